This design comes from an exercise in tuning for small area, a short achievable clock period and few clock cycles per item on the open sky130 flow, not from production work. RTL that was checked went through simulation tests only; none was proved equivalent to the original. Order is by start time. A run may have started before the one above it ended, and the first run may already hold edits. Not every run is shown, and edits may drop behaviour that the tests do not exercise. The RTL of runs 3 to 8 and 25 was laid out without a check of its function. Power is estimated from default activity; no workload was simulated.

`flow/run.sh`:
```
#!/bin/bash
# synth_recipe.tcl (not shown) runs the flow's synth.tcl, then flattens the netlist and writes it again
# the make line also repeats each setting of config.mk as NAME=value (left out here)
make -C /OpenROAD-flow-scripts/flow DESIGN_CONFIG=/design/flow/config.mk WORK_HOME=/design/flow/orfs CLKGATE_MAP_FILE= SYNTH_SCRIPT=/design/flow/synth_recipe.tcl finish
```
`flow/config.mk`:
```
export PLATFORM = sky130hd
export DESIGN_NAME = scalar_kalman_filter_unit
export DESIGN_NICKNAME = scalar_kalman_filter_unit
export VERILOG_FILES = /design/flow/design.v
export SDC_FILE = /design/flow/constraint.sdc
export NUM_CORES = 4
export LEC_CHECK = 0
export CAP_MARGIN = 20
export CORE_MARGIN = 2
export CORE_UTILIZATION = 40
export SLEW_MARGIN = 20
```
`flow/constraint.sdc`:
```
create_clock -name core_clock -period 12.0 [get_ports {i_clk}]
set_input_delay 2.4000 -clock core_clock [delete_from_list [all_inputs] [get_ports {i_clk}]]
set_output_delay 2.4000 -clock core_clock [all_outputs]
set_load 0.01 [all_outputs]
```
`flow/design.v`:
```
package skf_pkg;
    localparam int VALUE_W   = 32;
    localparam int COV_FRAC  = 30;
    localparam int COV_W     = COV_FRAC + 2;
    localparam int REG_W     = COV_W;
    localparam int CFG_IDX_W = 2;
    localparam int MUL_A_W   = COV_FRAC + 1;
    localparam int MUL_B_W   = (VALUE_W > COV_W) ? VALUE_W : COV_W;
    localparam int PROD_W    = MUL_A_W + MUL_B_W;
    localparam int SHR_W     = PROD_W - COV_FRAC;
    localparam int EST_W     = VALUE_W + 3;
    localparam int DIV_CNT_W = $clog2(COV_FRAC);
    localparam logic [DIV_CNT_W-1:0] DIV_LAST = DIV_CNT_W'(COV_FRAC - 1);
    localparam logic [CFG_IDX_W-1:0] REG_PROCESS_NOISE     = CFG_IDX_W'(0);
    localparam logic [CFG_IDX_W-1:0] REG_MEASUREMENT_NOISE = CFG_IDX_W'(1);
    localparam logic [REG_W-1:0]     Q_RESET   = REG_W'(1073742);
    localparam logic [REG_W-1:0]     R_RESET   = REG_W'(10737418);
    localparam logic [COV_W-1:0]     COV_ONE   = COV_W'(1) << COV_FRAC;
    localparam logic [COV_FRAC-1:0]  GAIN_MAX  = '1;
    localparam logic [MUL_A_W-1:0]   GAIN_ONE  = MUL_A_W'(1) << COV_FRAC;
    typedef enum logic [3:0] {
        S_IDLE,
        S_PRED,
        S_DEN,
        S_DIV_START,
        S_DIV_WAIT,
        S_MUL_GAIN,
        S_EST,
        S_MUL_COV,
        S_COV,
        S_DONE
    } t_state;
    function automatic logic [COV_W-1:0] sat_add_cov(input logic [COV_W-1:0] a,
                                                     input logic [COV_W-1:0] b);
        logic [COV_W:0] sum;
        sum = {1'b0, a} + {1'b0, b};
        sat_add_cov = sum[COV_W] ? {COV_W{1'b1}} : sum[COV_W-1:0];
    endfunction
endpackage
import skf_pkg::*;
module skf_div (
    input  logic                          i_clk,
    input  logic                          i_rst_n,
    input  logic                          i_start,
    input  logic [skf_pkg::COV_W-1:0]     i_num,
    input  logic [skf_pkg::COV_W-1:0]     i_den,
    output logic                          o_done,
    output logic [skf_pkg::COV_FRAC-1:0]  o_quotient
);
    logic [COV_W-1:0]     r_rem, n_rem;
    logic [COV_W-1:0]     r_den, n_den;
    logic [COV_FRAC-1:0]  r_quo, n_quo;
    logic [DIV_CNT_W-1:0] r_cnt, n_cnt;
    logic                 r_busy, n_busy;
    logic                 r_done, n_done;
    logic [COV_W:0]       shifted;
    logic [COV_W:0]       trial;
    always_comb begin
        shifted = {r_rem, 1'b0};
        trial   = shifted - {1'b0, r_den};
    end
    always_comb begin
        n_rem  = r_rem;
        n_den  = r_den;
        n_quo  = r_quo;
        n_cnt  = r_cnt;
        n_busy = r_busy;
        n_done = 1'b0;
        if (i_start) begin
            n_den = i_den;
            n_rem = i_num;
            n_cnt = '0;
            if (i_den == '0) begin
                n_quo  = '0;
                n_done = 1'b1;
            end else if (i_num >= i_den) begin
                n_quo  = GAIN_MAX;
                n_done = 1'b1;
            end else begin
                n_quo  = '0;
                n_busy = 1'b1;
            end
        end else if (r_busy) begin
            if (!trial[COV_W]) begin
                n_rem = trial[COV_W-1:0];
                n_quo = {r_quo[COV_FRAC-2:0], 1'b1};
            end else begin
                n_rem = shifted[COV_W-1:0];
                n_quo = {r_quo[COV_FRAC-2:0], 1'b0};
            end
            n_cnt = r_cnt + DIV_CNT_W'(1);
            if (r_cnt == DIV_LAST) begin
                n_busy = 1'b0;
                n_done = 1'b1;
            end
        end
    end
    always_ff @(posedge i_clk) begin
        if (!i_rst_n) begin
            r_busy <= 1'b0;
            r_done <= 1'b0;
            r_cnt  <= '0;
        end else begin
            r_busy <= n_busy;
            r_done <= n_done;
            r_cnt  <= n_cnt;
        end
        r_rem <= n_rem;
        r_den <= n_den;
        r_quo <= n_quo;
    end
    assign o_done     = r_done;
    assign o_quotient = r_quo;
endmodule
import skf_pkg::*;
module scalar_kalman_filter_unit (
    input  logic                                 i_clk,
    input  logic                                 i_rst_n,
    input  logic                                 i_in_valid,
    output logic                                 o_in_stall,
    input  logic signed [skf_pkg::VALUE_W-1:0]   i_sample,
    output logic                                 o_out_valid,
    input  logic                                 i_out_stall,
    output logic signed [skf_pkg::VALUE_W-1:0]   o_estimate,
    input  logic                                 i_cfg_we,
    input  logic [skf_pkg::CFG_IDX_W-1:0]        i_cfg_index,
    input  logic [skf_pkg::REG_W-1:0]            i_cfg_data
);
    skf_pkg::t_state r_state, n_state;
    logic [REG_W-1:0]           r_q, r_r;
    logic signed [VALUE_W-1:0]  r_est;
    logic [COV_W-1:0]           r_cov;
    logic signed [VALUE_W-1:0]  r_sample;
    logic [COV_W-1:0]           r_pred;
    logic [COV_W-1:0]           r_den;
    logic                       r_neg;
    logic [VALUE_W-1:0]         r_mag;
    logic [PROD_W-1:0]          r_prod;
    logic                       r_out_valid;
    logic signed [VALUE_W-1:0]  r_out_est;
    logic accept, out_free;
    logic ld_pred, ld_den, div_start, ld_prod_gain, ld_est, ld_prod_cov, ld_cov, ld_out;
    logic div_done;
    logic [COV_FRAC-1:0] gain;
    logic signed [VALUE_W:0]    diff;
    logic [VALUE_W:0]           diff_abs;
    logic [MUL_A_W-1:0]         mul_a;
    logic [MUL_B_W-1:0]         mul_b;
    logic [PROD_W-1:0]          product;
    logic [SHR_W-1:0]           prod_shr;
    logic                       prod_rest;
    logic [EST_W-1:0]           corr_mag;
    logic signed [EST_W-1:0]    corr;
    logic signed [EST_W-1:0]    est_sum;
    logic signed [VALUE_W-1:0]  est_next;
    logic [COV_W-1:0]           cov_next;
    logic [COV_W:0]             pred_sum;
    logic [COV_W:0]             den_sum;
    logic [COV_W-1:0]           pred_sat;
    logic [COV_W-1:0]           den_sat;
    skf_div u_div (
        .i_clk      (i_clk),
        .i_rst_n    (i_rst_n),
        .i_start    (div_start),
        .i_num      (r_pred),
        .i_den      (r_den),
        .o_done     (div_done),
        .o_quotient (gain)
    );
    assign out_free = !r_out_valid || !i_out_stall;
    assign accept   = i_in_valid && !o_in_stall;
    always_comb begin
        n_state = r_state;
        case (r_state)
            S_IDLE:      if (i_in_valid) n_state = S_PRED;
            S_PRED:      n_state = S_DEN;
            S_DEN:       n_state = S_DIV_START;
            S_DIV_START: n_state = S_DIV_WAIT;
            S_DIV_WAIT:  if (div_done) n_state = S_MUL_GAIN;
            S_MUL_GAIN:  n_state = S_EST;
            S_EST:       n_state = S_MUL_COV;
            S_MUL_COV:   n_state = S_COV;
            S_COV:       n_state = S_DONE;
            S_DONE:      if (out_free) n_state = S_IDLE;
            default:     n_state = S_IDLE;
        endcase
    end
    always_comb begin
        o_in_stall   = 1'b1;
        ld_pred      = 1'b0;
        ld_den       = 1'b0;
        div_start    = 1'b0;
        ld_prod_gain = 1'b0;
        ld_est       = 1'b0;
        ld_prod_cov  = 1'b0;
        ld_cov       = 1'b0;
        ld_out       = 1'b0;
        case (r_state)
            S_IDLE:      o_in_stall   = 1'b0;
            S_PRED:      ld_pred      = 1'b1;
            S_DEN:       ld_den       = 1'b1;
            S_DIV_START: div_start    = 1'b1;
            S_DIV_WAIT:  ;
            S_MUL_GAIN:  ld_prod_gain = 1'b1;
            S_EST:       ld_est       = 1'b1;
            S_MUL_COV:   ld_prod_cov  = 1'b1;
            S_COV:       ld_cov       = 1'b1;
            S_DONE:      ld_out       = out_free;
            default:     ;
        endcase
    end
    always_comb begin
        diff     = (VALUE_W+1)'(r_sample) - (VALUE_W+1)'(r_est);
        diff_abs = diff[VALUE_W] ? (VALUE_W+1)'(-diff) : diff;
    end
    always_comb begin
        pred_sum = {1'b0, r_cov} + {1'b0, r_q};
        pred_sat = pred_sum[COV_W] ? {COV_W{1'b1}} : pred_sum[COV_W-1:0];
        den_sum  = {1'b0, r_pred} + {1'b0, r_r};
        den_sat  = den_sum[COV_W] ? {COV_W{1'b1}} : den_sum[COV_W-1:0];
    end
    always_comb begin
        if (ld_prod_cov) begin
            mul_a = GAIN_ONE - {1'b0, gain};
            mul_b = MUL_B_W'(r_pred);
        end else begin
            mul_a = {1'b0, gain};
            mul_b = MUL_B_W'(r_mag);
        end
        product = PROD_W'(mul_a) * PROD_W'(mul_b);
    end
    always_comb begin
        prod_shr  = r_prod[PROD_W-1:COV_FRAC];
        prod_rest = |r_prod[COV_FRAC-1:0];
        if (r_neg) begin
            corr_mag = EST_W'(prod_shr) + EST_W'(prod_rest);
            corr     = -signed'(corr_mag);
        end else begin
            corr_mag = EST_W'(prod_shr);
            corr     = signed'(corr_mag);
        end
        est_sum = EST_W'(r_est) + corr;
        if (est_sum[EST_W-1:VALUE_W-1] == '0 || est_sum[EST_W-1:VALUE_W-1] == '1) begin
            est_next = est_sum[VALUE_W-1:0];
        end else if (est_sum[EST_W-1]) begin
            est_next = {1'b1, {(VALUE_W-1){1'b0}}};
        end else begin
            est_next = {1'b0, {(VALUE_W-1){1'b1}}};
        end
        if (prod_shr[SHR_W-1:COV_W] != '0) begin
            cov_next = '1;
        end else begin
            cov_next = prod_shr[COV_W-1:0];
        end
    end
    always_ff @(posedge i_clk) begin
        if (!i_rst_n) begin
            r_state     <= S_IDLE;
            r_q         <= Q_RESET;
            r_r         <= R_RESET;
            r_est       <= '0;
            r_cov       <= COV_ONE;
            r_out_valid <= 1'b0;
        end else begin
            r_state <= n_state;
            if (i_cfg_we) begin
                case (i_cfg_index)
                    REG_PROCESS_NOISE:     r_q <= i_cfg_data;
                    REG_MEASUREMENT_NOISE: r_r <= i_cfg_data;
                    default:               ;
                endcase
            end
            if (ld_est) r_est <= est_next;
            if (ld_cov) r_cov <= cov_next;
            if (ld_out) begin
                r_out_valid <= 1'b1;
            end else if (!i_out_stall) begin
                r_out_valid <= 1'b0;
            end
        end
        if (accept) r_sample <= i_sample;
        if (ld_pred) r_pred <= pred_sat;
        if (ld_den) begin
            r_den <= den_sat;
            r_neg <= diff[VALUE_W];
            r_mag <= diff_abs[VALUE_W-1:0];
        end
        if (ld_prod_gain || ld_prod_cov) r_prod <= product;
        if (ld_out) r_out_est <= r_est;
    end
    assign o_out_valid = r_out_valid;
    assign o_estimate  = r_out_est;
endmodule
```
==> flow_summary_export.csv, run 1 <==
group,metric,value,unit
cts,cts_tree,"done",
global_routing,grt_usage,26.71,%
sta,rsz0062_at_grt,"false",
routing,drc,0,
placement,hpwlAfterDp,160200,um
floorplan,die_h,391.7,um
placement,io_buffers,104,
routing,first_pass_iters,7,
routing,avgViaCountPerCell,5.469,
sta,layout_min_cycle_time,11.51,ns
routing,drtIter0Drc,3993,
global_routing,grt_antenna_before_repair,11,
logic_synthesis,yosysSeqAreaShare,20.54,%
worst_setup_path,cp_slowest_cell,"o41ai_1",
global_routing,grt_overflow,0,
placement,place_congestion,0.9645,
routing,wl_per_cell,22.99,um
cts,cts_hold_buf,0,
global_routing,grt_pass1_wl,307400,um
routing,drtAntennaViolNets,0,
cts,clock_latency,0.69,ns
cells_and_area,layout_commonest_cell,"inv_1",
floorplan,io_pins,105,
cells_and_area,drive_gt1_share,5.644,%
flow_run,cap_violations,0,
cts,cts_max_path_buffers,3,
cells_and_area,final_cell_mix,"1,097 x inv_1, 1,061 x nand2_1, 871 x fa_1",
cells_and_area,layout.nets,8136,
worst_setup_path,reg2reg_depth,33,
cells_and_area,multiInputGateArea,42880,um2
logic_synthesis,synth-edff-count,318,
cts,h-tree-depth,2,
worst_setup_path,path_common_cell,"fa_1",
cells_and_area,syn2layout_area_growth,9.989,%
logic_synthesis,yosys_register_bits,458,
worst_hold_path,hold_path_class,"register to register",
sta,skew,0.07457,ns
floorplan,start_util,40.19,%
logic_synthesis,syn_nets,8085,
cts,cts_resized,0,
sta,slew-limit-headroom,20.01,%
cts,cts_setup_buffers,0,
routing,vias,47970,
floorplan,rows,142,
worst_setup_path,critical_path_class,"register to register",
logic_synthesis,yosysUniqueCellTypes,96,
sta,tightest_slew,1.197,ns
sta,finalCritPeriodShare,95.92,%
cts,cts_root_buf,"clkbuf_16",
logic_synthesis,syn-instance-count,6653,
floorplan,core,149600,um2
sta,setup_viol,0,
worst_hold_path,hold-path-cell-count,2,
cells_and_area,register_area,12350,um2
logic_synthesis,synth.avg_cell_area,9.037,um2
floorplan,die_w,391.7,um
worst_setup_path,cp_slowest_stage_delay,0.69,ns
worst_setup_path,worstPathRequired,12.43,ns
cts,clk_pin_slew,0.07,ns
logic_synthesis,yosys_warnings,2,
cts,cts.sinks,458,
logic_synthesis,async_flop_share,0,%
sta,hold_viol,0,
sta,fin_tns_setup,0,ns
worst_setup_path,start_kind,"register",
worst_setup_path,worst_ep_arrival_time,11.94,ns
floorplan,die_area,153400,um2
sta,slew_violations,0,
global_routing,grt_pass1_vias,49622,
sta,max_freq,86.88,MHz
status,outcome,"complete, no violations",
logic_synthesis,ys.flop_type,"edfxtp_1",
global_routing,grt_max_degree,78,
cts,cts-buffers-inserted,55,
worst_setup_path,crit_fanout,9,
routing,finalWirelength,201700,um
logic_synthesis,synth_area,60120,um2
worst_setup_path,cp-end-kind,"register",
cells_and_area,nFillCells,14705,
## area by class of cell
cell class / count / share of cell area, %
antenna: 5 / 0.01892
clock buffer: 67 / 2.274
tap: 2016 / 3.814
timing repair buffer: 271 / 3.487
multi-input combinational: 4818 / 64.85
clock inverter: 36 / 0.6338
sequential: 458 / 18.68
inverter: 1100 / 6.244
## critical path: cells and delay by family (launching register included)
| family | cells | cell delay, ns |
|---|---|---|
| fa+ha+maj | 9 | 4.43 |
| compound gates | 9 | 2.86 |
| flops | 1 | 0.49 |
| simple gates | 7 | 2.01 |
| xor+xnor | 2 | 0.77 |
| buf+inv | 6 | 0.73 |
## worst paths after layout
path                        from          to  slack, ns
hold / removal           r_r[28]     r_r[28]       0.47
setup reg to reg  u_div.r_quo[6]  r_prod[57]       0.49
hold reg to reg          r_r[28]     r_r[28]       0.47
setup / recovery  u_div.r_quo[6]  r_prod[57]       0.49
## Yosys cell counts (16+ instances only)
cell type / count / area, um2
o211a_1: 33 / 330.3
a32oi_2: 30 / 488.0
o21a_1: 32 / 240.2
nand4_1: 34 / 212.7
ha_1: 490 / 6131
nor2b_1: 25 / 156.4
fa_1: 871 / 17440
nand3_1: 105 / 525.5
a21oi_1: 278 / 1391
edfxtp_1: 318 / 9549
xor2_1: 104 / 910.9
o31ai_1: 16 / 120.1
a31oi_1: 38 / 237.7
a21boi_0: 52 / 390.4
nand2_1: 1066 / 4001
nor3_1: 53 / 265.3
o21ai_0: 171 / 855.8
and2_1: 24 / 150.1
xnor2_1: 189 / 1655
mux2i_1: 47 / 470.5
a211oi_1: 18 / 135.1
and3_1: 31 / 193.9
clkbuf_1: 242 / 908.4
nor2_1: 601 / 2256
a21o_1: 170 / 1276
dfxtp_1: 140 / 2803
o21bai_1: 48 / 360.4
nand2b_1: 51 / 319.1
nor4_1: 25 / 156.4
inv_1: 1098 / 4121
## metrics by stage
stage,hold WS (ns),setup WS (ns),cell area (um2),util (%),cells
finish,0.4726,0.4897,66130,44.20,8771
global route,0.4940,0.04377,66120,44.20,8766
CTS,0.4768,0.6625,66100,44.18,8765
detailed placement,0.4676,0.6770,64170,42.90,8662
global placement,0.4662,0.5231,64150,42.88,8661
floorplan,0.4472,2.262,60120,-,6653
## metal layers
layer,part of all wire [%],track usage [%],vias to the layer above
met5,0.026,0,-
met3,8.0,4.955,535
met2,45,43.00,1996
li1,-,-,21512
met1,40,34.12,23919
met4,6.4,14.23,8
## sequential cells by signal, summed over array words and instances (netlist names), 32 cells and up
signal and count:
r_pred 32, r_q 32, u_div.r_den 32, u_div.r_rem 32, r_mag 32, r_den 32
r_cov 32, r_sample 32, r_prod 63, r_r 32, r_out_est 32, r_est 32
## cells by family (layout without fill, tap and decap cells)
group,count (synthesis),after routing,synth area share [%]
mux,49,49,0.8199
buf+inv,1377,1474,8.686
xor+xnor,296,296,4.349
compound gates,1027,1027,11.75
fa+ha+maj,1361,1361,39.20
other cells,0,5,0
flops,458,458,20.54
simple gates,2085,2085,14.65
Testbench counts, summed over its fixed seeds: cycles 82,016, items 2,048.
Power of run 1 is not shown: default switching activity piles up to over one toggle a cycle in this logic, so the estimate is an artifact.
==> run 2: changes to the inputs <==
==> flow/design.v (replaced) <==
package skf_pkg;
    localparam int VALUE_W   = 32;
    localparam int COV_FRAC  = 30;
    localparam int COV_W     = COV_FRAC + 2;
    localparam int REG_W     = COV_W;
    localparam int CFG_IDX_W = 2;
    localparam int HI_W      = COV_FRAC;           
    localparam int CNT_W     = $clog2(COV_FRAC);
    localparam logic [CNT_W-1:0] CNT_LAST = CNT_W'(COV_FRAC - 1);
    localparam logic [CFG_IDX_W-1:0] REG_PROCESS_NOISE     = CFG_IDX_W'(0);
    localparam logic [CFG_IDX_W-1:0] REG_MEASUREMENT_NOISE = CFG_IDX_W'(1);
    localparam logic [REG_W-1:0] Q_RESET = REG_W'(1073742);
    localparam logic [REG_W-1:0] R_RESET = REG_W'(10737418);
    localparam logic [HI_W-1:0]  COV_HI_RESET = HI_W'(1) << (COV_FRAC - 2);
endpackage
import skf_pkg::*;
module skf_div (
    input  logic [COV_W-1:0]  i_rem,
    input  logic [COV_W-1:0]  i_den,
    input  logic              i_f0,       
    input  logic              i_f1,       
    input  logic [COV_W-1:0]  i_pred,
    input  logic [COV_W-1:0]  i_cl,
    input  logic [HI_W-1:0]   i_ch,
    input  logic [VALUE_W-1:0] i_s,
    input  logic [VALUE_W-1:0] i_est,
    input  logic [VALUE_W-1:0] i_el,
    input  logic [HI_W-1:0]   i_eh,
    output logic [COV_W-1:0]  o_rem,
    output logic [COV_W-1:0]  o_cl,
    output logic [HI_W-1:0]   o_ch,
    output logic [VALUE_W-1:0] o_el,
    output logic [HI_W-1:0]   o_eh
);
    logic [COV_W+1:0]   trial;
    logic               q;
    logic [COV_W+1:0]   ct;
    logic [VALUE_W+1:0] et;
    logic [VALUE_W-1:0] x;
    always_comb begin
        trial = {1'b0, i_rem, 1'b0} - {2'b0, i_den};
        q     = !i_f0 && (i_f1 || !trial[COV_W+1]);
        o_rem = trial[COV_W+1] ? {i_rem[COV_W-2:0], 1'b0} : trial[COV_W-1:0];
        ct    = {1'b0, i_cl, 1'b0} - (q ? {2'b0, i_pred} : '0);
        o_cl  = ct[COV_W-1:0];
        o_ch  = {i_ch[HI_W-2:0] - HI_W'(ct[COV_W+1]), ct[COV_W]};
        x     = q ? i_s : i_est;
        et    = {1'b0, i_el, 1'b0} + {2'b0, x};
        o_el  = et[VALUE_W-1:0];
        o_eh  = {i_eh[HI_W-2:0] + HI_W'(et[VALUE_W+1]), et[VALUE_W]};
    end
endmodule
import skf_pkg::*;
module scalar_kalman_filter_unit (
    input  logic                                 i_clk,
    input  logic                                 i_rst_n,
    input  logic                                 i_in_valid,
    output logic                                 o_in_stall,
    input  logic signed [skf_pkg::VALUE_W-1:0]   i_sample,
    output logic                                 o_out_valid,
    input  logic                                 i_out_stall,
    output logic signed [skf_pkg::VALUE_W-1:0]   o_estimate,
    input  logic                                 i_cfg_we,
    input  logic [skf_pkg::CFG_IDX_W-1:0]        i_cfg_index,
    input  logic [skf_pkg::REG_W-1:0]            i_cfg_data
);
    logic [REG_W-1:0]   r_q, r_r;
    logic [COV_W-1:0]   r_pred, r_den, r_rem, r_cl;
    logic [HI_W-1:0]    r_ch;
    logic [VALUE_W-1:0] r_s;         
    logic [VALUE_W-1:0] r_est;       
    logic [VALUE_W-1:0] r_el;
    logic [HI_W-1:0]    r_eh;
    logic [CNT_W-1:0]   r_cnt;
    logic               r_busy, r_pend, r_out_valid;
    logic               start, fin, last;
    logic [COV_W-1:0]   cov;
    logic [COV_W:0]     pq_sum;
    logic [COV_W+1:0]   pqr_sum;
    logic [COV_W-1:0]   pred, den;
    logic [VALUE_W:0]   fin_sum;
    logic [VALUE_W-1:0] est_next;
    logic               f0, f1;
    logic [COV_W-1:0]   n_rem, n_cl;
    logic [HI_W-1:0]    n_ch, n_eh;
    logic [VALUE_W-1:0] n_el;
    assign o_in_stall = r_busy || (r_pend && r_out_valid);
    assign start      = i_in_valid && !o_in_stall;
    assign fin        = r_pend && !r_out_valid;
    assign last       = r_cnt == CNT_LAST;
    always_comb begin
        cov     = {r_ch, r_cl[COV_W-1:COV_W-2]};
        pq_sum  = {1'b0, cov} + {1'b0, r_q};
        pqr_sum = {2'b0, cov} + {2'b0, r_q} + {2'b0, r_r};
        pred    = pq_sum[COV_W] ? '1 : pq_sum[COV_W-1:0];
        den     = (pqr_sum[COV_W+1:COV_W] != 2'b0) ? '1 : pqr_sum[COV_W-1:0];
    end
    always_comb begin
        fin_sum  = {1'b0, r_el} + {1'b0, r_est};
        est_next = {r_eh, 2'b00} + VALUE_W'(fin_sum[VALUE_W:VALUE_W-2]);
    end
    assign f0 = r_den == '0;
    assign f1 = r_pred == r_den;
    skf_div u_step (
        .i_rem  (r_rem),
        .i_den  (r_den),
        .i_f0   (f0),
        .i_f1   (f1),
        .i_pred (r_pred),
        .i_cl   (r_cl),
        .i_ch   (r_ch),
        .i_s    (r_s),
        .i_est  (r_est),
        .i_el   (r_el),
        .i_eh   (r_eh),
        .o_rem  (n_rem),
        .o_cl   (n_cl),
        .o_ch   (n_ch),
        .o_el   (n_el),
        .o_eh   (n_eh)
    );
    always_ff @(posedge i_clk) begin
        if (!i_rst_n) begin
            r_q         <= Q_RESET;
            r_r         <= R_RESET;
            r_ch        <= COV_HI_RESET;
            r_cl[COV_W-1:COV_W-2] <= 2'b00;
            r_est       <= {1'b1, {(VALUE_W-1){1'b0}}};
            r_busy      <= 1'b0;
            r_pend      <= 1'b0;
            r_out_valid <= 1'b0;
        end else begin
            if (i_cfg_we) begin
                case (i_cfg_index)
                    REG_PROCESS_NOISE:     r_q <= i_cfg_data;
                    REG_MEASUREMENT_NOISE: r_r <= i_cfg_data;
                    default:               ;
                endcase
            end
            if (start) begin
                r_cl  <= pred;
                r_ch  <= '0;
            end else if (r_busy) begin
                r_cl  <= n_cl;
                r_ch  <= n_ch;
            end
            if (fin) r_est <= est_next;
            if (start) r_busy <= 1'b1;
            else if (r_busy && last) r_busy <= 1'b0;
            if (r_busy && last) r_pend <= 1'b1;
            else if (fin) r_pend <= 1'b0;
            r_out_valid <= fin || (r_out_valid && i_out_stall);
        end
        if (start) begin
            r_pred <= pred;
            r_den  <= den;
            r_rem  <= pred;
            r_s    <= {~i_sample[VALUE_W-1], i_sample[VALUE_W-2:0]};
            r_el   <= '0;
            r_eh   <= '0;
            r_cnt  <= '0;
        end else if (r_busy) begin
            r_rem  <= n_rem;
            r_el   <= n_el;
            r_eh   <= n_eh;
            r_cnt  <= r_cnt + CNT_W'(1);
        end
    end
    assign o_out_valid = r_out_valid;
    assign o_estimate  = {~r_est[VALUE_W-1], r_est[VALUE_W-2:0]};
endmodule
==> run 2 against run 1 <==
Still clean on timing, DRC and antenna. Worst setup slack improved by 3.4 ns. Fmax is 42% higher. Die area shrank 59%. Critical path type unchanged. Largest cell class unchanged.
==> flow_summary_export.csv, run 2 <==
group,metric,value,unit
cts,h-tree-depth,2,
logic_synthesis,yosys_register_bits,356,
routing,drtAntennaViolNets,0,
logic_synthesis,syn_nets,3037,
power_and_ir_drop,leakagePower,0.01161,uW
cts,cts_setup_buffers,0,
sta,hold_viol,0,
worst_hold_path,hold_path_class,"register to register",
routing,highest_layer,"met5",
sta,fin_tns_setup,0,ns
routing,met2_length,28870,um
global_routing,grt_max_degree,70,
cts,cts_hold_buf,0,
cells_and_area,utilization,45.29,%
floorplan,die_w,250.8,um
floorplan,rows,90,
cts,clock_latency,0.59,ns
sta,slew_violations,0,
placement,io_buffers,104,
logic_synthesis,yosysSeqAreaShare,35.76,%
cells_and_area,syn2layout_area_growth,12.02,%
routing,avgViaCountPerCell,5.624,
routing,drtIter0Drc,1689,
worst_setup_path,start_kind,"register",
sta,setup_viol,0,
placement,place_congestion,0.9097,
logic_synthesis,async_flop_share,0,%
status,outcome,"complete, no violations",
logic_synthesis,syn-instance-count,2734,
logic_synthesis,yosysUniqueCellTypes,76,
cells_and_area,drive_gt1_share,5.071,%
power_and_ir_drop,p_per_area,204.2,nW/um2
routing,wl_per_cell,18.80,um
cells_and_area,layout.nets,3068,
cts,cts_root_buf,"clkbuf_16",
sta,skew,0.02442,ns
floorplan,die_area,62880,um2
sta,tightest_slew,1.090,ns
global_routing,grt_pass1_vias,19162,
routing,vias,20152,
logic_synthesis,ys.flop_type,"dfxtp_1",
floorplan,io_pins,105,
cts,cts-buffers-inserted,43,
cts,cts_resized,0,
logic_synthesis,synthTopCellsByArea,"edfxtp_1 19%, dfxtp_1 16%, ha_1 10%",
worst_setup_path,cp_slowest_cell,"a21oi_1",
routing,drc,0,
sta,layout_min_cycle_time,8.121,ns
routing,first_pass_iters,7,
routing,finalWirelength,67360,um
worst_setup_path,cp_slowest_stage_delay,0.60,ns
worst_setup_path,worst_ep_arrival_time,8.59,ns
global_routing,grt_pass1_wl,107100,um
routing,route.met3.wl,4093,um
cts,cts_tree,"done",
sta,rsz0062_at_grt,"false",
floorplan,core,60250,um2
logic_synthesis,synth.avg_cell_area,8.908,um2
global_routing,grt_overflow,0,
worst_setup_path,crit_fanout,23,
flow_run,cap_violations,0,
logic_synthesis,yosys_warnings,2,
logic_synthesis,synth-edff-count,158,
worst_setup_path,cp-end-kind,"register",
global_routing,grt_antenna_before_repair,1,
worst_setup_path,worstPathRequired,12.47,ns
logic_synthesis,synth_area,24350,um2
placement,hpwlAfterDp,50290,um
logic_synthesis,synth_top_area_cell,"edfxtp_1",
cts,cts.sinks,356,
floorplan,die_h,250.8,um
global_routing,grt_usage,21.21,%
cts,clk_pin_slew,0.06,ns
logic_synthesis,yosysMostFrequentCell,"nand2_1",
sta,finalCritPeriodShare,67.67,%
cells_and_area,layout_commonest_cell,"nand2_1",
power_and_ir_drop,peakVddDrop,0.0001012,V
routing,wl_met1,32700,um
logic_synthesis,netlist_top_cells_count,"412 x nand2_1, 198 x dfxtp_1, 195 x ha_1",
worst_setup_path,path_common_cell,"ha_1",
cts,cts_max_path_buffers,3,
worst_setup_path,critical_path_class,"register to register",
cells_and_area,final_cell_mix,"410 x nand2_1, 197 x dfxtp_1, 195 x ha_1",
sta,slew-limit-headroom,27.29,%
sta,max_freq,123.1,MHz
logic_synthesis,netlist.area_leader.share,19.48,%
floorplan,start_util,40.43,%
==> run 2: cell types whose count changed after synthesis, moves of 31 or more <==
cell / before / now
mux2_2: 1 / 32
a21oi_1: 278 / 176
clkbuf_1: 242 / 93
mux2i_1: 47 / 6
a21o_1: 170 / 93
fa_1: 871 / 37
inv_1: 1098 / 99
nor2_1: 601 / 131
nand2_1: 1066 / 412
nand3_1: 105 / 69
dfxtp_1: 140 / 198
xnor2_1: 189 / 114
edfxtp_1: 318 / 158
ha_1: 490 / 195
==> run 2: worst paths after layout <==
check	startpoint	to	slack, ns	cells past startpoint
max reg2reg	r_den[1]	r_ch[29]	3.88	31
min reg2reg	r_r[0]	r_r[0]	0.47	2
max	r_den[1]	r_ch[29]	3.88	31
min	r_r[0]	r_r[0]	0.47	2
==> run 2: worst max-delay path, delay by kind of cell (launching register included) <==
family | cells | cell delay (ns)
compound gates | 16 | 4.21
xor+xnor | 1 | 0.09
fa+ha+maj | 4 | 0.98
buf+inv | 1 | 0.07
flops | 1 | 0.43
simple gates | 9 | 2.23
==> run 2: cell families (layout without fill, tap and decap cells) <==
logic type	after synthesis	in the layout	synth area share, %
AOI/OAI and AO/OA	757	757	20.20
muxes	38	38	1.726
other	0	1	0
DFF	356	356	35.76
and+or+nand+nor	888	888	16.94
xor gates and xnor gates	227	227	8.163
buffers and inverters	236	302	4.161
adders and majority gates	232	232	13.06
==> run 2: layer usage <==
layer	up-vias	global-route usage, %
li1	9895	-
met5	-	0
met3	97	3.054
met4	2	6.108
met1	9632	31.19
met2	526	32.25
==> run 2: stage by stage <==
step / setup slack, ns / area (um2) / std cells / total power (uW) / hold WS, ns
floorplan: 4.958 / 24350 / 2734 / 3658 / 0.4394
global placement: 4.073 / 25930 / 3502 / 4221 / 0.4554
detailed placement: 3.891 / 25930 / 3502 / 4268 / 0.4686
CTS: 3.844 / 27280 / 3582 / 5570 / 0.4771
global route: 2.994 / 27280 / 3582 / 5984 / 0.5068
finish: 3.879 / 27280 / 3583 / 5572 / 0.4730
==> run 2: final cells by class <==
type | count | area (um2)
inverters | 99 | 374.1
well taps | 782 | 978.4
diodes | 1 | 2.502
clock buffers | 62 | 1181
flip-flops and latches | 356 | 8712
clock inverters | 18 | 168.9
fillers | 5775 | 32960
repair buffers | 123 | 1181
multi-input cells | 2142 | 14680
==> run 2: where the power goes <==
part	leakage [uW]	internal [uW]	total [uW]	switching, uW
Sequential	0.00314	1540	1700	161
Clock	0.000651	732	1270	542
Combinational	0.00782	1090	2600	1500
Testbench counts for the RTL of run 2, summed over its fixed seeds: cycles 63,616, items 2,048.
==> run 3: changes to the inputs <==
==> flow/design.v (replaced) <==
package skf_pkg;
    localparam int VALUE_W   = 32;
    localparam int COV_FRAC  = 30;
    localparam int COV_W     = COV_FRAC + 2;
    localparam int REG_W     = COV_W;
    localparam int CFG_IDX_W = 2;
    localparam int HI_W      = COV_FRAC;           
    localparam int CNT_W     = $clog2(COV_FRAC);
    localparam logic [CNT_W-1:0] CNT_LAST = CNT_W'(COV_FRAC - 1);
    localparam logic [CFG_IDX_W-1:0] REG_PROCESS_NOISE     = CFG_IDX_W'(0);
    localparam logic [CFG_IDX_W-1:0] REG_MEASUREMENT_NOISE = CFG_IDX_W'(1);
    localparam logic [REG_W-1:0] Q_RESET = REG_W'(1073742);
    localparam logic [REG_W-1:0] R_RESET = REG_W'(10737418);
    localparam logic [HI_W-1:0]  COV_HI_RESET = HI_W'(1) << (COV_FRAC - 2);
endpackage
import skf_pkg::*;
module skf_div (
    input  logic               i_first,    
    input  logic [COV_W-1:0]   i_rem,
    input  logic [COV_W-1:0]   i_den,
    input  logic               i_f0,       
    input  logic               i_f1,       
    input  logic [COV_W-1:0]   i_pred,
    input  logic [COV_W-1:0]   i_cl,
    input  logic [HI_W-1:0]    i_ch,
    input  logic [VALUE_W-1:0] i_s,
    input  logic [VALUE_W-1:0] i_est,
    input  logic [VALUE_W-1:0] i_el,
    input  logic [HI_W-1:0]    i_eh,
    output logic [COV_W-1:0]   o_rem,
    output logic [COV_W-1:0]   o_cl,
    output logic [HI_W-1:0]    o_ch,
    output logic [VALUE_W-1:0] o_el,
    output logic [HI_W-1:0]    o_eh
);
    logic [COV_W+1:0]   trial;
    logic               q;
    logic [COV_W-1:0]   cl;
    logic [HI_W-1:0]    ch, ch_dec;
    logic [COV_W+1:0]   ct;
    logic [VALUE_W-1:0] el;
    logic [HI_W-1:0]    eh, eh_inc;
    logic [VALUE_W+1:0] et0, et1;
    logic [COV_W-1:0]   cl0, cl1;
    logic [HI_W-1:0]    ch0, ch1;
    logic [VALUE_W-1:0] el0, el1;
    logic [HI_W-1:0]    eh0, eh1;
    always_comb begin
        trial = {1'b0, i_rem, 1'b0} - {2'b0, i_den};
        q     = !i_f0 && (i_f1 || !trial[COV_W+1]);
        o_rem = trial[COV_W+1] ? {i_rem[COV_W-2:0], 1'b0} : trial[COV_W-1:0];
        cl     = i_first ? i_pred : i_cl;
        ch     = i_first ? '0 : i_ch;
        ch_dec = ch - HI_W'(1);
        ct     = {1'b0, cl, 1'b0} - {2'b0, i_pred};
        cl0    = {cl[COV_W-2:0], 1'b0};
        ch0    = {ch[HI_W-2:0], cl[COV_W-1]};
        cl1    = ct[COV_W-1:0];
        ch1    = {ct[COV_W+1] ? ch_dec[HI_W-2:0] : ch[HI_W-2:0], ct[COV_W]};
        el     = i_first ? '0 : i_el;
        eh     = i_first ? '0 : i_eh;
        eh_inc = eh + HI_W'(1);
        et0    = {1'b0, el, 1'b0} + {2'b0, i_est};
        et1    = {1'b0, el, 1'b0} + {2'b0, i_s};
        el0    = et0[VALUE_W-1:0];
        eh0    = {et0[VALUE_W+1] ? eh_inc[HI_W-2:0] : eh[HI_W-2:0], et0[VALUE_W]};
        el1    = et1[VALUE_W-1:0];
        eh1    = {et1[VALUE_W+1] ? eh_inc[HI_W-2:0] : eh[HI_W-2:0], et1[VALUE_W]};
        o_cl = q ? cl1 : cl0;
        o_ch = q ? ch1 : ch0;
        o_el = q ? el1 : el0;
        o_eh = q ? eh1 : eh0;
    end
endmodule
import skf_pkg::*;
module scalar_kalman_filter_unit (
    input  logic                                 i_clk,
    input  logic                                 i_rst_n,
    input  logic                                 i_in_valid,
    output logic                                 o_in_stall,
    input  logic signed [skf_pkg::VALUE_W-1:0]   i_sample,
    output logic                                 o_out_valid,
    input  logic                                 i_out_stall,
    output logic signed [skf_pkg::VALUE_W-1:0]   o_estimate,
    input  logic                                 i_cfg_we,
    input  logic [skf_pkg::CFG_IDX_W-1:0]        i_cfg_index,
    input  logic [skf_pkg::REG_W-1:0]            i_cfg_data
);
    logic [REG_W-1:0]   r_q, r_r;
    logic [COV_W-1:0]   r_pred, r_den, r_rem, r_cl;
    logic [HI_W-1:0]    r_ch;
    logic [VALUE_W-1:0] r_s;         
    logic [VALUE_W-1:0] r_est;       
    logic [VALUE_W-1:0] r_el;
    logic [HI_W-1:0]    r_eh;
    logic [CNT_W-1:0]   r_cnt;
    logic               r_busy, r_first, r_pend, r_out_valid, r_stall;
    logic               start, fin, last;
    logic               n_busy, n_pend, n_out_valid;
    logic [COV_W-1:0]   cov;
    logic [COV_W:0]     pq_sum;
    logic [COV_W+1:0]   pqr_sum;
    logic [COV_W-1:0]   pred, den;
    logic [VALUE_W-1:0] est_u;
    logic [VALUE_W:0]   fin_sum;
    logic [VALUE_W-1:0] est_next;
    logic               f0, f1;
    logic [COV_W-1:0]   n_rem, n_cl;
    logic [HI_W-1:0]    n_ch, n_eh;
    logic [VALUE_W-1:0] n_el;
    assign start = i_in_valid && !r_stall;
    assign fin   = r_pend && !r_out_valid;
    assign last  = r_cnt == CNT_LAST;
    assign est_u = {~r_est[VALUE_W-1], r_est[VALUE_W-2:0]};
    always_comb begin
        cov     = {r_ch, r_cl[COV_W-1:COV_W-2]};
        pq_sum  = {1'b0, cov} + {1'b0, r_q};
        pqr_sum = {2'b0, cov} + {2'b0, r_q} + {2'b0, r_r};
        pred    = pq_sum[COV_W] ? '1 : pq_sum[COV_W-1:0];
        den     = (pqr_sum[COV_W+1:COV_W] != 2'b0) ? '1 : pqr_sum[COV_W-1:0];
    end
    always_comb begin
        fin_sum  = {1'b0, r_el} + {1'b0, est_u};
        est_next = {r_eh, 2'b00} + VALUE_W'(fin_sum[VALUE_W:VALUE_W-2]);
    end
    assign f0 = r_den == '0;
    assign f1 = r_pred == r_den;
    skf_div u_step (
        .i_first (r_first),
        .i_rem   (r_rem),
        .i_den   (r_den),
        .i_f0    (f0),
        .i_f1    (f1),
        .i_pred  (r_pred),
        .i_cl    (r_cl),
        .i_ch    (r_ch),
        .i_s     (r_s),
        .i_est   (est_u),
        .i_el    (r_el),
        .i_eh    (r_eh),
        .o_rem   (n_rem),
        .o_cl    (n_cl),
        .o_ch    (n_ch),
        .o_el    (n_el),
        .o_eh    (n_eh)
    );
    always_comb begin
        n_busy      = start || (r_busy && !last);
        n_pend      = (r_busy && last) || (r_pend && !fin);
        n_out_valid = fin || (r_out_valid && i_out_stall);
    end
    always_ff @(posedge i_clk) begin
        if (!i_rst_n) begin
            r_q         <= Q_RESET;
            r_r         <= R_RESET;
            r_ch        <= COV_HI_RESET;
            r_cl[COV_W-1:COV_W-2] <= 2'b00;
            r_est       <= '0;
            r_busy      <= 1'b0;
            r_first     <= 1'b0;
            r_pend      <= 1'b0;
            r_out_valid <= 1'b0;
            r_stall     <= 1'b0;
        end else begin
            if (i_cfg_we) begin
                case (i_cfg_index)
                    REG_PROCESS_NOISE:     r_q <= i_cfg_data;
                    REG_MEASUREMENT_NOISE: r_r <= i_cfg_data;
                    default:               ;
                endcase
            end
            if (r_busy) begin
                r_cl <= n_cl;
                r_ch <= n_ch;
            end
            if (fin) r_est <= {~est_next[VALUE_W-1], est_next[VALUE_W-2:0]};
            r_busy      <= n_busy;
            r_first     <= start;
            r_pend      <= n_pend;
            r_out_valid <= n_out_valid;
            r_stall     <= n_busy || (n_pend && n_out_valid);
        end
        if (!r_busy) begin
            r_pred <= pred;
            r_den  <= den;
            r_rem  <= pred;
            r_s    <= {~i_sample[VALUE_W-1], i_sample[VALUE_W-2:0]};
            r_cnt  <= '0;
        end else begin
            r_rem  <= n_rem;
            r_el   <= n_el;
            r_eh   <= n_eh;
            r_cnt  <= r_cnt + CNT_W'(1);
        end
    end
    assign o_in_stall  = r_stall;
    assign o_out_valid = r_out_valid;
    assign o_estimate  = r_est;
endmodule
==> run 3 against run 2 <==
Still clean on timing, DRC and antenna. Cell area rose by 9.6%. Non-clock buffer count fell by 2. Wire length rose by 13%. Global-route usage rose by 0.78 points. Critical endpoint is now r_eh[9]. Highest routed layer is now met4.
==> flow_summary_export.csv, run 3 <==
group,metric,value,unit
status,outcome,"complete, no violations",
worst_setup_path,critical_path_class,"register to register",
floorplan,start_util,40.38,%
sta,setup_viol,0,
global_routing,grt_usage,21.99,%
flow_run,cap_violations,0,
logic_synthesis,syn-instance-count,3016,
power_and_ir_drop,p_per_area,222.9,nW/um2
logic_synthesis,syn_nets,3349,
power_and_ir_drop,peakVddDrop,0.0001141,V
worst_setup_path,ff2ff_setup_slack,6.64,ns
cts,cts_max_path_buffers,3,
sta,tightest_slew,1.108,ns
logic_synthesis,synth-edff-count,188,
cts,cts_tree,"done",
logic_synthesis,yosys-mux-area-fraction,2.168,%
placement,io_buffers,104,
cells_and_area,drive_gt1_share,6.140,%
cells_and_area,final_cell_mix,"386 x nand2_1, 268 x a21oi_1, 224 x ha_1",
worst_setup_path,crit_fanout,61,
logic_synthesis,synth_area,26550,um2
routing,first_pass_iters,5,
worst_setup_path,cp-end-kind,"register",
sta,rsz0062_at_grt,"false",
logic_synthesis,synth_top_area_cell,"edfxtp_1",
sta,fin_tns_setup,0,ns
cts,cts_setup_buffers,0,
cts,cts-buffers-inserted,46,
worst_setup_path,cp_slowest_stage_delay,0.62,ns
power_and_ir_drop,leakagePower,0.01229,uW
logic_synthesis,yosysSeqAreaShare,34.08,%
floorplan,die_h,261.6,um
worst_setup_path,worstPathRequired,12.34,ns
routing,finalWirelength,76400,um
worst_setup_path,path_buf_inv,1,
global_routing,grt_overflow,0,
worst_setup_path,worst_ep_arrival_time,5.69,ns
floorplan,rows,94,
placement,place_ws,6.713,ns
worst_setup_path,start_kind,"register",
routing,wl_per_cell,19.22,um
logic_synthesis,yosysMostFrequentCell,"nand2_1",
global_routing,grt_max_degree,92,
logic_synthesis,synth_xor_area_share,7.324,%
sta,max_freq,186.7,MHz
cells_and_area,layout_commonest_cell,"nand2_1",
cells_and_area,insertedDiodeCount,0,
global_routing,grt_antenna_before_repair,0,
logic_synthesis,synth.avg_cell_area,8.803,um2
cts,cts_hold_buf,0,
worst_hold_path,hold_path_class,"register to register",
logic_synthesis,synth_compound_gate_area_share,21.86,%
cts,h-tree-depth,2,
logic_synthesis,synth-adder-area-share,13.42,%
worst_setup_path,critical_path.top_delay_family,"compound AO/OA/AOI/OAI gates",
sta,whs,0.4574,ns
floorplan,die_area,68450,um2
logic_synthesis,yosys_register_bits,358,
power_and_ir_drop,intPower,3814,uW
cts,cts_root_buf,"clkbuf_16",
cts,clk_pin_slew,0.06,ns
logic_synthesis,netlist_top_cells_count,"386 x nand2_1, 268 x a21oi_1, 224 x ha_1",
sta,slew-limit-headroom,24.22,%
global_routing,grt_pass1_vias,21949,
routing,drtIter0Drc,1910,
power_and_ir_drop,power,6663,uW
power_and_ir_drop,combPwrFrac,50.3,%
sta,fin_ws,6.645,ns
logic_synthesis,ys.flop_type,"edfxtp_1",
logic_synthesis,synth_comb_area_leader,"compound AO/OA/AOI/OAI gates",
cts,cts_resized,0,
logic_synthesis,yosys_warnings,2,
sta,hold_viol,0,
power_and_ir_drop,clkPwrFrac,20.9,%
logic_synthesis,synth_simple_gate_area_share,17.44,%
logic_synthesis,async_flop_share,0,%
worst_setup_path,path_common_cell,"o21ai_2",
logic_synthesis,yosysUniqueCellTypes,96,
routing,avgViaCountPerCell,5.677,
global_routing,grt_pass1_wl,120100,um
cts,cts.sinks,358,
cts,clock_latency,0.60,ns
cells_and_area,layout.nets,3407,
routing,drtAntennaViolNets,0,
sta,layout_min_cycle_time,5.355,ns
floorplan,core,65750,um2
power_and_ir_drop,p_sw,2849,uW
placement,hpwlAfterDp,57930,um
cells_and_area,syn2layout_area_growth,12.62,%
worst_setup_path,path_cells,"buf_4, nor2b_1, ha_1, fa_1, a211oi_1, o21ai_2, a32oi_1, o21ai_2, a31oi_1, nor4_2, o21ai_2, a211oi_4, nand4_1, mux2_1",
placement,place_congestion,0.9377,
routing,vias,22567,
floorplan,io_pins,105,
routing,drc,0,
sta,finalCritPeriodShare,44.63,%
sta,skew,0.03347,ns
floorplan,die_w,261.6,um
logic_synthesis,netlist.area_leader.share,21.26,%
logic_synthesis,synthTopCellsByArea,"edfxtp_1 21%, dfxtp_1 13%, ha_1 11%",
power_and_ir_drop,seqPwrFrac,28.8,%
power_and_ir_drop,switching_share,42.76,%
worst_setup_path,cp_slowest_cell,"buf_4",
sta,slew_violations,0,
==> run 3: cell types whose count changed in the layout (fill, tap and decap cells not counted), sizes merged, moves of 25 or more <==
cell    delta
a21oi     +92
nor2      +77
a21boi    -50
inv       +43
nor2b     +39
xor2      -36
o211a     -33
xnor2     +31
a211oi    +30
edfxtp    +30
ha        +29
dfxtp     -28
nand2     -25
==> run 3: through the flow <==
step	std cells	util (%)	cell area, um2
after floorplan	3016	-	26550
after global placement	3889	43.15	28370
after detailed placement	3889	43.15	28370
after CTS	3974	45.47	29890
after global routing	3975	45.48	29900
final	3975	45.48	29900
==> run 3: power by group through the flow <==
| stage | sequential (uW) | clock, uW | combinational (uW) |
|---|---|---|---|
| floorplan | 1820 | 0 | 2580 |
| global placement | 1940 | 0 | 3240 |
| detailed placement | 1940 | 0 | 3290 |
| CTS | 1920 | 1430 | 3320 |
| global route | 1950 | 1470 | 3730 |
| finish | 1920 | 1390 | 3350 |
==> run 3: final cells by class <==
| cell class | instances | area, um2 |
|---|---|---|
| tap | 864 | 1081 |
| inverter | 144 | 543.0 |
| clock buffer | 60 | 1285 |
| sequential | 358 | 9056 |
| fill | 6336 | 35850 |
| clock inverter | 25 | 235.2 |
| timing repair buffer | 121 | 1166 |
| multi-input combinational | 2403 | 16530 |
==> run 3: tightest hold or removal path, stage by stage, from the launching register on <==
cell,delay (ns)
dfxtp_1,0.31
nand2_1,0.05
a21oi_1,0.05
==> run 3: layer usage <==
layer	global-route usage (%)	vias to the layer above	part of all wire (%)
li1	-	11099	-
met1	29.83	10714	46
met2	36.80	627	47
met3	2.527	127	5.0
met4	6.534	0	2.5
met5	0	-	0
==> run 3: path summary, 6_finish.rpt <==
| check | startpoint | to | cells after the start |
|---|---|---|---|
| hold / removal | r_r[0] | r_r[0] | 2 |
| setup / recovery | r_first | r_eh[9] | 14 |
| hold reg to reg | r_r[0] | r_r[0] | 2 |
| setup reg to reg | r_first | r_eh[9] | 14 |
==> run 3: kinds of logic (layout without fill, tap and decap cells) <==
| family | count (synthesis) | count (layout) |
|---|---|---|
| and+or+nand+nor | 980 | 980 |
| xor gates and xnor gates | 222 | 222 |
| buffers and inverters | 255 | 350 |
| AOI/OAI and AO/OA | 886 | 886 |
| DFF | 358 | 358 |
| muxes | 53 | 53 |
| adders and majority gates | 262 | 262 |
==> run 4: changes to the inputs <==
==> flow/flow/run.sh (new file) <==
#!/bin/bash
# Standard layout, with timing repair aiming for 8.5 ns of setup slack.
set -euo pipefail
bash standard.sh SETUP_SLACK_MARGIN=8.5 finish > flow_make.log 2>&1
==> flow/standard.sh (new file) <==
#!/bin/bash
# synth_recipe.tcl (not shown) runs the flow's synth.tcl, then flattens the netlist and writes it again
# the make line also repeats each setting of config.mk as NAME=value (left out here)
make -C /OpenROAD-flow-scripts/flow DESIGN_CONFIG=/design/flow/config.mk WORK_HOME=/design/flow/orfs CLKGATE_MAP_FILE= SYNTH_SCRIPT=/design/flow/synth_recipe.tcl "${@:-finish}"
removed: flow/run.sh
==> run 4 against run 3 <==
Still clean. Area after synthesis stayed put. Wire length is 15% higher. Non-clock buffer count increased by 223. Sequential power about the same. Clock power up 4%. Clock-buffer cell count increased by 8. Die area did not move. Sequential share of layout area decreased by 4.0 points. Via count up 7.8%. Worst hold slack lost 0.0033 ns. Critical endpoint is now r_eh[12]. Largest cell class unchanged.
==> flow_summary_export.csv, run 4 <==
group,metric,value,unit
status,outcome,"complete, no violations",
sta,hold_viol,0,
floorplan,die_h,261.6,um
logic_synthesis,yosys_register_bits,358,
logic_synthesis,yosysUniqueCellTypes,96,
cts,cts_max_path_buffers,3,
global_routing,use_met2,41.97,%
routing,vias,24319,
logic_synthesis,yosysSeqAreaShare,34.08,%
logic_synthesis,yosys_warnings,2,
logic_synthesis,netlist.area_leader.share,21.26,%
global_routing,grt_busiest_layer,"met2",
power_and_ir_drop,p_sw,3348,uW
logic_synthesis,synthTopCellsByArea,"edfxtp_1 21%, dfxtp_1 13%, ha_1 11%",
logic_synthesis,async_flop_share,0,%
worst_hold_path,hold_path_class,"register to register",
worst_setup_path,crit_fanout,7,
power_and_ir_drop,power,7840,uW
flow_run,cap_violations,0,
routing,wl_per_cell,20.91,um
logic_synthesis,syn-instance-count,3016,
logic_synthesis,synth_area,26550,um2
floorplan,start_util,40.38,%
cts,clock_latency,0.60,ns
cells_and_area,final_cell_mix,"353 x nand2_1, 221 x a21oi_1, 188 x edfxtp_1",
global_routing,grt_pass1_vias,23645,
floorplan,die_w,261.6,um
placement,hpwlAfterDp,57360,um
worst_setup_path,start_kind,"register",
cells_and_area,insertedDiodeCount,0,
sta,layout_min_cycle_time,3.855,ns
sta,skew,0.02946,ns
logic_synthesis,yosysMostFrequentCell,"nand2_1",
logic_synthesis,synth.avg_cell_area,8.803,um2
sta,tightest_slew,1.125,ns
power_and_ir_drop,p_per_area,222.6,nW/um2
worst_setup_path,worstPathRequired,12.35,ns
worst_hold_path,hold-path-cell-count,1,
power_and_ir_drop,peakVddDrop,0.0001281,V
cts,cts-buffers-inserted,47,
cells_and_area,syn2layout_area_growth,32.66,%
global_routing,grt.met3_usage,2.672,%
floorplan,die_area,68450,um2
cells_and_area,design_area,35220,um2
cts,cts.sinks,358,
placement,dp_cells,3889,
cells_and_area,layout.nets,3635,
power_and_ir_drop,leakagePower,0.01424,uW
cells_and_area,layout_commonest_cell,"nand2_1",
cts,cts_hold_buf,0,
global_routing,grt_antenna_before_repair,2,
logic_synthesis,synth-edff-count,188,
routing,drtIter0Drc,1846,
routing,avgViaCountPerCell,5.785,
global_routing,grt_overflow,0,
floorplan,io_pins,105,
sta,finalCritPeriodShare,32.12,%
sta,slew_violations,0,
global_routing,grt_pass1_wl,132500,um
routing,drtAntennaViolNets,0,
cells_and_area,fin_cells,4204,
routing,finalWirelength,87890,um
cts,h-tree-depth,2,
sta,slew-limit-headroom,24.43,%
power_and_ir_drop,intPower,4492,uW
power_and_ir_drop,combPwrFrac,57.1,%
logic_synthesis,ys.flop_type,"edfxtp_1",
worst_setup_path,cp-end-kind,"register",
worst_setup_path,worst_ep_arrival_time,4.20,ns
global_routing,grt_max_degree,97,
floorplan,core,65750,um2
worst_setup_path,critical_path_class,"register to register",
logic_synthesis,netlist_top_cells_count,"386 x nand2_1, 268 x a21oi_1, 224 x ha_1",
sta,max_freq,259.4,MHz
global_routing,met1_usage,31.68,%
placement,placed_cell_area,28470,um2
placement,place_congestion,0.9560,
power_and_ir_drop,clkPwrFrac,18.5,%
cells_and_area,drive_gt1_share,25.81,%
worst_setup_path,reg2reg_depth,16,
routing,drc,0,
sta,fin_tns_setup,0,ns
routing,first_pass_iters,6,
power_and_ir_drop,seqPwrFrac,24.5,%
power_and_ir_drop,switching_share,42.70,%
sta,whs,0.4541,ns
global_routing,grt_usage,24.44,%
sta,setup_viol,0,
logic_synthesis,syn_nets,3349,
logic_synthesis,synth_top_area_cell,"edfxtp_1",
cts,cts_root_buf,"clkbuf_16",
placement,io_buffers,104,
cts,cts_tree,"done",
cts,clk_pin_slew,0.06,ns
floorplan,rows,94,
sta,rsz0062_at_grt,"true",
## run 4: cell count changes in the layout (fill, tap and decap cells not counted), sizes merged, moves of 3 or more
| cell | change |
|---|---|
| buf | +253 |
| bufbuf | +3 |
| clkbuf | +8 |
| clkdlybuf4s50 | -34 |
| clkinv | -7 |
## run 4: cell type report
type | count | area [um2]
fill | 5659 | 30530
sequential | 358 | 9254
clock inverter | 19 | 172.7
inverter | 144 | 589.3
timing repair buffer | 344 | 3593
tap | 864 | 1081
clock buffer | 68 | 1395
multi-input combinational | 2407 | 19130
## run 4: critical path, stage by stage (launching register included)
cell	delay [ns]
dfxtp_4	0.38
buf_6	0.14
buf_16	0.13
nor2b_4	0.16
ha_4	0.16
fa_2	0.24
a211oi_4	0.07
o21ai_2	0.18
a32oi_2	0.17
o21ai_2	0.24
a31oi_4	0.17
nor4_4	0.38
o21ai_4	0.09
buf_12	0.15
a211oi_4	0.30
or4b_4	0.50
xnor2_1	0.13
## run 4: logic make-up after synthesis
kind of cell	after synthesis	share of synthesized area, %
compound gates	886	21.86
xor+xnor	222	7.324
mux	53	2.168
flops	358	34.08
fa+ha+maj	262	13.42
simple gates	980	17.44
buf+inv	255	3.700
## run 4: routing by layer
metal | routed length, um | vias up | part of all wire, %
met5 | 19 | - | 0.022
met4 | 3279 | 2 | 3.7
met3 | 4828 | 208 | 5.5
met2 | 42110 | 846 | 48
met1 | 37660 | 11681 | 43
li1 | - | 11582 | -
## run 4: per-stage QoR
stage | setup WS (ns) | utilization [%]
after floorplan | 7.969 | -
after global placement | 7.001 | 43.30
after detailed placement | 6.897 | 43.30
after CTS | 7.984 | 51.01
after global routing | 8.017 | 53.57
final | 8.146 | 53.57
## run 4: final timing paths
path | startpoint | to | slack [ns]
min reg2reg | r_cnt[0] | r_cnt[0] | 0.45
max reg2reg | r_first | r_eh[12] | 8.15
max | r_first | r_eh[12] | 8.15
min | r_cnt[0] | r_cnt[0] | 0.45
## run 4: power by group through the flow
stage                     Combinational (uW)  Sequential, uW  Clock (uW)
after floorplan                         2590            1820           0
after global placement                  3260            1930           0
after detailed placement                3320            1930           0
after CTS                               3960            1910        1480
after global routing                    4840            1940        1520
final                                   4470            1920        1450
## run 4: what timing repair did
item,CTS,global route
setup buffers,137,75
setup endpoints to repair,363,223
hold endpoints to repair,0,0
cloned,15,1
gates resized for setup,649,241
pin swaps,153,144
==> run 5: changes to the inputs <==
==> flow/flow/run.sh (replaced) <==
#!/bin/bash
# Standard layout, with timing repair aiming for 7 ns of setup slack.
set -euo pipefail
bash standard.sh SETUP_SLACK_MARGIN=7 finish > flow_make.log 2>&1
==> run 5 against run 4 <==
Clock power down 4%. Critical path depth down 1. Worst setup slack worse by 0.88 ns. Combinational power down 24%. Fmax decreased by 19%. Sequential share of layout area increased by 3.9 points. Core utilization decreased by 8.0 points. Critical endpoint is now r_den[5]. Highest routed layer is now met4.
==> flow_summary_export.csv, run 5 <==
group,metric,value,unit
placement,place_congestion,0.9377,
cells_and_area,nFillCells,6333,
sta,tightest_slew,1.087,ns
routing,wl_met1,34850,um
logic_synthesis,yosysSeqAreaShare,34.08,%
worst_hold_path,hold_path_end,"r_r[0]",
logic_synthesis,netlist.area_leader.share,21.26,%
placement,hpwlAfterDp,57930,um
routing,highest_layer,"met4",
routing,met2_length,35930,um
cts,cts-buffers-inserted,46,
cts,cts_root_buf,"clkbuf_16",
global_routing,grt_antenna_before_repair,0,
sta,setup_viol,0,
floorplan,rows,94,
routing,first_pass_iters,6,
worst_setup_path,cp-end-kind,"register",
cells_and_area,register_area,9056,um2
routing,drc,0,
worst_setup_path,reg2reg_depth,15,
worst_setup_path,crit_fanout,31,
worst_hold_path,hold_path_class,"register to register",
routing,drtAntennaViolNets,0,
logic_synthesis,synth-edff-count,188,
sta,slew-limit-headroom,25.64,%
floorplan,die_h,261.6,um
global_routing,grt_usage,21.99,%
routing,avgViaCountPerCell,5.695,
worst_hold_path,hold_start,"r_r[0]",
global_routing,grt_pass1_wl,120200,um
cells_and_area,multiInputGateArea,16570,um2
routing,finalWirelength,76570,um
worst_setup_path,worstPathRequired,12.35,ns
routing,drtIter0Drc,1834,
worst_setup_path,reg2reg_from,"r_cl[31]",
sta,slew_violations,0,
worst_hold_path,hold-path-cell-count,2,
logic_synthesis,synth.avg_cell_area,8.803,um2
logic_synthesis,yosys_register_bits,358,
logic_synthesis,synth_top_area_cell,"edfxtp_1",
worst_setup_path,path_cells,"fa_1, ha_1, inv_1, fa_1, nor2b_1, o31ai_1, a21oi_1, a21oi_1, o21ai_0, a211o_1, a21oi_1, and3_1, o21a_1, buf_4, a21bo_2",
logic_synthesis,yosysMostFrequentCell,"nand2_1",
worst_setup_path,path_common_cell,"a21oi_1",
cts,h-tree-depth,2,
global_routing,grt_max_degree,92,
power_and_ir_drop,leakagePower,0.01231,uW
floorplan,core,65750,um2
sta,hold_viol,0,
sta,layout_min_cycle_time,4.735,ns
flow_run,cap_violations,0,
cells_and_area,layout.nets,3411,
cells_and_area,utilization,45.59,%
power_and_ir_drop,peakVddDrop,0.0001127,V
cells_and_area,final_cell_mix,"386 x nand2_1, 268 x a21oi_1, 224 x ha_1",
global_routing,grt_overflow,0,
logic_synthesis,ys.flop_type,"edfxtp_1",
logic_synthesis,netlist_top_cells_count,"386 x nand2_1, 268 x a21oi_1, 224 x ha_1",
worst_setup_path,start_kind,"register",
worst_setup_path,crit_path_start,"r_cl[31]",
sta,rsz0062_at_grt,"false",
sta,finalCritPeriodShare,39.46,%
cells_and_area,drive_gt1_share,6.388,%
routing,wl_per_cell,19.24,um
worst_setup_path,worst_ep_arrival_time,5.08,ns
sta,skew,0.03123,ns
worst_setup_path,ff2ff_setup_slack,7.26,ns
logic_synthesis,async_flop_share,0,%
cts,cts_tree,"done",
sta,whs,0.4574,ns
sta,max_freq,211.2,MHz
cts,clk_pin_slew,0.06,ns
routing,route.met3.wl,3901,um
worst_setup_path,critical_path_class,"register to register",
worst_setup_path,cp_slowest_stage_delay,0.52,ns
status,outcome,"complete, no violations",
logic_synthesis,syn_nets,3349,
cells_and_area,layout_commonest_cell,"nand2_1",
sta,fin_tns_setup,0,ns
cells_and_area,syn2layout_area_growth,12.90,%
floorplan,die_w,261.6,um
floorplan,start_util,40.38,%
floorplan,die_area,68450,um2
logic_synthesis,yosys_warnings,2,
logic_synthesis,syn-instance-count,3016,
logic_synthesis,yosysUniqueCellTypes,96,
cts,cts_max_path_buffers,3,
power_and_ir_drop,p_per_area,223.1,nW/um2
cts,clock_latency,0.60,ns
logic_synthesis,synth_area,26550,um2
logic_synthesis,synthTopCellsByArea,"edfxtp_1 21%, dfxtp_1 13%, ha_1 11%",
floorplan,io_pins,105,
cts,cts.sinks,358,
cells_and_area,insertedDiodeCount,0,
worst_setup_path,cp_slowest_cell,"dfxtp_1",
global_routing,grt_pass1_vias,21941,
placement,io_buffers,104,
worst_setup_path,reg2reg_to,"r_den[5]",
routing,vias,22660,
-- run 5: cell counts after synthesis --
Identical to the previous run, type by type.
-- run 5: report_power, final --
| part | total, uW | internal (uW) | switching [uW] |
|---|---|---|---|
| registers | 1920 | 1660 | 264 |
| logic | 3380 | 1360 | 2010 |
| clock network | 1390 | 805 | 585 |
-- run 5: cell families after synthesis --
kind of cell / Yosys count / share of synthesized area (%)
AOI/OAI and AO/OA: 886 / 21.86
xor gates and xnor gates: 222 / 7.324
adders and majority gates: 262 / 13.42
buffers and inverters: 255 / 3.700
DFF: 358 / 34.08
muxes: 53 / 2.168
and+or+nand+nor: 980 / 17.44
-- run 5: worst max path at each step --
stage                          end  slack [ns]  depth (start not counted)
after floorplan           r_den[0]        7.18                          3
after global placement     r_eh[9]        6.86                         14
after detailed placement   r_eh[9]        6.71                         14
after CTS                 r_eh[12]        7.07                         14
after global routing      r_el[30]        7.01                         13
final                     r_den[5]        7.26                         15
-- run 5: cell type report --
class / count / share of cell area [%]
Clock buffer: 60 / 4.287
Inverter: 144 / 1.824
Clock inverter: 25 / 0.7847
Sequential cell: 358 / 30.21
Tap cell: 864 / 3.606
Multi-Input combinational cell: 2404 / 55.28
Timing Repair Buffer: 124 / 4.007
-- run 5: per-stage QoR --
step | total power, uW | worst slack [ns] | area, um2 | instances
floorplan | 4401 | 7.181 | 26550 | 3016
global placement | 5175 | 6.864 | 28370 | 3889
detailed placement | 5234 | 6.713 | 28370 | 3889
CTS | 6663 | 7.070 | 29910 | 3974
global route | 7176 | 7.009 | 29980 | 3979
finish | 6688 | 7.265 | 29980 | 3979
-- run 5: metal layers --
layer | GRT usage [%] | up-vias
li1 | - | 11122
met4 | 6.487 | 0
met2 | 36.81 | 622
met5 | 0 | -
met1 | 29.84 | 10793
met3 | 2.527 | 123
-- run 5: critical path, delay by kind of cell (launching register included) --
family / cells / cell delay [ns]
AND/OR/NAND/NOR: 2 / 0.27
adder cells (fa/ha/maj): 3 / 0.88
flip-flops: 1 / 0.52
AO/OA/AOI/OAI: 8 / 2.37
buffers and inverters: 2 / 0.41
-- run 5: what timing repair did --
item,in CTS,in global routing
pin swaps,0,1
resized for setup,3,5
setup buffers,0,3
hold buffers,0,0
gates cloned,0,1
endpoints found under the setup margin,20,20
==> run 6: changes to the inputs <==
--- a/flow/design.v
+++ b/flow/design.v
@@ -38,8 +38,7 @@
     logic [COV_W-1:0]   cl;
     logic [HI_W-1:0]    ch, ch_dec;
     logic [COV_W+1:0]   ct;
-    logic [VALUE_W-1:0] el;
-    logic [HI_W-1:0]    eh, eh_inc;
+    logic [HI_W-1:0]    eh_inc;
     logic [VALUE_W+1:0] et0, et1;
     logic [COV_W-1:0]   cl0, cl1;
     logic [HI_W-1:0]    ch0, ch1;
@@ -51,21 +50,19 @@
         o_rem = trial[COV_W+1] ? {i_rem[COV_W-2:0], 1'b0} : trial[COV_W-1:0];
         cl     = i_first ? i_pred : i_cl;
         ch     = i_first ? '0 : i_ch;
-        ch_dec = ch - HI_W'(1);
+        ch_dec = i_ch - HI_W'(1);
         ct     = {1'b0, cl, 1'b0} - {2'b0, i_pred};
         cl0    = {cl[COV_W-2:0], 1'b0};
         ch0    = {ch[HI_W-2:0], cl[COV_W-1]};
         cl1    = ct[COV_W-1:0];
         ch1    = {ct[COV_W+1] ? ch_dec[HI_W-2:0] : ch[HI_W-2:0], ct[COV_W]};
-        el     = i_first ? '0 : i_el;
-        eh     = i_first ? '0 : i_eh;
-        eh_inc = eh + HI_W'(1);
-        et0    = {1'b0, el, 1'b0} + {2'b0, i_est};
-        et1    = {1'b0, el, 1'b0} + {2'b0, i_s};
+        eh_inc = i_eh + HI_W'(1);
+        et0    = {1'b0, i_el, 1'b0} + {2'b0, i_est};
+        et1    = {1'b0, i_el, 1'b0} + {2'b0, i_s};
         el0    = et0[VALUE_W-1:0];
-        eh0    = {et0[VALUE_W+1] ? eh_inc[HI_W-2:0] : eh[HI_W-2:0], et0[VALUE_W]};
+        eh0    = {et0[VALUE_W+1] ? eh_inc[HI_W-2:0] : i_eh[HI_W-2:0], et0[VALUE_W]};
         el1    = et1[VALUE_W-1:0];
-        eh1    = {et1[VALUE_W+1] ? eh_inc[HI_W-2:0] : eh[HI_W-2:0], et1[VALUE_W]};
+        eh1    = {et1[VALUE_W+1] ? eh_inc[HI_W-2:0] : i_eh[HI_W-2:0], et1[VALUE_W]};
         o_cl = q ? cl1 : cl0;
         o_ch = q ? ch1 : ch0;
         o_el = q ? el1 : el0;
@@ -86,42 +83,49 @@
     input  logic [skf_pkg::CFG_IDX_W-1:0]        i_cfg_index,
     input  logic [skf_pkg::REG_W-1:0]            i_cfg_data
 );
+    logic               r_rst_n;
     logic [REG_W-1:0]   r_q, r_r;
     logic [COV_W-1:0]   r_pred, r_den, r_rem, r_cl;
     logic [HI_W-1:0]    r_ch;
+    logic               r_cov_one;   
     logic [VALUE_W-1:0] r_s;         
     logic [VALUE_W-1:0] r_est;       
     logic [VALUE_W-1:0] r_el;
     logic [HI_W-1:0]    r_eh;
     logic [CNT_W-1:0]   r_cnt;
     logic               r_busy, r_first, r_pend, r_out_valid, r_stall;
-    logic               start, fin, last;
+    logic               start, fin, last, clr_e;
     logic               n_busy, n_pend, n_out_valid;
     logic [COV_W-1:0]   cov;
     logic [COV_W:0]     pq_sum;
     logic [COV_W+1:0]   pqr_sum;
     logic [COV_W-1:0]   pred, den;
     logic [VALUE_W-1:0] est_u;
-    logic [VALUE_W:0]   fin_sum;
+    logic               c29;
+    logic [2:0]         fin_k;
+    logic [HI_W-1:0]    eh_inc;
     logic [VALUE_W-1:0] est_next;
     logic               f0, f1;
     logic [COV_W-1:0]   n_rem, n_cl;
     logic [HI_W-1:0]    n_ch, n_eh;
     logic [VALUE_W-1:0] n_el;
-    assign start = i_in_valid && !r_stall;
+    assign start = i_in_valid && !o_in_stall;
     assign fin   = r_pend && !r_out_valid;
+    assign clr_e = !r_pend || !r_out_valid;
     assign last  = r_cnt == CNT_LAST;
     assign est_u = {~r_est[VALUE_W-1], r_est[VALUE_W-2:0]};
     always_comb begin
-        cov     = {r_ch, r_cl[COV_W-1:COV_W-2]};
+        cov     = r_cov_one ? COV_W'(1) << COV_FRAC : {r_ch, r_cl[COV_W-1:COV_W-2]};
         pq_sum  = {1'b0, cov} + {1'b0, r_q};
         pqr_sum = {2'b0, cov} + {2'b0, r_q} + {2'b0, r_r};
         pred    = pq_sum[COV_W] ? '1 : pq_sum[COV_W-1:0];
         den     = (pqr_sum[COV_W+1:COV_W] != 2'b0) ? '1 : pqr_sum[COV_W-1:0];
     end
     always_comb begin
-        fin_sum  = {1'b0, r_el} + {1'b0, est_u};
-        est_next = {r_eh, 2'b00} + VALUE_W'(fin_sum[VALUE_W:VALUE_W-2]);
+        c29      = ({1'b0, r_el[COV_FRAC-1:0]} + {1'b0, est_u[COV_FRAC-1:0]}) >> COV_FRAC;
+        fin_k    = {1'b0, r_el[VALUE_W-1:COV_FRAC]} + {1'b0, est_u[VALUE_W-1:COV_FRAC]} + {2'b0, c29};
+        eh_inc   = r_eh + HI_W'(1);
+        est_next = {fin_k[2] ? eh_inc : r_eh, fin_k[1:0]};
     end
     assign f0 = r_den == '0;
     assign f1 = r_pred == r_den;
@@ -150,11 +154,13 @@
         n_out_valid = fin || (r_out_valid && i_out_stall);
     end
     always_ff @(posedge i_clk) begin
-        if (!i_rst_n) begin
-            r_q         <= Q_RESET;
-            r_r         <= R_RESET;
-            r_ch        <= COV_HI_RESET;
-            r_cl[COV_W-1:COV_W-2] <= 2'b00;
+        r_rst_n <= i_rst_n;
+        if (i_cfg_we && i_cfg_index == REG_PROCESS_NOISE) r_q <= i_cfg_data;
+        else if (!r_rst_n) r_q <= Q_RESET;
+        if (i_cfg_we && i_cfg_index == REG_MEASUREMENT_NOISE) r_r <= i_cfg_data;
+        else if (!r_rst_n) r_r <= R_RESET;
+        if (!r_rst_n) begin
+            r_cov_one   <= 1'b1;
             r_est       <= '0;
             r_busy      <= 1'b0;
             r_first     <= 1'b0;
@@ -162,17 +168,7 @@
             r_out_valid <= 1'b0;
             r_stall     <= 1'b0;
         end else begin
-            if (i_cfg_we) begin
-                case (i_cfg_index)
-                    REG_PROCESS_NOISE:     r_q <= i_cfg_data;
-                    REG_MEASUREMENT_NOISE: r_r <= i_cfg_data;
-                    default:               ;
-                endcase
-            end
-            if (r_busy) begin
-                r_cl <= n_cl;
-                r_ch <= n_ch;
-            end
+            if (start) r_cov_one <= 1'b0;
             if (fin) r_est <= {~est_next[VALUE_W-1], est_next[VALUE_W-2:0]};
             r_busy      <= n_busy;
             r_first     <= start;
@@ -180,12 +176,20 @@
             r_out_valid <= n_out_valid;
             r_stall     <= n_busy || (n_pend && n_out_valid);
         end
+        if (r_busy) begin
+            r_cl <= n_cl;
+            r_ch <= n_ch;
+        end
         if (!r_busy) begin
             r_pred <= pred;
             r_den  <= den;
             r_rem  <= pred;
             r_s    <= {~i_sample[VALUE_W-1], i_sample[VALUE_W-2:0]};
             r_cnt  <= '0;
+            if (clr_e) begin
+                r_el <= '0;
+                r_eh <= '0;
+            end
         end else begin
             r_rem  <= n_rem;
             r_el   <= n_el;
@@ -193,7 +197,7 @@
             r_cnt  <= r_cnt + CNT_W'(1);
         end
     end
-    assign o_in_stall  = r_stall;
-    assign o_out_valid = r_out_valid;
+    assign o_in_stall  = r_stall || !r_rst_n;
+    assign o_out_valid = r_out_valid && r_rst_n;
     assign o_estimate  = r_est;
 endmodule
==> flow/flow/run.sh (replaced) <==
#!/bin/bash
# Standard layout, with timing repair aiming for 8.5 ns of setup slack.
set -euo pipefail
bash standard.sh SETUP_SLACK_MARGIN=8.5 finish > flow_make.log 2>&1
==> run 6 against run 5 <==
Still clean on timing, DRC and antenna. Non-clock buffer count increased by 188. Worst hold slack improved by 0.018 ns. First-iteration DRC count decreased by 3.0%. Final cell count increased by 2.2%. Combinational power increased by 49%. Worst setup slack improved by 0.83 ns. Core utilization increased by 6.5 points. Total power increased by 26%. Critical path depth unchanged. Highest routed layer unchanged.
==> flow_summary_export.csv, run 6 <==
group,metric,value,unit
cts,cts_tree,"done",
cts,cts_max_path_buffers,3,
sta,skew,0.03901,ns
sta,setup_viol,0,
worst_setup_path,cp-end-kind,"register",
routing,vias,23320,
logic_synthesis,yosysSeqAreaShare,37.43,%
cells_and_area,final_cell_mix,"284 x edfxtp_1, 231 x nand2_1, 230 x a21oi_1",
logic_synthesis,yosys_warnings,2,
logic_synthesis,synth-edff-count,284,
logic_synthesis,synthTopCellsByArea,"edfxtp_1 32%, ha_1 10%, dfxtp_1 5.7%",
logic_synthesis,synth_comb_area_leader,"compound AO/OA/AOI/OAI gates",
logic_synthesis,yosysMostFrequentCell,"edfxtp_1",
global_routing,grt_max_degree,91,
routing,drtAntennaViolNets,0,
cells_and_area,fin_cells,4067,
worst_hold_path,hold_path_class,"register to register",
cts,cts_hold_buf,0,
cells_and_area,syn2layout_area_growth,28.24,%
logic_synthesis,synth_simple_gate_area_share,17.76,%
power_and_ir_drop,p_per_area,245.1,nW/um2
worst_setup_path,critical_path_class,"register to register",
logic_synthesis,synth-adder-area-share,13.16,%
logic_synthesis,syn-instance-count,2903,
worst_setup_path,worst_ep_arrival_time,4.25,ns
worst_setup_path,path_cells,"nor2b_4, inv_2, fa_1, inv_2, ha_4, fa_2, a211oi_2, o211ai_1, a41o_1, a31oi_4, o41ai_4, a211oi_2, and3_4, o21a_4, nand2b_1",
routing,first_pass_iters,5,
logic_synthesis,synth_xor_area_share,7.666,%
cells_and_area,layout_commonest_cell,"edfxtp_1",
sta,whs,0.4758,ns
sta,rsz0062_at_grt,"true",
sta,layout_min_cycle_time,3.910,ns
logic_synthesis,synth_top_area_cell,"edfxtp_1",
global_routing,grt_pass1_vias,22357,
worst_setup_path,crit_path_start,"r_cl[31]",
placement,dp_cells,3782,
placement,hpwlAfterDp,53820,um
logic_synthesis,synth_compound_gate_area_share,18.61,%
logic_synthesis,async_flop_share,0,%
logic_synthesis,yosys_register_bits,360,
cells_and_area,insertedDiodeCount,0,
cells_and_area,utilization,52.09,%
cts,cts-buffers-inserted,44,
routing,wl_per_cell,20.60,um
sta,max_freq,255.8,MHz
cells_and_area,drive_gt1_share,21.70,%
logic_synthesis,yosysUniqueCellTypes,79,
routing,finalWirelength,83760,um
logic_synthesis,synth_area,26850,um2
logic_synthesis,netlist.area_leader.share,31.76,%
floorplan,io_pins,105,
worst_setup_path,start_kind,"register",
global_routing,grt_pass1_wl,125500,um
global_routing,grt_usage,22.60,%
cts,h-tree-depth,2,
worst_setup_path,cp_slowest_cell,"fa_1",
sta,finalCritPeriodShare,32.58,%
sta,hold_viol,0,
routing,avgViaCountPerCell,5.734,
routing,drtIter0Drc,1779,
sta,fin_tns_setup,0,ns
logic_synthesis,synth.avg_cell_area,9.248,um2
cts,clock_latency,0.59,ns
sta,fin_ws,8.090,ns
worst_hold_path,hold_start,"r_cnt[0]",
status,outcome,"complete, no violations",
logic_synthesis,syn_nets,3233,
worst_setup_path,cp_slowest_stage_delay,0.50,ns
logic_synthesis,ys.flop_type,"edfxtp_1",
floorplan,core,66100,um2
floorplan,die_w,263.1,um
floorplan,die_h,263.1,um
logic_synthesis,yosys-mux-area-fraction,1.985,%
global_routing,grt_antenna_before_repair,0,
placement,place_congestion,0.9687,
routing,drc,0,
cts,clk_pin_slew,0.06,ns
logic_synthesis,netlist_top_cells_count,"284 x edfxtp_1, 264 x a21oi_1, 251 x nand2_1",
floorplan,start_util,40.62,%
worst_setup_path,reg2reg_from,"r_cl[31]",
cts,cts_root_buf,"clkbuf_16",
worst_setup_path,crit_fanout,8,
flow_run,cap_violations,0,
sta,tightest_slew,1.014,ns
power_and_ir_drop,peakVddDrop,0.0001418,V
sta,slew_violations,0,
sta,slew-limit-headroom,32.42,%
floorplan,rows,94,
placement,place_ws,6.935,ns
worst_setup_path,worstPathRequired,12.34,ns
placement,io_buffers,104,
cts,cts.sinks,360,
floorplan,die_area,69210,um2
power_and_ir_drop,leakagePower,0.01440,uW
global_routing,grt_overflow,0,
cells_and_area,layout.nets,3497,
worst_setup_path,ff2ff_setup_slack,8.09,ns
## run 6: changes by cell type in the layout (fill, tap and decap cells not counted), sizes merged, moves of 31 or more
cell / delta
o211a: +31
dfxtp: -94
clkdlybuf4s50: -37
and2: +56
edfxtp: +96
a211oi: -41
nand2b: +46
xor2: +32
buf: +215
nand2: -136
nor2: +32
## run 6: final timing paths
kind | end | cells after the start
setup reg to reg | r_den[2] | 15
setup / recovery | r_den[2] | 15
hold / removal | r_cnt[0] | 1
hold reg to reg | r_cnt[0] | 1
## run 6: stage by stage
step                      power (uW)  area (um2)
final                           8439       34430
after global routing            8965       34430
after CTS                       7876       32820
after detailed placement        5813       28980
after global placement          5751       28980
after floorplan                 4919       27260
## run 6: logic make-up after synthesis
group	count (synthesis)
AOI/OAI and AO/OA	793
xor gates and xnor gates	235
adders and majority gates	259
buffers and inverters	238
DFF	360
muxes	49
and+or+nand+nor	969
## run 6: final cells by class
type	instances	area, um2
Clock inverter	12	126.4
Multi-Input combinational cell	2315	17850
Tap cell	864	1081
Fill cell	5856	31670
Timing Repair Buffer	312	3326
Inverter	134	515.5
Sequential cell	360	10190
Clock buffer	70	1341
## run 6: where the power goes
group	switching [uW]	internal [uW]
clock	552	792
combinational	2780	2250
sequential	307	1760
total	3630	4800
## run 6: per-layer routing
metal | vias to the layer above | global-route usage, % | routed length, um | part of all wire, %
li1 | 11106 | - | - | -
met1 | 11367 | 31.21 | 37920 | 45
met2 | 706 | 37.57 | 39370 | 47
met3 | 141 | 2.563 | 4380 | 5.2
met4 | 0 | 5.992 | 2087 | 2.5
met5 | - | 0 | 0 | 0
## run 6: what timing repair did
item                       CTS  global route
setup endpoints to repair  330           221
cloned                      24             6
setup buffers              102            71
pin swaps                   95            98
resized for setup          442           224
## run 6: critical path: cells and delay by family (launching register included)
family	cells	cell delay (ns)
AOI/OAI and AO/OA	7	1.57
adders and majority gates	3	1.01
buffers and inverters	2	0.10
DFF	1	0.42
and+or+nand+nor	3	0.57
==> run 7: changes to the inputs <==
==> flow/design.v (replaced) <==
package skf_pkg;
    localparam int VALUE_W   = 32;
    localparam int COV_FRAC  = 30;
    localparam int COV_W     = COV_FRAC + 2;
    localparam int REG_W     = COV_W;
    localparam int CFG_IDX_W = 2;
    localparam int HI_W      = COV_FRAC;           
    localparam int CNT_W     = $clog2(COV_FRAC);
    localparam logic [CNT_W-1:0] CNT_LAST = CNT_W'(COV_FRAC - 1);
    localparam logic [CFG_IDX_W-1:0] REG_PROCESS_NOISE     = CFG_IDX_W'(0);
    localparam logic [CFG_IDX_W-1:0] REG_MEASUREMENT_NOISE = CFG_IDX_W'(1);
    localparam logic [REG_W-1:0] Q_RESET = REG_W'(1073742);
    localparam logic [REG_W-1:0] R_RESET = REG_W'(10737418);
    localparam logic [HI_W-1:0]  COV_HI_RESET = HI_W'(1) << (COV_FRAC - 2);
endpackage
import skf_pkg::*;
module skf_div (
    input  logic               i_first,    
    input  logic [COV_W-1:0]   i_rem,
    input  logic [COV_W-1:0]   i_den,
    input  logic               i_f0,       
    input  logic               i_f1,       
    input  logic [COV_W-1:0]   i_pred,
    input  logic [COV_W-1:0]   i_cl,
    input  logic [HI_W-1:0]    i_ch,
    output logic               o_q,
    output logic [COV_W-1:0]   o_rem,
    output logic [COV_W-1:0]   o_cl,
    output logic [HI_W-1:0]    o_ch
);
    logic [COV_W+1:0]   trial;
    logic               q;
    logic [COV_W-1:0]   cl;
    logic [HI_W-1:0]    ch, ch_dec;
    logic [COV_W+1:0]   ct;
    logic [COV_W-1:0]   cl0, cl1;
    logic [HI_W-1:0]    ch0, ch1;
    always_comb begin
        trial = {1'b0, i_rem, 1'b0} - {2'b0, i_den};
        q     = !i_f0 && (i_f1 || !trial[COV_W+1]);
        o_rem = trial[COV_W+1] ? {i_rem[COV_W-2:0], 1'b0} : trial[COV_W-1:0];
        cl     = i_first ? i_pred : i_cl;
        ch     = i_first ? '0 : i_ch;
        ch_dec = i_ch - HI_W'(1);
        ct     = {1'b0, cl, 1'b0} - {2'b0, i_pred};
        cl0    = {cl[COV_W-2:0], 1'b0};
        ch0    = {ch[HI_W-2:0], cl[COV_W-1]};
        cl1    = ct[COV_W-1:0];
        ch1    = {ct[COV_W+1] ? ch_dec[HI_W-2:0] : ch[HI_W-2:0], ct[COV_W]};
        o_q  = q;
        o_cl = q ? cl1 : cl0;
        o_ch = q ? ch1 : ch0;
    end
endmodule
import skf_pkg::*;
module scalar_kalman_filter_unit (
    input  logic                                 i_clk,
    input  logic                                 i_rst_n,
    input  logic                                 i_in_valid,
    output logic                                 o_in_stall,
    input  logic signed [skf_pkg::VALUE_W-1:0]   i_sample,
    output logic                                 o_out_valid,
    input  logic                                 i_out_stall,
    output logic signed [skf_pkg::VALUE_W-1:0]   o_estimate,
    input  logic                                 i_cfg_we,
    input  logic [skf_pkg::CFG_IDX_W-1:0]        i_cfg_index,
    input  logic [skf_pkg::REG_W-1:0]            i_cfg_data
);
    logic               r_rst_n;
    logic [REG_W-1:0]   r_q, r_r;
    logic               r_q_def, r_r_def;    
    logic [COV_W-1:0]   r_pred, r_den, r_rem, r_cl;
    logic [HI_W-1:0]    r_ch;
    logic               r_cov_one;           
    logic [VALUE_W-1:0] r_s;                 
    logic [VALUE_W-1:0] r_est;               
    logic [VALUE_W-1:0] r_el;
    logic [HI_W-1:0]    r_eh;
    logic [CNT_W-1:0]   r_cnt;
    logic               r_busy, r_first, r_ebusy, r_elast, r_qd;
    logic               r_pend, r_out_valid, r_stall;
    logic               we_q, we_r;
    logic               start, fin, last;
    logic               n_busy, n_pend, n_out_valid;
    logic [REG_W-1:0]   q_val, r_val;
    logic [COV_W-1:0]   cov;
    logic [COV_W:0]     pq_sum;
    logic [COV_W+1:0]   pqr_sum;
    logic [COV_W-1:0]   pred, den;
    logic [VALUE_W-1:0] est_u;
    logic               c29;
    logic [2:0]         fin_k;
    logic [HI_W-1:0]    eh_inc;
    logic [VALUE_W-1:0] est_next;
    logic [VALUE_W-1:0] x;
    logic [VALUE_W+1:0] et;
    logic               f0, f1, q;
    logic [COV_W-1:0]   n_rem, n_cl;
    logic [HI_W-1:0]    n_ch;
    assign we_q  = i_cfg_we && i_cfg_index == REG_PROCESS_NOISE;
    assign we_r  = i_cfg_we && i_cfg_index == REG_MEASUREMENT_NOISE;
    assign start = i_in_valid && !o_in_stall;
    assign fin   = r_pend && !r_out_valid;
    assign last  = r_cnt == CNT_LAST;
    assign est_u = {~r_est[VALUE_W-1], r_est[VALUE_W-2:0]};
    assign q_val = r_q_def ? Q_RESET : r_q;
    assign r_val = r_r_def ? R_RESET : r_r;
    always_comb begin
        cov     = r_cov_one ? COV_W'(1) << COV_FRAC : {r_ch, r_cl[COV_W-1:COV_W-2]};
        pq_sum  = {1'b0, cov} + {1'b0, q_val};
        pqr_sum = {2'b0, cov} + {2'b0, q_val} + {2'b0, r_val};
        pred    = pq_sum[COV_W] ? '1 : pq_sum[COV_W-1:0];
        den     = (pqr_sum[COV_W+1:COV_W] != 2'b0) ? '1 : pqr_sum[COV_W-1:0];
    end
    assign f0 = r_den == '0;
    assign f1 = r_pred == r_den;
    skf_div u_div (
        .i_first (r_first),
        .i_rem   (r_rem),
        .i_den   (r_den),
        .i_f0    (f0),
        .i_f1    (f1),
        .i_pred  (r_pred),
        .i_cl    (r_cl),
        .i_ch    (r_ch),
        .o_q     (q),
        .o_rem   (n_rem),
        .o_cl    (n_cl),
        .o_ch    (n_ch)
    );
    always_comb begin
        x      = r_qd ? r_s : est_u;
        et     = {1'b0, r_el, 1'b0} + {2'b0, x};
        eh_inc = r_eh + HI_W'(1);
    end
    always_comb begin
        c29      = ({1'b0, r_el[COV_FRAC-1:0]} + {1'b0, est_u[COV_FRAC-1:0]}) >> COV_FRAC;
        fin_k    = {1'b0, r_el[VALUE_W-1:COV_FRAC]} + {1'b0, est_u[VALUE_W-1:COV_FRAC]} + {2'b0, c29};
        est_next = {fin_k[2] ? eh_inc : r_eh, fin_k[1:0]};
    end
    always_comb begin
        n_busy      = start || (r_busy && !last);
        n_pend      = (r_ebusy && r_elast) || (r_pend && !fin);
        n_out_valid = fin || (r_out_valid && i_out_stall);
    end
    always_ff @(posedge i_clk) begin
        r_rst_n <= i_rst_n;
        if (we_q) r_q <= i_cfg_data;
        if (we_r) r_r <= i_cfg_data;
        if (we_q) r_q_def <= 1'b0;
        else if (!r_rst_n) r_q_def <= 1'b1;
        if (we_r) r_r_def <= 1'b0;
        else if (!r_rst_n) r_r_def <= 1'b1;
        if (!r_rst_n) begin
            r_cov_one   <= 1'b1;
            r_est       <= '0;
            r_busy      <= 1'b0;
            r_first     <= 1'b0;
            r_ebusy     <= 1'b0;
            r_pend      <= 1'b0;
            r_out_valid <= 1'b0;
            r_stall     <= 1'b0;
        end else begin
            if (start) r_cov_one <= 1'b0;
            if (fin) r_est <= {~est_next[VALUE_W-1], est_next[VALUE_W-2:0]};
            r_busy      <= n_busy;
            r_first     <= start;
            r_ebusy     <= r_busy;
            r_pend      <= n_pend;
            r_out_valid <= n_out_valid;
            r_stall     <= n_busy || n_pend || n_out_valid;
        end
        r_elast <= last;
        r_qd    <= q;
        if (r_busy) begin
            r_cl <= n_cl;
            r_ch <= n_ch;
        end
        if (!r_busy) begin
            r_pred <= pred;
            r_den  <= den;
            r_rem  <= pred;
            r_s    <= {~i_sample[VALUE_W-1], i_sample[VALUE_W-2:0]};
            r_cnt  <= '0;
        end else begin
            r_rem  <= n_rem;
            r_cnt  <= r_cnt + CNT_W'(1);
        end
        if (r_ebusy) begin
            r_el <= et[VALUE_W-1:0];
            r_eh <= {et[VALUE_W+1] ? eh_inc[HI_W-2:0] : r_eh[HI_W-2:0], et[VALUE_W]};
        end else if (!r_pend || !r_out_valid) begin
            r_el <= '0;
            r_eh <= '0;
        end
    end
    assign o_in_stall  = r_stall || !r_rst_n;
    assign o_out_valid = r_out_valid && r_rst_n;
    assign o_estimate  = r_est;
endmodule
==> run 7 against run 6 <==
Still clean. Total power down 12%. Cell area hardly changed. Wire length down 1.4%. Final cell count shrank 3.4%. Critical path depth grew 1. Clock-buffer cell count down 5. Area after synthesis decreased by 1.5%. Synthesized cell count decreased by 4.2%. Register-to-register slack better by 0.04 ns. Sequential share of layout area rose by 0.27 points. Sequential power decreased by 3%. Clock power about the same. Critical path type unchanged.
==> flow_summary_export.csv, run 7 <==
group,metric,value,unit
cts,cts_tree,"done",
worst_setup_path,crit_fanout,6,
placement,hpwlAfterDp,53090,um
placement,place_ws,7.427,ns
logic_synthesis,synth.avg_cell_area,9.505,um2
sta,slew-limit-headroom,28.50,%
floorplan,rows,94,
cts,h-tree-depth,2,
logic_synthesis,yosysMostFrequentCell,"edfxtp_1",
global_routing,grt_max_degree,79,
cells_and_area,drive_gt1_share,25.18,%
sta,skew,0.02250,ns
logic_synthesis,synth-edff-count,284,
logic_synthesis,async_flop_share,0,%
routing,wl_per_cell,21.02,um
logic_synthesis,ys.flop_type,"edfxtp_1",
cells_and_area,layout.nets,3320,
cells_and_area,insertedDiodeCount,0,
global_routing,grt_antenna_before_repair,0,
logic_synthesis,syn-instance-count,2782,
power_and_ir_drop,clkPwrFrac,17.8,%
worst_setup_path,cp_slowest_cell,"dfxtp_4",
sta,rsz0062_at_grt,"true",
logic_synthesis,syn_nets,3073,
worst_setup_path,critical_path.top_delay_family,"compound AO/OA/AOI/OAI gates",
worst_setup_path,worstPathRequired,12.33,ns
worst_setup_path,critical_path_class,"register to register",
routing,finalWirelength,82630,um
power_and_ir_drop,p_sw,3056,uW
logic_synthesis,yosysSeqAreaShare,38.39,%
worst_setup_path,reg2reg_from,"r_first",
floorplan,die_area,68180,um2
logic_synthesis,yosysUniqueCellTypes,100,
routing,drtIter0Drc,1707,
floorplan,start_util,40.29,%
worst_hold_path,hold_path_end,"r_cnt[0]",
routing,vias,22395,
power_and_ir_drop,switching_share,41.04,%
worst_setup_path,path_cells,"buf_12, mux2_4, ha_4, and4_4, nand2_2, o211ai_1, buf_4, o21ai_4, a311oi_2, a41o_1, nand4b_1, buf_4, and3_4, buf_12, buf_16, a221o_1",
logic_synthesis,netlist_top_cells_count,"284 x edfxtp_1, 276 x nand2_1, 205 x a21oi_1",
cts,cts.sinks,365,
worst_setup_path,reg2reg_to,"r_ch[12]",
cells_and_area,fin_cells,3930,
placement,place_congestion,0.9403,
worst_hold_path,hold_start,"r_cnt[0]",
power_and_ir_drop,combPwrFrac,55.2,%
cells_and_area,nFillCells,5802,
sta,setup_viol,0,
routing,avgViaCountPerCell,5.698,
worst_setup_path,worst_ep_arrival_time,4.20,ns
logic_synthesis,yosys_warnings,2,
worst_setup_path,reg2reg_depth,16,
power_and_ir_drop,intPower,4391,uW
cells_and_area,syn2layout_area_growth,30.30,%
sta,layout_min_cycle_time,3.866,ns
sta,finalCritPeriodShare,32.22,%
worst_setup_path,cp-end-kind,"register",
sta,max_freq,258.7,MHz
cells_and_area,final_cell_mix,"284 x edfxtp_1, 226 x nand2_1, 184 x inv_1",
cts,cts_root_buf,"clkbuf_16",
global_routing,grt_overflow,0,
logic_synthesis,yosys_register_bits,365,
sta,slew_violations,0,
logic_synthesis,synthTopCellsByArea,"edfxtp_1 32%, ha_1 9.0%, dfxtp_1 6.1%",
logic_synthesis,synth_top_area_cell,"edfxtp_1",
worst_setup_path,cp_slowest_stage_delay,0.42,ns
power_and_ir_drop,power,7448,uW
cts,cts-buffers-inserted,45,
worst_hold_path,hold-path-cell-count,1,
worst_setup_path,ff2ff_setup_slack,8.13,ns
cells_and_area,utilization,52.50,%
placement,dp_cells,3651,
sta,hold_viol,0,
global_routing,grt_usage,23.31,%
floorplan,die_w,261.1,um
routing,drtAntennaViolNets,0,
sta,tightest_slew,1.072,ns
global_routing,grt_pass1_vias,22085,
status,outcome,"complete, no violations",
cells_and_area,layout_commonest_cell,"edfxtp_1",
cts,clk_pin_slew,0.06,ns
flow_run,cap_violations,0,
logic_synthesis,netlist.area_leader.share,32.25,%
power_and_ir_drop,p_per_area,216.2,nW/um2
worst_setup_path,start_kind,"register",
sta,fin_tns_setup,0,ns
power_and_ir_drop,peakVddDrop,0.0001046,V
cts,cts_hold_buf,0,
worst_hold_path,hold_path_class,"register to register",
floorplan,die_h,261.1,um
floorplan,io_pins,105,
sta,fin_ws,8.134,ns
worst_setup_path,path_buf_inv,5,
floorplan,core,65630,um2
power_and_ir_drop,seqPwrFrac,27.0,%
power_and_ir_drop,leakagePower,0.01468,uW
cts,clock_latency,0.60,ns
routing,drc,0,
logic_synthesis,synth_area,26440,um2
routing,first_pass_iters,6,
placement,io_buffers,104,
cts,cts_max_path_buffers,3,
global_routing,grt_pass1_wl,124900,um
[run 7: cell types whose count changed after synthesis, sizes merged, moves of 22 or more]
cell   before  now
nor2      240  144
o21ai     179  115
inv       134  195
a21oi     264  206
xor2      109   64
xnor2     126  168
mux2       34   69
ha        220  190
nand2     251  276
nand3      69   47
[run 7: worst max-delay path by stage]
stage             from     endpoint  slack [ns]  cells after the start
2_1_floorplan  r_q_def    r_den[12]        8.19                     20
3_3_place_gp      r_qd     r_eh[28]        7.53                     13
3_5_place_dp   r_first     r_ch[13]        7.43                     15
4_1_cts        r_rst_n  o_out_valid        8.21                      3
5_1_grt        r_el[1]    r_est[29]        7.96                     21
6_report       r_first     r_ch[12]        8.13                     16
[run 7: layout make-up]
| cell class | instances | area [um2] | share of cell area (%) |
|---|---|---|---|
| clock buffers | 65 | 1252 | 3.635 |
| clock inverters | 19 | 158.9 | 0.4612 |
| inverters | 195 | 750.7 | 2.179 |
| multi-input cells | 2111 | 17420 | 50.56 |
| flip-flops and latches | 365 | 10290 | 29.86 |
| well taps | 864 | 1081 | 3.138 |
| repair buffers | 311 | 3505 | 10.17 |
[run 7: stage by stage]
step | area, um2 | hold slack [ns]
after detailed placement | 28380 | 0.4667
after floorplan | 26690 | 0.4337
after CTS | 32880 | 0.4802
after global routing | 34450 | 0.5078
after global placement | 28380 | 0.4463
final | 34450 | 0.4753
[run 7: logic make-up (layout without fill, tap and decap cells)]
logic type	count (synthesis)	in the layout	share of synthesized area (%)
xor+xnor	232	232	7.685
simple gates	874	874	16.60
mux	89	89	3.696
compound gates	688	693	17.60
flops	365	365	38.39
fa+ha+maj	223	223	11.38
buf+inv	311	590	4.651
[run 7: metal layers]
| metal | track usage, % | wire length (um) | vias up |
|---|---|---|---|
| li1 | - | - | 10536 |
| met3 | 3.475 | 4938 | 159 |
| met4 | 7.623 | 2658 | 0 |
| met2 | 36.80 | 37680 | 679 |
| met1 | 32.82 | 37350 | 11021 |
| met5 | 0 | 0 | - |
[run 7: timing repair]
action,in CTS,in global routing
pin swaps,117,124
setup endpoints to repair,286,230
cloned,22,5
gates resized for setup,528,234
setup buffers,107,61
[run 7: power by group through the flow]
stage / sequential [uW] / combinational, uW / clock, uW
5_1_grt: 2040 / 4480 / 1400
6_report: 2010 / 4110 / 1330
2_1_floorplan: 1890 / 2510 / 0
4_1_cts: 2000 / 3770 / 1350
3_5_place_dp: 2030 / 3120 / 0
3_3_place_gp: 2020 / 3070 / 0
==> run 8: changes to the inputs <==
--- a/flow/design.v
+++ b/flow/design.v
@@ -5,13 +5,13 @@
     localparam int REG_W     = COV_W;
     localparam int CFG_IDX_W = 2;
     localparam int HI_W      = COV_FRAC;           
-    localparam int CNT_W     = $clog2(COV_FRAC);
-    localparam logic [CNT_W-1:0] CNT_LAST = CNT_W'(COV_FRAC - 1);
+    localparam int STEPS     = COV_FRAC / 2;       
+    localparam int CNT_W     = $clog2(STEPS);
+    localparam logic [CNT_W-1:0] CNT_LAST = CNT_W'(STEPS - 1);
     localparam logic [CFG_IDX_W-1:0] REG_PROCESS_NOISE     = CFG_IDX_W'(0);
     localparam logic [CFG_IDX_W-1:0] REG_MEASUREMENT_NOISE = CFG_IDX_W'(1);
     localparam logic [REG_W-1:0] Q_RESET = REG_W'(1073742);
     localparam logic [REG_W-1:0] R_RESET = REG_W'(10737418);
-    localparam logic [HI_W-1:0]  COV_HI_RESET = HI_W'(1) << (COV_FRAC - 2);
 endpackage
 import skf_pkg::*;
 module skf_div (
@@ -23,33 +23,56 @@
     input  logic [COV_W-1:0]   i_pred,
     input  logic [COV_W-1:0]   i_cl,
     input  logic [HI_W-1:0]    i_ch,
-    output logic               o_q,
+    output logic [1:0]         o_q,
     output logic [COV_W-1:0]   o_rem,
     output logic [COV_W-1:0]   o_cl,
     output logic [HI_W-1:0]    o_ch
 );
-    logic [COV_W+1:0]   trial;
-    logic               q;
+    localparam int TW = COV_W + 4;
+    logic [TW-1:0]      r4, d1, d2, t1, t2, t3;
+    logic               n1, n2, n3;
+    logic [1:0]         q;
     logic [COV_W-1:0]   cl;
     logic [HI_W-1:0]    ch, ch_dec;
-    logic [COV_W+1:0]   ct;
-    logic [COV_W-1:0]   cl0, cl1;
-    logic [HI_W-1:0]    ch0, ch1;
-    always_comb begin
-        trial = {1'b0, i_rem, 1'b0} - {2'b0, i_den};
-        q     = !i_f0 && (i_f1 || !trial[COV_W+1]);
-        o_rem = trial[COV_W+1] ? {i_rem[COV_W-2:0], 1'b0} : trial[COV_W-1:0];
+    logic [TW-1:0]      l4, p1, p2, c1, c2, c3;
+    logic [TW-1:0]      ct;
+    always_comb begin
+        r4 = TW'({i_rem, 2'b00});
+        d1 = TW'(i_den);
+        d2 = TW'({i_den, 1'b0});
+        t1 = r4 - d1;
+        t2 = r4 - d2;
+        t3 = r4 - d2 - d1;
+        n1 = t1[TW-1];
+        n2 = t2[TW-1];
+        n3 = t3[TW-1];
+        if (i_f0)      q = 2'd0;
+        else if (i_f1) q = 2'd3;
+        else           q = {!n2, !n3 || (!n1 && n2)};
+        case ({n3, n2, n1})
+            3'b000:  o_rem = t3[COV_W-1:0];
+            3'b100:  o_rem = t2[COV_W-1:0];
+            3'b110:  o_rem = t1[COV_W-1:0];
+            default: o_rem = r4[COV_W-1:0];
+        endcase
         cl     = i_first ? i_pred : i_cl;
         ch     = i_first ? '0 : i_ch;
         ch_dec = i_ch - HI_W'(1);
-        ct     = {1'b0, cl, 1'b0} - {2'b0, i_pred};
-        cl0    = {cl[COV_W-2:0], 1'b0};
-        ch0    = {ch[HI_W-2:0], cl[COV_W-1]};
-        cl1    = ct[COV_W-1:0];
-        ch1    = {ct[COV_W+1] ? ch_dec[HI_W-2:0] : ch[HI_W-2:0], ct[COV_W]};
+        l4     = TW'({cl, 2'b00});
+        p1     = TW'(i_pred);
+        p2     = TW'({i_pred, 1'b0});
+        c1     = l4 - p1;
+        c2     = l4 - p2;
+        c3     = l4 - p2 - p1;
+        case (q)
+            2'd0:    ct = l4;
+            2'd1:    ct = c1;
+            2'd2:    ct = c2;
+            default: ct = c3;
+        endcase
         o_q  = q;
-        o_cl = q ? cl1 : cl0;
-        o_ch = q ? ch1 : ch0;
+        o_cl = ct[COV_W-1:0];
+        o_ch = {ct[TW-1] ? ch_dec[HI_W-3:0] : ch[HI_W-3:0], ct[COV_W+1:COV_W]};
     end
 endmodule
 import skf_pkg::*;
@@ -77,7 +100,8 @@
     logic [VALUE_W-1:0] r_el;
     logic [HI_W-1:0]    r_eh;
     logic [CNT_W-1:0]   r_cnt;
-    logic               r_busy, r_first, r_ebusy, r_elast, r_qd;
+    logic [1:0]         r_qd;
+    logic               r_busy, r_first, r_ebusy, r_elast;
     logic               r_pend, r_out_valid, r_stall;
     logic               we_q, we_r;
     logic               start, fin, last;
@@ -92,9 +116,10 @@
     logic [2:0]         fin_k;
     logic [HI_W-1:0]    eh_inc;
     logic [VALUE_W-1:0] est_next;
-    logic [VALUE_W-1:0] x;
-    logic [VALUE_W+1:0] et;
-    logic               f0, f1, q;
+    logic [VALUE_W-1:0] x1, x0;
+    logic [VALUE_W+2:0] et;
+    logic               f0, f1;
+    logic [1:0]         q;
     logic [COV_W-1:0]   n_rem, n_cl;
     logic [HI_W-1:0]    n_ch;
     assign we_q  = i_cfg_we && i_cfg_index == REG_PROCESS_NOISE;
@@ -129,8 +154,9 @@
         .o_ch    (n_ch)
     );
     always_comb begin
-        x      = r_qd ? r_s : est_u;
-        et     = {1'b0, r_el, 1'b0} + {2'b0, x};
+        x1     = r_qd[1] ? r_s : est_u;
+        x0     = r_qd[0] ? r_s : est_u;
+        et     = {1'b0, r_el, 2'b00} + {2'b0, x1, 1'b0} + {3'b0, x0};
         eh_inc = r_eh + HI_W'(1);
     end
     always_comb begin
@@ -188,7 +214,7 @@
         end
         if (r_ebusy) begin
             r_el <= et[VALUE_W-1:0];
-            r_eh <= {et[VALUE_W+1] ? eh_inc[HI_W-2:0] : r_eh[HI_W-2:0], et[VALUE_W]};
+            r_eh <= {et[VALUE_W+2] ? eh_inc[HI_W-3:0] : r_eh[HI_W-3:0], et[VALUE_W+1:VALUE_W]};
         end else if (!r_pend || !r_out_valid) begin
             r_el <= '0;
             r_eh <= '0;
==> run 8 against run 7 <==
Still clean on timing, DRC and antenna. Area after synthesis is 25% higher. Register-to-register slack worse by 1.7 ns. Non-clock buffer count is 169 higher. First-iteration DRC count is 51% higher. Cell area is 29% higher. Highest routed layer is now met5.
==> flow_summary_export.csv, run 8 <==
group,metric,value,unit
logic_synthesis,yosysUniqueCellTypes,93,
placement,place_congestion,0.9627,
worst_setup_path,reg2reg_to,"r_ch[10]",
worst_setup_path,path_depth,25,
global_routing,grt_pass1_vias,29143,
routing,met2_length,52510,um
global_routing,grt_overflow,0,
logic_synthesis,synth_top_area_cell,"edfxtp_1",
logic_synthesis,synthTopCellsByArea,"edfxtp_1 26%, ha_1 12%, dfxtp_1 4.9%",
logic_synthesis,async_flop_share,0,%
worst_setup_path,critical_path_class,"register to register",
cts,h-tree-depth,2,
sta,setup_viol,0,
cts,cts-buffers-inserted,43,
routing,drtIter0Drc,2583,
cells_and_area,insertedDiodeCount,0,
routing,wl_per_cell,22.32,um
floorplan,rows,105,
cells_and_area,syn2layout_area_growth,34.33,%
worst_setup_path,path_buf_inv,6,
worst_setup_path,worst_ep_arrival_time,6.00,ns
routing,route.met3.wl,7807,um
flow_run,cap_violations,0,
cells_and_area,multiInputGateArea,25400,um2
sta,rsz0062_at_grt,"true",
sta,fin_tns_setup,0,ns
logic_synthesis,netlist_top_cells_count,"316 x ha_1, 284 x edfxtp_1, 252 x nor2_1",
placement,hpwlAfterDp,77100,um
worst_setup_path,endpoint,"r_ch[10]",
routing,highest_layer,"met5",
worst_setup_path,worstPathRequired,12.42,ns
placement,io_buffers,104,
worst_setup_path,cp_slowest_cell,"or4_4",
cts,cts_root_buf,"clkbuf_16",
logic_synthesis,ys.flop_type,"edfxtp_1",
cts,cts_max_path_buffers,3,
logic_synthesis,syn-instance-count,3613,
routing,drtAntennaViolNets,0,
worst_setup_path,reg2reg_from,"r_first",
logic_synthesis,synth-edff-count,284,
global_routing,grt_antenna_before_repair,2,
cts,clk_pin_slew,0.06,ns
routing,first_pass_iters,5,
cts,cts_tree,"done",
cells_and_area,layout.nets,4486,
routing,avgViaCountPerCell,5.880,
cells_and_area,register_area,10300,um2
worst_setup_path,path_common_cell,"buf_12",
sta,max_freq,179.0,MHz
routing,wl_met1,50260,um
sta,tightest_slew,1.126,ns
logic_synthesis,syn_nets,4069,
floorplan,die_area,85110,um2
worst_setup_path,crit_path_start,"r_first",
cells_and_area,drive_gt1_share,30.18,%
logic_synthesis,synth_area,33120,um2
worst_setup_path,critical_path.top_delay_family,"compound AO/OA/AOI/OAI gates",
logic_synthesis,yosys_register_bits,365,
floorplan,start_util,40.40,%
global_routing,grt_max_degree,66,
sta,skew,0.02550,ns
floorplan,die_h,291.7,um
cells_and_area,layout_commonest_cell,"edfxtp_1",
status,outcome,"complete, no violations",
cts,clock_latency,0.59,ns
worst_setup_path,reg2reg_depth,25,
routing,finalWirelength,114600,um
sta,hold_viol,0,
sta,layout_min_cycle_time,5.585,ns
global_routing,grt_usage,25.62,%
global_routing,grt_pass1_wl,171400,um
logic_synthesis,yosysSeqAreaShare,30.65,%
cells_and_area,utilization,54.27,%
worst_setup_path,cp-end-kind,"register",
sta,slew_violations,0,
logic_synthesis,synth.avg_cell_area,9.166,um2
worst_setup_path,crit_fanout,8,
sta,finalCritPeriodShare,46.54,%
worst_hold_path,hold_path_class,"register to register",
worst_setup_path,ff2ff_setup_slack,6.41,ns
routing,vias,30195,
logic_synthesis,yosysMostFrequentCell,"ha_1",
logic_synthesis,netlist.area_leader.share,25.75,%
floorplan,core,81980,um2
worst_setup_path,cp_slowest_stage_delay,0.54,ns
sta,slew-limit-headroom,22.76,%
logic_synthesis,yosys_warnings,2,
cells_and_area,final_cell_mix,"284 x edfxtp_1, 252 x ha_1, 247 x buf_4",
cells_and_area,nFillCells,7114,
worst_setup_path,start_kind,"register",
floorplan,die_w,291.7,um
routing,drc,0,
cts,cts.sinks,365,
floorplan,io_pins,105,
==> run 8: cell types whose count changed in the layout (fill, tap and decap cells not counted), moves of 38 or more <==
cell / change
buf_4: +112
xor2_1: +59
nor2_1: +100
ha_1: +111
o21ai_0: +45
a22oi_1: +38
nand2_1: -61
==> run 8: cell families after synthesis <==
family                     share of synthesized area, %
xor gates and xnor gates                          8.225
adders and majority gates                         16.11
muxes                                             3.873
and+or+nand+nor                                   15.99
DFF                                               30.65
AOI/OAI and AO/OA                                 21.09
buffers and inverters                             4.065
==> run 8: worst min path at each step <==
stage,start,endpoint,slack (ns),cells after the start
floorplan,r_cnt[0],r_cnt[0],0.43,1
global placement,r_cnt[0],r_cnt[0],0.45,1
detailed placement,r_cnt[0],r_cnt[0],0.46,1
CTS,r_cnt[0],r_cnt[0],0.47,1
global route,r_cnt[0],r_cnt[0],0.50,1
finish,r_cnt[0],r_cnt[0],0.47,1
==> run 8: final cells by class <==
cell class / count / share of cell area (%)
multi-input combinational: 2917 / 57.09
sequential: 365 / 23.16
timing repair buffer: 480 / 11.50
tap: 1070 / 3.009
clock buffer: 58 / 2.751
inverter: 223 / 1.938
clock inverter: 22 / 0.5513
==> run 8: through the flow <==
step / instances / hold slack [ns] / setup slack (ns) / instance area [um2]
floorplan: 3613 / 0.4297 / 6.788 / 34220
CTS: 5039 / 0.4740 / 6.489 / 42230
detailed placement: 4703 / 0.4607 / 5.406 / 36030
global route: 5135 / 0.5022 / 6.266 / 44490
global placement: 4703 / 0.4505 / 5.497 / 36030
finish: 5135 / 0.4681 / 6.415 / 44490
==> run 8: routing by layer <==
metal,GRT usage [%],vias to the layer above
met3,3.212,231
met1,35.21,14736
met5,0,-
li1,-,14176
met2,42.02,1048
met4,7.770,4
==> run 8: repair_timing <==
action | CTS | global route
endpoints found under the setup margin | 277 | 261
resized for setup | 697 | 298
setup buffers | 231 | 93
hold buffers | 0 | 0
pin swaps | 238 | 219
cloned | 25 | 3
Power of run 8 is not shown: default switching activity piles up to over one toggle a cycle in this logic, so the estimate is an artifact.
==> run 9: changes to the inputs <==
--- a/flow/design.v
+++ b/flow/design.v
@@ -15,7 +15,6 @@
 endpackage
 import skf_pkg::*;
 module skf_div (
-    input  logic               i_first,    
     input  logic [COV_W-1:0]   i_rem,
     input  logic [COV_W-1:0]   i_den,
     input  logic               i_f0,       
@@ -32,8 +31,7 @@
     logic [TW-1:0]      r4, d1, d2, t1, t2, t3;
     logic               n1, n2, n3;
     logic [1:0]         q;
-    logic [COV_W-1:0]   cl;
-    logic [HI_W-1:0]    ch, ch_dec;
+    logic [HI_W-1:0]    ch_dec;
     logic [TW-1:0]      l4, p1, p2, c1, c2, c3;
     logic [TW-1:0]      ct;
     always_comb begin
@@ -55,10 +53,8 @@
             3'b110:  o_rem = t1[COV_W-1:0];
             default: o_rem = r4[COV_W-1:0];
         endcase
-        cl     = i_first ? i_pred : i_cl;
-        ch     = i_first ? '0 : i_ch;
         ch_dec = i_ch - HI_W'(1);
-        l4     = TW'({cl, 2'b00});
+        l4     = TW'({i_cl, 2'b00});
         p1     = TW'(i_pred);
         p2     = TW'({i_pred, 1'b0});
         c1     = l4 - p1;
@@ -72,7 +68,7 @@
         endcase
         o_q  = q;
         o_cl = ct[COV_W-1:0];
-        o_ch = {ct[TW-1] ? ch_dec[HI_W-3:0] : ch[HI_W-3:0], ct[COV_W+1:COV_W]};
+        o_ch = {ct[TW-1] ? ch_dec[HI_W-3:0] : i_ch[HI_W-3:0], ct[COV_W+1:COV_W]};
     end
 endmodule
 import skf_pkg::*;
@@ -94,15 +90,16 @@
     logic               r_q_def, r_r_def;    
     logic [COV_W-1:0]   r_pred, r_den, r_rem, r_cl;
     logic [HI_W-1:0]    r_ch;
-    logic               r_cov_one;           
+    logic [COV_W-1:0]   r_cov;               
     logic [VALUE_W-1:0] r_s;                 
     logic [VALUE_W-1:0] r_est;               
     logic [VALUE_W-1:0] r_el;
     logic [HI_W-1:0]    r_eh;
     logic [CNT_W-1:0]   r_cnt;
     logic [1:0]         r_qd;
-    logic               r_busy, r_first, r_ebusy, r_elast;
-    logic               r_pend, r_out_valid, r_stall;
+    logic               r_busy, r_ebusy, r_elast;
+    logic               r_pend, r_out_valid;
+    logic               r_o_valid, r_o_stall;   
     logic               we_q, we_r;
     logic               start, fin, last;
     logic               n_busy, n_pend, n_out_valid;
@@ -131,7 +128,7 @@
     assign q_val = r_q_def ? Q_RESET : r_q;
     assign r_val = r_r_def ? R_RESET : r_r;
     always_comb begin
-        cov     = r_cov_one ? COV_W'(1) << COV_FRAC : {r_ch, r_cl[COV_W-1:COV_W-2]};
+        cov     = r_cov;
         pq_sum  = {1'b0, cov} + {1'b0, q_val};
         pqr_sum = {2'b0, cov} + {2'b0, q_val} + {2'b0, r_val};
         pred    = pq_sum[COV_W] ? '1 : pq_sum[COV_W-1:0];
@@ -140,7 +137,6 @@
     assign f0 = r_den == '0;
     assign f1 = r_pred == r_den;
     skf_div u_div (
-        .i_first (r_first),
         .i_rem   (r_rem),
         .i_den   (r_den),
         .i_f0    (f0),
@@ -178,37 +174,35 @@
         if (we_r) r_r_def <= 1'b0;
         else if (!r_rst_n) r_r_def <= 1'b1;
         if (!r_rst_n) begin
-            r_cov_one   <= 1'b1;
+            r_cov       <= COV_W'(1) << COV_FRAC;
             r_est       <= '0;
             r_busy      <= 1'b0;
-            r_first     <= 1'b0;
             r_ebusy     <= 1'b0;
             r_pend      <= 1'b0;
             r_out_valid <= 1'b0;
-            r_stall     <= 1'b0;
         end else begin
-            if (start) r_cov_one <= 1'b0;
+            if (r_busy && last) r_cov <= {n_ch, n_cl[COV_W-1:COV_W-2]};
             if (fin) r_est <= {~est_next[VALUE_W-1], est_next[VALUE_W-2:0]};
             r_busy      <= n_busy;
-            r_first     <= start;
             r_ebusy     <= r_busy;
             r_pend      <= n_pend;
             r_out_valid <= n_out_valid;
-            r_stall     <= n_busy || n_pend || n_out_valid;
         end
+        r_o_valid <= i_rst_n && r_rst_n && n_out_valid;
+        r_o_stall <= !i_rst_n || (r_rst_n && (n_busy || n_pend || n_out_valid));
         r_elast <= last;
         r_qd    <= q;
-        if (r_busy) begin
-            r_cl <= n_cl;
-            r_ch <= n_ch;
-        end
         if (!r_busy) begin
+            r_cl   <= pred;
+            r_ch   <= '0;
             r_pred <= pred;
             r_den  <= den;
             r_rem  <= pred;
             r_s    <= {~i_sample[VALUE_W-1], i_sample[VALUE_W-2:0]};
             r_cnt  <= '0;
         end else begin
+            r_cl   <= n_cl;
+            r_ch   <= n_ch;
             r_rem  <= n_rem;
             r_cnt  <= r_cnt + CNT_W'(1);
         end
@@ -220,7 +214,7 @@
             r_eh <= '0;
         end
     end
-    assign o_in_stall  = r_stall || !r_rst_n;
-    assign o_out_valid = r_out_valid && r_rst_n;
+    assign o_in_stall  = r_o_stall;
+    assign o_out_valid = r_o_valid;
     assign o_estimate  = r_est;
 endmodule
==> flow/flow/run.sh (replaced) <==
#!/bin/bash
# Standard layout, with timing repair aiming for 7 ns of setup slack.
set -euo pipefail
bash standard.sh SETUP_SLACK_MARGIN=7 finish > flow_make.log 2>&1
==> run 9 against run 8 <==
Sequential share of layout area rose by 1.7 points. Worst hold slack worse by 0.0022 ns. Fmax up 2.0%. Area after synthesis rose by 1.7%. Cell area shrank 8.4%. Worst setup slack improved by 0.11 ns. Clock skew is 0.015 ns higher. Via count is 0.33% higher. Final cell count is 1.3% lower. Wire length increased by 0.91%. Flip-flop and latch count grew 29. Die area rose by 1.7%.
==> flow_summary_export.csv, run 9 <==
group,metric,value,unit
status,outcome,"complete, no violations",
cells_and_area,design_area,40770,um2
sta,fin_tns_setup,0,ns
logic_synthesis,netlist.area_leader.share,19.79,%
logic_synthesis,ys.flop_type,"edfxtp_1",
placement,io_buffers,104,
cts,clock_latency,0.63,ns
sta,slew_violations,0,
sta,tightest_slew,0.9683,ns
logic_synthesis,syn_nets,4189,
logic_synthesis,yosys_warnings,2,
worst_setup_path,start_kind,"register",
floorplan,die_h,294.2,um
floorplan,rows,106,
worst_setup_path,worstPathRequired,12.54,ns
global_routing,grt_pass1_wl,174000,um
flow_run,cap_violations,0,
cts,clk_pin_slew,0.07,ns
sta,finalCritPeriodShare,45.65,%
cts,cts.sinks,394,
worst_setup_path,path_buf_inv,4,
routing,wl_per_cell,22.82,um
routing,drtAntennaViolNets,0,
cells_and_area,drive_gt1_share,16.50,%
logic_synthesis,synth_top_area_cell,"edfxtp_1",
worst_setup_path,cp-end-kind,"register",
worst_hold_path,hold_start,"r_cnt[0]",
worst_hold_path,hold_path_class,"register to register",
cells_and_area,layout.nets,4402,
logic_synthesis,yosysMostFrequentCell,"ha_1",
floorplan,core,83560,um2
global_routing,grt_antenna_before_repair,3,
worst_setup_path,reg2reg_from,"r_den[0]",
routing,drtIter0Drc,2639,
global_routing,grt_max_degree,72,
worst_setup_path,critical_path.top_delay_family,"compound AO/OA/AOI/OAI gates",
logic_synthesis,synth.avg_cell_area,9.024,um2
cts,cts_tree,"done",
placement,place_congestion,0.9647,
floorplan,die_w,294.2,um
cts,cts_max_path_buffers,3,
cells_and_area,register_area,10110,um2
placement,placed_cell_area,35970,um2
worst_setup_path,critical_path_class,"register to register",
logic_synthesis,synthTopCellsByArea,"edfxtp_1 20%, ha_1 12%, dfxtp_1 10%",
logic_synthesis,yosysUniqueCellTypes,103,
logic_synthesis,netlist_top_cells_count,"316 x ha_1, 301 x a21oi_1, 254 x nand2_1",
floorplan,io_pins,105,
logic_synthesis,yosys_register_bits,394,
worst_setup_path,worst_ep_arrival_time,6.02,ns
sta,skew,0.04097,ns
worst_setup_path,crit_path_start,"r_den[0]",
floorplan,die_area,86560,um2
sta,setup_viol,0,
sta,layout_min_cycle_time,5.478,ns
routing,avgViaCountPerCell,5.978,
cts,cts_root_buf,"clkbuf_16",
cells_and_area,nFillCells,7864,
cts,cts-buffers-inserted,50,
worst_setup_path,cp_slowest_cell,"or4_4",
cts,h-tree-depth,2,
worst_setup_path,crit_fanout,5,
worst_setup_path,path_cells,"inv_2, fa_2, a211oi_4, o211ai_2, a311o_1, a31oi_4, o21ai_4, nor2b_4, o22ai_4, xnor2_2, ha_1, buf_4, buf_4, nand4_1, nor2_1, nand2_1, a21oi_2, o211a_1, a41oi_4, a21o_4, and2_4, buf_12, or4_4, a311oi_2",
sta,max_freq,182.5,MHz
cells_and_area,multiInputGateArea,23940,um2
logic_synthesis,synth-edff-count,222,
sta,hold_viol,0,
global_routing,grt_overflow,0,
routing,vias,30296,
worst_setup_path,path_common_cell,"buf_4",
cells_and_area,final_cell_mix,"300 x ha_1, 255 x a21oi_1, 243 x nand2_1",
placement,place_ws,5.840,ns
routing,drc,0,
routing,finalWirelength,115600,um
sta,rsz0062_at_grt,"true",
sta,slew-limit-headroom,35.45,%
logic_synthesis,synth_area,33690,um2
cells_and_area,layout_commonest_cell,"ha_1",
placement,hpwlAfterDp,83700,um
routing,first_pass_iters,8,
cells_and_area,syn2layout_area_growth,21.02,%
logic_synthesis,async_flop_share,0,%
global_routing,grt_usage,25.72,%
logic_synthesis,syn-instance-count,3733,
worst_setup_path,cp_slowest_stage_delay,0.51,ns
logic_synthesis,yosysSeqAreaShare,30.01,%
sta,fin_ws,6.522,ns
floorplan,start_util,40.32,%
global_routing,grt_pass1_vias,29023,
==> run 9: cell count changes after synthesis, sizes merged, moves of 33 or more <==
cell / before / now
dfxtp: 81 / 172
edfxtp: 284 / 222
a21oi: 249 / 301
a22oi: 57 / 13
xnor2: 179 / 213
inv: 220 / 187
mux2: 97 / 64
==> run 9: logic make-up after synthesis <==
group           after synthesis  share of synthesized area [%]
simple gates               1078                          16.25
buf+inv                     319                          3.729
flops                       394                          30.01
xor+xnor                    320                          8.364
mux                          84                          2.734
fa+ha+maj                   385                          15.84
compound gates             1153                          23.08
==> run 9: worst reg2reg max path, stage by stage, from the launching register on <==
cell and delay [ns]:
edfxtp_1 0.41, inv_2 0.07, fa_2 0.39, a211oi_4 0.29, o211ai_2 0.12, a311o_1 0.44
a31oi_4 0.24, o21ai_4 0.10, nor2b_4 0.15, o22ai_4 0.12, xnor2_2 0.11, ha_1 0.31
buf_4 0.12, buf_4 0.09, nand4_1 0.13, nor2_1 0.18, nand2_1 0.10, a21oi_2 0.20
o211a_1 0.25, a41oi_4 0.17, a21o_4 0.30, and2_4 0.21, buf_12 0.15, or4_4 0.51
a311oi_2 0.23
==> run 9: what timing repair did <==
item,CTS,global route
endpoints found under the setup margin,218,202
resized for setup,243,117
hold buffers,0,0
pin swaps,126,102
gates cloned,13,5
setup buffers,87,51
==> run 9: final timing paths <==
kind | slack (ns) | to | cells past startpoint
max reg2reg | 6.52 | r_cov[31] | 24
min | 0.47 | r_cnt[0] | 1
max | 6.52 | r_cov[31] | 24
min reg2reg | 0.47 | r_cnt[0] | 1
==> run 9: cell type report <==
class	instances	share of cell area, %
well taps	1080	3.315
multi-input cells	3024	58.72
diodes	1	0.006138
inverters	188	1.743
clock buffers	57	3.259
clock inverters	36	0.9360
repair buffers	288	7.215
flip-flops and latches	394	24.81
==> run 9: per-layer routing <==
metal / vias to the layer above / global-route usage, % / part of all wire [%]
met2: 1015 / 40.88 / 45
li1: 14333 / - / -
met3: 189 / 3.225 / 6.3
met4: 4 / 8.798 / 3.6
met5: - / 0 / 0.026
met1: 14755 / 35.95 / 45
==> run 9: through the flow <==
step	hold slack (ns)	std cells	util [%]
final	0.4658	5068	48.79
after global routing	0.4902	5068	48.79
after CTS	0.4633	5011	47.50
after detailed placement	0.4499	4818	43.05
after global placement	0.4484	4818	43.05
after floorplan	0.4297	3733	-
Testbench counts for the RTL of run 9, summed over its fixed seeds: cycles 32,928, items 2,048.
Power of run 9 is not shown: the default activity estimate is doubtful for this run.
==> run 10: changes to the inputs <==
==> flow/flow/run.sh (replaced) <==
#!/bin/bash
# Standard layout, with timing repair aiming for 6 ns of setup slack.
set -euo pipefail
bash standard.sh SETUP_SLACK_MARGIN=6 finish > flow_make.log 2>&1
==> run 10 against run 9 <==
Final cell count down 2.6%. First-iteration DRC count fell by 6.7%. Still clean on timing, DRC and antenna. Area after synthesis unchanged. Non-clock buffer count is 125 lower. Critical endpoint unchanged. Core utilization shrank 3.4 points. Critical path depth is 2 lower. Largest cell class unchanged. Cell area shrank 7.0%.
==> flow_summary_export.csv, run 10 <==
group,metric,value,unit
global_routing,grt_antenna_before_repair,2,
worst_setup_path,critical_path.top_delay_family,"compound AO/OA/AOI/OAI gates",
worst_setup_path,path_cells,"inv_2, ha_2, o211ai_1, o211ai_2, a311o_1, a31oi_4, o21ai_4, nor2b_1, o22ai_2, xnor2_1, ha_1, or2_1, a21oi_2, nor2_1, a221o_1, o211a_1, a41oi_4, nand2_4, and2_1, buf_6, or4_1, a311oi_1",
cts,cts_max_path_buffers,3,
flow_run,cap_violations,0,
global_routing,grt_overflow,0,
logic_synthesis,yosys_warnings,2,
routing,vias,29032,
cts,clk_pin_slew,0.06,ns
cts,cts_tree,"done",
logic_synthesis,ys.flop_type,"edfxtp_1",
floorplan,die_area,86560,um2
worst_setup_path,cp-end-kind,"register",
sta,max_freq,172.3,MHz
cts,clock_latency,0.60,ns
placement,hpwlAfterDp,80740,um
cells_and_area,insertedDiodeCount,0,
power_and_ir_drop,leakagePower,0.01574,uW
floorplan,die_h,294.2,um
power_and_ir_drop,p_per_area,267.1,nW/um2
cts,cts.sinks,394,
sta,layout_min_cycle_time,5.805,ns
logic_synthesis,synth.avg_cell_area,9.024,um2
logic_synthesis,netlist_top_cells_count,"316 x ha_1, 301 x a21oi_1, 254 x nand2_1",
sta,setup_viol,0,
worst_setup_path,start_kind,"register",
logic_synthesis,synth-edff-count,222,
sta,rsz0062_at_grt,"true",
placement,place_congestion,0.9365,
logic_synthesis,yosysSeqAreaShare,30.01,%
floorplan,io_pins,105,
worst_hold_path,hold_path_class,"register to register",
worst_setup_path,crit_fanout,36,
sta,whs,0.4654,ns
power_and_ir_drop,switching_share,47.73,%
cells_and_area,syn2layout_area_growth,12.56,%
worst_setup_path,cp_slowest_cell,"edfxtp_1",
sta,tightest_slew,1.094,ns
logic_synthesis,netlist.area_leader.share,19.79,%
global_routing,grt_pass1_wl,164800,um
routing,avgViaCountPerCell,5.882,
worst_setup_path,cp_slowest_stage_delay,0.52,ns
logic_synthesis,yosys_register_bits,394,
logic_synthesis,syn-instance-count,3733,
cells_and_area,layout.nets,4273,
routing,wl_per_cell,21.69,um
status,outcome,"complete, no violations",
floorplan,die_w,294.2,um
power_and_ir_drop,seqPwrFrac,18.4,%
cells_and_area,nFillCells,8175,
routing,drtAntennaViolNets,0,
worst_setup_path,worst_ep_arrival_time,6.30,ns
worst_setup_path,worstPathRequired,12.50,ns
cells_and_area,layout_commonest_cell,"ha_1",
floorplan,core,83560,um2
cts,cts-buffers-inserted,48,
power_and_ir_drop,clkPwrFrac,14.7,%
sta,slew-limit-headroom,26.83,%
logic_synthesis,yosysUniqueCellTypes,103,
cells_and_area,drive_gt1_share,8.688,%
power_and_ir_drop,intPower,5294,uW
worst_setup_path,path_buf_inv,2,
placement,io_buffers,104,
cts,cts_root_buf,"clkbuf_16",
logic_synthesis,yosysMostFrequentCell,"ha_1",
worst_setup_path,critical_path_class,"register to register",
logic_synthesis,async_flop_share,0,%
sta,slew_violations,0,
routing,first_pass_iters,8,
routing,drc,0,
routing,drtIter0Drc,2462,
global_routing,grt_max_degree,86,
sta,finalCritPeriodShare,48.37,%
global_routing,grt_pass1_vias,28063,
logic_synthesis,synthTopCellsByArea,"edfxtp_1 20%, ha_1 12%, dfxtp_1 10%",
sta,hold_viol,0,
floorplan,start_util,40.32,%
logic_synthesis,synth_top_area_cell,"edfxtp_1",
cells_and_area,final_cell_mix,"310 x ha_1, 291 x a21oi_1, 253 x nand2_1",
power_and_ir_drop,p_sw,4835,uW
power_and_ir_drop,combPwrFrac,67.0,%
power_and_ir_drop,peakVddDrop,0.0001653,V
cts,h-tree-depth,2,
sta,skew,0.02351,ns
routing,finalWirelength,107100,um
sta,fin_tns_setup,0,ns
logic_synthesis,syn_nets,4189,
logic_synthesis,synth_area,33690,um2
global_routing,grt_usage,24.30,%
floorplan,rows,106,
run 10: changes by cell type in the layout (fill, tap and decap cells not counted), sizes merged:
| cell | change |
|---|---|
| inv | +2 |
| buf | -122 |
| clkbuf | +8 |
| bufinv | -4 |
| nor2 | +1 |
| diode | -1 |
| and2 | -4 |
| clkinv | -8 |
| a31oi | +1 |
| clkinvlp | -5 |
run 10: power by group through the flow:
stage	Sequential, uW	Combinational (uW)	Clock, uW
2_1_floorplan	1750	5030	0
3_3_place_gp	1880	6350	0
3_5_place_dp	1880	6360	0
4_1_cts	1850	6520	1510
5_1_grt	1880	7450	1560
6_report	1860	6780	1490
run 10: final cells by class:
type | count | area (um2) | share of cell area, %
inverter | 188 | 710.7 | 1.874
clock inverter | 21 | 182.7 | 0.4818
clock buffer | 68 | 1399 | 3.689
sequential | 394 | 10120 | 26.68
tap | 1080 | 1351 | 3.564
timing repair buffer | 163 | 1504 | 3.966
multi-input combinational | 3022 | 22660 | 59.75
run 10: stage by stage:
stage / total power [uW] / cell area, um2 / util [%] / setup WS [ns] / cells
2_1_floorplan: 6782 / 33690 / - / 6.418 / 3733
3_3_place_gp: 8229 / 35840 / 42.89 / 5.565 / 4816
3_5_place_dp: 8240 / 35840 / 42.89 / 5.488 / 4816
4_1_cts: 9884 / 37550 / 44.94 / 6.002 / 4914
5_1_grt: 10890 / 37920 / 45.38 / 5.993 / 4936
6_report: 10130 / 37920 / 45.38 / 6.195 / 4936
run 10: logic make-up (layout without fill, tap and decap cells):
group / count (synthesis) / in the layout / share of synthesized area, %
AND/OR/NAND/NOR: 1078 / 1079 / 16.25
AO/OA/AOI/OAI: 1153 / 1154 / 23.08
flip-flops: 394 / 394 / 30.01
multiplexers: 84 / 84 / 2.734
adder cells (fa/ha/maj): 385 / 385 / 15.84
buffers and inverters: 319 / 440 / 3.729
XOR/XNOR: 320 / 320 / 8.364
run 10: path summary, 6_finish.rpt:
check,from,endpoint,slack [ns],depth (start not counted)
setup / recovery,r_den[3],r_cov[31],6.20,22
hold / removal,r_cnt[0],r_cnt[0],0.47,1
setup reg to reg,r_den[3],r_cov[31],6.20,22
hold reg to reg,r_cnt[0],r_cnt[0],0.47,1
run 10: metal layers:
metal / track usage (%) / wire, um / part of all wire, % / vias up
li1: - / - / - / 14072
met2: 39.08 / 48360 / 45 / 833
met3: 2.923 / 5984 / 5.6 / 183
met5: 0 / 30 / 0.028 / -
met1: 33.50 / 48690 / 45 / 13940
met4: 8.723 / 3982 / 3.7 / 4
run 10: what timing repair did:
item | 4_1_cts | 5_1_grt
setup buffers | 8 | 21
pin swaps | 6 | 16
cloned | 1 | 1
hold buffers | 0 | 0
gates resized for setup | 13 | 42
endpoints found under the setup margin | 113 | 147
==> run 11: changes to the inputs <==
==> flow/run.sh (new file) <==
#!/bin/bash
# synth_recipe.tcl (not shown) runs the flow's synth.tcl, then flattens the netlist and writes it again
# the make line also repeats each setting of config.mk as NAME=value (left out here)
make -C /OpenROAD-flow-scripts/flow DESIGN_CONFIG=/design/flow/config.mk WORK_HOME=/design/flow/orfs CLKGATE_MAP_FILE= SYNTH_SCRIPT=/design/flow/synth_recipe.tcl finish
--- a/flow/config.mk
+++ b/flow/config.mk
@@ -8,4 +8,5 @@
 export CAP_MARGIN = 20
 export CORE_MARGIN = 2
 export CORE_UTILIZATION = 40
+export SETUP_SLACK_MARGIN = 5
 export SLEW_MARGIN = 20
removed: flow/flow/run.sh
removed: flow/standard.sh
==> run 11 against run 10 <==
Still clean on timing, DRC and antenna. Register-to-register slack worse by 0.84 ns. Worst hold slack improved by 0.0012 ns. Global-route usage shrank 0.10 points. Wire length shrank 1.3%. Flip-flop and latch count is the same. Critical path type unchanged. Largest cell class unchanged. Largest power group unchanged. Highest routed layer unchanged.
==> flow_summary_export.csv, run 11 <==
group,metric,value,unit
cells_and_area,register_area,10110,um2
global_routing,grt_busiest_layer,"met2",
placement,hpwlAfterDp,80740,um
worst_hold_path,hold_path_class,"register to register",
sta,layout_min_cycle_time,6.648,ns
sta,skew,0.02111,ns
logic_synthesis,yosys_register_bits,394,
cells_and_area,multiInputGateArea,22390,um2
cells_and_area,syn2layout_area_growth,11.12,%
routing,wl_per_cell,21.54,um
global_routing,grt_pass1_vias,27938,
floorplan,die_w,294.2,um
global_routing,grt_max_degree,86,
worst_hold_path,hold_start,"r_cnt[0]",
worst_setup_path,cp-end-kind,"register",
worst_setup_path,worst_ep_arrival_time,7.16,ns
global_routing,met1_usage,33.42,%
cts,h-tree-depth,2,
cts,cts_tree,"done",
sta,max_freq,150.4,MHz
cts,clk_pin_slew,0.06,ns
routing,vias,28847,
sta,slew-limit-headroom,26.68,%
global_routing,grt_antenna_before_repair,2,
global_routing,grt_pass1_wl,164300,um
routing,drtIter0Drc,2393,
logic_synthesis,netlist_top_cells_count,"316 x ha_1, 301 x a21oi_1, 254 x nand2_1",
worst_setup_path,crit_path_start,"r_den[0]",
cells_and_area,nFillCells,8201,
sta,rsz0062_at_grt,"false",
power_and_ir_drop,peakVddDrop,0.0001540,V
logic_synthesis,yosys_warnings,2,
floorplan,die_h,294.2,um
cts,cts_root_buf,"clkbuf_16",
cts,cts_max_path_buffers,3,
worst_setup_path,reg2reg_depth,21,
logic_synthesis,synth-edff-count,222,
routing,avgViaCountPerCell,5.880,
global_routing,use_met2,38.94,%
global_routing,grt_usage,24.20,%
cells_and_area,layout_commonest_cell,"ha_1",
placement,place_ws,5.488,ns
logic_synthesis,async_flop_share,0,%
logic_synthesis,yosysUniqueCellTypes,103,
floorplan,die_area,86560,um2
logic_synthesis,yosysMostFrequentCell,"ha_1",
cts,cts_setup_buffers,0,
cts,cts.sinks,394,
power_and_ir_drop,leakagePower,0.01557,uW
worst_setup_path,critical_path_class,"register to register",
placement,place_congestion,0.9365,
logic_synthesis,yosysSeqAreaShare,30.01,%
floorplan,start_util,40.32,%
worst_setup_path,reg2reg_from,"r_den[0]",
logic_synthesis,synth_area,33690,um2
cts,cts_hold_buf,0,
logic_synthesis,synth_top_area_cell,"edfxtp_1",
sta,setup_viol,0,
cts,cts-buffers-inserted,48,
sta,fin_ws,5.352,ns
cells_and_area,fin_cells,4906,
placement,dp_cells,4816,
logic_synthesis,netlist.area_leader.share,19.79,%
cells_and_area,layout.nets,4243,
sta,slew_violations,0,
sta,tightest_slew,1.097,ns
worst_hold_path,hold-path-cell-count,1,
sta,hold_viol,0,
cells_and_area,insertedDiodeCount,0,
cts,clock_latency,0.60,ns
routing,finalWirelength,105700,um
global_routing,grt.met3_usage,2.938,%
logic_synthesis,synth.avg_cell_area,9.024,um2
flow_run,cap_violations,0,
global_routing,grt_overflow,0,
logic_synthesis,syn_nets,4189,
power_and_ir_drop,p_per_area,263.6,nW/um2
status,outcome,"complete, no violations",
logic_synthesis,synthTopCellsByArea,"edfxtp_1 20%, ha_1 12%, dfxtp_1 10%",
routing,first_pass_iters,7,
floorplan,core,83560,um2
floorplan,io_pins,105,
logic_synthesis,syn-instance-count,3733,
sta,fin_tns_setup,0,ns
routing,drtAntennaViolNets,0,
worst_setup_path,start_kind,"register",
worst_setup_path,worstPathRequired,12.51,ns
placement,io_buffers,104,
cells_and_area,final_cell_mix,"316 x ha_1, 300 x a21oi_1, 254 x nand2_1",
routing,drc,0,
sta,finalCritPeriodShare,55.40,%
cells_and_area,drive_gt1_share,7.057,%
worst_setup_path,crit_fanout,12,
floorplan,rows,106,
logic_synthesis,ys.flop_type,"edfxtp_1",
## run 11: cell counts after synthesis
Identical to the previous run, type by type.
## run 11: critical path, cell delays in order (launching register included)
cell and delay, ns:
edfxtp_1 0.46, inv_1 0.14, fa_1 0.46, a211oi_2 0.29
o211ai_2 0.21, a311o_1 0.35, a31oi_1 0.28, o21ai_0 0.27
nor2b_1 0.21, o22ai_1 0.16, xnor2_1 0.18, ha_1 0.32
or2_1 0.25, a21oi_1 0.20, nor2_1 0.07, a221o_1 0.38
o211a_1 0.28, a41oi_2 0.43, nand2_1 0.35, a22oi_2 0.59
or4b_1 0.51, a21oi_1 0.16
## run 11: cell families after synthesis
group / synth area share [%]
buffers and inverters: 3.729
xor gates and xnor gates: 8.364
and+or+nand+nor: 16.25
adders and majority gates: 15.84
AOI/OAI and AO/OA: 23.08
muxes: 2.734
DFF: 30.01
## run 11: per-layer routing
layer	part of all wire, %	wire (um)
met1	46	48360
met2	45	47630
met3	5.5	5853
met4	3.6	3816
met5	0.028	30
## run 11: report_power, final
part	leakage [uW]	internal (uW)	total (uW)	switching (uW)
Combinational	0.0110	2660	6520	3860
Sequential	0.00375	1620	1860	240
Clock	0.000786	859	1490	626
## run 11: cell type report
class	count	share of cell area (%)
clock buffer	68	3.737
tap	1080	3.610
clock inverter	21	0.4880
timing repair buffer	135	3.423
sequential	394	27.02
multi-input combinational	3020	59.82
inverter	188	1.899
## run 11: worst paths after layout
path	end	slack, ns
worst max-delay path	r_ch[5]	5.35
worst min-delay path	r_cnt[0]	0.47
worst max register to register	r_ch[5]	5.35
worst min register to register	r_cnt[0]	0.47
## run 11: through the flow
stage	utilization [%]	power (uW)	cell area, um2	hold slack [ns]
3_5_place_dp	42.89	8240	35840	0.4568
5_1_grt	44.80	10620	37430	0.4977
3_3_place_gp	42.89	8229	35840	0.4456
4_1_cts	44.78	9780	37420	0.4709
6_report	44.80	9866	37430	0.4666
2_1_floorplan	-	6782	33690	0.4297
## run 11: repair_timing
item | 4_1_cts | 5_1_grt
setup endpoints to repair | 0 | 5
hold endpoints to repair | 0 | 0
gates resized for setup | 0 | 1
==> run 12: changes to the inputs <==
--- a/flow/design.v
+++ b/flow/design.v
@@ -29,6 +29,8 @@
 );
     localparam int TW = COV_W + 4;
     logic [TW-1:0]      r4, d1, d2, t1, t2, t3;
+    logic [TW-1:0]      r4b, dn1, dn2, ds, dc;
+    logic [TW-1:0]      l4b, pn1, pn2, ps, pc;
     logic               n1, n2, n3;
     logic [1:0]         q;
     logic [HI_W-1:0]    ch_dec;
@@ -40,7 +42,12 @@
         d2 = TW'({i_den, 1'b0});
         t1 = r4 - d1;
         t2 = r4 - d2;
-        t3 = r4 - d2 - d1;
+        r4b = TW'({i_rem, 2'b10});
+        dn1 = ~d1;
+        dn2 = ~d2;
+        ds  = r4b ^ dn1 ^ dn2;
+        dc  = ((r4b & dn1) | (r4b & dn2) | (dn1 & dn2)) << 1;
+        t3  = ds + dc;
         n1 = t1[TW-1];
         n2 = t2[TW-1];
         n3 = t3[TW-1];
@@ -59,7 +66,12 @@
         p2     = TW'({i_pred, 1'b0});
         c1     = l4 - p1;
         c2     = l4 - p2;
-        c3     = l4 - p2 - p1;
+        l4b    = TW'({i_cl, 2'b10});
+        pn1    = ~p1;
+        pn2    = ~p2;
+        ps     = l4b ^ pn1 ^ pn2;
+        pc     = ((l4b & pn1) | (l4b & pn2) | (pn1 & pn2)) << 1;
+        c3     = ps + pc;
         case (q)
             2'd0:    ct = l4;
             2'd1:    ct = c1;
@@ -106,7 +118,7 @@
     logic [REG_W-1:0]   q_val, r_val;
     logic [COV_W-1:0]   cov;
     logic [COV_W:0]     pq_sum;
-    logic [COV_W+1:0]   pqr_sum;
+    logic [COV_W+1:0]   pqr_sum, pqr_a, pqr_b, pqr_c;
     logic [COV_W-1:0]   pred, den;
     logic [VALUE_W-1:0] est_u;
     logic               c29;
@@ -114,7 +126,7 @@
     logic [HI_W-1:0]    eh_inc;
     logic [VALUE_W-1:0] est_next;
     logic [VALUE_W-1:0] x1, x0;
-    logic [VALUE_W+2:0] et;
+    logic [VALUE_W+2:0] et, ea, eb, ec;
     logic               f0, f1;
     logic [1:0]         q;
     logic [COV_W-1:0]   n_rem, n_cl;
@@ -130,7 +142,11 @@
     always_comb begin
         cov     = r_cov;
         pq_sum  = {1'b0, cov} + {1'b0, q_val};
-        pqr_sum = {2'b0, cov} + {2'b0, q_val} + {2'b0, r_val};
+        pqr_a   = {2'b0, cov};
+        pqr_b   = {2'b0, q_val};
+        pqr_c   = {2'b0, r_val};
+        pqr_sum = (pqr_a ^ pqr_b ^ pqr_c)
+                + (((pqr_a & pqr_b) | (pqr_a & pqr_c) | (pqr_b & pqr_c)) << 1);
         pred    = pq_sum[COV_W] ? '1 : pq_sum[COV_W-1:0];
         den     = (pqr_sum[COV_W+1:COV_W] != 2'b0) ? '1 : pqr_sum[COV_W-1:0];
     end
@@ -152,7 +168,10 @@
     always_comb begin
         x1     = r_qd[1] ? r_s : est_u;
         x0     = r_qd[0] ? r_s : est_u;
-        et     = {1'b0, r_el, 2'b00} + {2'b0, x1, 1'b0} + {3'b0, x0};
+        ea     = {1'b0, r_el, 2'b00};
+        eb     = {2'b0, x1, 1'b0};
+        ec     = {3'b0, x0};
+        et     = (ea ^ eb ^ ec) + (((ea & eb) | (ea & ec) | (eb & ec)) << 1);
         eh_inc = r_eh + HI_W'(1);
     end
     always_comb begin
==> flow/flow/run.sh (new file) <==
#!/bin/bash
# Standard layout, with timing repair aiming for 6 ns of setup slack.
set -euo pipefail
bash standard.sh SETUP_SLACK_MARGIN=6 finish > flow_make.log 2>&1
==> flow/standard.sh (new file) <==
#!/bin/bash
# synth_recipe.tcl (not shown) runs the flow's synth.tcl, then flattens the netlist and writes it again
# the make line also repeats each setting of config.mk as NAME=value (left out here)
make -C /OpenROAD-flow-scripts/flow DESIGN_CONFIG=/design/flow/config.mk WORK_HOME=/design/flow/orfs CLKGATE_MAP_FILE= SYNTH_SCRIPT=/design/flow/synth_recipe.tcl "${@:-finish}"
--- a/flow/config.mk
+++ b/flow/config.mk
@@ -8,5 +8,4 @@
 export CAP_MARGIN = 20
 export CORE_MARGIN = 2
 export CORE_UTILIZATION = 40
-export SETUP_SLACK_MARGIN = 5
 export SLEW_MARGIN = 20
removed: flow/run.sh
==> run 12 against run 11 <==
Still clean. Wire length up 3.6%. Combinational power down 18%. Worst setup slack better by 1.1 ns. Synthesized cell count up 2.4%. First-iteration DRC count up 5.4%. Via count up 2.6%. Clock power about the same. Final cell count up 3.6%. Total power down 13%. Highest routed layer unchanged.
==> flow_summary_export.csv, run 12 <==
group,metric,value,unit
status,outcome,"complete, no violations",
sta,layout_min_cycle_time,5.536,ns
logic_synthesis,synth_area,34730,um2
logic_synthesis,async_flop_share,0,%
sta,rsz0062_at_grt,"false",
cells_and_area,layout.nets,4414,
sta,skew,0.01899,ns
placement,hpwlAfterDp,84560,um
sta,whs,0.4773,ns
floorplan,rows,108,
logic_synthesis,yosys_register_bits,394,
cells_and_area,design_area,38680,um2
cts,cts.sinks,394,
worst_setup_path,crit_path_start,"r_qd[0]",
logic_synthesis,synth_top_area_cell,"edfxtp_1",
sta,hold_viol,0,
routing,drtAntennaViolNets,0,
worst_setup_path,worstPathRequired,12.35,ns
floorplan,core,86350,um2
flow_run,cap_violations,0,
logic_synthesis,netlist_top_cells_count,"324 x ha_1, 316 x a21oi_1, 265 x nand2_1",
cells_and_area,drive_gt1_share,6.336,%
cts,cts_resized,0,
floorplan,die_area,89200,um2
routing,route.met3.wl,6586,um
cts,cts_max_path_buffers,3,
logic_synthesis,yosysMostFrequentCell,"ha_1",
logic_synthesis,yosysSeqAreaShare,29.11,%
placement,placed_cell_area,37050,um2
logic_synthesis,yosysUniqueCellTypes,95,
sta,finalCritPeriodShare,46.13,%
cts,cts_hold_buf,0,
floorplan,die_h,298.7,um
logic_synthesis,synth.avg_cell_area,9.084,um2
cts,cts_setup_buffers,0,
floorplan,die_w,298.7,um
worst_setup_path,reg2reg_to,"r_eh[16]",
cts,cts_root_buf,"clkbuf_16",
power_and_ir_drop,p_per_area,222.7,nW/um2
worst_setup_path,worst_ep_arrival_time,5.88,ns
worst_setup_path,start_kind,"register",
worst_hold_path,hold_path_class,"register to register",
worst_setup_path,critical_path_class,"register to register",
cts,cts_tree,"done",
cts,clock_latency,0.61,ns
routing,highest_layer,"met5",
cells_and_area,final_cell_mix,"324 x ha_1, 316 x a21oi_1, 265 x nand2_1",
routing,first_pass_iters,6,
routing,avgViaCountPerCell,5.823,
logic_synthesis,syn-instance-count,3823,
sta,fin_ws,6.464,ns
global_routing,grt_overflow,0,
sta,tightest_slew,1.124,ns
global_routing,grt_max_degree,75,
worst_setup_path,ff2ff_setup_slack,6.46,ns
routing,wl_met1,50310,um
routing,finalWirelength,109500,um
sta,slew_violations,0,
logic_synthesis,synthTopCellsByArea,"edfxtp_1 19%, ha_1 12%, dfxtp_1 9.9%",
routing,wl_per_cell,21.53,um
logic_synthesis,ys.flop_type,"edfxtp_1",
sta,fin_tns_setup,0,ns
worst_setup_path,cp-end-kind,"register",
global_routing,grt_usage,24.16,%
power_and_ir_drop,peakVddDrop,0.0001261,V
cts,h-tree-depth,2,
sta,slew-limit-headroom,24.69,%
placement,io_buffers,104,
sta,setup_viol,0,
placement,place_ws,6.332,ns
routing,vias,29610,
routing,drc,0,
floorplan,io_pins,105,
floorplan,start_util,40.22,%
cells_and_area,fin_cells,5085,
global_routing,grt_pass1_wl,169200,um
cells_and_area,syn2layout_area_growth,11.37,%
logic_synthesis,yosys_warnings,2,
cells_and_area,insertedDiodeCount,0,
sta,max_freq,180.6,MHz
logic_synthesis,synth-edff-count,222,
placement,dp_cells,4993,
worst_setup_path,reg2reg_from,"r_qd[0]",
power_and_ir_drop,leakagePower,0.01635,uW
worst_setup_path,reg2reg_depth,19,
logic_synthesis,netlist.area_leader.share,19.20,%
global_routing,grt_pass1_vias,28682,
cts,clk_pin_slew,0.06,ns
routing,drtIter0Drc,2523,
cells_and_area,layout_commonest_cell,"ha_1",
logic_synthesis,syn_nets,4347,
placement,place_congestion,0.9491,
global_routing,grt_antenna_before_repair,4,
cells_and_area,nFillCells,8376,
worst_setup_path,crit_fanout,33,
worst_setup_path,endpoint,"r_eh[16]",
cts,cts-buffers-inserted,49,
routing,met2_length,48880,um
==> run 12: changes by cell type after synthesis, moves of 15 or more <==
cell      change
fa_1         +60
xor2_1       -21
or3_1        +48
nor2_1       -37
nand4_1      -16
a221oi_1     -17
o21ai_0      +34
xnor2_1      -15
inv_1        +40
nor3_1       -15
o211ai_1     +20
a21oi_1      +15
a211oi_1     -18
==> run 12: metal layers <==
metal  track usage [%]  up-vias
li1                  -    14255
met1             33.90    14235
met2             38.15      926
met3             3.613      188
met4             7.825        6
met5                 0        -
==> run 12: worst max-delay path, stage by stage (launching register included) <==
cell and delay, ns:
dfxtp_1 0.31, buf_4 0.38, mux2_2 0.40, fa_1 0.48, ha_1 0.18, inv_1 0.06, fa_1 0.37, nor2b_1 0.15
o21ai_0 0.11, a21boi_0 0.33, o221a_2 0.30, o2111ai_1 0.19, a21oi_4 0.30, a211oi_1 0.21, nor4_2 0.31, buf_4 0.25
o21ai_1 0.21, buf_4 0.28, o31a_1 0.25, o21a_1 0.18
==> run 12: worst min path at each step <==
stage,startpoint,endpoint,slack [ns],cells past startpoint
floorplan,r_cnt[0],r_cnt[0],0.43,1
finish,r_cnt[0],r_cnt[0],0.48,1
CTS,r_cnt[0],r_cnt[0],0.47,1
global route,r_cnt[0],r_cnt[0],0.51,1
global placement,r_cnt[0],r_cnt[0],0.45,1
detailed placement,r_cnt[0],r_cnt[0],0.46,1
==> run 12: final cells by class <==
cell class | count | area [um2] | share of cell area, %
multi-input cells | 3078 | 23350 | 60.37
clock buffers | 69 | 1373 | 3.549
inverters | 229 | 864.6 | 2.235
flip-flops and latches | 394 | 10110 | 26.14
well taps | 1155 | 1445 | 3.736
clock inverters | 22 | 221.5 | 0.5726
repair buffers | 138 | 1313 | 3.393
==> run 12: power by group <==
part	internal [uW]	switching, uW	total (uW)
logic	2150	3190	5330
clock network	882	621	1500
registers	1590	184	1780
total	4620	3990	8610
==> run 12: metrics by stage <==
stage / util (%) / total power [uW]
floorplan: - / 5671
global placement: 42.90 / 7001
detailed placement: 42.90 / 7003
CTS: 44.75 / 8548
global route: 44.79 / 9254
finish: 44.79 / 8615
==> run 12: cells by family after synthesis <==
kind of cell,after synthesis,share of synthesized area (%)
AND/OR/NAND/NOR,1047,15.44
XOR/XNOR,282,7.112
multiplexers,82,2.598
AO/OA/AOI/OAI,1214,22.80
flip-flops,394,29.11
adder cells (fa/ha/maj),453,19.11
buffers and inverters,351,3.830
Testbench counts for the RTL of run 12, summed over its fixed seeds: cycles 32,928, items 2,048.
==> run 13: changes to the inputs <==
--- a/flow/config.mk
+++ b/flow/config.mk
@@ -7,5 +7,6 @@
 export LEC_CHECK = 0
 export CAP_MARGIN = 20
 export CORE_MARGIN = 2
-export CORE_UTILIZATION = 40
+export CORE_UTILIZATION = 60
+export PLACE_DENSITY = 0.75
 export SLEW_MARGIN = 20
==> run 13 against run 12 <==
Still clean. Flip-flop and latch count did not move. Register-to-register slack got worse by 0.05 ns. Cell area fell by 1.8%. Worst hold slack got worse by 0.0097 ns. Clock skew rose by 0.0071 ns. First-iteration DRC count rose by 12%. Sequential power barely moved. Non-clock buffer count fell by 1. Clock-buffer cell count fell by 14. Clock power fell by about 10%. Core utilization rose by 21 points. Critical endpoint is now r_den[11]. Largest cell class unchanged.
==> flow_summary_export.csv, run 13 <==
group,metric,value,unit
logic_synthesis,synthTopCellsByArea,"edfxtp_1 19%, ha_1 12%, dfxtp_1 9.9%",
cells_and_area,layout.nets,4408,
cells_and_area,nFillCells,4822,
sta,hold_viol,0,
sta,setup_viol,0,
floorplan,core,57480,um2
cells_and_area,fin_cells,4684,
global_routing,grt_pass1_wl,162100,um
logic_synthesis,syn_nets,4347,
worst_setup_path,crit_path_start,"r_q_def",
power_and_ir_drop,power,8432,uW
worst_hold_path,hold-path-cell-count,1,
floorplan,io_pins,105,
sta,tightest_slew,1.134,ns
sta,max_freq,179.0,MHz
cts,cts-buffers-inserted,44,
logic_synthesis,netlist.area_leader.share,19.20,%
global_routing,grt_overflow,0,
routing,drtIter0Drc,2836,
cells_and_area,layout_commonest_cell,"ha_1",
placement,hpwlAfterDp,79940,um
worst_setup_path,crit_fanout,31,
cts,clk_pin_slew,0.06,ns
power_and_ir_drop,seqPwrFrac,21.1,%
placement,io_buffers,104,
worst_setup_path,start_kind,"register",
logic_synthesis,synth_top_area_cell,"edfxtp_1",
cells_and_area,drive_gt1_share,6.201,%
routing,wl_per_cell,22.26,um
sta,layout_min_cycle_time,5.588,ns
logic_synthesis,yosysUniqueCellTypes,95,
routing,highest_layer,"met5",
cells_and_area,multiInputGateArea,23330,um2
cts,cts_root_buf,"clkbuf_16",
sta,fin_tns_setup,0,ns
cells_and_area,final_cell_mix,"324 x ha_1, 316 x a21oi_1, 265 x nand2_1",
worst_hold_path,hold_path_class,"register to register",
logic_synthesis,yosys_warnings,2,
worst_setup_path,reg2reg_depth,16,
global_routing,grt_antenna_before_repair,5,
routing,vias,30073,
floorplan,die_area,59820,um2
worst_setup_path,worstPathRequired,12.27,ns
floorplan,die_h,244.6,um
sta,rsz0062_at_grt,"false",
logic_synthesis,syn-instance-count,3823,
cells_and_area,register_area,10110,um2
logic_synthesis,netlist_top_cells_count,"324 x ha_1, 316 x a21oi_1, 265 x nand2_1",
cts,h-tree-depth,2,
cts,clock_latency,0.61,ns
power_and_ir_drop,combPwrFrac,62.9,%
power_and_ir_drop,peakVddDrop,0.0001991,V
routing,finalWirelength,104300,um
floorplan,rows,88,
worst_setup_path,reg2reg_from,"r_q_def",
sta,slew_violations,0,
routing,route.met3.wl,8648,um
routing,avgViaCountPerCell,6.420,
floorplan,start_util,60.43,%
routing,drtAntennaViolNets,0,
power_and_ir_drop,intPower,4479,uW
logic_synthesis,ys.flop_type,"edfxtp_1",
floorplan,die_w,244.6,um
power_and_ir_drop,p_per_area,222.0,nW/um2
global_routing,grt_usage,34.44,%
worst_setup_path,critical_path_class,"register to register",
cells_and_area,design_area,37990,um2
logic_synthesis,synth_area,34730,um2
cells_and_area,insertedDiodeCount,0,
cts,cts_setup_buffers,0,
global_routing,grt_max_degree,72,
global_routing,grt_pass1_vias,28797,
status,outcome,"complete, no violations",
routing,drc,0,
placement,placed_cell_area,36540,um2
flow_run,cap_violations,0,
sta,slew-limit-headroom,24.14,%
cells_and_area,syn2layout_area_growth,9.389,%
placement,dp_cells,4602,
power_and_ir_drop,p_sw,3953,uW
sta,finalCritPeriodShare,46.57,%
logic_synthesis,synth.avg_cell_area,9.084,um2
worst_hold_path,hold_start,"r_cnt[0]",
worst_setup_path,worst_ep_arrival_time,5.86,ns
logic_synthesis,yosysMostFrequentCell,"ha_1",
logic_synthesis,synth-edff-count,222,
routing,met2_length,46540,um
logic_synthesis,async_flop_share,0,%
cells_and_area,utilization,66.10,%
worst_setup_path,cp-end-kind,"register",
cts,cts_max_path_buffers,3,
routing,wl_met1,44000,um
placement,place_congestion,0.9885,
logic_synthesis,yosysSeqAreaShare,29.11,%
logic_synthesis,yosys_register_bits,394,
routing,first_pass_iters,8,
cts,cts.sinks,394,
power_and_ir_drop,leakagePower,0.01626,uW
power_and_ir_drop,switching_share,46.88,%
cts,cts_hold_buf,0,
power_and_ir_drop,clkPwrFrac,16.0,%
cts,cts_tree,"done",
sta,skew,0.02608,ns
==> run 13: logic make-up (layout without fill, tap and decap cells) <==
kind of cell               count (synthesis)  count (layout)  synth area share [%]
AOI/OAI and AO/OA                       1214            1214                 22.80
and+or+nand+nor                         1047            1047                 15.44
adders and majority gates                453             453                 19.11
DFF                                      394             394                 29.11
buffers and inverters                    351             447                 3.830
xor gates and xnor gates                 282             282                 7.112
muxes                                     82              82                 2.598
==> run 13: final cells by class <==
type	instances	area share [%]
timing repair buffer	137	3.425
inverter	229	2.276
sequential	394	26.62
clock inverter	26	0.6093
tap	765	2.520
clock buffer	55	3.139
multi-input combinational	3078	61.41
==> run 13: repair_timing <==
action                                 CTS  global route
setup endpoints to repair                0             1
endpoints found under the hold margin    0             0
resized for setup                        0             1
==> run 13: critical path: stages (launching register included) <==
cell	delay [ns]
dfxtp_1	0.45
buf_4	0.31
clkinv_1	0.35
nand2_1	0.22
fa_1	0.43
inv_1	0.07
ha_1	0.26
a21o_1	0.19
a21o_1	0.17
a21o_1	0.20
a221oi_1	0.34
a21oi_1	0.15
o21ai_0	0.37
a311oi_1	0.26
nor4b_1	0.34
a21o_1	0.86
o21ai_0	0.26
==> run 13: worst paths after layout <==
path / to / slack [ns]
setup / recovery: r_den[11] / 6.41
hold / removal: r_cnt[0] / 0.47
setup reg to reg: r_den[11] / 6.41
hold reg to reg: r_cnt[0] / 0.47
==> run 13: stage by stage <==
stage	setup WS (ns)	hold WS, ns
4_1_cts	6.313	0.4705
6_report	6.412	0.4677
5_1_grt	6.010	0.4889
3_3_place_gp	6.458	0.4455
3_5_place_dp	6.321	0.4543
2_1_floorplan	6.674	0.4297
==> run 13: power groups by stage <==
stage / Combinational [uW] / Clock, uW / Sequential (uW)
3_3_place_gp: 5100 / 0 / 1800
3_5_place_dp: 5140 / 0 / 1800
4_1_cts: 5190 / 1360 / 1770
6_report: 5300 / 1350 / 1780
2_1_floorplan: 3950 / 0 / 1730
5_1_grt: 5790 / 1410 / 1790
==> run 13: metal layers <==
| layer | up-vias | track usage [%] |
|---|---|---|
| met5 | - | 0 |
| met4 | 4 | 15.80 |
| met3 | 266 | 5.751 |
| met2 | 1335 | 53.62 |
| met1 | 14254 | 46.96 |
| li1 | 14214 | - |
==> run 14: changes to the inputs <==
==> flow/flow/run.sh (replaced) <==
#!/bin/bash
# Standard layout, with timing repair aiming for 8 ns of setup slack.
set -euo pipefail
bash standard.sh SETUP_SLACK_MARGIN=8 finish > flow_make.log 2>&1
--- a/flow/config.mk
+++ b/flow/config.mk
@@ -7,6 +7,5 @@
 export LEC_CHECK = 0
 export CAP_MARGIN = 20
 export CORE_MARGIN = 2
-export CORE_UTILIZATION = 60
-export PLACE_DENSITY = 0.75
+export CORE_UTILIZATION = 40
 export SLEW_MARGIN = 20
==> run 14 against run 13 <==
Final cell count increased by 14%. Non-clock buffer count increased by 253. Wire length is 16% higher. Clock skew grew 0.0099 ns. Clock-buffer cell count grew 6. Largest cell class unchanged. Die area up 49%. Clock power increased by 17%. Via count rose by 5.2%. Worst hold slack got worse by 0.0065 ns. Global-route usage shrank 8.7 points. Area after synthesis is the same. Still clean.
==> flow_summary_export.csv, run 14 <==
group,metric,value,unit
worst_setup_path,reg2reg_to,"r_cov[5]",
sta,max_freq,229.0,MHz
global_routing,grt.met3_usage,3.897,%
global_routing,grt_overflow,0,
cts,cts.sinks,394,
cells_and_area,utilization,51.28,%
worst_setup_path,start_kind,"register",
logic_synthesis,synthTopCellsByArea,"edfxtp_1 19%, ha_1 12%, dfxtp_1 9.9%",
logic_synthesis,synth-edff-count,222,
cells_and_area,fin_cells,5340,
global_routing,grt_max_degree,73,
cts,h-tree-depth,2,
power_and_ir_drop,combPwrFrac,68.0,%
sta,tightest_slew,1.103,ns
routing,drtAntennaViolNets,0,
floorplan,io_pins,105,
sta,skew,0.03594,ns
sta,hold_viol,0,
routing,drc,0,
flow_run,cap_violations,0,
worst_setup_path,critical_path_class,"register to register",
worst_setup_path,path_cells,"inv_2, fa_1, ha_4, a2111o_1, a31o_1, nand2_2, a31oi_4, o211a_4, or3_1, a31o_1, a21oi_2, mux2i_4, buf_12, buf_12, buf_16, mux2i_2, a31o_2",
worst_setup_path,cp_slowest_stage_delay,0.47,ns
cts,clk_pin_slew,0.06,ns
cells_and_area,register_area,10180,um2
cells_and_area,final_cell_mix,"270 x ha_1, 259 x a21oi_1, 228 x nand2_1",
floorplan,die_h,298.7,um
cells_and_area,layout_commonest_cell,"ha_1",
worst_setup_path,ff2ff_setup_slack,7.63,ns
logic_synthesis,async_flop_share,0,%
worst_hold_path,hold_path_end,"r_cnt[0]",
routing,wl_per_cell,22.68,um
logic_synthesis,synth_top_area_cell,"edfxtp_1",
sta,fin_tns_setup,0,ns
worst_setup_path,reg2reg_depth,17,
cts,cts_tree,"done",
cts,cts_max_path_buffers,3,
floorplan,rows,108,
routing,vias,31632,
logic_synthesis,yosysSeqAreaShare,29.11,%
worst_hold_path,hold-path-cell-count,1,
global_routing,grt_busiest_layer,"met2",
power_and_ir_drop,p_per_area,238.1,nW/um2
placement,io_buffers,104,
cells_and_area,syn2layout_area_growth,27.49,%
global_routing,use_met2,40.56,%
routing,finalWirelength,121100,um
logic_synthesis,ys.flop_type,"edfxtp_1",
power_and_ir_drop,switching_share,45.39,%
logic_synthesis,yosysUniqueCellTypes,95,
floorplan,start_util,40.22,%
logic_synthesis,yosys_warnings,2,
cts,clock_latency,0.62,ns
global_routing,grt_pass1_vias,30573,
global_routing,grt_pass1_wl,180400,um
worst_setup_path,critical_path.top_delay_family,"compound AO/OA/AOI/OAI gates",
sta,layout_min_cycle_time,4.367,ns
cells_and_area,insertedDiodeCount,0,
worst_setup_path,worstPathRequired,12.50,ns
worst_hold_path,hold_start,"r_cnt[0]",
sta,finalCritPeriodShare,36.39,%
cts,cts_hold_buf,0,
logic_synthesis,netlist.area_leader.share,19.20,%
placement,placed_cell_area,37120,um2
power_and_ir_drop,leakagePower,0.01838,uW
sta,slew_violations,0,
floorplan,die_area,89200,um2
global_routing,met1_usage,35.35,%
placement,dp_cells,4994,
logic_synthesis,syn_nets,4347,
cells_and_area,multiInputGateArea,25980,um2
sta,rsz0062_at_grt,"true",
cells_and_area,layout.nets,4670,
logic_synthesis,netlist_top_cells_count,"324 x ha_1, 316 x a21oi_1, 265 x nand2_1",
cts,cts-buffers-inserted,47,
cells_and_area,nFillCells,7832,
status,outcome,"complete, no violations",
cells_and_area,drive_gt1_share,23.63,%
routing,drtIter0Drc,2599,
power_and_ir_drop,p_sw,4785,uW
logic_synthesis,yosysMostFrequentCell,"ha_1",
global_routing,grt_usage,25.74,%
worst_setup_path,path_buf_inv,4,
placement,hpwlAfterDp,84660,um
global_routing,grt_antenna_before_repair,1,
cells_and_area,design_area,44280,um2
power_and_ir_drop,clkPwrFrac,15.0,%
logic_synthesis,synth_area,34730,um2
worst_setup_path,crit_fanout,7,
routing,avgViaCountPerCell,5.924,
placement,place_congestion,0.9527,
sta,slew-limit-headroom,26.50,%
floorplan,die_w,298.7,um
logic_synthesis,syn-instance-count,3823,
power_and_ir_drop,intPower,5756,uW
worst_setup_path,reg2reg_from,"r_pred[3]",
cts,cts_root_buf,"clkbuf_16",
worst_hold_path,hold_path_class,"register to register",
power_and_ir_drop,seqPwrFrac,17.0,%
floorplan,core,86350,um2
logic_synthesis,synth.avg_cell_area,9.084,um2
power_and_ir_drop,peakVddDrop,0.0002129,V
worst_setup_path,cp_slowest_cell,"fa_1",
worst_setup_path,cp-end-kind,"register",
sta,setup_viol,0,
routing,first_pass_iters,5,
worst_setup_path,worst_ep_arrival_time,4.87,ns
logic_synthesis,yosys_register_bits,394,
==> run 14: worst max-delay path by stage <==
stage                    from   endpoint  slack (ns)  cells after the start
floorplan             r_qd[0]   r_eh[17]        7.80                     18
global placement    r_den[12]   r_cl[21]        6.55                     16
detailed placement  r_den[14]   r_cl[21]        6.34                     16
CTS                 r_pred[3]  r_cov[26]        7.66                     15
global route          r_qd[1]   r_eh[17]        7.48                     19
finish              r_pred[3]   r_cov[5]        7.63                     17
==> run 14: worst register-to-register path, cell delays in order (launching register included) <==
cell and delay (ns):
edfxtp_1 0.45, inv_2 0.15, fa_1 0.47, ha_4 0.24
a2111o_1 0.37, a31o_1 0.22, nand2_2 0.13, a31oi_4 0.12
o211a_4 0.28, or3_1 0.37, a31o_1 0.24, a21oi_2 0.18
mux2i_4 0.17, buf_12 0.20, buf_12 0.14, buf_16 0.14
mux2i_2 0.16, a31o_2 0.24
==> run 14: metal layers <==
metal	routed length, um	share of wire, %	vias up
li1	-	-	14757
met1	52810	44	15389
met2	54210	45	1217
met3	8960	7.4	269
met4	5153	4.3	0
met5	0	0	-
==> run 14: layout make-up <==
cell class / count / share of cell area [%]
sequential: 394 / 22.99
tap: 1155 / 3.264
multi-input combinational: 3084 / 58.68
clock buffer: 61 / 3.125
inverter: 229 / 2.006
timing repair buffer: 390 / 9.238
clock inverter: 27 / 0.6980
==> run 14: kinds of logic (layout without fill, tap and decap cells) <==
| logic type | count (synthesis) | count (layout) | synth area share [%] |
|---|---|---|---|
| AO/OA/AOI/OAI | 1214 | 1217 | 22.80 |
| XOR/XNOR | 282 | 282 | 7.112 |
| adder cells (fa/ha/maj) | 453 | 453 | 19.11 |
| buffers and inverters | 351 | 707 | 3.830 |
| flip-flops | 394 | 394 | 29.11 |
| multiplexers | 82 | 82 | 2.598 |
| AND/OR/NAND/NOR | 1047 | 1050 | 15.44 |
==> run 14: power groups by stage <==
stage               clock, uW  sequential [uW]  combinational [uW]
finish                   1580             1790                7170
global route             1650             1800                7710
CTS                      1600             1780                6170
detailed placement          0             1800                5220
global placement            0             1800                5220
floorplan                   0             1730                3980
==> run 14: metrics by stage <==
stage,total power [uW],worst slack (ns),hold slack [ns]
2_1_floorplan,5708,7.798,0.4297
3_3_place_gp,7019,6.548,0.4480
3_5_place_dp,7020,6.340,0.4528
4_1_cts,9553,7.663,0.4703
5_1_grt,11170,7.483,0.5078
6_report,10540,7.633,0.4612
==> run 14: repair_timing <==
| action | in CTS | in global routing |
|---|---|---|
| setup buffers | 135 | 91 |
| gates resized for setup | 409 | 352 |
| endpoints found under the hold margin | 0 | 0 |
| gates cloned | 19 | 12 |
| endpoints found under the setup margin | 294 | 239 |
| pin swaps | 110 | 227 |
==> run 15: changes to the inputs <==
==> flow/flow/run.sh (replaced) <==
#!/bin/bash
# Standard layout, with timing repair aiming for 7 ns of setup slack.
set -euo pipefail
bash standard.sh SETUP_SLACK_MARGIN=7 finish > flow_make.log 2>&1
==> run 15 against run 14 <==
Still clean on timing, DRC and antenna. Sequential share of layout area rose by 2.9 points. Clock power is 6% lower. Clock-buffer cell count grew 4. Critical path depth down 2. Global-route usage shrank 1.8 points. Register-to-register slack worse by 0.46 ns. Core utilization fell by 6.0 points. Final cell count down 4.4%.
==> flow_summary_export.csv, run 15 <==
group,metric,value,unit
floorplan,rows,108,
sta,max_freq,207.4,MHz
logic_synthesis,ys.flop_type,"edfxtp_1",
logic_synthesis,synth_area,34730,um2
cts,cts-buffers-inserted,48,
global_routing,grt_antenna_before_repair,3,
logic_synthesis,synthTopCellsByArea,"edfxtp_1 19%, ha_1 12%, dfxtp_1 9.9%",
cells_and_area,fin_cells,5105,
worst_setup_path,cp-end-kind,"register",
floorplan,die_h,298.7,um
logic_synthesis,syn-instance-count,3823,
routing,finalWirelength,110600,um
worst_setup_path,worst_ep_arrival_time,5.35,ns
worst_setup_path,start_kind,"register",
sta,skew,0.02495,ns
logic_synthesis,async_flop_share,0,%
power_and_ir_drop,p_per_area,223.4,nW/um2
sta,setup_viol,0,
worst_setup_path,worstPathRequired,12.53,ns
cts,cts_root_buf,"clkbuf_16",
cts,cts.sinks,394,
floorplan,start_util,40.22,%
global_routing,grt_pass1_wl,168000,um
floorplan,core,86350,um2
cts,cts_hold_buf,0,
routing,wl_per_cell,21.66,um
status,outcome,"complete, no violations",
sta,fin_tns_setup,0,ns
logic_synthesis,yosysMostFrequentCell,"ha_1",
placement,io_buffers,104,
routing,vias,29708,
cts,cts_tree,"done",
worst_setup_path,critical_path_class,"register to register",
global_routing,grt_pass1_vias,28386,
sta,hold_viol,0,
floorplan,die_area,89200,um2
cts,clock_latency,0.61,ns
placement,dp_cells,4994,
routing,drtIter0Drc,2514,
sta,tightest_slew,1.055,ns
flow_run,cap_violations,0,
global_routing,grt_usage,23.99,%
cts,cts_max_path_buffers,3,
global_routing,grt_max_degree,71,
logic_synthesis,netlist.area_leader.share,19.20,%
worst_setup_path,crit_fanout,54,
cells_and_area,drive_gt1_share,7.595,%
placement,place_congestion,0.9664,
routing,drc,0,
logic_synthesis,synth-edff-count,222,
routing,drtAntennaViolNets,0,
logic_synthesis,synth.avg_cell_area,9.084,um2
power_and_ir_drop,peakVddDrop,0.0001446,V
worst_hold_path,hold_path_class,"register to register",
cells_and_area,layout.nets,4434,
cells_and_area,layout_commonest_cell,"ha_1",
cells_and_area,syn2layout_area_growth,12.59,%
floorplan,die_w,298.7,um
sta,rsz0062_at_grt,"false",
cts,clk_pin_slew,0.06,ns
sta,finalCritPeriodShare,40.18,%
sta,slew_violations,0,
sta,slew-limit-headroom,27.87,%
logic_synthesis,yosys_warnings,2,
power_and_ir_drop,leakagePower,0.01651,uW
logic_synthesis,yosysSeqAreaShare,29.11,%
routing,avgViaCountPerCell,5.819,
logic_synthesis,synth_top_area_cell,"edfxtp_1",
cells_and_area,insertedDiodeCount,0,
routing,first_pass_iters,6,
cells_and_area,final_cell_mix,"324 x ha_1, 314 x a21oi_1, 264 x nand2_1",
logic_synthesis,syn_nets,4347,
sta,layout_min_cycle_time,4.822,ns
logic_synthesis,netlist_top_cells_count,"324 x ha_1, 316 x a21oi_1, 265 x nand2_1",
cts,h-tree-depth,2,
global_routing,grt_overflow,0,
logic_synthesis,yosysUniqueCellTypes,95,
floorplan,io_pins,105,
placement,hpwlAfterDp,84250,um
logic_synthesis,yosys_register_bits,394,
## run 15: cell counts after synthesis
No cell type changed its count.
## run 15: path summary, 6_finish.rpt
| check | slack, ns | to | cells after the start | start |
|---|---|---|---|---|
| max | 7.18 | r_ch[11] | 15 | r_pred[4] |
| min | 0.47 | r_cnt[0] | 1 | r_cnt[0] |
| max reg2reg | 7.18 | r_ch[11] | 15 | r_pred[4] |
| min reg2reg | 0.47 | r_cnt[0] | 1 | r_cnt[0] |
## run 15: worst max-delay path, stage by stage (launching register included)
cell and delay, ns:
edfxtp_1 0.48, inv_2 0.16, fa_1 0.43, ha_1 0.38, a2111o_1 0.44, a31o_1 0.25, nand2_2 0.14, a31oi_1 0.17
o211a_2 0.37, or3_1 0.39, a31o_1 0.26, a21oi_2 0.19, mux2i_4 0.09, buf_8 0.20, or4_1 0.56, a21oi_1 0.18
## run 15: cells by family after synthesis
logic type	count (synthesis)	share of synthesized area, %
AO/OA/AOI/OAI	1214	22.80
AND/OR/NAND/NOR	1047	15.44
multiplexers	82	2.598
XOR/XNOR	282	7.112
flip-flops	394	29.11
buffers and inverters	351	3.830
adder cells (fa/ha/maj)	453	19.11
## run 15: area by class of cell
type,instances,area (um2)
fill,8327,47250
multi-input combinational,3080,23520
sequential,394,10120
timing repair buffer,157,1554
tap,1155,1445
clock buffer,65,1369
inverter,229,868.3
clock inverter,25,229.0
## run 15: per-layer routing
| layer | vias up | track usage, % | wire [um] |
|---|---|---|---|
| met4 | 4 | 8.076 | 3984 |
| li1 | 14299 | - | - |
| met2 | 891 | 37.94 | 48770 |
| met5 | - | 0 | 22 |
| met3 | 196 | 3.708 | 6915 |
| met1 | 14318 | 33.41 | 50890 |
## run 15: per-stage QoR
step                      power, uW  hold WS (ns)  util (%)  cell area [um2]  setup slack [ns]
after global placement         7001        0.4467     42.92            37060             6.487
after floorplan                5671        0.4297         -            34730             7.077
final                          8734        0.4725     45.28            39100             7.178
after global routing           9374        0.5118     45.28            39100             6.982
after CTS                      8573        0.4765     44.91            38780             7.001
after detailed placement       6996        0.4602     42.92            37060             6.309
## run 15: repair_timing
action,CTS,global route
gates resized for setup,19,38
gates cloned,1,5
pin swaps,3,7
setup buffers,3,12
setup endpoints to repair,99,150
## run 15: where the power goes
part           internal, uW  switching [uW]
clock network           867             626
registers              1590             192
logic                  2240            3220
==> run 16: changes to the inputs <==
--- a/flow/config.mk
+++ b/flow/config.mk
@@ -8,4 +8,5 @@
 export CAP_MARGIN = 20
 export CORE_MARGIN = 2
 export CORE_UTILIZATION = 40
+export CTS_BUF_LIST = sky130_fd_sc_hd__clkbuf_8
 export SLEW_MARGIN = 20
==> run 16 against run 15 <==
Sequential power hardly changed. Sequential share of layout area rose by 0.078 points. Die area did not move. Critical path type unchanged. Critical endpoint is now r_eh[1]. Largest power group unchanged.
==> flow_summary_export.csv, run 16 <==
group,metric,value,unit
sta,fin_ws,7.174,ns
worst_setup_path,crit_path_start,"r_qd[1]",
floorplan,rows,108,
cts,cts_hold_buf,0,
worst_setup_path,critical_path_class,"register to register",
cts,clk_pin_slew,0.07,ns
worst_setup_path,worst_ep_arrival_time,5.25,ns
floorplan,die_h,298.7,um
routing,avgViaCountPerCell,5.798,
power_and_ir_drop,power,8606,uW
logic_synthesis,yosys_register_bits,394,
cts,cts-buffers-inserted,75,
logic_synthesis,async_flop_share,0,%
routing,drtAntennaViolNets,0,
worst_setup_path,path_cells,"buf_12, mux2_2, fa_1, ha_1, a211oi_1, o21ai_0, a21oi_1, o211ai_1, a21o_1, a21o_1, a211oi_2, o311ai_0, o21ba_2, or3_1, and3_1",
logic_synthesis,synth_compound_gate_area_share,22.80,%
routing,drtIter0Drc,2535,
logic_synthesis,syn-instance-count,3823,
global_routing,grt_antenna_before_repair,3,
sta,tightest_slew,1.035,ns
flow_run,cap_violations,0,
worst_setup_path,path_common_cell,"a21o_1",
sta,slew_violations,0,
logic_synthesis,netlist.area_leader.share,19.20,%
cells_and_area,multiInputGateArea,23510,um2
logic_synthesis,synth-adder-area-share,19.11,%
cts,h-tree-depth,3,
power_and_ir_drop,leakagePower,0.01655,uW
logic_synthesis,synth_comb_area_leader,"compound AO/OA/AOI/OAI gates",
status,outcome,"complete, no violations",
global_routing,grt_usage,24.13,%
cts,cts_tree,"done",
global_routing,met1_usage,33.44,%
power_and_ir_drop,p_sw,4040,uW
global_routing,grt_pass1_wl,168300,um
logic_synthesis,synth.avg_cell_area,9.084,um2
routing,drc,0,
sta,setup_viol,0,
global_routing,grt_busiest_layer,"met2",
placement,place_congestion,0.9664,
placement,place_ws,6.309,ns
logic_synthesis,netlist_top_cells_count,"324 x ha_1, 316 x a21oi_1, 265 x nand2_1",
cts,cts.sinks,394,
placement,io_buffers,104,
placement,dp_cells,4994,
worst_setup_path,cp_slowest_stage_delay,0.48,ns
logic_synthesis,synth-edff-count,222,
logic_synthesis,yosysMostFrequentCell,"ha_1",
global_routing,grt_overflow,0,
worst_hold_path,hold_start,"r_cnt[0]",
routing,vias,29861,
logic_synthesis,yosysUniqueCellTypes,95,
cells_and_area,layout.nets,4456,
global_routing,grt_pass1_vias,28616,
routing,wl_per_cell,21.51,um
logic_synthesis,synth_area,34730,um2
sta,skew,0.04075,ns
power_and_ir_drop,p_per_area,220.8,nW/um2
cts,clock_latency,0.70,ns
cells_and_area,syn2layout_area_growth,12.21,%
sta,layout_min_cycle_time,4.826,ns
worst_hold_path,hold-path-cell-count,1,
floorplan,die_w,298.7,um
power_and_ir_drop,combPwrFrac,63.2,%
routing,finalWirelength,110800,um
logic_synthesis,synth_xor_area_share,7.112,%
cells_and_area,drive_gt1_share,8.212,%
cells_and_area,fin_cells,5150,
sta,slew-limit-headroom,29.23,%
cells_and_area,nFillCells,8359,
logic_synthesis,yosys_warnings,2,
power_and_ir_drop,intPower,4565,uW
sta,finalCritPeriodShare,40.22,%
global_routing,use_met2,37.63,%
logic_synthesis,synth_top_area_cell,"edfxtp_1",
sta,fin_tns_setup,0,ns
sta,hold_viol,0,
floorplan,start_util,40.22,%
worst_setup_path,critical_path.top_delay_family,"compound AO/OA/AOI/OAI gates",
worst_setup_path,path_buf_inv,1,
sta,max_freq,207.2,MHz
cells_and_area,layout_commonest_cell,"ha_1",
worst_setup_path,path_depth,15,
global_routing,grt_max_degree,71,
logic_synthesis,syn_nets,4347,
logic_synthesis,yosys-mux-area-fraction,2.598,%
worst_setup_path,reg2reg_depth,15,
power_and_ir_drop,clkPwrFrac,16.1,%
logic_synthesis,ys.flop_type,"edfxtp_1",
floorplan,io_pins,105,
worst_setup_path,worstPathRequired,12.42,ns
power_and_ir_drop,seqPwrFrac,20.7,%
sta,rsz0062_at_grt,"true",
logic_synthesis,yosysSeqAreaShare,29.11,%
floorplan,die_area,89200,um2
worst_setup_path,cp-end-kind,"register",
floorplan,core,86350,um2
cells_and_area,register_area,10120,um2
worst_setup_path,start_kind,"register",
worst_setup_path,crit_fanout,8,
power_and_ir_drop,switching_share,46.95,%
worst_setup_path,cp_slowest_cell,"fa_1",
worst_setup_path,reg2reg_from,"r_qd[1]",
placement,hpwlAfterDp,84250,um
logic_synthesis,synthTopCellsByArea,"edfxtp_1 19%, ha_1 12%, dfxtp_1 9.9%",
cells_and_area,final_cell_mix,"324 x ha_1, 314 x a21oi_1, 264 x nand2_1",
cts,cts_root_buf,"clkbuf_8",
global_routing,grt.met3_usage,3.780,%
logic_synthesis,synth_simple_gate_area_share,15.44,%
cts,cts_max_path_buffers,3,
power_and_ir_drop,peakVddDrop,0.0001412,V
routing,first_pass_iters,5,
worst_hold_path,hold_path_class,"register to register",
## run 16: cell counts after synthesis
No cell type changed its count.
## run 16: logic make-up after synthesis
| family | after synthesis |
|---|---|
| buf+inv | 351 |
| compound gates | 1214 |
| xor+xnor | 282 |
| simple gates | 1047 |
| mux | 82 |
| fa+ha+maj | 453 |
| flops | 394 |
## run 16: worst paths after layout
check	endpoint	slack, ns
worst max-delay path	r_eh[1]	7.17
worst min register to register	r_cnt[0]	0.47
worst min-delay path	r_cnt[0]	0.47
worst max register to register	r_eh[1]	7.17
## run 16: worst register-to-register path, stage by stage, from the launching register on
cell      delay, ns
dfxtp_4        0.41
buf_12         0.14
mux2_2         0.35
fa_1           0.48
ha_1           0.32
a211oi_1       0.28
o21ai_0        0.23
a21oi_1        0.34
o211ai_1       0.23
a21o_1         0.22
a21o_1         0.23
a211oi_2       0.25
o311ai_0       0.26
o21ba_2        0.29
or3_1          0.29
and3_1         0.21
## run 16: area by class of cell
type	instances	area share, %
Clock inverter	52	0.8797
Clock buffer	87	3.073
Antenna cell	1	0.006421
Tap cell	1155	3.708
Sequential cell	394	25.96
Inverter	229	2.228
Timing Repair Buffer	152	3.824
Multi-Input combinational cell	3080	60.32
## run 16: power by group through the flow
stage	logic (uW)	registers, uW	clock network [uW]
6_report	5440	1780	1390
5_1_grt	5980	1800	1470
2_1_floorplan	3950	1730	0
3_5_place_dp	5200	1800	0
4_1_cts	5270	1780	1420
3_3_place_gp	5200	1800	0
## run 16: per-stage QoR
stage	hold slack (ns)	area, um2	util, %
floorplan	0.4297	34730	-
global placement	0.4467	37060	42.92
detailed placement	0.4602	37060	42.92
CTS	0.4741	38730	44.85
global route	0.5103	38970	45.13
finish	0.4721	38970	45.13
## run 16: metal layers
layer / vias up / share of wire, % / wire length [um]
met2: 923 / 44 / 48640
met1: 14389 / 46 / 50850
met5: - / 0.020 / 22
met4: 4 / 3.8 / 4176
met3: 195 / 6.4 / 7081
li1: 14350 / - / -
## run 16: timing repair
action / 4_1_cts / 5_1_grt
setup endpoints to repair: 100 / 135
gates cloned: 1 / 4
pin swaps: 3 / 6
gates resized for setup: 21 / 32
setup buffers: 3 / 8
==> run 17: changes to the inputs <==
==> flow/flow/run.sh (replaced) <==
#!/bin/bash
# Standard layout, with timing repair aiming for 7.5 ns of setup slack.
set -euo pipefail
bash standard.sh SETUP_SLACK_MARGIN=7.5 finish > flow_make.log 2>&1
--- a/flow/config.mk
+++ b/flow/config.mk
@@ -8,5 +8,4 @@
 export CAP_MARGIN = 20
 export CORE_MARGIN = 2
 export CORE_UTILIZATION = 40
-export CTS_BUF_LIST = sky130_fd_sc_hd__clkbuf_8
 export SLEW_MARGIN = 20
==> run 17 against run 16 <==
Via count increased by 2.0%. Clock skew decreased by 0.0087 ns. Total power increased by 7.5%. Sequential share of layout area decreased by 0.92 points. Non-clock buffer count increased by 82. Cell area increased by 3.8%. Flip-flop and latch count unchanged. Die area unchanged. Critical endpoint is now r_eh[17]. Highest routed layer unchanged.
==> flow_summary_export.csv, run 17 <==
group,metric,value,unit
status,outcome,"complete, no violations",
floorplan,rows,108,
floorplan,core,86350,um2
sta,hold_viol,0,
logic_synthesis,ys.flop_type,"edfxtp_1",
logic_synthesis,netlist.area_leader.share,19.20,%
logic_synthesis,yosysUniqueCellTypes,95,
routing,met2_length,50590,um
sta,slew_violations,0,
sta,slew-limit-headroom,26.77,%
worst_setup_path,cp_slowest_stage_delay,0.51,ns
worst_setup_path,crit_fanout,8,
placement,place_ws,6.505,ns
worst_setup_path,worst_ep_arrival_time,4.89,ns
worst_setup_path,reg2reg_from,"r_qd[0]",
worst_setup_path,path_cells,"buf_12, mux2_4, fa_1, ha_2, inv_2, fa_2, nor2b_4, o21ai_2, a21boi_2, o221a_2, o2111ai_4, a21oi_4, a211oi_4, nor4_2, buf_4, o21ai_4, buf_6, buf_12, o31a_1, o21a_1",
routing,drtIter0Drc,2838,
logic_synthesis,synthTopCellsByArea,"edfxtp_1 19%, ha_1 12%, dfxtp_1 9.9%",
worst_setup_path,critical_path_class,"register to register",
logic_synthesis,yosysMostFrequentCell,"ha_1",
power_and_ir_drop,peakVddDrop,0.0001882,V
worst_hold_path,hold_path_class,"register to register",
power_and_ir_drop,p_sw,4234,uW
placement,hpwlAfterDp,83870,um
sta,fin_ws,7.451,ns
power_and_ir_drop,switching_share,45.79,%
global_routing,grt_antenna_before_repair,4,
routing,finalWirelength,113900,um
worst_setup_path,ff2ff_setup_slack,7.45,ns
sta,rsz0062_at_grt,"true",
sta,finalCritPeriodShare,37.91,%
floorplan,start_util,40.22,%
routing,drc,0,
cells_and_area,insertedDiodeCount,0,
routing,highest_layer,"met5",
floorplan,die_h,298.7,um
global_routing,grt_max_degree,71,
power_and_ir_drop,clkPwrFrac,16.7,%
sta,skew,0.03200,ns
floorplan,io_pins,105,
cts,h-tree-depth,2,
cells_and_area,layout.nets,4513,
flow_run,cap_violations,0,
worst_setup_path,cp_slowest_cell,"fa_1",
worst_setup_path,worstPathRequired,12.34,ns
cts,clock_latency,0.61,ns
sta,layout_min_cycle_time,4.549,ns
worst_setup_path,endpoint,"r_eh[17]",
global_routing,grt_overflow,0,
worst_setup_path,cp-end-kind,"register",
routing,first_pass_iters,6,
logic_synthesis,async_flop_share,0,%
routing,avgViaCountPerCell,5.878,
worst_setup_path,reg2reg_to,"r_eh[17]",
power_and_ir_drop,leakagePower,0.01703,uW
logic_synthesis,synth-edff-count,222,
routing,route.met3.wl,7674,um
cts,cts.sinks,394,
logic_synthesis,syn-instance-count,3823,
sta,whs,0.4657,ns
placement,io_buffers,104,
sta,tightest_slew,1.098,ns
cts,cts_tree,"done",
cells_and_area,layout_commonest_cell,"ha_1",
cts,cts_max_path_buffers,3,
cells_and_area,syn2layout_area_growth,16.44,%
logic_synthesis,syn_nets,4347,
routing,vias,30461,
logic_synthesis,netlist_top_cells_count,"324 x ha_1, 316 x a21oi_1, 265 x nand2_1",
logic_synthesis,yosys_register_bits,394,
logic_synthesis,synth_area,34730,um2
worst_setup_path,path_common_cell,"buf_12",
logic_synthesis,yosysSeqAreaShare,29.11,%
global_routing,grt_pass1_wl,170700,um
global_routing,grt_pass1_vias,28635,
logic_synthesis,synth.avg_cell_area,9.084,um2
worst_setup_path,crit_path_start,"r_qd[0]",
cells_and_area,drive_gt1_share,12.66,%
power_and_ir_drop,seqPwrFrac,19.3,%
power_and_ir_drop,intPower,5014,uW
sta,max_freq,219.8,MHz
power_and_ir_drop,p_per_area,228.7,nW/um2
power_and_ir_drop,combPwrFrac,64.0,%
placement,place_congestion,0.9494,
worst_setup_path,reg2reg_depth,20,
routing,wl_met1,52020,um
routing,drtAntennaViolNets,0,
cells_and_area,final_cell_mix,"310 x ha_1, 306 x a21oi_1, 257 x nand2_1",
floorplan,die_area,89200,um2
cts,cts_root_buf,"clkbuf_16",
sta,fin_tns_setup,0,ns
sta,setup_viol,0,
floorplan,die_w,298.7,um
cts,clk_pin_slew,0.06,ns
logic_synthesis,synth_top_area_cell,"edfxtp_1",
routing,wl_per_cell,21.97,um
global_routing,grt_usage,24.46,%
worst_setup_path,start_kind,"register",
logic_synthesis,yosys_warnings,2,
cts,cts-buffers-inserted,47,
## run 17: layer usage
| layer | track usage, % | vias to the layer above |
|---|---|---|
| li1 | - | 14470 |
| met1 | 34.66 | 14755 |
| met2 | 38.35 | 1035 |
| met3 | 3.788 | 195 |
| met4 | 7.358 | 6 |
| met5 | 0 | - |
## run 17: worst min-delay path by stage
stage | start | to | cells after the start
floorplan | r_cnt[0] | r_cnt[0] | 1
global placement | r_cnt[0] | r_cnt[0] | 1
detailed placement | r_cnt[0] | r_cnt[0] | 1
CTS | r_cnt[0] | r_cnt[0] | 1
global route | r_cnt[0] | r_cnt[0] | 1
finish | r_cnt[0] | r_cnt[0] | 1
## run 17: what timing repair did
action                     4_1_cts  5_1_grt
gates resized for setup        119      124
pin swaps                       17       41
cloned                           8        6
hold buffers                     0        0
setup buffers                   39       48
setup endpoints to repair      190      205
## run 17: power by group through the flow
stage,combinational [uW],clock [uW],sequential [uW]
final,5920,1540,1790
after global routing,6460,1610,1800
after global placement,5170,0,1800
after CTS,5490,1560,1780
after floorplan,3950,0,1730
after detailed placement,5170,0,1800
## run 17: cells by family (layout without fill, tap and decap cells)
logic type | count (synthesis) | count (layout) | synth area share [%]
xor+xnor | 282 | 282 | 7.112
compound gates | 1214 | 1218 | 22.80
mux | 82 | 82 | 2.598
fa+ha+maj | 453 | 453 | 19.11
buf+inv | 351 | 550 | 3.830
simple gates | 1047 | 1048 | 15.44
flops | 394 | 394 | 29.11
## run 17: critical path, delay by kind of cell, from the launching register on
kind / cells / cell delay, ns
fa+ha+maj: 3 / 1.09
compound gates: 9 / 1.54
mux: 1 / 0.30
buf+inv: 5 / 0.63
flops: 1 / 0.35
simple gates: 2 / 0.39
## run 17: final cells by class
cell class	count	area (um2)
Clock inverter	27	329.1
Inverter	229	883.3
Fill cell	8364	45910
Timing Repair Buffer	234	2256
Clock buffer	60	1295
Sequential cell	394	10120
Multi-Input combinational cell	3083	24100
Tap cell	1155	1445
## run 17: per-stage QoR
step	instances	power, uW	util [%]	instance area, um2
after floorplan	3823	5677	-	34760
after global placement	4994	6978	42.93	37070
after detailed placement	4994	6977	42.93	37070
after CTS	5128	8834	45.84	39580
after global routing	5182	9870	46.83	40440
final	5182	9248	46.83	40440
==> run 18: changes to the inputs <==
--- a/flow/design.v
+++ b/flow/design.v
@@ -36,18 +36,27 @@
     logic [HI_W-1:0]    ch_dec;
     logic [TW-1:0]      l4, p1, p2, c1, c2, c3;
     logic [TW-1:0]      ct;
+    logic [TW-1:0]      dn1b, dn2b, pn1b, pn2b;
+    logic [HI_W-1:0]    ones;
+    assign ones = '1;
+    skf_add #(TW)   u_t1 (.i_a(r4),  .i_b(dn1b), .i_cin(1'b1), .o_sum(t1), .o_cout());
+    skf_add #(TW)   u_t2 (.i_a(r4),  .i_b(dn2b), .i_cin(1'b1), .o_sum(t2), .o_cout());
+    skf_add #(TW)   u_t3 (.i_a(ds),  .i_b(dc),   .i_cin(1'b0), .o_sum(t3), .o_cout());
+    skf_add #(TW)   u_c1 (.i_a(l4),  .i_b(pn1b), .i_cin(1'b1), .o_sum(c1), .o_cout());
+    skf_add #(TW)   u_c2 (.i_a(l4),  .i_b(pn2b), .i_cin(1'b1), .o_sum(c2), .o_cout());
+    skf_add #(TW)   u_c3 (.i_a(ps),  .i_b(pc),   .i_cin(1'b0), .o_sum(c3), .o_cout());
+    skf_add #(HI_W) u_cd (.i_a(i_ch), .i_b(ones), .i_cin(1'b0), .o_sum(ch_dec), .o_cout());
     always_comb begin
         r4 = TW'({i_rem, 2'b00});
         d1 = TW'(i_den);
         d2 = TW'({i_den, 1'b0});
-        t1 = r4 - d1;
-        t2 = r4 - d2;
+        dn1b = ~d1;
+        dn2b = ~d2;
         r4b = TW'({i_rem, 2'b10});
         dn1 = ~d1;
         dn2 = ~d2;
         ds  = r4b ^ dn1 ^ dn2;
         dc  = ((r4b & dn1) | (r4b & dn2) | (dn1 & dn2)) << 1;
-        t3  = ds + dc;
         n1 = t1[TW-1];
         n2 = t2[TW-1];
         n3 = t3[TW-1];
@@ -60,18 +69,16 @@
             3'b110:  o_rem = t1[COV_W-1:0];
             default: o_rem = r4[COV_W-1:0];
         endcase
-        ch_dec = i_ch - HI_W'(1);
         l4     = TW'({i_cl, 2'b00});
         p1     = TW'(i_pred);
         p2     = TW'({i_pred, 1'b0});
-        c1     = l4 - p1;
-        c2     = l4 - p2;
+        pn1b   = ~p1;
+        pn2b   = ~p2;
         l4b    = TW'({i_cl, 2'b10});
         pn1    = ~p1;
         pn2    = ~p2;
         ps     = l4b ^ pn1 ^ pn2;
         pc     = ((l4b & pn1) | (l4b & pn2) | (pn1 & pn2)) << 1;
-        c3     = ps + pc;
         case (q)
             2'd0:    ct = l4;
             2'd1:    ct = c1;
@@ -82,6 +89,37 @@
         o_cl = ct[COV_W-1:0];
         o_ch = {ct[TW-1] ? ch_dec[HI_W-3:0] : i_ch[HI_W-3:0], ct[COV_W+1:COV_W]};
     end
+endmodule
+module skf_add #(
+    parameter int W = 32
+) (
+    input  logic [W-1:0] i_a,
+    input  logic [W-1:0] i_b,
+    input  logic         i_cin,
+    output logic [W-1:0] o_sum,
+    output logic         o_cout
+);
+    localparam int L = $clog2(W);
+    logic [W-1:0] g [0:L];
+    logic [W-1:0] p [0:L];
+    logic [W-1:0] hp;
+    assign hp   = i_a ^ i_b;
+    assign g[0] = (i_a & i_b) | {{(W-1){1'b0}}, hp[0] & i_cin};
+    assign p[0] = hp;
+    for (genvar l = 0; l < L; l++) begin : g_lvl
+        for (genvar i = 0; i < W; i++) begin : g_bit
+            if (((i >> l) & 1) == 1) begin : g_node
+                localparam int J = ((i >> l) << l) - 1;
+                assign g[l+1][i] = g[l][i] | (p[l][i] & g[l][J]);
+                assign p[l+1][i] = p[l][i] & p[l][J];
+            end else begin : g_pass
+                assign g[l+1][i] = g[l][i];
+                assign p[l+1][i] = p[l][i];
+            end
+        end
+    end
+    assign o_sum  = hp ^ {g[L][W-2:0], i_cin};
+    assign o_cout = g[L][W-1];
 endmodule
 import skf_pkg::*;
 module scalar_kalman_filter_unit (
@@ -118,7 +156,9 @@
     logic [REG_W-1:0]   q_val, r_val;
     logic [COV_W-1:0]   cov;
     logic [COV_W:0]     pq_sum;
-    logic [COV_W+1:0]   pqr_sum, pqr_a, pqr_b, pqr_c;
+    logic [COV_W+1:0]   pqr_sum, pqr_a, pqr_b, pqr_c, pqr_s, pqr_cy;
+    logic [VALUE_W+2:0] et_s, et_c;
+    logic [COV_FRAC-1:0] fin_lo;
     logic [COV_W-1:0]   pred, den;
     logic [VALUE_W-1:0] est_u;
     logic               c29;
@@ -141,17 +181,25 @@
     assign r_val = r_r_def ? R_RESET : r_r;
     always_comb begin
         cov     = r_cov;
-        pq_sum  = {1'b0, cov} + {1'b0, q_val};
         pqr_a   = {2'b0, cov};
         pqr_b   = {2'b0, q_val};
         pqr_c   = {2'b0, r_val};
-        pqr_sum = (pqr_a ^ pqr_b ^ pqr_c)
-                + (((pqr_a & pqr_b) | (pqr_a & pqr_c) | (pqr_b & pqr_c)) << 1);
+        pqr_s   = pqr_a ^ pqr_b ^ pqr_c;
+        pqr_cy  = ((pqr_a & pqr_b) | (pqr_a & pqr_c) | (pqr_b & pqr_c)) << 1;
         pred    = pq_sum[COV_W] ? '1 : pq_sum[COV_W-1:0];
         den     = (pqr_sum[COV_W+1:COV_W] != 2'b0) ? '1 : pqr_sum[COV_W-1:0];
     end
     assign f0 = r_den == '0;
     assign f1 = r_pred == r_den;
+    skf_add #(COV_W+1) u_pq  (.i_a({1'b0, cov}), .i_b({1'b0, q_val}), .i_cin(1'b0),
+                              .o_sum(pq_sum), .o_cout());
+    skf_add #(COV_W+2) u_pqr (.i_a(pqr_s), .i_b(pqr_cy), .i_cin(1'b0),
+                              .o_sum(pqr_sum), .o_cout());
+    skf_add #(VALUE_W+3) u_et (.i_a(et_s), .i_b(et_c), .i_cin(1'b0),
+                               .o_sum(et), .o_cout());
+    skf_add #(HI_W) u_ehi (.i_a(r_eh), .i_b('0), .i_cin(1'b1), .o_sum(eh_inc), .o_cout());
+    skf_add #(COV_FRAC) u_fin (.i_a(r_el[COV_FRAC-1:0]), .i_b(est_u[COV_FRAC-1:0]), .i_cin(1'b0),
+                               .o_sum(fin_lo), .o_cout(c29));
     skf_div u_div (
         .i_rem   (r_rem),
         .i_den   (r_den),
@@ -171,11 +219,10 @@
         ea     = {1'b0, r_el, 2'b00};
         eb     = {2'b0, x1, 1'b0};
         ec     = {3'b0, x0};
-        et     = (ea ^ eb ^ ec) + (((ea & eb) | (ea & ec) | (eb & ec)) << 1);
-        eh_inc = r_eh + HI_W'(1);
-    end
-    always_comb begin
-        c29      = ({1'b0, r_el[COV_FRAC-1:0]} + {1'b0, est_u[COV_FRAC-1:0]}) >> COV_FRAC;
+        et_s   = ea ^ eb ^ ec;
+        et_c   = ((ea & eb) | (ea & ec) | (eb & ec)) << 1;
+    end
+    always_comb begin
         fin_k    = {1'b0, r_el[VALUE_W-1:COV_FRAC]} + {1'b0, est_u[VALUE_W-1:COV_FRAC]} + {2'b0, c29};
         est_next = {fin_k[2] ? eh_inc : r_eh, fin_k[1:0]};
     end
==> flow/flow/run.sh (replaced) <==
#!/bin/bash
# Standard layout, with timing repair aiming for 7 ns of setup slack.
set -euo pipefail
bash standard.sh SETUP_SLACK_MARGIN=7 finish > flow_make.log 2>&1
--- a/flow/config.mk
+++ b/flow/config.mk
@@ -8,4 +8,5 @@
 export CAP_MARGIN = 20
 export CORE_MARGIN = 2
 export CORE_UTILIZATION = 40
+export CTS_BUF_LIST = sky130_fd_sc_hd__clkbuf_8
 export SLEW_MARGIN = 20
==> run 18 against run 17 <==
Sequential power increased by 3%. Critical endpoint is now r_cov[31]. Largest cell class unchanged. Still clean. Global-route usage decreased by 1.2 points. Highest routed layer is now met4. Synthesized cell count decreased by 12%.
==> flow_summary_export.csv, run 18 <==
group,metric,value,unit
status,outcome,"complete, no violations",
logic_synthesis,yosys_warnings,17,
worst_setup_path,reg2reg_from,"r_den[9]",
sta,layout_min_cycle_time,4.842,ns
global_routing,grt_overflow,0,
routing,vias,26032,
routing,route.met3.wl,6735,um
global_routing,grt_pass1_wl,149400,um
logic_synthesis,synth.avg_cell_area,9.618,um2
power_and_ir_drop,power,8519,uW
routing,drtIter0Drc,1970,
logic_synthesis,synth_area,32290,um2
placement,place_congestion,0.9969,
worst_setup_path,cp-end-kind,"register",
logic_synthesis,ys.flop_type,"edfxtp_1",
logic_synthesis,syn-instance-count,3357,
logic_synthesis,synth_top_area_cell,"edfxtp_1",
routing,finalWirelength,96520,um
logic_synthesis,netlist_top_cells_count,"330 x ha_1, 241 x a21oi_1, 241 x inv_1",
routing,drtAntennaViolNets,0,
logic_synthesis,yosysMostFrequentCell,"ha_1",
floorplan,start_util,40.28,%
logic_synthesis,async_flop_share,0,%
sta,setup_viol,0,
worst_hold_path,hold_path_class,"register to register",
sta,slew-limit-headroom,31.79,%
cts,clk_pin_slew,0.06,ns
floorplan,die_area,83010,um2
worst_setup_path,path_cells,"inv_1, fa_1, ha_1, a21oi_1, o21ai_1, a311oi_2, buf_4, a211o_1, a211oi_4, a2111oi_2, or2_1, buf_12, inv_12, mux2i_4, buf_8, or4b_1, a31oi_1",
sta,fin_ws,7.158,ns
logic_synthesis,synth-edff-count,222,
worst_setup_path,critical_path_class,"register to register",
sta,skew,0.05018,ns
routing,met2_length,42450,um
routing,avgViaCountPerCell,5.673,
global_routing,grt_max_degree,78,
cells_and_area,layout.nets,4029,
global_routing,grt_antenna_before_repair,1,
worst_setup_path,cp_slowest_stage_delay,0.52,ns
sta,tightest_slew,1.023,ns
power_and_ir_drop,p_per_area,234.1,nW/um2
worst_setup_path,ff2ff_setup_slack,7.16,ns
power_and_ir_drop,leakagePower,0.01564,uW
floorplan,rows,104,
cts,cts_root_buf,"clkbuf_8",
worst_hold_path,hold_path_end,"r_cnt[0]",
placement,io_buffers,104,
placement,hpwlAfterDp,74220,um
cts,clock_latency,0.68,ns
sta,hold_viol,0,
placement,place_ws,6.207,ns
logic_synthesis,syn_nets,3920,
worst_setup_path,reg2reg_depth,17,
logic_synthesis,yosys_register_bits,394,
cts,cts_tree,"done",
cells_and_area,drive_gt1_share,8.475,%
worst_setup_path,cp_slowest_cell,"or4b_1",
routing,drc,0,
logic_synthesis,yosysUniqueCellTypes,85,
cts,cts_max_path_buffers,3,
routing,wl_met1,44910,um
logic_synthesis,synthTopCellsByArea,"edfxtp_1 21%, ha_1 13%, dfxtp_1 11%",
floorplan,core,80160,um2
logic_synthesis,netlist.area_leader.share,20.65,%
cells_and_area,layout_commonest_cell,"ha_1",
cts,h-tree-depth,3,
floorplan,die_h,288.1,um
worst_setup_path,reg2reg_to,"r_cov[31]",
routing,wl_per_cell,21.03,um
floorplan,io_pins,105,
flow_run,cap_violations,0,
cells_and_area,syn2layout_area_growth,12.72,%
worst_setup_path,start_kind,"register",
sta,finalCritPeriodShare,40.35,%
worst_setup_path,worstPathRequired,12.56,ns
floorplan,die_w,288.1,um
sta,fin_tns_setup,0,ns
sta,max_freq,206.5,MHz
cts,cts.sinks,394,
cells_and_area,final_cell_mix,"330 x ha_1, 256 x inv_1, 240 x a21oi_1",
cells_and_area,nFillCells,7737,
logic_synthesis,yosysSeqAreaShare,31.31,%
global_routing,grt_usage,23.27,%
worst_setup_path,crit_fanout,42,
worst_hold_path,hold_start,"r_cnt[0]",
global_routing,grt_pass1_vias,25071,
worst_hold_path,hold-path-cell-count,1,
worst_setup_path,worst_ep_arrival_time,5.41,ns
routing,highest_layer,"met4",
sta,slew_violations,0,
power_and_ir_drop,peakVddDrop,0.0001646,V
cts,cts-buffers-inserted,75,
routing,first_pass_iters,5,
sta,rsz0062_at_grt,"false",
[run 18: final cells by class]
class	instances	area (um2)	area share (%)
Multi-Input combinational cell	2610	20990	57.68
Clock inverter	52	420.4	1.155
Timing Repair Buffer	142	1399	3.844
Inverter	243	933.4	2.565
Antenna cell	1	2.502	0.006876
Sequential cell	394	10120	27.81
Clock buffer	87	1197	3.290
Tap cell	1060	1326	3.644
[run 18: kinds of logic (layout without fill, tap and decap cells)]
group	count (synthesis)	after routing	share of synthesized area, %
AND/OR/NAND/NOR	859	859	13.11
XOR/XNOR	253	253	6.863
buffers and inverters	353	524	4.201
other	0	1	0
AO/OA/AOI/OAI	911	911	18.45
adder cells (fa/ha/maj)	492	492	22.83
multiplexers	95	95	3.232
flip-flops	394	394	31.31
[run 18: worst max path at each step]
stage,from,slack [ns],to
6_report,r_den[9],7.16,r_cov[31]
5_1_grt,r_den[3],6.99,r_cov[31]
4_1_cts,r_den[3],7.02,r_cov[31]
3_5_place_dp,r_q_def,6.21,r_cl[14]
3_3_place_gp,r_q_def,6.26,r_cl[14]
2_1_floorplan,r_qd[1],7.34,r_eh[25]
[run 18: per-stage QoR]
stage | hold WS (ns) | util [%] | cell area (um2) | std cells
2_1_floorplan | 0.4297 | - | 32290 | 3357
3_3_place_gp | 0.4465 | 43.09 | 34540 | 4442
3_5_place_dp | 0.4576 | 43.09 | 34540 | 4442
4_1_cts | 0.4708 | 45.27 | 36280 | 4585
5_1_grt | 0.4844 | 45.40 | 36390 | 4589
6_report | 0.4704 | 45.40 | 36390 | 4589
[run 18: power by group]
group	switching, uW	internal [uW]
sequential	235	1600
clock	638	818
combinational	3130	2100
total	4000	4520
[run 18: critical path: cells and delay by family (launching register included)]
kind	cells	cell delay [ns]
simple gates	2	0.72
compound gates	7	1.57
mux	1	0.21
buf+inv	5	0.91
fa+ha+maj	2	0.80
flops	1	0.44
[run 18: repair_timing]
| item | 4_1_cts | 5_1_grt |
|---|---|---|
| resized for setup | 21 | 30 |
| setup buffers | 4 | 3 |
| hold buffers | 0 | 0 |
| pin swaps | 2 | 4 |
| setup endpoints to repair | 189 | 148 |
[run 18: layer usage]
layer,vias up,global-route usage (%)
met2,796,36.00
met5,-,0
met1,12599,33.11
li1,12482,-
met4,0,6.554
met3,155,4.382
Testbench counts for the RTL of run 18, summed over its fixed seeds: cycles 32,928, items 2,048.
==> run 19: changes to the inputs <==
==> flow/flow/run.sh (replaced) <==
#!/bin/bash
# Standard layout, with timing repair aiming for 7.5 ns of setup slack.
set -euo pipefail
bash standard.sh SETUP_SLACK_MARGIN=7.5 finish > flow_make.log 2>&1
==> run 19 against run 18 <==
Register-to-register slack gained 0.44 ns. Clock-buffer cell count shrank 2. Still clean. Clock skew is essentially flat.
==> flow_summary_export.csv, run 19 <==
group,metric,value,unit
logic_synthesis,yosysMostFrequentCell,"ha_1",
logic_synthesis,yosys_warnings,17,
sta,max_freq,227.3,MHz
worst_hold_path,hold_path_class,"register to register",
routing,drc,0,
cells_and_area,layout.nets,4096,
global_routing,grt_pass1_wl,151300,um
sta,fin_ws,7.600,ns
cells_and_area,syn2layout_area_growth,15.59,%
cts,cts-buffers-inserted,74,
status,outcome,"complete, no violations",
logic_synthesis,netlist.area_leader.share,20.65,%
worst_setup_path,reg2reg_from,"r_den[28]",
cts,cts_hold_buf,0,
logic_synthesis,yosys-mux-area-fraction,3.232,%
sta,finalCritPeriodShare,36.67,%
logic_synthesis,synth_area,32290,um2
cts,cts_max_path_buffers,3,
logic_synthesis,synth_compound_gate_area_share,18.45,%
flow_run,cap_violations,0,
logic_synthesis,synth.avg_cell_area,9.618,um2
sta,tightest_slew,0.9736,ns
routing,avgViaCountPerCell,5.686,
worst_setup_path,crit_path_start,"r_den[28]",
logic_synthesis,ys.flop_type,"edfxtp_1",
placement,hpwlAfterDp,73770,um
logic_synthesis,synth_xor_area_share,6.863,%
routing,finalWirelength,98860,um
worst_setup_path,cp-end-kind,"register",
sta,layout_min_cycle_time,4.400,ns
cts,h-tree-depth,3,
placement,place_congestion,0.9908,
logic_synthesis,synth-adder-area-share,22.83,%
floorplan,die_w,288.1,um
sta,skew,0.05013,ns
sta,rsz0062_at_grt,"true",
worst_setup_path,crit_fanout,77,
routing,wl_per_cell,21.23,um
cells_and_area,final_cell_mix,"323 x ha_1, 233 x a21oi_1, 231 x inv_1",
routing,route.met3.wl,7487,um
logic_synthesis,synth_comb_area_leader,"adder cells",
cts,clk_pin_slew,0.06,ns
logic_synthesis,synth_top_area_cell,"edfxtp_1",
worst_setup_path,worst_ep_arrival_time,4.91,ns
worst_setup_path,start_kind,"register",
floorplan,io_pins,105,
global_routing,grt_antenna_before_repair,1,
placement,io_buffers,104,
sta,fin_tns_setup,0,ns
power_and_ir_drop,peakVddDrop,0.0001723,V
logic_synthesis,netlist_top_cells_count,"330 x ha_1, 241 x a21oi_1, 241 x inv_1",
routing,vias,26474,
routing,met2_length,43360,um
worst_hold_path,hold-path-cell-count,1,
routing,wl_met1,45040,um
cts,cts_tree,"done",
logic_synthesis,synth_simple_gate_area_share,13.11,%
worst_setup_path,reg2reg_depth,15,
placement,place_ws,6.373,ns
sta,slew-limit-headroom,35.09,%
global_routing,grt_max_degree,91,
power_and_ir_drop,p_per_area,233.3,nW/um2
power_and_ir_drop,leakagePower,0.01607,uW
cells_and_area,drive_gt1_share,12.21,%
logic_synthesis,syn-instance-count,3357,
logic_synthesis,async_flop_share,0,%
global_routing,grt_usage,23.53,%
sta,hold_viol,0,
cells_and_area,layout_commonest_cell,"ha_1",
routing,drtIter0Drc,2153,
global_routing,grt_overflow,0,
logic_synthesis,yosysUniqueCellTypes,85,
floorplan,die_area,83010,um2
logic_synthesis,synth-edff-count,222,
logic_synthesis,yosys_register_bits,394,
floorplan,start_util,40.28,%
routing,highest_layer,"met4",
cts,cts.sinks,394,
worst_hold_path,hold_start,"r_cnt[0]",
routing,first_pass_iters,6,
floorplan,rows,104,
sta,setup_viol,0,
logic_synthesis,yosysSeqAreaShare,31.31,%
logic_synthesis,syn_nets,3920,
logic_synthesis,synthTopCellsByArea,"edfxtp_1 21%, ha_1 13%, dfxtp_1 11%",
floorplan,die_h,288.1,um
worst_setup_path,critical_path_class,"register to register",
routing,drtAntennaViolNets,0,
worst_setup_path,worstPathRequired,12.51,ns
floorplan,core,80160,um2
cts,cts_root_buf,"clkbuf_8",
cts,clock_latency,0.69,ns
sta,slew_violations,0,
global_routing,grt_pass1_vias,25253,
run 19: cell counts after synthesis:
Identical to the previous run, type by type.
run 19: per-layer routing:
metal  track usage (%)  up-vias
met4             6.917        0
met3             4.572      193
met2             36.01      885
met5                 0        -
li1                  -    12622
met1             33.63    12774
run 19: final timing paths:
kind | end | slack, ns
max | r_cov[2] | 7.60
min | r_cnt[0] | 0.47
max reg2reg | r_cov[2] | 7.60
min reg2reg | r_cnt[0] | 0.47
run 19: critical path, cell delays in order (launching register included):
cell	delay [ns]
edfxtp_1	0.49
inv_2	0.17
ha_1	0.31
a21o_1	0.18
a21o_1	0.17
a2111oi_1	0.53
o221a_2	0.35
o221ai_2	0.20
nand2_2	0.16
buf_12	0.31
inv_1	0.10
buf_4	0.26
mux2_2	0.32
mux2i_2	0.39
mux2_2	0.24
nor2_1	0.03
run 19: kinds of logic (layout without fill, tap and decap cells):
family,after synthesis,in the layout
AOI/OAI and AO/OA,911,911
and+or+nand+nor,859,861
adders and majority gates,492,492
DFF,394,394
buffers and inverters,353,589
xor gates and xnor gates,253,253
muxes,95,95
other,0,1
run 19: per-stage QoR:
step                      hold WS, ns  total power, uW  instances  cell area (um2)  util [%]
final                          0.4689             8705       4656            37320     46.56
after global placement         0.4460             6839       4440            34520     43.07
after floorplan                0.4297             5480       3357            32300         -
after CTS                      0.4773             8498       4606            36650     45.72
after detailed placement       0.4575             6837       4440            34520     43.07
after global routing           0.4881             9350       4656            37320     46.56
run 19: area by class of cell:
class                           instances  area, um2
Fill cell                            7695      42840
Clock buffer                           85       1170
Inverter                              243      954.7
Antenna cell                            1      2.502
Tap cell                             1060       1326
Clock inverter                         53      395.4
Sequential cell                       394      10130
Multi-Input combinational cell       2612      21280
Timing Repair Buffer                  208       2068
run 19: what timing repair did:
action                     CTS  global route
resized for setup           78            70
pin swaps                   10            22
setup buffers               24            46
cloned                       4             3
setup endpoints to repair  234           222
run 19: power breakdown:
| part | switching, uW | leakage (uW) | internal, uW |
|---|---|---|---|
| combinational | 3210 | 0.0114 | 2270 |
| sequential | 222 | 0.00375 | 1610 |
| clock | 637 | 0.000895 | 766 |
| total | 4070 | 0.0161 | 4640 |
==> run 20: changes to the inputs <==
==> flow/flow/run.sh (replaced) <==
#!/bin/bash
# Standard layout, with timing repair aiming for 8 ns of setup slack.
set -euo pipefail
bash standard.sh SETUP_SLACK_MARGIN=8 finish > flow_make.log 2>&1
==> run 20 against run 19 <==
Fmax grew 1.2%. Critical endpoint is now r_cov[28]. Non-clock buffer count increased by 210. Synthesized cell count stayed put. Die area unchanged. Critical path depth rose by 4. Flip-flop and latch count is the same. Still clean.
==> flow_summary_export.csv, run 20 <==
group,metric,value,unit
placement,place_ws,6.675,ns
sta,hold_viol,0,
sta,fin_ws,7.654,ns
power_and_ir_drop,peakVddDrop,0.0001543,V
logic_synthesis,synth.avg_cell_area,9.618,um2
logic_synthesis,yosysUniqueCellTypes,85,
logic_synthesis,ys.flop_type,"edfxtp_1",
logic_synthesis,syn-instance-count,3357,
sta,setup_viol,0,
global_routing,grt_antenna_before_repair,2,
cells_and_area,final_cell_mix,"278 x ha_1, 222 x edfxtp_1, 218 x buf_4",
worst_setup_path,critical_path_class,"register to register",
cts,cts-buffers-inserted,73,
sta,slew-limit-headroom,29.63,%
placement,placed_cell_area,34560,um2
floorplan,rows,104,
logic_synthesis,synth_area,32290,um2
cts,cts_root_buf,"clkbuf_8",
sta,layout_min_cycle_time,4.346,ns
placement,place_congestion,1.043,
routing,drtIter0Drc,2352,
flow_run,cap_violations,0,
sta,fin_tns_setup,0,ns
logic_synthesis,synthTopCellsByArea,"edfxtp_1 21%, ha_1 13%, dfxtp_1 11%",
sta,max_freq,230.1,MHz
cts,clock_latency,0.70,ns
logic_synthesis,netlist_top_cells_count,"330 x ha_1, 241 x a21oi_1, 241 x inv_1",
sta,tightest_slew,1.055,ns
power_and_ir_drop,power,10360,uW
floorplan,io_pins,105,
routing,vias,28087,
routing,drc,0,
cts,cts.sinks,394,
logic_synthesis,yosysMostFrequentCell,"ha_1",
worst_setup_path,start_kind,"register",
sta,finalCritPeriodShare,36.22,%
placement,dp_cells,4442,
global_routing,grt_usage,25.04,%
placement,hpwlAfterDp,72570,um
logic_synthesis,yosys_register_bits,394,
routing,wl_per_cell,22.00,um
floorplan,start_util,40.28,%
worst_hold_path,hold_path_class,"register to register",
worst_setup_path,worstPathRequired,12.60,ns
routing,finalWirelength,107100,um
logic_synthesis,async_flop_share,0,%
floorplan,die_w,288.1,um
worst_setup_path,crit_fanout,7,
power_and_ir_drop,seqPwrFrac,17.5,%
global_routing,grt_pass1_wl,160900,um
worst_setup_path,cp-end-kind,"register",
routing,avgViaCountPerCell,5.771,
sta,slew_violations,0,
cells_and_area,fin_cells,4867,
floorplan,die_area,83010,um2
floorplan,die_h,288.1,um
logic_synthesis,synth-edff-count,222,
global_routing,grt_pass1_vias,27412,
sta,rsz0062_at_grt,"true",
cts,h-tree-depth,3,
global_routing,grt_overflow,0,
cells_and_area,layout.nets,4309,
power_and_ir_drop,p_sw,4753,uW
cts,cts_max_path_buffers,3,
logic_synthesis,yosys_warnings,17,
global_routing,grt_max_degree,94,
routing,drtAntennaViolNets,0,
cts,clk_pin_slew,0.07,ns
cts,cts_tree,"done",
floorplan,core,80160,um2
sta,skew,0.05077,ns
logic_synthesis,syn_nets,3920,
worst_setup_path,worst_ep_arrival_time,4.95,ns
placement,io_buffers,104,
logic_synthesis,yosysSeqAreaShare,31.31,%
power_and_ir_drop,switching_share,45.90,%
cells_and_area,syn2layout_area_growth,28.82,%
power_and_ir_drop,leakagePower,0.01776,uW
cells_and_area,layout_commonest_cell,"ha_1",
routing,first_pass_iters,6,
cells_and_area,drive_gt1_share,25.31,%
power_and_ir_drop,clkPwrFrac,13.5,%
power_and_ir_drop,p_per_area,249.0,nW/um2
power_and_ir_drop,intPower,5603,uW
logic_synthesis,netlist.area_leader.share,20.65,%
power_and_ir_drop,combPwrFrac,68.9,%
status,outcome,"complete, no violations",
cells_and_area,design_area,41590,um2
logic_synthesis,synth_top_area_cell,"edfxtp_1",
## run 20: cell counts after synthesis
No cell type changed its count.
## run 20: area by class of cell
class                      instances  area (um2)
inverter                         243       954.7
fill                            7238       38560
clock buffer                      82        1129
sequential                       394       10180
tap                             1060        1326
timing repair buffer             418        4442
timing repair inverter             1       16.27
clock inverter                    52       384.1
multi-input combinational       2615       23160
antenna                            2       5.005
## run 20: path summary, 6_finish.rpt
path / end / slack (ns) / start / cells after the start
max: r_cov[28] / 7.65 / r_den[5] / 19
max reg2reg: r_cov[28] / 7.65 / r_den[5] / 19
min reg2reg: r_cov[31] / 0.47 / r_ch[27] / 2
min: r_cov[31] / 0.47 / r_ch[27] / 2
## run 20: worst max-delay path: stages, from the launching register on
cell and delay, ns:
edfxtp_1 0.39, inv_2 0.07, buf_4 0.14, fa_1 0.49
ha_1 0.36, o21a_1 0.17, o21ba_2 0.19, nand3_4 0.10
a211o_4 0.38, a211oi_4 0.33, a2111oi_2 0.06, or2_1 0.27
buf_12 0.16, inv_16 0.08, buf_4 0.12, buf_12 0.11
a31oi_4 0.07, buf_6 0.16, or4_4 0.43, a31oi_1 0.17
## run 20: logic make-up (layout without fill, tap and decap cells)
| group | Yosys count | after routing | synth area share (%) |
|---|---|---|---|
| xor gates and xnor gates | 253 | 253 | 6.863 |
| AOI/OAI and AO/OA | 911 | 911 | 18.45 |
| and+or+nand+nor | 859 | 864 | 13.11 |
| muxes | 95 | 95 | 3.232 |
| other | 0 | 2 | 0 |
| adders and majority gates | 492 | 492 | 22.83 |
| DFF | 394 | 394 | 31.31 |
| buffers and inverters | 353 | 796 | 4.201 |
## run 20: layer usage
layer / vias up / share of wire [%] / track usage [%]
met3: 264 / 8.4 / 5.555
li1: 13064 / - / -
met5: - / 0.079 / 0
met4: 2 / 3.5 / 8.782
met2: 1040 / 44 / 39.09
met1: 13717 / 43 / 34.16
## run 20: through the flow
stage                     hold WS [ns]  utilization, %
final                           0.4680           51.89
after global routing            0.4950           51.89
after CTS                       0.4679           49.38
after detailed placement        0.4553           43.11
after global placement          0.4449           43.09
after floorplan                 0.4297               -
## run 20: timing repair
action                     4_1_cts  5_1_grt
gates cloned                    26        6
pin swaps                      137      167
setup buffers                  180       77
resized for setup              418      274
hold buffers                     0        0
setup endpoints to repair      305      244
## run 20: power groups by stage
| stage | combinational, uW | sequential, uW | clock, uW |
|---|---|---|---|
| final | 7140 | 1820 | 1400 |
| after global routing | 7660 | 1830 | 1480 |
| after CTS | 6280 | 1800 | 1420 |
| after detailed placement | 4970 | 1870 | 0 |
| after global placement | 4960 | 1870 | 0 |
| after floorplan | 3740 | 1750 | 0 |
==> run 21: changes to the inputs <==
==> flow/flow/run.sh (replaced) <==
#!/bin/bash
# Standard layout, with timing repair aiming for 7.75 ns of setup slack.
set -euo pipefail
bash standard.sh SETUP_SLACK_MARGIN=7.75 finish > flow_make.log 2>&1
==> run 21 against run 20 <==
Cell area is 4.5% lower. Fmax rose by 0.14%. Non-clock buffer count down 94. Critical endpoint is now r_cov[12]. Sequential share of layout area is 1.0 points higher. First-iteration DRC count rose by 3.0%. Global-route usage is 0.70 points lower. Die area unchanged. Worst setup slack better by 0.0062 ns. Final cell count down 1.8%. Clock-buffer cell count increased by 13. Clock power grew 11%.
==> flow_summary_export.csv, run 21 <==
group,metric,value,unit
logic_synthesis,yosysSeqAreaShare,31.31,%
worst_setup_path,start_kind,"register",
floorplan,rows,104,
sta,hold_viol,0,
global_routing,grt_overflow,0,
cts,h-tree-depth,3,
worst_setup_path,crit_fanout,29,
cells_and_area,drive_gt1_share,18.59,%
power_and_ir_drop,leakagePower,0.01705,uW
global_routing,grt_pass1_wl,155700,um
logic_synthesis,yosys_warnings,17,
cells_and_area,nFillCells,7462,
worst_hold_path,hold_start,"r_cnt[0]",
routing,wl_per_cell,21.97,um
routing,first_pass_iters,7,
logic_synthesis,async_flop_share,0,%
logic_synthesis,netlist_top_cells_count,"330 x ha_1, 241 x a21oi_1, 241 x inv_1",
logic_synthesis,syn-instance-count,3357,
worst_hold_path,hold_path_end,"r_cnt[0]",
worst_setup_path,worstPathRequired,12.59,ns
sta,whs,0.4695,ns
flow_run,cap_violations,0,
logic_synthesis,synth.avg_cell_area,9.618,um2
logic_synthesis,yosysUniqueCellTypes,85,
floorplan,start_util,40.28,%
sta,max_freq,230.4,MHz
worst_setup_path,ff2ff_setup_slack,7.66,ns
power_and_ir_drop,p_per_area,240.8,nW/um2
global_routing,grt_usage,24.34,%
logic_synthesis,synth-edff-count,222,
routing,vias,27291,
logic_synthesis,yosys-mux-area-fraction,3.232,%
floorplan,die_h,288.1,um
sta,setup_viol,0,
sta,skew,0.03848,ns
cts,clk_pin_slew,0.06,ns
cts,cts-buffers-inserted,77,
placement,io_buffers,104,
logic_synthesis,yosysMostFrequentCell,"ha_1",
routing,drc,0,
floorplan,die_area,83010,um2
placement,place_ws,6.363,ns
worst_hold_path,hold_path_class,"register to register",
cts,cts.sinks,394,
cells_and_area,final_cell_mix,"303 x ha_1, 222 x edfxtp_1, 219 x a21oi_1",
sta,tightest_slew,1.043,ns
placement,place_congestion,0.9870,
global_routing,grt_antenna_before_repair,1,
sta,layout_min_cycle_time,4.340,ns
routing,drtAntennaViolNets,0,
global_routing,grt_pass1_vias,25993,
worst_hold_path,hold-path-cell-count,1,
logic_synthesis,synth_simple_gate_area_share,13.11,%
global_routing,grt_max_degree,72,
worst_setup_path,cp-end-kind,"register",
cells_and_area,syn2layout_area_growth,22.96,%
logic_synthesis,syn_nets,3920,
worst_setup_path,reg2reg_depth,19,
placement,hpwlAfterDp,73690,um
logic_synthesis,synth-adder-area-share,22.83,%
worst_setup_path,reg2reg_from,"r_den[18]",
floorplan,die_w,288.1,um
logic_synthesis,synth_compound_gate_area_share,18.45,%
routing,finalWirelength,105000,um
logic_synthesis,ys.flop_type,"edfxtp_1",
routing,drtIter0Drc,2422,
cts,clock_latency,0.68,ns
sta,slew-limit-headroom,29.90,%
sta,finalCritPeriodShare,36.16,%
power_and_ir_drop,peakVddDrop,0.0001358,V
logic_synthesis,synth_xor_area_share,6.863,%
floorplan,core,80160,um2
worst_setup_path,worst_ep_arrival_time,4.93,ns
logic_synthesis,netlist.area_leader.share,20.65,%
cells_and_area,layout.nets,4216,
floorplan,io_pins,105,
cts,cts_max_path_buffers,3,
logic_synthesis,synthTopCellsByArea,"edfxtp_1 21%, ha_1 13%, dfxtp_1 11%",
logic_synthesis,yosys_register_bits,394,
sta,fin_tns_setup,0,ns
cts,cts_root_buf,"clkbuf_8",
routing,avgViaCountPerCell,5.712,
worst_setup_path,reg2reg_to,"r_cov[12]",
worst_setup_path,critical_path_class,"register to register",
cells_and_area,layout_commonest_cell,"ha_1",
sta,fin_ws,7.660,ns
cts,cts_tree,"done",
status,outcome,"complete, no violations",
sta,slew_violations,0,
sta,rsz0062_at_grt,"true",
logic_synthesis,synth_comb_area_leader,"adder cells",
logic_synthesis,synth_area,32290,um2
logic_synthesis,synth_top_area_cell,"edfxtp_1",
run 21: cell counts after synthesis:
Identical to the previous run, type by type.
run 21: critical path, cell delays in order (launching register included):
cell and delay, ns:
edfxtp_1 0.49, inv_2 0.13, ha_1 0.37, a21oi_1 0.15, o21ai_1 0.13, a221oi_2 0.48, o221a_2 0.36, o221ai_4 0.17
nand2_4 0.18, buf_12 0.20, inv_1 0.08, buf_8 0.19, a22o_4 0.29, mux2i_4 0.17, buf_12 0.16, buf_12 0.11
buf_12 0.13, buf_6 0.11, mux2i_4 0.20, o2bb2ai_1 0.13
run 21: final cells by class:
class	instances	area [um2]	share of cell area [%]
antenna	1	2.502	0.006303
inverter	243	970.9	2.446
clock inverter	48	431.7	1.087
tap	1060	1326	3.341
multi-input combinational	2612	22070	55.60
clock buffer	95	1308	3.293
timing repair inverter	1	11.26	0.02836
sequential	394	10130	25.52
timing repair buffer	324	3448	8.686
run 21: how the worst max path moves through the flow:
stage | start | endpoint | slack (ns) | cells after the start
after CTS | r_qd[1] | r_eh[16] | 7.70 | 17
after global placement | r_q_def | r_pred[12] | 6.42 | 16
after global routing | r_den[8] | r_ch[21] | 7.58 | 17
final | r_den[18] | r_cov[12] | 7.66 | 19
after detailed placement | r_q_def | r_pred[12] | 6.36 | 16
after floorplan | r_qd[1] | r_eh[13] | 7.80 | 16
run 21: layer usage:
| layer | vias to the layer above | part of all wire (%) | global-route usage (%) |
|---|---|---|---|
| li1 | 12874 | - | - |
| met1 | 13282 | 45 | 34.64 |
| met2 | 938 | 44 | 37.13 |
| met3 | 197 | 7.9 | 4.960 |
| met4 | 0 | 3.0 | 7.409 |
| met5 | - | 0 | 0 |
run 21: kinds of logic after synthesis:
family	count (synthesis)
XOR/XNOR	253
buffers and inverters	353
flip-flops	394
AO/OA/AOI/OAI	911
adder cells (fa/ha/maj)	492
AND/OR/NAND/NOR	859
multiplexers	95
run 21: metrics by stage:
| stage | utilization [%] | area [um2] | total power, uW | std cells |
|---|---|---|---|---|
| after CTS | 47.17 | 37810 | 8784 | 4656 |
| after global routing | 49.53 | 39700 | 10180 | 4778 |
| after global placement | 43.08 | 34530 | 6811 | 4441 |
| final | 49.53 | 39700 | 9559 | 4778 |
| after detailed placement | 43.08 | 34530 | 6812 | 4441 |
| after floorplan | - | 32310 | 5482 | 3357 |
run 21: power breakdown:
group	leakage (uW)	total, uW	internal (uW)	switching, uW
Combinational	0.0123	6200	2730	3470
Clock	0.000954	1550	877	673
Sequential	0.00375	1810	1600	208
run 21: timing repair:
item	in CTS	in global routing
cloned	12	12
resized for setup	187	169
endpoints found under the setup margin	267	214
pin swaps	39	74
setup buffers	60	109
hold buffers	0	0
==> run 22: changes to the inputs <==
==> flow/flow/run.sh (replaced) <==
#!/bin/bash
# Standard layout, with timing repair aiming for 7.5 ns of setup slack.
set -euo pipefail
bash standard.sh SETUP_SLACK_MARGIN=7.5 finish > flow_make.log 2>&1
--- a/flow/config.mk
+++ b/flow/config.mk
@@ -9,4 +9,5 @@
 export CORE_MARGIN = 2
 export CORE_UTILIZATION = 40
 export CTS_BUF_LIST = sky130_fd_sc_hd__clkbuf_8
+export GPL_ROUTABILITY_DRIVEN = 0
 export SLEW_MARGIN = 20
==> run 22 against run 21 <==
Fmax fell by 3.4%. Die area did not move. Non-clock buffer count fell by 110. Critical path type unchanged.
==> flow_summary_export.csv, run 22 <==
group,metric,value,unit
sta,slew-limit-headroom,30.18,%
logic_synthesis,synthTopCellsByArea,"edfxtp_1 21%, ha_1 13%, dfxtp_1 11%",
placement,placed_cell_area,34530,um2
logic_synthesis,yosysMostFrequentCell,"ha_1",
cells_and_area,utilization,46.70,%
logic_synthesis,synth.avg_cell_area,9.618,um2
floorplan,start_util,40.28,%
cells_and_area,design_area,37440,um2
power_and_ir_drop,intPower,4773,uW
worst_setup_path,reg2reg_from,"r_den[2]",
routing,wl_per_cell,21.48,um
worst_setup_path,cp_slowest_cell,"or4_4",
power_and_ir_drop,clkPwrFrac,15.3,%
cells_and_area,syn2layout_area_growth,15.95,%
cts,cts.sinks,394,
global_routing,grt_overflow,0,
worst_setup_path,worst_ep_arrival_time,5.09,ns
routing,vias,26658,
logic_synthesis,synth_top_area_cell,"edfxtp_1",
sta,rsz0062_at_grt,"true",
sta,setup_viol,0,
power_and_ir_drop,leakagePower,0.01607,uW
power_and_ir_drop,p_per_area,240.7,nW/um2
logic_synthesis,netlist.area_leader.share,20.65,%
worst_setup_path,cp-end-kind,"register",
cts,cts-buffers-inserted,73,
worst_setup_path,start_kind,"register",
routing,avgViaCountPerCell,5.718,
sta,layout_min_cycle_time,4.491,ns
logic_synthesis,yosysUniqueCellTypes,85,
floorplan,die_area,83010,um2
sta,fin_tns_setup,0,ns
cts,cts_tree,"done",
floorplan,die_h,288.1,um
worst_setup_path,path_cells,"inv_2, buf_4, buf_4, ha_1, o211ai_1, a21oi_1, o21ai_2, o21a_1, o221ai_4, nand2_2, buf_12, inv_1, buf_8, a22o_4, mux2i_4, buf_12, buf_16, or4_4, a31oi_1",
cts,cts_root_buf,"clkbuf_8",
global_routing,grt_pass1_wl,151600,um
worst_hold_path,hold_start,"r_cnt[0]",
cts,clk_pin_slew,0.07,ns
power_and_ir_drop,seqPwrFrac,20.3,%
sta,hold_viol,0,
floorplan,io_pins,105,
power_and_ir_drop,power,9010,uW
cells_and_area,fin_cells,4662,
logic_synthesis,syn_nets,3920,
worst_hold_path,hold_path_class,"register to register",
sta,tightest_slew,1.047,ns
status,outcome,"complete, no violations",
floorplan,core,80160,um2
sta,slew_violations,0,
cells_and_area,layout_commonest_cell,"ha_1",
cts,clock_latency,0.66,ns
cells_and_area,layout.nets,4101,
sta,finalCritPeriodShare,37.43,%
cells_and_area,drive_gt1_share,12.01,%
routing,finalWirelength,100100,um
global_routing,grt_max_degree,78,
logic_synthesis,yosys_register_bits,394,
worst_setup_path,crit_fanout,39,
logic_synthesis,synth_area,32290,um2
power_and_ir_drop,peakVddDrop,0.0001273,V
global_routing,grt_antenna_before_repair,1,
global_routing,grt_usage,23.54,%
logic_synthesis,syn-instance-count,3357,
logic_synthesis,synth-edff-count,222,
power_and_ir_drop,combPwrFrac,64.3,%
cts,h-tree-depth,3,
logic_synthesis,yosysSeqAreaShare,31.31,%
worst_setup_path,worstPathRequired,12.60,ns
routing,drtAntennaViolNets,0,
cts,cts_max_path_buffers,3,
sta,skew,0.03201,ns
worst_setup_path,critical_path_class,"register to register",
logic_synthesis,ys.flop_type,"edfxtp_1",
routing,first_pass_iters,5,
power_and_ir_drop,p_sw,4237,uW
worst_setup_path,cp_slowest_stage_delay,0.49,ns
floorplan,die_w,288.1,um
logic_synthesis,yosys_warnings,17,
global_routing,grt_pass1_vias,25429,
cells_and_area,final_cell_mix,"326 x ha_1, 233 x inv_1, 232 x a21oi_1",
logic_synthesis,netlist_top_cells_count,"330 x ha_1, 241 x a21oi_1, 241 x inv_1",
cells_and_area,nFillCells,7690,
floorplan,rows,104,
power_and_ir_drop,switching_share,47.03,%
worst_setup_path,crit_path_start,"r_den[2]",
placement,hpwlAfterDp,72960,um
placement,io_buffers,104,
sta,max_freq,222.7,MHz
routing,drc,0,
placement,dp_cells,4440,
flow_run,cap_violations,0,
routing,drtIter0Drc,2205,
logic_synthesis,async_flop_share,0,%
-- run 22: cell families after synthesis --
kind of cell,share of synthesized area (%)
AO/OA/AOI/OAI,18.45
XOR/XNOR,6.863
adder cells (fa/ha/maj),22.83
buffers and inverters,4.201
flip-flops,31.31
multiplexers,3.232
AND/OR/NAND/NOR,13.11
-- run 22: final timing paths --
path / end / slack (ns) / cells past startpoint
max: r_cov[23] / 7.51 / 19
min: r_cnt[0] / 0.46 / 1
max reg2reg: r_cov[23] / 7.51 / 19
min reg2reg: r_cnt[0] / 0.46 / 1
-- run 22: power groups by stage --
stage	clock network (uW)	registers [uW]	logic, uW
final	1380	1830	5790
after global routing	1460	1840	6290
after CTS	1400	1830	5260
after detailed placement	0	1870	4950
after global placement	0	1880	4950
after floorplan	0	1750	3730
-- run 22: repair_timing --
item | CTS | global route
pin swaps | 10 | 33
setup buffers | 26 | 48
hold buffers | 0 | 0
resized for setup | 73 | 72
gates cloned | 4 | 5
endpoints found under the setup margin | 235 | 208
-- run 22: cell type report --
cell class / count / area [um2] / area share (%)
Timing Repair Buffer: 214 / 2193 / 5.859
Inverter: 243 / 953.4 / 2.547
Sequential cell: 394 / 10130 / 27.05
Tap cell: 1060 / 1326 / 3.543
Clock buffer: 77 / 1060 / 2.831
Timing Repair inverter: 1 / 8.758 / 0.02339
Clock inverter: 58 / 449.2 / 1.200
Multi-Input combinational cell: 2611 / 21310 / 56.92
Antenna cell: 4 / 10.01 / 0.02674
-- run 22: metrics by stage --
stage	worst slack, ns	hold WS, ns
after floorplan	7.520	0.4297
after global placement	6.300	0.4470
after detailed placement	6.159	0.4539
after CTS	7.466	0.4665
after global routing	7.399	0.4928
final	7.509	0.4626
-- run 22: worst max-delay path: cells and delay by family, from the launching register on --
family | cells | cell delay [ns]
mux | 1 | 0.08
buf+inv | 8 | 1.24
compound gates | 7 | 1.66
flops | 1 | 0.45
simple gates | 2 | 0.65
fa+ha+maj | 1 | 0.33
-- run 22: layer usage --
layer,part of all wire [%],up-vias,track usage (%)
li1,-,12639,-
met1,46,12904,33.51
met2,43,920,35.63
met3,7.5,195,5.198
met4,2.8,0,7.111
met5,0,-,0
==> run 23: changes to the inputs <==
--- a/flow/config.mk
+++ b/flow/config.mk
@@ -7,7 +7,6 @@
 export LEC_CHECK = 0
 export CAP_MARGIN = 20
 export CORE_MARGIN = 2
-export CORE_UTILIZATION = 40
+export CORE_UTILIZATION = 50
 export CTS_BUF_LIST = sky130_fd_sc_hd__clkbuf_8
-export GPL_ROUTABILITY_DRIVEN = 0
 export SLEW_MARGIN = 20
==> run 23 against run 22 <==
Worst setup slack worse by 0.10 ns. First-iteration DRC count is 4.9% lower. Clock power is 5% lower. Sequential share of layout area is 0.071 points higher. Still clean on timing, DRC and antenna. Sequential power hardly changed.
==> flow_summary_export.csv, run 23 <==
group,metric,value,unit
cts,clk_pin_slew,0.06,ns
sta,slew_violations,0,
logic_synthesis,yosysMostFrequentCell,"ha_1",
routing,drc,0,
global_routing,grt_overflow,0,
cells_and_area,fin_cells,4476,
sta,slew-limit-headroom,19.68,%
cells_and_area,layout.nets,4122,
logic_synthesis,netlist_top_cells_count,"330 x ha_1, 241 x a21oi_1, 241 x inv_1",
global_routing,grt_max_degree,70,
logic_synthesis,synth_top_area_cell,"edfxtp_1",
logic_synthesis,syn-instance-count,3357,
sta,skew,0.04471,ns
logic_synthesis,async_flop_share,0,%
floorplan,io_pins,105,
cells_and_area,layout_commonest_cell,"ha_1",
routing,wl_per_cell,24.44,um
cts,cts_tree,"done",
floorplan,die_w,258.1,um
routing,avgViaCountPerCell,6.120,
placement,dp_cells,4238,
worst_setup_path,worst_ep_arrival_time,5.17,ns
cts,cts_root_buf,"clkbuf_8",
cts,cts-buffers-inserted,73,
sta,setup_viol,0,
logic_synthesis,yosysSeqAreaShare,31.31,%
sta,layout_min_cycle_time,4.595,ns
cells_and_area,final_cell_mix,"322 x ha_1, 233 x a21oi_1, 225 x nand2_1",
worst_setup_path,worstPathRequired,12.58,ns
logic_synthesis,netlist.area_leader.share,20.65,%
cells_and_area,utilization,58.25,%
worst_setup_path,crit_fanout,21,
power_and_ir_drop,leakagePower,0.01613,uW
routing,met2_length,49320,um
global_routing,grt_pass1_vias,26866,
placement,io_buffers,104,
logic_synthesis,ys.flop_type,"edfxtp_1",
cts,h-tree-depth,3,
sta,finalCritPeriodShare,38.29,%
cells_and_area,syn2layout_area_growth,15.68,%
logic_synthesis,yosys_register_bits,394,
sta,hold_viol,0,
cells_and_area,drive_gt1_share,13.20,%
cts,cts_hold_buf,0,
cts,clock_latency,0.67,ns
flow_run,cap_violations,0,
sta,tightest_slew,1.174,ns
routing,first_pass_iters,6,
logic_synthesis,yosysUniqueCellTypes,85,
global_routing,grt_antenna_before_repair,4,
logic_synthesis,synth.avg_cell_area,9.618,um2
worst_hold_path,hold_path_class,"register to register",
sta,max_freq,217.6,MHz
placement,hpwlAfterDp,82180,um
routing,vias,27393,
routing,wl_met1,48200,um
sta,rsz0062_at_grt,"true",
cts,cts_max_path_buffers,3,
status,outcome,"complete, no violations",
global_routing,grt_usage,32.15,%
sta,fin_tns_setup,0,ns
power_and_ir_drop,p_per_area,244.0,nW/um2
logic_synthesis,yosys_warnings,17,
placement,place_congestion,0.9674,
floorplan,die_h,258.1,um
routing,drtAntennaViolNets,0,
floorplan,die_area,66620,um2
routing,drtIter0Drc,2097,
worst_setup_path,critical_path_class,"register to register",
logic_synthesis,syn_nets,3920,
logic_synthesis,synth-edff-count,222,
routing,route.met3.wl,6422,um
logic_synthesis,synthTopCellsByArea,"edfxtp_1 21%, ha_1 13%, dfxtp_1 11%",
routing,finalWirelength,109400,um
logic_synthesis,synth_area,32290,um2
worst_setup_path,cp-end-kind,"register",
floorplan,start_util,50.36,%
global_routing,grt_pass1_wl,163200,um
routing,highest_layer,"met4",
floorplan,core,64120,um2
cts,cts.sinks,394,
worst_setup_path,start_kind,"register",
power_and_ir_drop,peakVddDrop,0.0001846,V
floorplan,rows,93,
[run 23: kinds of logic after synthesis]
family | Yosys count | synth area share [%]
flip-flops | 394 | 31.31
adder cells (fa/ha/maj) | 492 | 22.83
multiplexers | 95 | 3.232
AO/OA/AOI/OAI | 911 | 18.45
AND/OR/NAND/NOR | 859 | 13.11
XOR/XNOR | 253 | 6.863
buffers and inverters | 353 | 4.201
[run 23: critical path, cell delays in order (launching register included)]
cell       delay, ns
edfxtp_1        0.50
inv_2           0.12
fa_1            0.60
ha_4            0.22
a21o_1          0.20
a21oi_2         0.17
o211ai_1        0.16
a31oi_2         0.31
a211oi_4        0.14
a2111oi_4       0.48
or2_4           0.22
buf_12          0.14
clkinv_16       0.07
mux2i_4         0.18
buf_12          0.15
buf_12          0.14
or4_1           0.50
a31oi_1         0.17
[run 23: path summary, 6_finish.rpt]
path | depth (start not counted) | slack (ns) | to | startpoint
setup reg to reg | 17 | 7.41 | r_cov[23] | r_den[20]
setup / recovery | 17 | 7.41 | r_cov[23] | r_den[20]
hold / removal | 1 | 0.47 | r_cnt[0] | r_cnt[0]
hold reg to reg | 1 | 0.47 | r_cnt[0] | r_cnt[0]
[run 23: area by class of cell]
class                   instances  area, um2
clock buffers                  81       1115
inverters                     243      962.2
repair inverters                1      11.26
repair buffers                235       2347
clock inverters                55      319.1
diodes                          1      2.502
multi-input cells            2611      21390
well taps                     855       1070
flip-flops and latches        394      10130
fillers                      5624      26770
[run 23: per-layer routing]
layer	track usage, %	vias up
met1	44.30	13468
met3	3.730	246
met5	0	-
met2	50.75	1006
li1	-	12673
met4	15.01	0
[run 23: what timing repair did]
item,CTS,global route
gates cloned,6,5
pin swaps,13,20
resized for setup,103,86
setup buffers,24,66
hold endpoints to repair,0,0
endpoints found under the setup margin,229,193
[run 23: stage by stage]
step | hold WS, ns | cell area, um2 | total power [uW] | setup WS, ns
floorplan | 0.4297 | 32300 | 5480 | 7.520
global placement | 0.4466 | 34280 | 6958 | 6.177
detailed placement | 0.4643 | 34310 | 7011 | 6.099
CTS | 0.4786 | 36430 | 8642 | 7.477
global route | 0.5094 | 37350 | 9686 | 7.305
finish | 0.4731 | 37350 | 9112 | 7.405
[run 23: report_power, final]
part           total [uW]  switching, uW  leakage [uW]  internal, uW
registers            1850            244       0.00375          1610
logic                5960           3500        0.0116          2460
clock network        1310            635      0.000821           673
==> run 24: changes to the inputs <==
--- a/flow/config.mk
+++ b/flow/config.mk
@@ -7,6 +7,7 @@
 export LEC_CHECK = 0
 export CAP_MARGIN = 20
 export CORE_MARGIN = 2
-export CORE_UTILIZATION = 50
+export CORE_UTILIZATION = 40
 export CTS_BUF_LIST = sky130_fd_sc_hd__clkbuf_8
+export PLACE_DENSITY = 0.7
 export SLEW_MARGIN = 20
==> run 24 against run 23 <==
Global-route usage is 9.9 points lower. Sequential share of layout area is 0.15 points higher. Combinational power is 9.1% lower. Cell area is 0.58% lower. Sequential power hardly changed. Die area is 25% higher. Clock-buffer cell count is 5 higher. Final cell count is 3.5% higher. Fmax is 4.5% higher. Area after synthesis stayed put. Wire length is 14% lower. Critical path depth is 2 lower.
==> flow_summary_export.csv, run 24 <==
group,metric,value,unit
global_routing,grt_pass1_wl,145600,um
cts,clk_pin_slew,0.06,ns
cts,clock_latency,0.66,ns
routing,wl_per_cell,20.27,um
routing,highest_layer,"met5",
worst_setup_path,crit_fanout,11,
logic_synthesis,synth-edff-count,222,
sta,fin_tns_setup,0,ns
cts,cts.sinks,394,
worst_setup_path,critical_path_class,"register to register",
cells_and_area,syn2layout_area_growth,15.00,%
logic_synthesis,yosysUniqueCellTypes,85,
sta,finalCritPeriodShare,36.65,%
placement,place_congestion,0.9520,
placement,place_ws,6.332,ns
logic_synthesis,async_flop_share,0,%
routing,avgViaCountPerCell,5.737,
global_routing,grt_usage,22.26,%
routing,wl_met1,40330,um
logic_synthesis,netlist_top_cells_count,"330 x ha_1, 241 x a21oi_1, 241 x inv_1",
cells_and_area,utilization,46.32,%
placement,io_buffers,104,
floorplan,io_pins,105,
floorplan,die_w,288.1,um
logic_synthesis,synth_top_area_cell,"edfxtp_1",
floorplan,core,80160,um2
power_and_ir_drop,power,8577,uW
cells_and_area,fin_cells,4631,
routing,vias,26569,
sta,layout_min_cycle_time,4.398,ns
cts,cts_tree,"done",
sta,slew-limit-headroom,30.71,%
power_and_ir_drop,leakagePower,0.01588,uW
logic_synthesis,synthTopCellsByArea,"edfxtp_1 21%, ha_1 13%, dfxtp_1 11%",
logic_synthesis,yosys_warnings,17,
logic_synthesis,yosys_register_bits,394,
logic_synthesis,syn-instance-count,3357,
worst_setup_path,path_buf_inv,1,
sta,slew_violations,0,
routing,route.met3.wl,6837,um
sta,hold_viol,0,
sta,setup_viol,0,
worst_setup_path,cp-end-kind,"register",
global_routing,grt_antenna_before_repair,3,
floorplan,start_util,40.28,%
floorplan,die_h,288.1,um
cells_and_area,final_cell_mix,"322 x ha_1, 235 x a21oi_1, 226 x nand2_1",
sta,fin_ws,7.602,ns
routing,drtIter0Drc,2396,
global_routing,grt_overflow,0,
floorplan,rows,104,
logic_synthesis,synth_area,32290,um2
floorplan,die_area,83010,um2
global_routing,grt_max_degree,94,
logic_synthesis,synth.avg_cell_area,9.618,um2
routing,drtAntennaViolNets,0,
worst_setup_path,start_kind,"register",
worst_setup_path,critical_path.top_delay_family,"adder cells",
cts,cts-buffers-inserted,69,
power_and_ir_drop,p_per_area,231.0,nW/um2
worst_setup_path,worst_ep_arrival_time,4.76,ns
sta,tightest_slew,1.030,ns
worst_hold_path,hold_path_class,"register to register",
routing,met2_length,42950,um
global_routing,grt_pass1_vias,25546,
logic_synthesis,yosysSeqAreaShare,31.31,%
sta,rsz0062_at_grt,"true",
cts,cts_hold_buf,0,
worst_setup_path,path_cells,"buf_6, mux2_2, fa_1, ha_1, a21o_1, a21o_1, a21oi_2, o221ai_2, a32o_1, o21ai_1, nand3_1, nor2b_1, fa_1, xnor2_1, nor2_1",
sta,skew,0.03752,ns
routing,drc,0,
worst_setup_path,cp_slowest_cell,"dfxtp_4",
status,outcome,"complete, no violations",
flow_run,cap_violations,0,
logic_synthesis,yosysMostFrequentCell,"ha_1",
cells_and_area,drive_gt1_share,11.88,%
cts,h-tree-depth,3,
worst_setup_path,cp_slowest_stage_delay,0.48,ns
cells_and_area,layout.nets,4080,
cells_and_area,layout_commonest_cell,"ha_1",
sta,max_freq,227.4,MHz
routing,finalWirelength,93870,um
routing,first_pass_iters,6,
cts,cts_max_path_buffers,3,
cts,cts_root_buf,"clkbuf_8",
logic_synthesis,syn_nets,3920,
logic_synthesis,ys.flop_type,"edfxtp_1",
logic_synthesis,netlist.area_leader.share,20.65,%
power_and_ir_drop,peakVddDrop,0.0001581,V
worst_setup_path,worstPathRequired,12.37,ns
placement,dp_cells,4433,
placement,hpwlAfterDp,70290,um
[run 24: cell count changes in the layout (fill, tap and decap cells not counted), sizes merged, moves of 3 or more]
cell / before / now
buf: 125 / 93
clkbuf: 83 / 87
bufbuf: 4 / 1
clkinv: 24 / 14
inv: 268 / 260
[run 24: timing repair]
| action | CTS | global route |
|---|---|---|
| endpoints found under the setup margin | 233 | 216 |
| pin swaps | 7 | 17 |
| resized for setup | 78 | 73 |
| cloned | 1 | 1 |
| setup buffers | 24 | 46 |
[run 24: worst paths after layout]
check | startpoint | endpoint | slack [ns] | depth (start not counted)
worst max-delay path | r_qd[1] | r_eh[1] | 7.60 | 15
worst min-delay path | r_cnt[0] | r_cnt[0] | 0.46 | 1
worst max register to register | r_qd[1] | r_eh[1] | 7.60 | 15
worst min register to register | r_cnt[0] | r_cnt[0] | 0.46 | 1
[run 24: report_power, final]
part	switching, uW	leakage [uW]	internal (uW)
Combinational	3120	0.0113	2290
Clock	602	0.000811	719
Sequential	236	0.00375	1610
[run 24: per-stage QoR]
stage	area, um2	hold slack, ns
after floorplan	32300	0.4297
after detailed placement	34490	0.4566
after CTS	36450	0.4719
after global placement	34460	0.4448
after global routing	37130	0.4936
final	37130	0.4632
[run 24: kinds of logic after synthesis]
kind of cell               after synthesis  share of synthesized area, %
AOI/OAI and AO/OA                      911                         18.45
xor gates and xnor gates               253                         6.863
adders and majority gates              492                         22.83
buffers and inverters                  353                         4.201
DFF                                    394                         31.31
muxes                                   95                         3.232
and+or+nand+nor                        859                         13.11
[run 24: routing by layer]
layer	global-route usage (%)	vias up
met2	35.81	975
met5	0	-
li1	-	12589
met1	29.91	12799
met4	8.938	2
met3	3.542	204
[run 24: layout make-up]
class | instances | area (um2)
Sequential cell | 394 | 10130
Fill cell | 7495 | 43030
Inverter | 243 | 970.9
Clock buffer | 86 | 1184
Antenna cell | 1 | 2.502
Clock inverter | 38 | 271.5
Timing Repair Buffer | 199 | 1934
Multi-Input combinational cell | 2610 | 21320
Tap cell | 1060 | 1326
==> run 25: changes to the inputs <==
--- a/flow/design.v
+++ b/flow/design.v
@@ -17,8 +17,6 @@
 module skf_div (
     input  logic [COV_W-1:0]   i_rem,
     input  logic [COV_W-1:0]   i_den,
-    input  logic               i_f0,       
-    input  logic               i_f1,       
     input  logic [COV_W-1:0]   i_pred,
     input  logic [COV_W-1:0]   i_cl,
     input  logic [HI_W-1:0]    i_ch,
@@ -60,9 +58,7 @@
         n1 = t1[TW-1];
         n2 = t2[TW-1];
         n3 = t3[TW-1];
-        if (i_f0)      q = 2'd0;
-        else if (i_f1) q = 2'd3;
-        else           q = {!n2, !n3 || (!n1 && n2)};
+        q = {!n2, !n3 || (!n1 && n2)};
         case ({n3, n2, n1})
             3'b000:  o_rem = t3[COV_W-1:0];
             3'b100:  o_rem = t2[COV_W-1:0];
@@ -167,7 +163,7 @@
     logic [VALUE_W-1:0] est_next;
     logic [VALUE_W-1:0] x1, x0;
     logic [VALUE_W+2:0] et, ea, eb, ec;
-    logic               f0, f1;
+    logic               f0;
     logic [1:0]         q;
     logic [COV_W-1:0]   n_rem, n_cl;
     logic [HI_W-1:0]    n_ch;
@@ -190,7 +186,6 @@
         den     = (pqr_sum[COV_W+1:COV_W] != 2'b0) ? '1 : pqr_sum[COV_W-1:0];
     end
     assign f0 = r_den == '0;
-    assign f1 = r_pred == r_den;
     skf_add #(COV_W+1) u_pq  (.i_a({1'b0, cov}), .i_b({1'b0, q_val}), .i_cin(1'b0),
                               .o_sum(pq_sum), .o_cout());
     skf_add #(COV_W+2) u_pqr (.i_a(pqr_s), .i_b(pqr_cy), .i_cin(1'b0),
@@ -203,8 +198,6 @@
     skf_div u_div (
         .i_rem   (r_rem),
         .i_den   (r_den),
-        .i_f0    (f0),
-        .i_f1    (f1),
         .i_pred  (r_pred),
         .i_cl    (r_cl),
         .i_ch    (r_ch),
@@ -257,7 +250,7 @@
         r_o_valid <= i_rst_n && r_rst_n && n_out_valid;
         r_o_stall <= !i_rst_n || (r_rst_n && (n_busy || n_pend || n_out_valid));
         r_elast <= last;
-        r_qd    <= q;
+        r_qd    <= f0 ? 2'd0 : q;    
         if (!r_busy) begin
             r_cl   <= pred;
             r_ch   <= '0;
--- a/flow/config.mk
+++ b/flow/config.mk
@@ -9,5 +9,4 @@
 export CORE_MARGIN = 2
 export CORE_UTILIZATION = 40
 export CTS_BUF_LIST = sky130_fd_sc_hd__clkbuf_8
-export PLACE_DENSITY = 0.7
 export SLEW_MARGIN = 20
==> run 25 against run 24 <==
Clock-buffer cell count did not move. Sequential power down 4%. Final cell count shrank 0.32%. Global-route usage grew 0.16 points. Flip-flop and latch count unchanged. Worst setup slack barely moved.
==> flow_summary_export.csv, run 25 <==
group,metric,value,unit
logic_synthesis,synthTopCellsByArea,"edfxtp_1 21%, ha_1 13%, dfxtp_1 11%",
sta,fin_tns_setup,0,ns
worst_hold_path,hold_path_class,"register to register",
sta,hold_viol,0,
routing,drtAntennaViolNets,0,
routing,wl_per_cell,20.67,um
routing,drtIter0Drc,2145,
sta,setup_viol,0,
placement,placed_cell_area,34520,um2
sta,finalCritPeriodShare,36.65,%
cts,cts.sinks,394,
floorplan,die_area,83190,um2
worst_setup_path,cp_slowest_stage_delay,0.57,ns
floorplan,die_w,288.4,um
placement,io_buffers,104,
worst_setup_path,crit_fanout,12,
cells_and_area,nFillCells,7631,
cts,h-tree-depth,3,
sta,slew-limit-headroom,36.43,%
cts,cts_tree,"done",
sta,slew_violations,0,
power_and_ir_drop,leakagePower,0.01607,uW
power_and_ir_drop,peakVddDrop,0.0001496,V
sta,tightest_slew,0.9535,ns
logic_synthesis,syn-instance-count,3325,
sta,skew,0.02482,ns
worst_setup_path,critical_path_class,"register to register",
cells_and_area,final_cell_mix,"320 x ha_1, 236 x inv_1, 222 x edfxtp_1",
placement,hpwlAfterDp,69320,um
cells_and_area,drive_gt1_share,12.22,%
global_routing,grt_max_degree,97,
flow_run,cap_violations,0,
worst_setup_path,start_kind,"register",
floorplan,io_pins,105,
cts,cts_max_path_buffers,3,
cells_and_area,layout.nets,4058,
logic_synthesis,netlist.area_leader.share,20.60,%
cells_and_area,design_area,37350,um2
routing,avgViaCountPerCell,5.651,
logic_synthesis,ys.flop_type,"edfxtp_1",
cts,clk_pin_slew,0.06,ns
routing,vias,26087,
logic_synthesis,yosysMostFrequentCell,"ha_1",
global_routing,grt_antenna_before_repair,3,
logic_synthesis,syn_nets,3888,
floorplan,rows,104,
floorplan,die_h,288.4,um
routing,finalWirelength,95400,um
worst_setup_path,critical_path.top_delay_family,"compound AO/OA/AOI/OAI gates",
worst_setup_path,path_cells,"buf_6, or2_2, fa_1, ha_4, a21oi_1, o21bai_1, a211o_1, or3_1, o211ai_2, a31oi_4, a311oi_4, o211a_4, a211o_4, o21ai_0",
cells_and_area,syn2layout_area_growth,15.42,%
status,outcome,"complete, no violations",
logic_synthesis,async_flop_share,0,%
cells_and_area,layout_commonest_cell,"ha_1",
global_routing,grt_pass1_wl,146500,um
logic_synthesis,yosysSeqAreaShare,31.24,%
worst_setup_path,worstPathRequired,12.35,ns
logic_synthesis,yosys_register_bits,394,
sta,rsz0062_at_grt,"true",
logic_synthesis,netlist_top_cells_count,"330 x ha_1, 226 x inv_1, 224 x nor2_1",
logic_synthesis,synth_top_area_cell,"edfxtp_1",
worst_setup_path,cp_slowest_cell,"fa_1",
cts,cts_root_buf,"clkbuf_8",
cts,clock_latency,0.69,ns
sta,whs,0.4747,ns
power_and_ir_drop,p_per_area,226.9,nW/um2
global_routing,grt_pass1_vias,25802,
floorplan,start_util,40.31,%
logic_synthesis,synth.avg_cell_area,9.732,um2
worst_setup_path,cp-end-kind,"register",
logic_synthesis,synth-edff-count,222,
logic_synthesis,yosysUniqueCellTypes,94,
routing,first_pass_iters,5,
global_routing,grt_overflow,0,
sta,layout_min_cycle_time,4.398,ns
worst_setup_path,path_buf_inv,1,
floorplan,core,80290,um2
placement,place_congestion,0.9394,
power_and_ir_drop,power,8475,uW
worst_setup_path,worst_ep_arrival_time,4.74,ns
global_routing,grt_usage,22.42,%
cts,cts-buffers-inserted,74,
sta,max_freq,227.4,MHz
routing,drc,0,
logic_synthesis,synth_area,32360,um2
logic_synthesis,yosys_warnings,17,
## run 25: metal layers
| metal | track usage, % | wire, um | up-vias |
|---|---|---|---|
| li1 | - | - | 12514 |
| met1 | 30.70 | 43500 | 12758 |
| met2 | 36.64 | 44200 | 675 |
| met3 | 3.357 | 5597 | 140 |
| met4 | 6.606 | 2097 | 0 |
| met5 | 0 | 0 | - |
## run 25: final cells by class
class	instances	area, um2	share of cell area [%]
antenna	3	7.507	0.02010
clock buffer	86	1184	3.169
multi-input combinational	2590	21410	57.32
inverter	227	864.6	2.315
sequential	394	10130	27.13
tap	1060	1326	3.551
clock inverter	48	369.1	0.9882
timing repair buffer	208	2058	5.511
## run 25: logic make-up (layout without fill, tap and decap cells)
logic type,after synthesis,count (layout),synth area share (%)
compound gates,902,903,18.94
xor+xnor,235,235,6.360
fa+ha+maj,492,492,22.78
buf+inv,344,569,4.191
flops,394,394,31.24
mux,85,85,2.877
other cells,0,3,0
simple gates,873,875,13.61
## run 25: metrics by stage
stage               util, %  instances  setup WS (ns)
CTS                   45.49       4557          7.502
floorplan                 -       3325          7.566
global route          46.52       4615          7.442
detailed placement    43.00       4402          6.043
global placement      43.00       4402          6.122
finish                46.52       4616          7.602
## run 25: worst paths after layout
path              cells past startpoint     start  slack [ns]        end
hold reg to reg                       1  r_cnt[0]        0.47   r_cnt[0]
setup reg to reg                     14   r_q_def        7.60  r_den[12]
hold / removal                        1  r_cnt[0]        0.47   r_cnt[0]
setup / recovery                     14   r_q_def        7.60  r_den[12]
## run 25: what timing repair did
item | CTS | global route
cloned | 3 | 3
setup buffers | 18 | 52
hold buffers | 0 | 0
endpoints found under the setup margin | 217 | 184
resized for setup | 58 | 77
pin swaps | 16 | 28
## run 25: power by group
group	leakage [uW]	total [uW]	switching (uW)	internal (uW)
Sequential	0.00375	1770	173	1600
Clock	0.000896	1410	640	769
Combinational	0.0114	5290	3040	2260
Total	0.0161	8480	3850	4620

==> static timing again, ports no longer ideal <==
Ports are ideal in the flow. The routed layouts listed here were re-timed in OpenROAD. Step 1: set_driving_cell puts a clkbuf_16 on i_clk and a buf_2 on each other input, an assumption about the parent block. Step 2, shift: input delay + t, output delay - t, t = (earliest + latest rising clock arrival at the registers) / 2. This alone moves slack from input paths to output paths. Three values: ideal ports, drivers, drivers and shift; two values: the first two.
run | shift t [ns] | setup WS [ns] | worst register clock-pin slew, ns
run 1 | 0.728 | 0.490 / 0.490 / 0.490 | 0.07 / 0.07
run 2 | 0.639 | 3.879 / 3.879 / 3.879 | 0.06 / 0.06
run 3 | 0.647 | 6.645 / 6.645 / 6.645 | 0.07 / 0.07
run 4 | 0.648 | 8.145 / 8.145 / 7.927 | 0.07 / 0.07
run 5 | 0.647 | 7.265 / 7.265 / 7.079 | 0.06 / 0.06
run 6 | 0.635 | 8.090 / 8.090 / 8.090 | 0.06 / 0.06
run 7 | 0.649 | 8.134 / 8.134 / 7.977 | 0.07 / 0.07
run 8 | 0.648 | 6.415 / 6.415 / 6.415 | 0.07 / 0.07
run 9 | 0.672 | 6.522 / 6.522 / 6.522 | 0.07 / 0.07
run 10 | 0.661 | 6.195 / 6.195 / 6.195 | 0.06 / 0.06
run 11 | 0.661 | 5.352 / 5.352 / 5.352 | 0.06 / 0.06
run 12 | 0.665 | 6.464 / 6.464 / 6.464 | 0.06 / 0.06
run 13 | 0.662 | 6.412 / 6.412 / 6.412 | 0.07 / 0.07
run 14 | 0.667 | 7.633 / 7.633 / 7.633 | 0.07 / 0.07
run 15 | 0.666 | 7.178 / 7.178 / 7.178 | 0.07 / 0.07
run 16 | 0.749 | 7.174 / 7.174 / 7.174 | 0.07 / 0.07
run 17 | 0.663 | 7.451 / 7.451 / 7.451 | 0.07 / 0.07
run 18 | 0.722 | 7.158 / 7.158 / 7.158 | 0.07 / 0.07
run 19 | 0.723 | 7.600 / 7.600 / 7.600 | 0.07 / 0.07
run 20 | 0.738 | 7.654 / 7.654 / 7.654 | 0.08 / 0.08
run 21 | 0.732 | 7.660 / 7.660 / 7.660 | 0.08 / 0.08
run 22 | 0.715 | 7.509 / 7.509 / 7.509 | 0.08 / 0.08
run 23 | 0.710 | 7.405 / 7.405 / 7.405 | 0.07 / 0.07
run 24 | 0.711 | 7.602 / 7.602 / 7.602 | 0.07 / 0.07
run 25 | 0.736 | 7.602 / 7.602 / 7.602 | 0.07 / 0.07
After both steps setup and hold are still met in every run listed. The setup slack of run 4, which loses most, moves by 0.000 ns with the drivers and by -0.218 ns with both steps.
